Context: an optimization exercise on an open-source flow, tuned for small area and a short achievable clock period. The choices shown serve that exercise and are no tape-out recipe.
Only simulation tests tie the RTL to the original design; equivalence was not proved.
The runs stand in the order in which they began. Some may have run side by side, so a run need not build on the results above it, and the first need not be the original design.
Not every run is shown, and edits may drop behaviour that the tests do not exercise.
No activity file was given, so power comes from the tool's default toggle rates.

==> flow/config.mk <==
export PLATFORM = sky130hd
export DESIGN_NAME = cpu_top
export DESIGN_NICKNAME = cpu_top
export VERILOG_FILES = /design/flow/design.v
export SDC_FILE = /design/flow/constraint.sdc
export NUM_CORES = 4
export LEC_CHECK = 0
export CAP_MARGIN = 20
export CORE_MARGIN = 2
export CORE_UTILIZATION = 40
export SLEW_MARGIN = 20
==> flow/constraint.sdc <==
create_clock -name core_clock -period 12.0 [get_ports {clk}]
set_input_delay 2.4000 -clock core_clock [delete_from_list [all_inputs] [get_ports {clk}]]
set_output_delay 2.4000 -clock core_clock [all_outputs]
set_load 0.01 [all_outputs]
==> flow/design.v <==
package cpu_pkg;
  localparam int WORD_W       = 32;
  localparam int REG_ADDR_W   = 5;
  localparam int OPCODE_W     = 6;
  localparam int FUNCT_W      = 6;
  localparam int ALU_CLASS_W  = 2;
  localparam int ALU_OP_W     = 4;
  localparam int JUMP_INDEX_W = 26;  
  localparam int REG_COUNT    = 32;
  typedef logic [WORD_W-1:0]      word_t;
  typedef logic [REG_ADDR_W-1:0]  reg_addr_t;
  typedef logic [OPCODE_W-1:0]    opcode_t;
  typedef logic [FUNCT_W-1:0]     funct_t;
  typedef logic [ALU_CLASS_W-1:0] alu_class_t;  
  typedef logic [ALU_OP_W-1:0]    alu_op_t;     
  localparam opcode_t OP_RTYPE = 6'b000000;
  localparam opcode_t OP_LW    = 6'b100011;
  localparam opcode_t OP_SW    = 6'b101011;
  localparam opcode_t OP_BEQ   = 6'b000100;
  localparam opcode_t OP_J     = 6'b000010;
  localparam opcode_t OP_JAL   = 6'b000011;
  localparam opcode_t OP_JR    = 6'b000101;  
  localparam opcode_t OP_ADDI  = 6'b001000;
  localparam funct_t FUNCT_ADD = 6'b100000;
  localparam funct_t FUNCT_SUB = 6'b100010;
  localparam funct_t FUNCT_AND = 6'b100100;
  localparam funct_t FUNCT_OR  = 6'b100101;
  localparam funct_t FUNCT_SLT = 6'b101010;
  localparam alu_class_t ALU_CLASS_ADD   = 2'b00;  
  localparam alu_class_t ALU_CLASS_SUB   = 2'b01;  
  localparam alu_class_t ALU_CLASS_FUNCT = 2'b10;  
  localparam alu_class_t ALU_CLASS_NONE  = 2'b11;
  localparam alu_op_t ALU_AND  = 4'b0000;
  localparam alu_op_t ALU_OR   = 4'b0001;
  localparam alu_op_t ALU_ADD  = 4'b0010;
  localparam alu_op_t ALU_SUB  = 4'b0110;
  localparam alu_op_t ALU_SLT  = 4'b0111;
  localparam alu_op_t ALU_NONE = 4'b1111;  
  localparam reg_addr_t REG_ZERO = 5'd0;   
  localparam reg_addr_t REG_RA   = 5'd31;  
  localparam word_t PC_STEP  = 32'd4;  
  localparam word_t RESET_PC = 32'd0;  
endpackage
`timescale 1ns/100ps
module main_decoder (
  input  cpu_pkg::opcode_t    opcode,
  input  logic                reset,
  output logic                reg_dst,
  output logic                alu_src,
  output logic                mem_to_reg,
  output logic                reg_write,
  output logic                mem_write,
  output logic                branch,
  output logic                jump,
  output logic                link,
  output logic                jump_reg,
  output logic                pc_hold,
  output logic                halted,
  output cpu_pkg::alu_class_t alu_class
);
  always_comb begin
    reg_dst    = 1'b0;
    alu_src    = 1'b0;
    mem_to_reg = 1'b0;
    reg_write  = 1'b0;
    mem_write  = 1'b0;
    branch     = 1'b0;
    jump       = 1'b0;
    link       = 1'b0;
    jump_reg   = 1'b0;
    pc_hold    = 1'b0;
    halted     = 1'b0;
    alu_class  = cpu_pkg::ALU_CLASS_NONE;
    case (opcode)
      cpu_pkg::OP_RTYPE: begin
        reg_dst   = 1'b1;
        reg_write = 1'b1;
        alu_class = cpu_pkg::ALU_CLASS_FUNCT;
      end
      cpu_pkg::OP_LW:    begin
        alu_src    = 1'b1;  
        mem_to_reg = 1'b1;
        reg_write  = 1'b1;
        alu_class  = cpu_pkg::ALU_CLASS_ADD;
      end
      cpu_pkg::OP_SW:    begin
        alu_src   = 1'b1;
        mem_write = 1'b1;
        alu_class = cpu_pkg::ALU_CLASS_ADD;
      end
      cpu_pkg::OP_BEQ:   begin
        branch    = 1'b1;
        alu_class = cpu_pkg::ALU_CLASS_SUB;  
      end
      cpu_pkg::OP_J:     jump = 1'b1;
      cpu_pkg::OP_JAL:   begin
        jump      = 1'b1;
        link      = 1'b1;
        reg_write = 1'b1;  
      end
      cpu_pkg::OP_JR:    jump_reg = 1'b1;                                       
      cpu_pkg::OP_ADDI:  begin
        alu_src   = 1'b1;
        reg_write = 1'b1;
        alu_class = cpu_pkg::ALU_CLASS_ADD;
      end
      default:  begin
        pc_hold = 1'b1;
        halted  = 1'b1;  
      end
    endcase
    if (reset) begin
      reg_write = 1'b0;
      mem_write = 1'b0;
    end
  end
endmodule
`timescale 1ns/100ps
module alu_decoder (
  input  cpu_pkg::alu_class_t alu_class,
  input  cpu_pkg::funct_t     funct,
  output cpu_pkg::alu_op_t    alu_op
);
  always_comb begin
    case (alu_class)
      cpu_pkg::ALU_CLASS_ADD: alu_op = cpu_pkg::ALU_ADD;  
      cpu_pkg::ALU_CLASS_SUB: alu_op = cpu_pkg::ALU_SUB;  
      cpu_pkg::ALU_CLASS_FUNCT: begin
        case (funct)
          cpu_pkg::FUNCT_ADD: alu_op = cpu_pkg::ALU_ADD;
          cpu_pkg::FUNCT_SUB: alu_op = cpu_pkg::ALU_SUB;
          cpu_pkg::FUNCT_AND: alu_op = cpu_pkg::ALU_AND;
          cpu_pkg::FUNCT_OR:  alu_op = cpu_pkg::ALU_OR;
          cpu_pkg::FUNCT_SLT: alu_op = cpu_pkg::ALU_SLT;
          default:   alu_op = cpu_pkg::ALU_NONE;
        endcase
      end
      default: alu_op = cpu_pkg::ALU_NONE;  
    endcase
  end
endmodule
`timescale 1ns/100ps
module alu (
  input  cpu_pkg::word_t   a,
  input  cpu_pkg::word_t   b,
  input  cpu_pkg::alu_op_t op,
  output cpu_pkg::word_t   result,
  output logic             zero
);
  cpu_pkg::word_t sum;   
  cpu_pkg::word_t diff;  
  assign sum  = a + b;
  assign diff = a - b;
  always_comb begin
    case (op)
      cpu_pkg::ALU_AND: result = a & b;
      cpu_pkg::ALU_OR:  result = a | b;
      cpu_pkg::ALU_ADD: result = sum;
      cpu_pkg::ALU_SUB: result = diff;
      cpu_pkg::ALU_SLT: result = {{(cpu_pkg::WORD_W-1){1'b0}}, diff[cpu_pkg::WORD_W-1]};  
      default: result = '0;  
    endcase
  end
  assign zero = (result == '0);
endmodule
`timescale 1ns/100ps
module reg_file (
  input  logic               clk,
  input  logic               reset,
  input  logic               write_en,
  input  cpu_pkg::reg_addr_t read_addr1,
  input  cpu_pkg::reg_addr_t read_addr2,
  input  cpu_pkg::reg_addr_t write_addr,
  input  cpu_pkg::word_t     write_data,
  output cpu_pkg::word_t     read_data1,
  output cpu_pkg::word_t     read_data2
);
  cpu_pkg::word_t regs [cpu_pkg::REG_COUNT];  
  always_ff @(posedge clk) begin
    if (reset) begin
      for (int i = 0; i < cpu_pkg::REG_COUNT; i++) begin
        regs[i] <= '0;  
      end
    end else if (write_en && (write_addr != cpu_pkg::REG_ZERO)) begin
      regs[write_addr] <= write_data;  
    end
  end
  assign read_data1 = (read_addr1 == cpu_pkg::REG_ZERO) ? '0 : regs[read_addr1];
  assign read_data2 = (read_addr2 == cpu_pkg::REG_ZERO) ? '0 : regs[read_addr2];
endmodule
`timescale 1ns/100ps
module pc_unit (
  input  logic                              clk,
  input  logic                              reset,
  input  logic                              hold,
  input  logic                              branch_taken,
  input  logic                              jump,
  input  logic                              jump_reg,
  input  cpu_pkg::word_t                    branch_offset,
  input  logic [cpu_pkg::JUMP_INDEX_W-1:0]  jump_index,
  input  cpu_pkg::word_t                    reg_target,
  output cpu_pkg::word_t                    pc,
  output cpu_pkg::word_t                    pc_plus4
);
  cpu_pkg::word_t branch_target;  
  cpu_pkg::word_t jump_target;    
  cpu_pkg::word_t pc_next;
  assign pc_plus4      = pc + cpu_pkg::PC_STEP;
  assign branch_target = pc_plus4 + {branch_offset[cpu_pkg::WORD_W-3:0], 2'b00};
  assign jump_target   = {pc_plus4[cpu_pkg::WORD_W-1:cpu_pkg::WORD_W-4], jump_index, 2'b00};
  always_comb begin
    if (jump_reg) begin
      pc_next = reg_target;      
    end else if (jump) begin
      pc_next = jump_target;     
    end else if (branch_taken) begin
      pc_next = branch_target;
    end else begin
      pc_next = pc_plus4;        
    end
  end
  always_ff @(posedge clk) begin
    if (reset) begin
      pc <= cpu_pkg::RESET_PC;
    end else if (!hold) begin
      pc <= pc_next;
    end
  end
endmodule
`timescale 1ns/100ps
module datapath (
  input  logic              clk,
  input  logic              reset,
  input  logic              reg_dst,
  input  logic              alu_src,
  input  logic              mem_to_reg,
  input  logic              reg_write,
  input  logic              mem_write,
  input  logic              branch,
  input  logic              jump,
  input  logic              link,
  input  logic              jump_reg,
  input  logic              pc_hold,
  input  cpu_pkg::alu_op_t  alu_op,
  input  cpu_pkg::word_t    imem_data,
  input  cpu_pkg::word_t    dmem_rdata,
  output cpu_pkg::opcode_t  opcode,
  output cpu_pkg::funct_t   funct,
  output cpu_pkg::word_t    imem_addr,
  output cpu_pkg::word_t    dmem_addr,
  output cpu_pkg::word_t    dmem_wdata,
  output logic              dmem_we
);
  cpu_pkg::reg_addr_t               rs;
  cpu_pkg::reg_addr_t               rt;
  cpu_pkg::reg_addr_t               rd;
  logic [15:0]             imm;
  logic [cpu_pkg::JUMP_INDEX_W-1:0] jump_index;
  cpu_pkg::word_t                   imm_ext;     
  cpu_pkg::word_t     pc_plus4;
  cpu_pkg::word_t     rs_data;
  cpu_pkg::word_t     rt_data;
  cpu_pkg::word_t     alu_b;
  cpu_pkg::word_t     alu_result;
  logic      alu_zero;
  cpu_pkg::reg_addr_t write_addr;
  cpu_pkg::word_t     write_data;
  assign opcode     = imem_data[31:26];
  assign rs         = imem_data[25:21];
  assign rt         = imem_data[20:16];
  assign rd         = imem_data[15:11];
  assign imm        = imem_data[15:0];
  assign jump_index = imem_data[cpu_pkg::JUMP_INDEX_W-1:0];
  assign funct      = imem_data[5:0];
  assign imm_ext    = {{(cpu_pkg::WORD_W-16){imm[15]}}, imm};
  pc_unit u_pc_unit (
    .clk           (clk),
    .reset         (reset),
    .hold          (pc_hold),
    .branch_taken  (branch & alu_zero),  
    .jump          (jump),
    .jump_reg      (jump_reg),
    .branch_offset (imm_ext),
    .jump_index    (jump_index),
    .reg_target    (rs_data),
    .pc            (imem_addr),
    .pc_plus4      (pc_plus4)
  );
  assign write_addr = link ? cpu_pkg::REG_RA : (reg_dst ? rd : rt);
  assign write_data = link ? pc_plus4 : (mem_to_reg ? dmem_rdata : alu_result);
  reg_file u_reg_file (
    .clk        (clk),
    .reset      (reset),
    .write_en   (reg_write),
    .read_addr1 (rs),
    .read_addr2 (rt),
    .write_addr (write_addr),
    .write_data (write_data),
    .read_data1 (rs_data),
    .read_data2 (rt_data)
  );
  assign alu_b = alu_src ? imm_ext : rt_data;  
  alu u_alu (
    .a      (rs_data),
    .b      (alu_b),
    .op     (alu_op),
    .result (alu_result),
    .zero   (alu_zero)
  );
  assign dmem_addr  = alu_result;
  assign dmem_wdata = rt_data;    
  assign dmem_we    = mem_write;
endmodule
`timescale 1ns/100ps
module cpu_top (
  input  logic           clk,
  input  logic           reset,
  input  cpu_pkg::word_t imem_data,
  input  cpu_pkg::word_t dmem_rdata,
  output cpu_pkg::word_t imem_addr,
  output cpu_pkg::word_t dmem_addr,
  output cpu_pkg::word_t dmem_wdata,
  output logic           dmem_we,
  output logic           halted
);
  cpu_pkg::opcode_t    opcode;
  cpu_pkg::funct_t     funct;
  cpu_pkg::alu_class_t alu_class;
  cpu_pkg::alu_op_t    alu_op;
  logic       reg_dst, alu_src, mem_to_reg, reg_write, mem_write;
  logic       branch, jump, link, jump_reg, pc_hold;
  main_decoder u_main_decoder (
    .opcode (opcode), .reset (reset),
    .reg_dst (reg_dst), .alu_src (alu_src), .mem_to_reg (mem_to_reg),
    .reg_write (reg_write), .mem_write (mem_write), .branch (branch),
    .jump (jump), .link (link), .jump_reg (jump_reg),
    .pc_hold (pc_hold), .halted (halted), .alu_class (alu_class)
  );
  alu_decoder u_alu_decoder (.alu_class (alu_class), .funct (funct), .alu_op (alu_op));
  datapath u_datapath (
    .clk (clk), .reset (reset),
    .reg_dst (reg_dst), .alu_src (alu_src), .mem_to_reg (mem_to_reg),
    .reg_write (reg_write), .mem_write (mem_write), .branch (branch),
    .jump (jump), .link (link), .jump_reg (jump_reg), .pc_hold (pc_hold),
    .alu_op (alu_op), .imem_data (imem_data), .dmem_rdata (dmem_rdata),
    .opcode (opcode), .funct (funct), .imem_addr (imem_addr),
    .dmem_addr (dmem_addr), .dmem_wdata (dmem_wdata), .dmem_we (dmem_we)
  );
endmodule
==> flow/run.sh <==
#!/bin/bash
# synth_recipe.tcl (not shown) runs the flow's synth.tcl, then flattens the netlist and writes it again
# the make line also repeats each setting of config.mk as NAME=value (left out here)
make -C /OpenROAD-flow-scripts/flow DESIGN_CONFIG=/design/flow/config.mk WORK_HOME=/design/flow/orfs CLKGATE_MAP_FILE= SYNTH_SCRIPT=/design/flow/synth_recipe.tcl finish
==> impl_results.md, run 1 <==
- Routability cong.: 0.953
- Worst-margin pin slew: 1.11 ns
- Final WS setup: 0.525 ns
- Crit-path slowest cell: a2111oi_1
- Share of power burned in registers: 0.424
- Switching portion of total power: 0.313
- Largest net degree at the start of global routing: 98
- CTS resizes: 0
- Slew Limit Fails: 0
- Tmin final: 11.47 ns
- Total Power: 0.0100 W
- Endpoints failing hold: 0
- CP Cell Sequence: buf_8 -> buf_4 -> mux4_2 -> mux4_2 -> mux2i_1 -> nor2_1 -> mux2i_1 -> ha_1 -> nor2b_1 -> nor4_1 -> a2111oi_1 -> o21ai_1 -> nor3_1 -> nor3_1 -> o31ai_1 -> mux2i_1 -> or4b_2 -> clkdlybuf4s50_1
- #FFs+latches synth: 1,056
- Post-synth EDFFs: 1,024
- Power Density: 142 mW/mm²
- Crit Reg-Reg Endpoint: u_datapath.u_pc_unit.pc[15]
- CP Launch Type: primary input
- PortBufs: 163
- GRT overflow: 0
- WL per Instance: 34.1 µm
- Status: timing/DRC/antenna clean
- Detailed Route Iter0 Violations: 6,593
- Synth unique cells: 93
- Lkg Pwr: 24.7 nW
- Setup TNS: 0 ns
- Main synth FF type: edfxtp_1
- Max-Cap Viols: 0
- Post-Place Cells: 6,900
- RR Startpoint: u_datapath.u_reg_file.regs[12][7]
- Worst path arrival time: 9.07 ns
- Num rows: 144
- Clk slew on worst S/H paths: 0.05 ns
- Vias per inst: 6.50
- Layout cell share with drive strength beyond 1: 0.226
- Worst Setup End Kind: output pin
- First-pass GRT wire length: 340,000 µm
- Cts bufs inserted: 113
- CTS hold repair buffers: 0
- Layout fillers: 13,682
- Worst min-delay path class: reg -> reg
- # H-tree levels: 3
- Mapped Cells: 4,895
- Mapped Area: 0.0618 mm²
- Final setup fails: 0
- FF-to-FF setup slack: 4.09 ns
- CP Max Fanout: 57
- Fmax: 87.1 MHz
- Cell Count, Final, Fillers Out: 7,115
- CTS Root Cell: clkbuf_16
- Fin area: 0.0703 mm²
- Crit path buffers/inverters: 3
- Setup Crit Path Kind: in -> out
- GRT Util Overall: 0.304
- Cell mode on critical path: mux2i_1
- DIE AREA: 0.158 mm²
- Maximum vdd drop: 0.000117 V
- Clk network pwr share: 0.342
- Syn_area_per_cell: 12.6 µm²
- Final nets: 5,167
- Final wirelength: 243,000 µm
- Period utilization: 0.956
- FF-to-FF path depth: 20
- Critical path's top delay family: multiplexers
- Clock latency on the worst-skew pair: 0.76 ns
- Final clock skew: 0.0451 ns
- CTS tree: built
- Async SR Flop Fraction: 0
- DRT Pass-1 Iters: 8
- Storage element area: 0.0314 mm²
- Post-route DRC: 0
- ANT nets after route: 0
- Top Ports: 164
- Max-slew headroom: 0.251
- CORE AREA: 0.154 mm²
- Hold endpoint: u_datapath.u_pc_unit.pc[16]
- Clk sinks: 1,056
- NetSw: 0.00314 W
- Worst slack, placed: 0.557 ns
- Comb pwr share: 0.235
- Seq/Total Area, Yosys: 0.508
- Die Y: 397 µm
- Synth-to-Final Area Change: 13.8%
- Placed Area: 0.0668 mm²
- Initial antenna violation count: 8
- Max incr delay on CP: 0.85 ns
- P_int: 0.00688 W
- Starting Density: 0.402
- Max clock buf depth: 3
- Hold Crit Depth: 2
- Number of global-route vias before repair: 44,712
- Hold Crit Start: u_datapath.u_pc_unit.pc[16]
- RSZ-0062 raised after global routing: false
- Via Count: 46,254
- Crit. Startpoint: imem_data[16]
- Die Wd: 397 µm
- Setup bufs post-CTS: 0
- Area of the multi-input gates: 0.0288 mm²
- Critical Path RT: 9.60 ns
- Final HPWL DP: 155,000 µm
- Ys Warns: 5
sequential cells by signal, indices dropped and copies added (netlist names):
register	flops
u_datapath.u_pc_unit.pc	32
u_datapath.u_reg_file.regs	1024
synth_stat cells (7+ instances only):
library cell	count	area, µm²
o22ai_1	43	269
edfxtp_1	1024	30700
buf_1	66	248
mux2i_1	133	1330
o31ai_1	10	75.1
nor2_1	1258	4720
buf_2	18	90.1
mux2_2	49	552
clkbuf_1	370	1390
a22o_1	16	140
or3_1	16	100
and2_1	16	100
o221ai_1	41	359
o221a_2	7	78.8
dfxtp_1	32	641
a31oi_1	9	56.3
o21a_1	13	97.6
a211oi_1	45	338
a21o_1	41	308
and3_1	19	119
o211ai_1	37	278
nor2b_1	18	113
inv_1	126	473
nand2b_1	27	169
a211o_1	15	131
xor2_1	29	254
nor4_1	16	100
nand2_1	163	612
a21oi_1	169	846
a221oi_1	45	394
ha_1	125	1560
a2111oi_0	7	61.3
o21bai_1	9	67.6
nand4_1	15	93.8
nor3_1	38	190
xnor2_1	29	254
o21ai_0	77	385
or2_2	8	50.1
mux4_2	562	12700
nand3_1	33	165
worst max path at each step:
stage	end	slack, ns	cells after the start
2_1_floorplan	dmem_addr[31]	0.80	21
3_3_place_gp	dmem_addr[31]	0.53	18
3_5_place_dp	dmem_addr[31]	0.56	18
4_1_cts	dmem_addr[31]	0.54	18
5_1_grt	dmem_addr[31]	0.16	19
6_report	dmem_addr[31]	0.53	18
stage by stage:
step           hold WS [ns]   util
6_report              0.570  0.458
5_1_grt               0.585  0.458
4_1_cts               0.560  0.457
3_5_place_dp          0.553  0.434
3_3_place_gp          0.541  0.434
2_1_floorplan         0.532      -
layout by cell type (no fill, tap or decap), types with 27 or more instances in the layout:
master and n:
xnor2_1 29, a21oi_1 146, nor3_1 35, nand2_1 100
nor2_1 1258, clkbuf_1 34, a221oi_1 36, ha_1 125
nand3_1 33, a211oi_1 45, a21o_1 41, nand2_2 60
mux2_2 49, clkbuf_16 115, edfxtp_1 1024, o211ai_1 37
o21ai_0 76, buf_4 216, mux2i_1 133, o221ai_1 41
mux4_2 562, o22ai_1 43, xor2_1 29, nand2b_1 27
dfxtp_1 32, inv_1 126, conb_1 32, clkdlybuf4s50_1 152
tightest hold or removal path: cells and delay by family (launching register included):
kind	cells	cell delay [ns]
AO/OA/AOI/OAI	1	0.05
flip-flops	1	0.35
AND/OR/NAND/NOR	1	0.12
power by group through the flow:
stage | Sequential, W | Combinational (W) | Clock [W]
final | 0.00424 | 0.00235 | 0.00342
after global routing | 0.00426 | 0.00247 | 0.00357
after detailed placement | 0.00432 | 0.00228 | 0
after global placement | 0.00431 | 0.00229 | 0
after CTS | 0.00424 | 0.00229 | 0.00344
after floorplan | 0.00429 | 0.00136 | 0
routing by layer:
metal	global-route usage	share of wire	up-vias
li1	-	-	18749
met1	0.403	0.37	23709
met2	0.472	0.46	3249
met3	0.0805	0.13	547
met4	0.128	0.045	0
met5	0	0	-
cells by family after synthesis:
group / after synthesis / synth area share
DFF: 1056 / 0.508
AOI/OAI and AO/OA: 661 / 0.0749
buffers and inverters: 589 / 0.0368
other: 1 / 0.0000607
adders and majority gates: 128 / 0.0263
muxes: 744 / 0.235
xor gates and xnor gates: 58 / 0.00822
and+or+nand+nor: 1658 / 0.111
cell type report:
cell class,count,share of cell area
Sequential cell,1056,0.446
Multi-Input combinational cell,3281,0.409
Timing Repair Buffer,393,0.0514
Clock buffer,149,0.0427
Tap cell,2044,0.0364
Clock inverter,57,0.00728
Inverter,128,0.00683
Antenna cell,7,0.000249
==> run 2, diff against run 1 <==
==> flow/design.v (replaced) <==
package cpu_pkg;
  localparam logic [5:0] OP_RTYPE = 6'b000000;
  localparam logic [5:0] OP_LW    = 6'b100011;
  localparam logic [5:0] OP_SW    = 6'b101011;
  localparam logic [5:0] OP_BEQ   = 6'b000100;
  localparam logic [5:0] OP_J     = 6'b000010;
  localparam logic [5:0] OP_JAL   = 6'b000011;
  localparam logic [5:0] OP_JR    = 6'b000101;  
  localparam logic [5:0] OP_ADDI  = 6'b001000;
  localparam logic [5:0] FUNCT_ADD = 6'b100000;
  localparam logic [5:0] FUNCT_SUB = 6'b100010;
  localparam logic [5:0] FUNCT_AND = 6'b100100;
  localparam logic [5:0] FUNCT_OR  = 6'b100101;
  localparam logic [5:0] FUNCT_SLT = 6'b101010;
endpackage
`timescale 1ns/100ps
module main_decoder (
  input  logic [5:0] opcode,
  input  logic [5:0] funct,
  input  logic       reset,
  output logic       alu_src,    
  output logic       sub,        
  output logic       sel_sum,    
  output logic       sel_and,
  output logic       sel_or,
  output logic       sel_slt,
  output logic       sel_mem,
  output logic       sel_link,
  output logic       reg_write,
  output logic       reg_dst,    
  output logic       mem_write,
  output logic       branch,
  output logic       jump,
  output logic       jump_reg,
  output logic       halted
);
  logic is_r, is_lw, is_sw, is_beq, is_j, is_jal, is_jr, is_addi;
  assign is_r    = (opcode == cpu_pkg::OP_RTYPE);
  assign is_lw   = (opcode == cpu_pkg::OP_LW);
  assign is_sw   = (opcode == cpu_pkg::OP_SW);
  assign is_beq  = (opcode == cpu_pkg::OP_BEQ);
  assign is_j    = (opcode == cpu_pkg::OP_J);
  assign is_jal  = (opcode == cpu_pkg::OP_JAL);
  assign is_jr   = (opcode == cpu_pkg::OP_JR);
  assign is_addi = (opcode == cpu_pkg::OP_ADDI);
  assign alu_src = opcode[5] | opcode[3];
  assign sub     = ~alu_src & (opcode[2] | funct[1]);
  assign sel_sum  = is_addi | (is_r & ((funct == cpu_pkg::FUNCT_ADD) | (funct == cpu_pkg::FUNCT_SUB)));
  assign sel_and  = is_r & (funct == cpu_pkg::FUNCT_AND);
  assign sel_or   = is_r & (funct == cpu_pkg::FUNCT_OR);
  assign sel_slt  = is_r & (funct == cpu_pkg::FUNCT_SLT);
  assign sel_mem  = is_lw;
  assign sel_link = is_jal;
  assign reg_write = ~reset & (is_r | is_addi | is_lw | is_jal);
  assign reg_dst   = is_r;
  assign mem_write = ~reset & is_sw;
  assign branch    = is_beq;
  assign jump      = is_j | is_jal;
  assign jump_reg  = is_jr;
  assign halted    = ~(is_r | is_lw | is_sw | is_beq | is_j | is_jal | is_jr | is_addi);
endmodule
`timescale 1ns/100ps
module alu (
  input  logic [31:0] a,
  input  logic [31:0] b,
  input  logic        sub,
  output logic [31:0] sum
);
  logic [31:0] bb, p, g, pp, c;
  assign bb = b ^ {32{sub}};
  assign p  = a ^ bb;
  always_comb begin
    g  = a & bb;
    pp = p;
    g[0] = g[0] | (p[0] & sub);    
    for (int l = 1; l < 32; l = l * 2) begin
      for (int i = 0; i < 32; i++) begin
        if ((i / l) % 2 == 1) begin
          g[i]  = g[i] | (pp[i] & g[(i / l) * l - 1]);
          pp[i] = pp[i] & pp[(i / l) * l - 1];
        end
      end
    end
    c = {g[30:0], sub};
  end
  assign sum = p ^ c;
endmodule
`timescale 1ns/100ps
module reg_file (
  input  logic        clk,
  input  logic        reset,
  input  logic        write_en,
  input  logic [4:0]  read_addr1,
  input  logic [4:0]  read_addr2,
  input  logic [4:0]  write_addr,
  input  logic [31:0] write_data,
  output logic [31:0] read_data1,
  output logic [31:0] read_data2
);
  logic [31:1][31:0] regs;
  logic [31:1]       valid;
  logic [31:1]       wsel, rsel1, rsel2;
  always_comb begin
    for (int i = 1; i < 32; i++) begin
      wsel[i]  = write_en & (write_addr == 5'(i));
      rsel1[i] = valid[i] & (read_addr1 == 5'(i));
      rsel2[i] = valid[i] & (read_addr2 == 5'(i));
    end
  end
  always_ff @(posedge clk) begin
    if (reset) valid <= '0;
    else       valid <= valid | wsel;
  end
  for (genvar i = 1; i < 32; i++) begin : g_reg
    always_ff @(posedge clk) begin
      if (wsel[i]) regs[i] <= write_data;
    end
  end
  always_comb begin
    read_data1 = '0;
    read_data2 = '0;
    for (int i = 1; i < 32; i++) begin
      read_data1 = read_data1 | ({32{rsel1[i]}} & regs[i]);
      read_data2 = read_data2 | ({32{rsel2[i]}} & regs[i]);
    end
  end
endmodule
`timescale 1ns/100ps
module pc_unit (
  input  logic        clk,
  input  logic        reset,
  input  logic        hold,
  input  logic        branch_taken,
  input  logic        jump,
  input  logic        jump_reg,
  input  logic [15:0] imm,
  input  logic [25:0] jump_index,
  input  logic [31:0] reg_target,
  output logic [31:0] pc,
  output logic [31:0] pc_plus4
);
  logic [31:0] branch_target, pc_next;
  assign pc_plus4      = pc + 32'd4;
  assign branch_target = pc_plus4 + {{14{imm[15]}}, imm, 2'b00};
  always_comb begin
    if (hold)              pc_next = pc;
    else if (jump_reg)     pc_next = reg_target;
    else if (jump)         pc_next = {pc_plus4[31:28], jump_index, 2'b00};
    else if (branch_taken) pc_next = branch_target;
    else                   pc_next = pc_plus4;
  end
  always_ff @(posedge clk) begin
    if (reset) pc <= '0;
    else       pc <= pc_next;
  end
endmodule
`timescale 1ns/100ps
module datapath (
  input  logic        clk,
  input  logic        reset,
  input  logic [31:0] imem_data,
  input  logic [31:0] dmem_rdata,
  input  logic        alu_src,
  input  logic        sub,
  input  logic        sel_sum,
  input  logic        sel_and,
  input  logic        sel_or,
  input  logic        sel_slt,
  input  logic        sel_mem,
  input  logic        sel_link,
  input  logic        reg_write,
  input  logic        reg_dst,
  input  logic        mem_write,
  input  logic        branch,
  input  logic        jump,
  input  logic        jump_reg,
  input  logic        halted,
  output logic [31:0] imem_addr,
  output logic [31:0] dmem_addr,
  output logic [31:0] dmem_wdata,
  output logic        dmem_we
);
  logic [4:0]  rs, rt, rd, write_addr;
  logic [31:0] imm_ext, rs_data, rt_data, alu_b, sum, write_data, pc_plus4;
  logic        zero;
  assign rs      = imem_data[25:21];
  assign rt      = imem_data[20:16];
  assign rd      = imem_data[15:11];
  assign imm_ext = {{16{imem_data[15]}}, imem_data[15:0]};
  assign write_addr = sel_link ? 5'd31 : (reg_dst ? rd : rt);
  reg_file u_reg_file (
    .clk (clk), .reset (reset), .write_en (reg_write),
    .read_addr1 (rs), .read_addr2 (rt), .write_addr (write_addr),
    .write_data (write_data), .read_data1 (rs_data), .read_data2 (rt_data)
  );
  assign alu_b = alu_src ? imm_ext : rt_data;
  alu u_alu (.a (rs_data), .b (alu_b), .sub (sub), .sum (sum));
  assign zero = (sum == 32'd0);
  assign write_data = ({32{sel_sum}}  & sum)
                    | ({32{sel_and}}  & (rs_data & rt_data))
                    | ({32{sel_or}}   & (rs_data | rt_data))
                    | ({32{sel_mem}}  & dmem_rdata)
                    | ({32{sel_link}} & pc_plus4)
                    | {31'd0, sel_slt & sum[31]};
  pc_unit u_pc_unit (
    .clk (clk), .reset (reset), .hold (halted),
    .branch_taken (branch & zero), .jump (jump), .jump_reg (jump_reg),
    .imm (imem_data[15:0]), .jump_index (imem_data[25:0]), .reg_target (rs_data),
    .pc (imem_addr), .pc_plus4 (pc_plus4)
  );
  assign dmem_addr  = sum;        
  assign dmem_wdata = rt_data;
  assign dmem_we    = mem_write;
endmodule
`timescale 1ns/100ps
module cpu_top (
  input  logic        clk,
  input  logic        reset,
  input  logic [31:0] imem_data,
  input  logic [31:0] dmem_rdata,
  output logic [31:0] imem_addr,
  output logic [31:0] dmem_addr,
  output logic [31:0] dmem_wdata,
  output logic        dmem_we,
  output logic        halted
);
  logic alu_src, sub, sel_sum, sel_and, sel_or, sel_slt, sel_mem, sel_link;
  logic reg_write, reg_dst, mem_write, branch, jump, jump_reg;
  main_decoder u_main_decoder (
    .opcode (imem_data[31:26]), .funct (imem_data[5:0]), .reset (reset),
    .alu_src (alu_src), .sub (sub), .sel_sum (sel_sum), .sel_and (sel_and),
    .sel_or (sel_or), .sel_slt (sel_slt), .sel_mem (sel_mem), .sel_link (sel_link),
    .reg_write (reg_write), .reg_dst (reg_dst), .mem_write (mem_write),
    .branch (branch), .jump (jump), .jump_reg (jump_reg), .halted (halted)
  );
  datapath u_datapath (
    .clk (clk), .reset (reset), .imem_data (imem_data), .dmem_rdata (dmem_rdata),
    .alu_src (alu_src), .sub (sub), .sel_sum (sel_sum), .sel_and (sel_and),
    .sel_or (sel_or), .sel_slt (sel_slt), .sel_mem (sel_mem), .sel_link (sel_link),
    .reg_write (reg_write), .reg_dst (reg_dst), .mem_write (mem_write),
    .branch (branch), .jump (jump), .jump_reg (jump_reg), .halted (halted),
    .imem_addr (imem_addr), .dmem_addr (dmem_addr), .dmem_wdata (dmem_wdata),
    .dmem_we (dmem_we)
  );
endmodule
--- a/flow/config.mk
+++ b/flow/config.mk
@@ -8,4 +8,10 @@
 export CAP_MARGIN = 20
 export CORE_MARGIN = 2
-export CORE_UTILIZATION = 40
+export CORE_UTILIZATION = 35
+export CTS_BUF_LIST = sky130_fd_sc_hd__clkbuf_8 sky130_fd_sc_hd__clkbuf_16
+export CTS_CLUSTER_DIAMETER = 80
+export CTS_CLUSTER_SIZE = 30
+export PLACE_DENSITY = 0.42
+export SETUP_SLACK_MARGIN = 4
 export SLEW_MARGIN = 20
+export TNS_END_PERCENT = 5
==> run 2 against run 1 <==
  * Still clean
  * Sequential power is 6.1% lower
  * Synthesized cell count is 24% lower
  * Clock power is 19% lower
  * Sequential share of layout area is 6.4 points higher
  * Critical path type unchanged
==> impl_results.md, run 2 <==
- Setup TNS: 0 ns (unchanged)
- Critical Path RT: 9.60 ns (about the same)
- Worst path arrival time: 7.08 ns (was 9.07 ns)
- Synth-to-Final Area Change: 23.5% (was 13.8%)
- Number of global-route vias before repair: 42,595 (was 44,712)
- Clock latency on the worst-skew pair: 0.75 ns (was 0.76 ns)
- CORE AREA: 0.140 mm² (was 0.154 mm²)
- Area of the multi-input gates: 0.0188 mm² (was 0.0288 mm²)
- DRT Pass-1 Iters: 14 (was 8)
- CTS tree: built (unchanged)
- CTS hold repair buffers: 0 (unchanged)
- Die Y: 379 µm (was 397 µm)
- Layout fillers: 12,703 (was 13,682)
- Worst Setup End Kind: output pin (unchanged)
- Final nets: 4,271 (was 5,167)
- # H-tree levels: 3 (unchanged)
- Max-Cap Viols: 0 (unchanged)
- Slew Limit Fails: 0 (unchanged)
- Area fraction of the dominant cell type after synthesis: 0.605 (was 0.498)
- WL per Instance: 51.4 µm (was 34.1 µm)
- Storage element area: 0.0310 mm² (was 0.0314 mm²)
- Vias per inst: 7.50 (was 6.50)
- Comb pwr share: 0.047 (was 0.235)
- CP Cell Sequence: buf_4 -> nor2b_2 -> and4_2 -> buf_6 -> a222oi_1 -> nand3_1 -> or4_4 -> fa_2 -> a211oi_4 -> o21ai_4 -> and4_4 -> o31ai_4 -> buf_12 -> a2111oi_4 -> buf_4 -> buf_6 -> o21a_1 -> o211ai_1 -> buf_2 (was buf_8 -> buf_4 -> mux4_2 -> mux4_2 -> mux2i_1 -> nor2_1 -> mux2i_1 -> ha_1 -> nor2b_1 -> nor4_1 -> a2111oi_1 -> o21ai_1 -> nor3_1 -> nor3_1 -> o31ai_1 -> mux2i_1 -> or4b_2 -> clkdlybuf4s50_1)
- Max-slew headroom: 0.145 (was 0.251)
- Largest Register: u_datapath.u_reg_file.regs (unchanged)
- Commonest non-fill, non-tap cell in the layout: edfxtp_1 (was nor2_1)
- Status: timing/DRC/antenna clean (unchanged)
- Tmin final: 9.48 ns (was 11.47 ns)
- Share of power burned in registers: 0.562 (was 0.424)
- Maximum vdd drop: 0.000131 V (was 0.000117 V)
- Clk sinks: 1,055 (was 1,056)
- Async SR Flop Fraction: 0 (unchanged)
- Cell Count, Final, Fillers Out: 6,078 (was 7,115)
- GRT overflow: 0 (unchanged)
- Crit path buffers/inverters: 6 (was 3)
- Starting Density: 0.353 (was 0.402)
- Clk network pwr share: 0.391 (was 0.342)
- PortBufs: 163 (unchanged)
- Largest net degree at the start of global routing: 48 (was 98)
- Mapped Area: 0.0493 mm² (was 0.0618 mm²)
- Final wirelength: 313,000 µm (was 243,000 µm)
- Period utilization: 0.790 (was 0.956)
- Synth area leaders: edfxtp_1 60%, a22oi_1 8.6%, a22o_1 3.0%, a221oi_1 2.9%, dfxtp_1 2.6% (was edfxtp_1 50%, mux4_2 20%, nor2_1 7.6%, ha_1 2.5%, clkbuf_1 2.2%)
- Final setup fails: 0 (unchanged)
- Via Count: 45,563 (was 46,254)
- Main synth FF type: edfxtp_1 (unchanged)
- Layout cell share with drive strength beyond 1: 0.226 (about the same)
- Setup Crit Path Kind: in -> out (unchanged)
- CTS Root Cell: clkbuf_16 (unchanged)
- Largest regs: u_datapath.u_reg_file.regs x992, u_datapath.u_pc_unit.pc x32, u_datapath.u_reg_file.valid x31 (was u_datapath.u_reg_file.regs x1024, u_datapath.u_pc_unit.pc x32)
- Endpoints failing hold: 0 (unchanged)
- Final clock skew: 0.0640 ns (was 0.0451 ns)
- Fmax: 105 MHz (was 87.1 MHz)
- Clk slew on worst S/H paths: 0.10 ns (was 0.05 ns)
- Worst min-delay path class: reg -> reg (unchanged)
- Switching portion of total power: 0.252 (was 0.313)
- Final HPWL DP: 182,000 µm (was 155,000 µm)
- CP Max Fanout: 14 (was 57)
- Seq/Total Area, Yosys: 0.630 (was 0.508)
- Power Density: 117 mW/mm² (was 142 mW/mm²)
- Cts bufs inserted: 69 (was 113)
- Syn_area_per_cell: 13.2 µm² (was 12.6 µm²)
- First-pass GRT wire length: 404,000 µm (was 340,000 µm)
- Max clock buf depth: 3 (unchanged)
- Detailed Route Iter0 Violations: 10,291 (was 6,593)
- Post-route DRC: 0 (unchanged)
- Max FFs per register: 992 (was 1,024)
- Num rows: 137 (was 144)
- Top Ports: 164 (unchanged)
- Synth area leader: edfxtp_1 (unchanged)
- GRT Util Overall: 0.423 (was 0.304)
- Synth unique cells: 83 (was 93)
- Ys Warns: 3 (was 5)
- Lkg Pwr: 19.8 nW (was 24.7 nW)
- Post-synth EDFFs: 992 (was 1,024)
- Critical path's top delay family: compound AO/OA/AOI/OAI gates (was multiplexers)
- Routability cong.: 0.998 (was 0.953)
- Total Power: 0.00709 W (was 0.0100 W)
- Most common library cells after synthesis: 992 x edfxtp_1, 566 x a22oi_1, 241 x nand3_1 (was 1,258 x nor2_1, 1,024 x edfxtp_1, 562 x mux4_2)
- Mapped Cells: 3,741 (was 4,895)
- CP Launch Type: primary input (unchanged)
- #FFs+latches synth: 1,055 (was 1,056)
- DIE AREA: 0.144 mm² (was 0.158 mm²)
- Most common cell in the netlist: edfxtp_1 (was nor2_1)
- Most frequent cells in the layout: 992 x edfxtp_1, 564 x a22oi_1, 342 x buf_4 (was 1,258 x nor2_1, 1,024 x edfxtp_1, 562 x mux4_2)
- ANT nets after route: 0 (unchanged)
- Crit-path slowest cell: or4_4 (was a2111oi_1)
- NetSw: 0.00179 W (was 0.00314 W)
- RSZ-0062 raised after global routing: true (was false)
- Initial antenna violation count: 16 (was 8)
- Die Wd: 379 µm (was 397 µm)
- Max incr delay on CP: 0.58 ns (was 0.85 ns)
- Worst-margin pin slew: 1.28 ns (was 1.11 ns)
- Post-Place Cells: 5,724 (was 6,900)
- P_int: 0.00530 W (was 0.00688 W)
[run 2: layout make-up]
type / count / area share
Clock inverter: 52 / 0.0123
Sequential cell: 1055 / 0.510
Tap cell: 1876 / 0.0386
Timing Repair Buffer: 609 / 0.0996
Clock buffer: 69 / 0.0284
Antenna cell: 12 / 0.000494
Multi-Input combinational cell: 2379 / 0.309
Inverter: 26 / 0.00160
[run 2: kinds of logic (layout without fill, tap and decap cells)]
family | count (synthesis) | count (layout) | share of synthesized area
AND/OR/NAND/NOR | 892 | 902 | 0.0965
other | 0 | 12 | 0
AO/OA/AOI/OAI | 1255 | 1255 | 0.201
buffers and inverters | 317 | 756 | 0.0250
flip-flops | 1055 | 1055 | 0.630
XOR/XNOR | 97 | 97 | 0.0176
multiplexers | 28 | 28 | 0.00579
adder cells (fa/ha/maj) | 97 | 97 | 0.0239
[run 2: power groups by stage]
stage	clock network (W)	registers [W]	logic, W
2_1_floorplan	0	0.00407	0.000135
3_3_place_gp	0	0.00407	0.000272
3_5_place_dp	0	0.00407	0.000272
4_1_cts	0.00278	0.00398	0.000314
5_1_grt	0.00290	0.00398	0.000344
6_report	0.00277	0.00398	0.000331
[run 2: layer usage]
layer  global-route usage  vias up  part of all wire  wire [µm]
met2                0.619     4924              0.42     130000
met1                0.522    22832              0.35     109000
met4                0.254       10             0.077      24000
li1                     -    16481                 -          -
met5                    0        -           0.00036        114
met3                0.173     1316              0.16      48900
[run 2: worst register-to-register path, delay by kind of cell (launching register included)]
kind,cells,cell delay [ns]
compound gates,4,0.49
xor+xnor,1,0.18
fa+ha+maj,2,0.98
buf+inv,7,1.12
flops,1,0.53
mux,1,0.34
simple gates,13,3.61
[run 2: stage by stage]
step	hold WS (ns)	worst slack [ns]	cell area (µm²)	utilization
after global routing	0.542	2.43	60800	0.436
final	0.524	2.52	60800	0.436
after global placement	0.476	0.440	54800	0.393
after detailed placement	0.485	0.469	54800	0.393
after CTS	0.515	2.62	60300	0.432
after floorplan	0.446	3.06	49900	-
[run 2: repair_timing]
item,4_1_cts,5_1_grt
setup endpoints to repair,870,95
resized for setup,434,37
cloned,14,2
setup buffers,177,26
pin swaps,136,37
[run 2: worst paths after layout]
| path | from | to | slack, ns | cells after the start |
|---|---|---|---|---|
| max reg2reg | u_datapath.u_reg_file.valid[23] | u_datapath.u_pc_unit.pc[15] | 4.65 | 28 |
| min reg2reg | u_datapath.u_reg_file.valid[28] | u_datapath.u_reg_file.valid[28] | 0.52 | 2 |
| max | imem_data[21] | dmem_addr[30] | 2.52 | 19 |
| min | u_datapath.u_reg_file.valid[28] | u_datapath.u_reg_file.valid[28] | 0.52 | 2 |
==> run 3, diff against run 2 <==
--- a/flow/config.mk
+++ b/flow/config.mk
@@ -10,8 +10,8 @@
 export CORE_UTILIZATION = 35
 export CTS_BUF_LIST = sky130_fd_sc_hd__clkbuf_8 sky130_fd_sc_hd__clkbuf_16
-export CTS_CLUSTER_DIAMETER = 80
-export CTS_CLUSTER_SIZE = 30
+export CTS_CLUSTER_DIAMETER = 60
+export CTS_CLUSTER_SIZE = 24
 export PLACE_DENSITY = 0.42
-export SETUP_SLACK_MARGIN = 4
+export SETUP_SLACK_MARGIN = 5
 export SLEW_MARGIN = 20
 export TNS_END_PERCENT = 5
==> run 3 against run 2 <==
  * Critical path type unchanged
  * Total power is 12% higher
  * Register-to-register slack better by 0.23 ns
  * Sequential power hardly changed
  * Global-route usage is 0.63 points higher
  * Combinational power is 6% higher
  * Wire length is 1.3% higher
==> impl_results.md, run 3 <==
- CP Cell Sequence: buf_16 -> buf_4 -> nor3b_4 -> and3_4 -> buf_4 -> a221oi_2 -> nand3_1 -> or4_4 -> nor2_2 -> a21oi_2 -> o21ai_2 -> fa_2 -> a211oi_4 -> o21ai_2 -> and4_4 -> o31ai_4 -> buf_6 -> a2111oi_4 -> o211a_4 -> o41ai_4 -> xnor2_2 -> buf_2 (was buf_4 -> nor2b_2 -> and4_2 -> buf_6 -> a222oi_1 -> nand3_1 -> or4_4 -> fa_2 -> a211oi_4 -> o21ai_4 -> and4_4 -> o31ai_4 -> buf_12 -> a2111oi_4 -> buf_4 -> buf_6 -> o21a_1 -> o211ai_1 -> buf_2)
- Total Power: 0.00795 W (was 0.00709 W)
- Endpoints failing hold: 0 (unchanged)
- Max-Cap Viols: 0 (unchanged)
- Synth unique cells: 83 (unchanged)
- DRT Pass-1 Iters: 10 (was 14)
- #FFs+latches synth: 1,055 (unchanged)
- Final setup fails: 0 (unchanged)
- ANT nets after route: 0 (unchanged)
- Clk slew on worst S/H paths: 0.06 ns (was 0.10 ns)
- Most common library cells after synthesis: 992 x edfxtp_1, 566 x a22oi_1, 241 x nand3_1 (unchanged)
- Slew Limit Fails: 0 (unchanged)
- Max clock buf depth: 3 (unchanged)
- Largest regs: u_datapath.u_reg_file.regs x992, u_datapath.u_pc_unit.pc x32, u_datapath.u_reg_file.valid x31 (unchanged)
- Worst min-delay path class: reg -> reg (unchanged)
- Max FFs per register: 992 (unchanged)
- Final wirelength: 317,000 µm (was 313,000 µm)
- Status: timing/DRC/antenna clean (unchanged)
- CTS Root Cell: clkbuf_16 (unchanged)
- Clock latency on the worst-skew pair: 0.77 ns (was 0.75 ns)
- First-pass GRT wire length: 409,000 µm (was 404,000 µm)
- Max incr delay on CP: 0.58 ns (about the same)
- DIE AREA: 0.144 mm² (unchanged)
- Ys Warns: 3 (unchanged)
- Setup TNS: 0 ns (unchanged)
- Lkg Pwr: 20.8 nW (was 19.8 nW)
- Critical path's top delay family: simple AND/OR/NAND/NOR gates (was compound AO/OA/AOI/OAI gates)
- Synth area leaders: edfxtp_1 60%, a22oi_1 8.6%, a22o_1 3.0%, a221oi_1 2.9%, dfxtp_1 2.6% (unchanged)
- PortBufs: 163 (unchanged)
- Async SR Flop Fraction: 0 (unchanged)
- Post-synth EDFFs: 992 (unchanged)
- Clk sinks: 1,055 (unchanged)
- Worst-margin pin slew: 1.25 ns (was 1.28 ns)
- Setup Crit Path Kind: in -> out (unchanged)
- Syn_area_per_cell: 13.2 µm² (unchanged)
- Placed Area: 0.0551 mm² (was 0.0548 mm²)
- Die Wd: 379 µm (unchanged)
- Number of global-route vias before repair: 43,348 (was 42,595)
- FF-to-FF setup slack: 4.88 ns (was 4.65 ns)
- Layout cell share with drive strength beyond 1: 0.256 (was 0.226)
- Crit-path slowest cell: nor3b_4 (was or4_4)
- Most common cell in the netlist: edfxtp_1 (unchanged)
- Crit path buffers/inverters: 5 (was 6)
- Largest net degree at the start of global routing: 48 (unchanged)
- Fmax: 105 MHz (about the same)
- Critical Path RT: 9.60 ns (about the same)
- Die Y: 379 µm (unchanged)
- Power Density: 127 mW/mm² (was 117 mW/mm²)
- Final HPWL DP: 182,000 µm (about the same)
- Final nets: 4,365 (was 4,271)
- CP Launch Type: primary input (unchanged)
- Post-route DRC: 0 (unchanged)
- Synth-to-Final Area Change: 27.6% (was 23.5%)
- CORE AREA: 0.140 mm² (unchanged)
- RSZ-0062 raised after global routing: true (unchanged)
- CP Max Fanout: 9 (was 14)
- WL per Instance: 51.0 µm (was 51.4 µm)
- Hold endpoint: u_datapath.u_reg_file.valid[21] (was u_datapath.u_reg_file.valid[28])
- Initial antenna violation count: 31 (was 16)
- Cts bufs inserted: 107 (was 69)
- CTS tree: built (unchanged)
- Num rows: 137 (unchanged)
- GRT Util Overall: 0.430 (was 0.423)
- Largest Register: u_datapath.u_reg_file.regs (unchanged)
- Crit Reg-Reg Endpoint: u_datapath.u_pc_unit.pc[2] (was u_datapath.u_pc_unit.pc[15])
- Hold Crit Depth: 2 (unchanged)
- Via Count: 46,227 (was 45,563)
- Routability cong.: 0.974 (was 0.998)
- GRT overflow: 0 (unchanged)
- RR Startpoint: u_datapath.u_reg_file.valid[6] (was u_datapath.u_reg_file.valid[23])
- Area fraction of the dominant cell type after synthesis: 0.605 (unchanged)
- Maximum vdd drop: 0.000115 V (was 0.000131 V)
- CTS hold repair buffers: 0 (unchanged)
- Seq/Total Area, Yosys: 0.630 (unchanged)
- Mapped Cells: 3,741 (unchanged)
- FF-to-FF path depth: 31 (was 28)
- Main synth FF type: edfxtp_1 (unchanged)
- Max-slew headroom: 0.164 (was 0.145)
- Hold Crit Start: u_datapath.u_reg_file.valid[21] (was u_datapath.u_reg_file.valid[28])
- Fin area: 0.0628 mm² (was 0.0608 mm²)
- Period utilization: 0.797 (was 0.790)
- Tmin final: 9.57 ns (was 9.48 ns)
- Starting Density: 0.353 (unchanged)
- Mapped Area: 0.0493 mm² (unchanged)
- Synth area leader: edfxtp_1 (unchanged)
- Worst Setup End Kind: output pin (unchanged)
- Commonest non-fill, non-tap cell in the layout: edfxtp_1 (unchanged)
- Worst path arrival time: 7.17 ns (was 7.08 ns)
- Most frequent cells in the layout: 992 x edfxtp_1, 563 x a22oi_1, 393 x buf_4 (was 992 x edfxtp_1, 564 x a22oi_1, 342 x buf_4)
- # H-tree levels: 3 (unchanged)
- Final clock skew: 0.0575 ns (was 0.0640 ns)
- Top Ports: 164 (unchanged)
- Vias per inst: 7.44 (was 7.50)
- Detailed Route Iter0 Violations: 10,255 (was 10,291)
## run 3: cell count changes in the layout (fill, tap and decap cells not counted), sizes merged, moves of 3 or more
cell / delta
buf: +60
clkbuf: +42
clkinv: +16
inv: +11
clkinvlp: +9
clkdlybuf4s50: -4
diode: +3
## run 3: cell type report
class	count	area, µm²
sequential	1055	31000
multi-input combinational	2381	19000
clock inverter	90	1020
fill	12586	76700
clock buffer	111	2780
tap	1876	2350
inverter	26	105
timing repair buffer	663	6500
antenna	15	37.5
## run 3: cells by family after synthesis
logic type	Yosys count	synth area share
adder cells (fa/ha/maj)	97	0.0239
buffers and inverters	317	0.0250
XOR/XNOR	97	0.0176
multiplexers	28	0.00579
flip-flops	1055	0.630
AO/OA/AOI/OAI	1255	0.201
AND/OR/NAND/NOR	892	0.0965
## run 3: metal layers
metal  up-vias  GRT usage  part of all wire
met4        26      0.266             0.080
li1      16730          -                 -
met3      1326      0.174              0.15
met1     23284      0.528              0.35
met5         -     0.0134            0.0013
met2      4861      0.626              0.42
## run 3: what timing repair did
action | 4_1_cts | 5_1_grt
setup buffers | 208 | 31
endpoints found under the setup margin | 1087 | 651
gates resized for setup | 467 | 59
pin swaps | 153 | 66
hold endpoints to repair | 0 | 0
cloned | 19 | 1
## run 3: stage by stage
step / setup slack, ns / hold WS (ns) / util / cells
global placement: 0.211 / 0.470 / 0.394 / 5740
global route: 2.37 / 0.540 / 0.450 / 6211
floorplan: 3.06 / 0.446 / - / 3741
CTS: 2.58 / 0.502 / 0.446 / 6170
finish: 2.43 / 0.507 / 0.450 / 6217
detailed placement: 0.146 / 0.478 / 0.395 / 5742
## run 3: where the power goes
group / total [W] / switching [W] / leakage [nW] / internal, W
clock: 0.00362 / 0.00176 / 1.84 / 0.00186
sequential: 0.00399 / 0.00000661 / 8.51 / 0.00398
combinational: 0.000350 / 0.000213 / 10.5 / 0.000137
## run 3: worst register-to-register path, delay by kind of cell (launching register included)
kind	cells	cell delay, ns
simple gates	12	2.94
buf+inv	9	1.35
xor+xnor	1	0.20
fa+ha+maj	2	0.91
compound gates	6	0.83
flops	1	0.57
mux	1	0.20
## run 3: worst max-delay path by stage
stage / start / to / slack, ns / depth (start not counted)
2_1_floorplan: imem_data[17] / dmem_addr[31] / 3.06 / 21
3_3_place_gp: imem_data[19] / dmem_addr[31] / 0.21 / 20
3_5_place_dp: imem_data[19] / dmem_addr[31] / 0.15 / 20
4_1_cts: imem_data[19] / dmem_addr[28] / 2.58 / 21
5_1_grt: imem_data[22] / dmem_addr[31] / 2.37 / 22
6_report: imem_data[20] / dmem_addr[31] / 2.43 / 22
==> run 4, diff against run 3 <==
==> flow/design.v (replaced) <==
package cpu_pkg;
  localparam logic [5:0] OP_RTYPE = 6'b000000;
  localparam logic [5:0] OP_LW    = 6'b100011;
  localparam logic [5:0] OP_SW    = 6'b101011;
  localparam logic [5:0] OP_BEQ   = 6'b000100;
  localparam logic [5:0] OP_J     = 6'b000010;
  localparam logic [5:0] OP_JAL   = 6'b000011;
  localparam logic [5:0] OP_JR    = 6'b000101;  
  localparam logic [5:0] OP_ADDI  = 6'b001000;
  localparam logic [5:0] FUNCT_ADD = 6'b100000;
  localparam logic [5:0] FUNCT_SUB = 6'b100010;
  localparam logic [5:0] FUNCT_AND = 6'b100100;
  localparam logic [5:0] FUNCT_OR  = 6'b100101;
  localparam logic [5:0] FUNCT_SLT = 6'b101010;
endpackage
`timescale 1ns/100ps
module main_decoder (
  input  logic [5:0] opcode,
  input  logic [5:0] funct,
  input  logic       reset,
  output logic       alu_src,    
  output logic       sub,        
  output logic       sel_sum,    
  output logic       sel_and,
  output logic       sel_or,
  output logic       sel_slt,
  output logic       sel_mem,
  output logic       sel_link,
  output logic       reg_write,
  output logic       reg_dst,    
  output logic       mem_write,
  output logic       branch,
  output logic       jump,
  output logic       jump_reg,
  output logic       halted
);
  logic is_r, is_lw, is_sw, is_beq, is_j, is_jal, is_jr, is_addi;
  assign is_r    = (opcode == cpu_pkg::OP_RTYPE);
  assign is_lw   = (opcode == cpu_pkg::OP_LW);
  assign is_sw   = (opcode == cpu_pkg::OP_SW);
  assign is_beq  = (opcode == cpu_pkg::OP_BEQ);
  assign is_j    = (opcode == cpu_pkg::OP_J);
  assign is_jal  = (opcode == cpu_pkg::OP_JAL);
  assign is_jr   = (opcode == cpu_pkg::OP_JR);
  assign is_addi = (opcode == cpu_pkg::OP_ADDI);
  assign alu_src = opcode[5] | opcode[3];
  assign sub     = ~alu_src & (opcode[2] | funct[1]);
  assign sel_sum  = is_addi | (is_r & ((funct == cpu_pkg::FUNCT_ADD) | (funct == cpu_pkg::FUNCT_SUB)));
  assign sel_and  = is_r & (funct == cpu_pkg::FUNCT_AND);
  assign sel_or   = is_r & (funct == cpu_pkg::FUNCT_OR);
  assign sel_slt  = is_r & (funct == cpu_pkg::FUNCT_SLT);
  assign sel_mem  = is_lw;
  assign sel_link = is_jal;
  assign reg_write = ~reset & (is_r | is_addi | is_lw | is_jal);
  assign reg_dst   = is_r;
  assign mem_write = ~reset & is_sw;
  assign branch    = is_beq;
  assign jump      = is_j | is_jal;
  assign jump_reg  = is_jr;
  assign halted    = ~(is_r | is_lw | is_sw | is_beq | is_j | is_jal | is_jr | is_addi);
endmodule
`timescale 1ns/100ps
module alu (
  input  logic [31:0] a,
  input  logic [31:0] b,
  input  logic        sub,
  output logic [31:0] sum
);
  logic [31:0] bb, p, g, pp, c;
  assign bb = b ^ {32{sub}};
  assign p  = a ^ bb;
  always_comb begin
    g  = a & bb;
    pp = p;
    g[0] = g[0] | (p[0] & sub);    
    for (int l = 1; l < 32; l = l * 2) begin
      for (int i = 0; i < 32; i++) begin
        if ((i / l) % 2 == 1) begin
          g[i]  = g[i] | (pp[i] & g[(i / l) * l - 1]);
          pp[i] = pp[i] & pp[(i / l) * l - 1];
        end
      end
    end
    c = {g[30:0], sub};
  end
  assign sum = p ^ c;
endmodule
`timescale 1ns/100ps
module cpu_top (
  input  logic        clk,
  input  logic        reset,
  input  logic [31:0] imem_data,
  input  logic [31:0] dmem_rdata,
  output logic [31:0] imem_addr,
  output logic [31:0] dmem_addr,
  output logic [31:0] dmem_wdata,
  output logic        dmem_we,
  output logic        halted
);
  logic alu_src, sub, sel_sum, sel_and, sel_or, sel_slt, sel_mem, sel_link;
  logic reg_write, reg_dst, mem_write, branch, jump, jump_reg;
  main_decoder u_main_decoder (
    .opcode (imem_data[31:26]), .funct (imem_data[5:0]), .reset (reset),
    .alu_src (alu_src), .sub (sub), .sel_sum (sel_sum), .sel_and (sel_and),
    .sel_or (sel_or), .sel_slt (sel_slt), .sel_mem (sel_mem), .sel_link (sel_link),
    .reg_write (reg_write), .reg_dst (reg_dst), .mem_write (mem_write),
    .branch (branch), .jump (jump), .jump_reg (jump_reg), .halted (halted)
  );
  logic [4:0]  rs, rt, rd, write_addr;
  logic [31:0] imm_ext, rs_data, rt_data, alu_b, sum, write_data;
  logic [31:0] pc, pc_plus4, branch_target, pc_next;
  logic        zero;
  assign rs      = imem_data[25:21];
  assign rt      = imem_data[20:16];
  assign rd      = imem_data[15:11];
  assign imm_ext = {{16{imem_data[15]}}, imem_data[15:0]};
  logic [31:1][31:0] regs;
  logic [31:1]       valid;
  logic [31:1]       wsel, rsel1, rsel2;
  assign write_addr = sel_link ? 5'd31 : (reg_dst ? rd : rt);
  always_comb begin
    for (int i = 1; i < 32; i++) begin
      wsel[i]  = reg_write & (write_addr == 5'(i));
      rsel1[i] = valid[i] & (rs == 5'(i));
      rsel2[i] = valid[i] & (rt == 5'(i));
    end
  end
  always_ff @(posedge clk) begin
    if (reset) valid <= '0;
    else       valid <= valid | wsel;
  end
  for (genvar i = 1; i < 32; i++) begin : g_reg
    always_ff @(posedge clk) begin
      if (wsel[i]) regs[i] <= write_data;
    end
  end
  always_comb begin
    rs_data = '0;
    rt_data = '0;
    for (int i = 1; i < 32; i++) begin
      rs_data = rs_data | ({32{rsel1[i]}} & regs[i]);
      rt_data = rt_data | ({32{rsel2[i]}} & regs[i]);
    end
  end
  assign alu_b = alu_src ? imm_ext : rt_data;
  alu u_alu (.a (rs_data), .b (alu_b), .sub (sub), .sum (sum));
  assign zero = (sum == 32'd0);
  assign write_data = ({32{sel_sum}}  & sum)
                    | ({32{sel_and}}  & (rs_data & rt_data))
                    | ({32{sel_or}}   & (rs_data | rt_data))
                    | ({32{sel_mem}}  & dmem_rdata)
                    | ({32{sel_link}} & pc_plus4)
                    | {31'd0, sel_slt & sum[31]};
  assign pc_plus4      = pc + 32'd4;
  assign branch_target = pc_plus4 + {imm_ext[29:0], 2'b00};
  always_comb begin
    if (halted)              pc_next = pc;
    else if (jump_reg)       pc_next = rs_data;
    else if (jump)           pc_next = {pc_plus4[31:28], imem_data[25:0], 2'b00};
    else if (branch & zero)  pc_next = branch_target;
    else                     pc_next = pc_plus4;
  end
  always_ff @(posedge clk) begin
    if (reset) pc <= '0;
    else       pc <= pc_next;
  end
  assign imem_addr  = pc;
  assign dmem_addr  = sum;        
  assign dmem_wdata = rt_data;
  assign dmem_we    = mem_write;
endmodule
--- a/flow/config.mk
+++ b/flow/config.mk
@@ -13,5 +13,7 @@
 export CTS_CLUSTER_SIZE = 24
 export PLACE_DENSITY = 0.42
-export SETUP_SLACK_MARGIN = 5
+export SETUP_SLACK_MARGIN = 4
 export SLEW_MARGIN = 20
+export SYNTH_HIERARCHICAL = 1
+export SYNTH_MINIMUM_KEEP_SIZE = 100
 export TNS_END_PERCENT = 5
==> run 4 against run 3 <==
  * Critical path type unchanged
  * Critical endpoint is now dmem_addr[29]
  * Largest cell class unchanged
  * Synthesized cell count up 0.86%
  * Fmax up 1.3%
  * Flip-flop and latch count unchanged
==> impl_results.md, run 4 <==
- CP Launch Type: primary input (unchanged)
- Setup TNS: 0 ns (unchanged)
- Most frequent cells in the layout: 992 x edfxtp_1, 470 x a22oi_1, 412 x buf_4 (was 992 x edfxtp_1, 563 x a22oi_1, 393 x buf_4)
- Clk sinks: 1,055 (unchanged)
- GRT Util Overall: 0.416 (was 0.430)
- Final hold slack: 0.504 ns (was 0.507 ns)
- Endpoints failing hold: 0 (unchanged)
- Vias per inst: 7.42 (was 7.44)
- XOR/XNOR Fraction of Synth Area: 0.0187 (was 0.0176)
- ANT nets after route: 0 (unchanged)
- Initial antenna violation count: 24 (was 31)
- Status: timing/DRC/antenna clean (unchanged)
- Syn_area_per_cell: 13.1 µm² (was 13.2 µm²)
- Cts bufs inserted: 107 (unchanged)
- Post-synthesis compound-gate area fraction: 0.207 (was 0.201)
- Die Wd: 380 µm (was 379 µm)
- Post-synth EDFFs: 992 (unchanged)
- Max FFs per register: 992 (unchanged)
- Lkg Pwr: 21.8 nW (was 20.8 nW)
- Clock latency on the worst-skew pair: 0.76 ns (was 0.77 ns)
- WL per Instance: 49.8 µm (was 51.0 µm)
- Seq/Total Area, Yosys: 0.627 (was 0.630)
- Area fraction of the dominant cell type after synthesis: 0.601 (was 0.605)
- DIE AREA: 0.145 mm² (was 0.144 mm²)
- Synth area leader: edfxtp_1 (unchanged)
- Final nets: 4,390 (was 4,365)
- Fmax: 106 MHz (was 105 MHz)
- Max clock buf depth: 3 (unchanged)
- Ys Warns: 8 (was 3)
- Storage element area: 0.0310 mm² (unchanged)
- Largest regs: regs x992, pc x32, valid x31 (was u_datapath.u_reg_file.regs x992, u_datapath.u_pc_unit.pc x32, u_datapath.u_reg_file.valid x31)
- Worst min-delay path class: reg -> reg (unchanged)
- Slew Limit Fails: 0 (unchanged)
- Simple-Gate Fraction of Synth Area: 0.0952 (was 0.0965)
- Largest Register: regs (was u_datapath.u_reg_file.regs)
- DRT Pass-1 Iters: 13 (was 10)
- GRT overflow: 0 (unchanged)
- Setup Crit Path Kind: in -> out (unchanged)
- Detailed Route Iter0 Violations: 9,685 (was 10,255)
- Synth unique cells: 93 (was 83)
- Final clock skew: 0.0469 ns (was 0.0575 ns)
- Clk network pwr share: 0.457 (was 0.455)
- Total Power: 0.00811 W (was 0.00795 W)
- Worst Setup End Kind: output pin (unchanged)
- Layout cell share with drive strength beyond 1: 0.259 (was 0.256)
- Starting Density: 0.351 (was 0.353)
- Post-route DRC: 0 (unchanged)
- Final HPWL DP: 181,000 µm (was 182,000 µm)
- Die Y: 380 µm (was 379 µm)
- Largest family of logic cells by synthesized area: compound AO/OA/AOI/OAI gates (unchanged)
- NetSw: 0.00203 W (was 0.00198 W)
- Area of the multi-input gates: 0.0190 mm² (about the same)
- Synth area leaders: edfxtp_1 60%, a22oi_1 7.1%, a221oi_1 3.9%, a22o_1 3.9%, dfxtp_1 2.5% (was edfxtp_1 60%, a22oi_1 8.6%, a22o_1 3.0%, a221oi_1 2.9%, dfxtp_1 2.6%)
- Num rows: 138 (was 137)
- Most common library cells after synthesis: 992 x edfxtp_1, 470 x a22oi_1, 231 x nand3_1 (was 992 x edfxtp_1, 566 x a22oi_1, 241 x nand3_1)
- Max-slew headroom: 0.128 (was 0.164)
- Largest net degree at the start of global routing: 69 (was 48)
- RSZ-0062 raised after global routing: true (unchanged)
- Top Ports: 164 (unchanged)
- PortBufs: 163 (unchanged)
- Switching portion of total power: 0.250 (was 0.249)
- Main synth FF type: edfxtp_1 (unchanged)
- Worst path arrival time: 7.05 ns (was 7.17 ns)
- Worst-margin pin slew: 1.31 ns (was 1.25 ns)
- Adder-Cell Fraction of Synth Area: 0.0173 (was 0.0239)
- CP Max Fanout: 21 (was 9)
- Layout fillers: 12,750 (was 12,586)
- Max-Cap Viols: 0 (unchanged)
- Mapped Area: 0.0496 mm² (was 0.0493 mm²)
- Async SR Flop Fraction: 0 (unchanged)
- CTS tree: built (unchanged)
- Final wirelength: 312,000 µm (was 317,000 µm)
- Critical Path RT: 9.60 ns (about the same)
- Finished Core Util: 0.446 (was 0.450)
- Number of global-route vias before repair: 43,278 (was 43,348)
- Comb pwr share: 0.051 (was 0.044)
- Via Count: 46,449 (was 46,227)
- Clk slew on worst S/H paths: 0.06 ns (about the same)
- #FFs+latches synth: 1,055 (unchanged)
- Synth-to-Final Area Change: 27.0% (was 27.6%)
- # H-tree levels: 3 (unchanged)
- Mapped Cells: 3,773 (was 3,741)
- CTS Root Cell: clkbuf_16 (unchanged)
- Period utilization: 0.787 (was 0.797)
- Power Density: 129 mW/mm² (was 127 mW/mm²)
- CORE AREA: 0.141 mm² (was 0.140 mm²)
- Commonest non-fill, non-tap cell in the layout: edfxtp_1 (unchanged)
- Routability cong.: 0.949 (was 0.974)
- Share of power burned in registers: 0.492 (was 0.501)
- Maximum vdd drop: 0.000109 V (was 0.000115 V)
- P_int: 0.00608 W (was 0.00597 W)
- Final setup fails: 0 (unchanged)
- Mux share of post-synthesis cell area: 0.00480 (was 0.00579)
- First-pass GRT wire length: 405,000 µm (was 409,000 µm)
- Most common cell in the netlist: edfxtp_1 (unchanged)
- Tmin final: 9.45 ns (was 9.57 ns)
## run 4: changes by cell type after synthesis, sizes merged, moves of 28 or more
cell	change
a22o	+52
xor2	+34
maj3	-32
buf	+44
clkbuf	-28
nand4	+39
or4	-32
nand2	-35
a221oi	+62
a22oi	-96
or3	+30
## run 4: power groups by stage
| stage | Clock, W | Combinational (W) | Sequential (W) |
|---|---|---|---|
| 6_report | 0.00371 | 0.000416 | 0.00399 |
| 5_1_grt | 0.00385 | 0.000437 | 0.00399 |
| 4_1_cts | 0.00373 | 0.000402 | 0.00399 |
| 3_5_place_dp | 0 | 0.000346 | 0.00407 |
| 3_3_place_gp | 0 | 0.000344 | 0.00407 |
| 2_1_floorplan | 0 | 0.000183 | 0.00407 |
## run 4: routing by layer
layer | vias up | track usage | share of wire
met1 | 23318 | 0.536 | 0.37
met4 | 24 | 0.240 | 0.073
met2 | 5001 | 0.584 | 0.40
met3 | 1251 | 0.172 | 0.15
li1 | 16855 | - | -
met5 | - | 0 | 0.00048
## run 4: modules after synthesis (local to each module, per instance)
module        flops+latches  times used
cpu_top                1055           1
alu                       0           1
main_decoder              0           1
## run 4: path summary, 6_finish.rpt
kind                  from            end  slack (ns)  cells after the start
min reg2reg       valid[9]       valid[9]        0.50                      2
max reg2reg      valid[20]         pc[23]        4.88                     29
min               valid[9]       valid[9]        0.50                      2
max          imem_data[16]  dmem_addr[29]        2.55                     20
## run 4: repair_timing
item / CTS / global route
resized for setup: 535 / 10
hold buffers: 0 / 0
gates cloned: 17 / 1
setup endpoints to repair: 993 / 98
pin swaps: 148 / 17
setup buffers: 233 / 10
## run 4: area by class of cell
type                            count  share of cell area
Antenna cell                       19            0.000755
Clock buffer                      108              0.0429
Clock inverter                     91              0.0188
Inverter                           40             0.00239
Multi-Input combinational cell   2383               0.302
Sequential cell                  1055               0.493
Tap cell                         1890              0.0376
Timing Repair Buffer              672               0.102
## run 4: cell families (layout without fill, tap and decap cells)
kind of cell               after synthesis  count (layout)
buffers and inverters                  347             911
DFF                                   1055            1055
muxes                                   22              22
other                                    0              19
adders and majority gates               65              65
and+or+nand+nor                        882             894
xor gates and xnor gates               106             106
AOI/OAI and AO/OA                     1296            1296
## run 4: critical path: stages
cell and delay [ns]:
buf_12 0.11, and3b_4 0.27, and3_4 0.28, buf_12 0.24, a222oi_1 0.31, nand3_1 0.11, or3_4 0.45, mux2_4 0.31
xor2_1 0.17, ha_4 0.33, nand4_1 0.11, buf_4 0.18, a211oi_4 0.34, o2111ai_4 0.15, buf_12 0.18, a2111oi_4 0.33
buf_4 0.20, o31a_1 0.22, o311ai_4 0.12, buf_2 0.16
## run 4: metrics by stage
step / worst slack, ns / instance area (µm²) / cells
floorplan: 3.29 / 49800 / 3773
global placement: -0.671 / 54800 / 5776
detailed placement: -0.0781 / 54900 / 5779
CTS: 2.67 / 62700 / 6228
global route: 2.51 / 62900 / 6240
finish: 2.55 / 62900 / 6258
==> run 5, diff against run 4 <==
--- a/flow/design.v
+++ b/flow/design.v
@@ -19,7 +19,7 @@
   input  logic [5:0] funct,
   input  logic       reset,
-  output logic       alu_src,    
   output logic       sub,        
   output logic       sel_sum,    
+  output logic       sel_addi,
   output logic       sel_and,
   output logic       sel_or,
@@ -44,7 +44,7 @@
   assign is_jr   = (opcode == cpu_pkg::OP_JR);
   assign is_addi = (opcode == cpu_pkg::OP_ADDI);
-  assign alu_src = opcode[5] | opcode[3];
-  assign sub     = ~alu_src & (opcode[2] | funct[1]);
-  assign sel_sum  = is_addi | (is_r & ((funct == cpu_pkg::FUNCT_ADD) | (funct == cpu_pkg::FUNCT_SUB)));
+  assign sub     = opcode[2] | funct[1];
+  assign sel_addi = is_addi;
+  assign sel_sum  = (is_r & ((funct == cpu_pkg::FUNCT_ADD) | (funct == cpu_pkg::FUNCT_SUB)));
   assign sel_and  = is_r & (funct == cpu_pkg::FUNCT_AND);
   assign sel_or   = is_r & (funct == cpu_pkg::FUNCT_OR);
@@ -61,17 +61,16 @@
 endmodule
 `timescale 1ns/100ps
-module alu (
+module prefix_add (
   input  logic [31:0] a,
   input  logic [31:0] b,
-  input  logic        sub,
+  input  logic        cin,
   output logic [31:0] sum
 );
-  logic [31:0] bb, p, g, pp, c;
-  assign bb = b ^ {32{sub}};
-  assign p  = a ^ bb;
+  logic [31:0] p, g, pp, c;
+  assign p = a ^ b;
   always_comb begin
-    g  = a & bb;
+    g  = a & b;
     pp = p;
-    g[0] = g[0] | (p[0] & sub);    
+    g[0] = g[0] | (p[0] & cin);
     for (int l = 1; l < 32; l = l * 2) begin
       for (int i = 0; i < 32; i++) begin
@@ -82,5 +81,5 @@
       end
     end
-    c = {g[30:0], sub};
+    c = {g[30:0], cin};
   end
   assign sum = p ^ c;
@@ -98,9 +97,9 @@
   output logic        halted
 );
-  logic alu_src, sub, sel_sum, sel_and, sel_or, sel_slt, sel_mem, sel_link;
+  logic sub, sel_sum, sel_addi, sel_and, sel_or, sel_slt, sel_mem, sel_link;
   logic reg_write, reg_dst, mem_write, branch, jump, jump_reg;
   main_decoder u_main_decoder (
     .opcode (imem_data[31:26]), .funct (imem_data[5:0]), .reset (reset),
-    .alu_src (alu_src), .sub (sub), .sel_sum (sel_sum), .sel_and (sel_and),
+    .sub (sub), .sel_sum (sel_sum), .sel_addi (sel_addi), .sel_and (sel_and),
     .sel_or (sel_or), .sel_slt (sel_slt), .sel_mem (sel_mem), .sel_link (sel_link),
     .reg_write (reg_write), .reg_dst (reg_dst), .mem_write (mem_write),
@@ -108,5 +107,5 @@
   );
   logic [4:0]  rs, rt, rd, write_addr;
-  logic [31:0] imm_ext, rs_data, rt_data, alu_b, sum, write_data;
+  logic [31:0] imm_ext, rs_data, rt_data, sum, addr, write_data;
   logic [31:0] pc, pc_plus4, branch_target, pc_next;
   logic        zero;
@@ -143,8 +142,9 @@
     end
   end
-  assign alu_b = alu_src ? imm_ext : rt_data;
-  alu u_alu (.a (rs_data), .b (alu_b), .sub (sub), .sum (sum));
+  prefix_add u_add_rr (.a (rs_data), .b (rt_data ^ {32{sub}}), .cin (sub), .sum (sum));
+  prefix_add u_add_ri (.a (rs_data), .b (imm_ext), .cin (1'b0), .sum (addr));
   assign zero = (sum == 32'd0);
   assign write_data = ({32{sel_sum}}  & sum)
+                    | ({32{sel_addi}} & addr)
                     | ({32{sel_and}}  & (rs_data & rt_data))
                     | ({32{sel_or}}   & (rs_data | rt_data))
@@ -166,5 +166,5 @@
   end
   assign imem_addr  = pc;
-  assign dmem_addr  = sum;        
+  assign dmem_addr  = addr;       
   assign dmem_wdata = rt_data;
   assign dmem_we    = mem_write;
--- a/flow/config.mk
+++ b/flow/config.mk
@@ -10,6 +10,6 @@
 export CORE_UTILIZATION = 35
 export CTS_BUF_LIST = sky130_fd_sc_hd__clkbuf_8 sky130_fd_sc_hd__clkbuf_16
-export CTS_CLUSTER_DIAMETER = 60
-export CTS_CLUSTER_SIZE = 24
+export CTS_CLUSTER_DIAMETER = 70
+export CTS_CLUSTER_SIZE = 30
 export PLACE_DENSITY = 0.42
 export SETUP_SLACK_MARGIN = 4
==> run 5 against run 4 <==
  * Highest routed layer unchanged
  * Largest cell class unchanged
  * Worst setup slack improved by 0.31 ns
  * Critical path depth decreased by 1
  * Wire length about the same
  * Clock skew increased by 0.013 ns
  * Final cell count increased by 5.9%
  * Area after synthesis increased by 3.5%
  * Clock power decreased by 11%
  * Still clean
  * Total power decreased by 6.2%
==> impl_results.md, run 5 <==
- Period utilization: 0.762 (was 0.787)
- Synth unique cells: 86 (was 93)
- PortBufs: 163 (unchanged)
- Most common cell in the netlist: edfxtp_1 (unchanged)
- Async SR Flop Fraction: 0 (unchanged)
- Max-Cap Viols: 0 (unchanged)
- Synth area leaders: edfxtp_1 58%, a22oi_1 9.9%, dfxtp_1 2.5%, ha_1 2.1%, nand3_1 2.1% (was edfxtp_1 60%, a22oi_1 7.1%, a221oi_1 3.9%, a22o_1 3.9%, dfxtp_1 2.5%)
- Clk slew on worst S/H paths: 0.08 ns (was 0.06 ns)
- Clock latency on the worst-skew pair: 0.77 ns (was 0.76 ns)
- Met2 WL: 130,000 µm (was 125,000 µm)
- Ys Warns: 8 (unchanged)
- Die Wd: 387 µm (was 380 µm)
- Routability cong.: 0.956 (was 0.949)
- Largest regs: regs x992, pc x32, valid x31 (unchanged)
- First-pass GRT wire length: 408,000 µm (was 405,000 µm)
- Layout cell share with drive strength beyond 1: 0.236 (was 0.259)
- Die Y: 387 µm (was 380 µm)
- Main synth FF type: edfxtp_1 (unchanged)
- Worst Setup End Kind: output pin (unchanged)
- Crit-path slowest cell: or4_4 (was or3_4)
- Vias per inst: 7.30 (was 7.42)
- Clk network pwr share: 0.432 (was 0.457)
- Setup TNS: 0 ns (unchanged)
- RSZ-0062 raised after global routing: true (unchanged)
- Via Count: 48,344 (was 46,449)
- Worst path arrival time: 6.74 ns (was 7.05 ns)
- Commonest non-fill, non-tap cell in the layout: edfxtp_1 (unchanged)
- GRT overflow: 0 (unchanged)
- Initial antenna violation count: 17 (was 24)
- CP Launch Type: primary input (unchanged)
- Switching portion of total power: 0.259 (was 0.250)
- ANT nets after route: 0 (unchanged)
- Status: timing/DRC/antenna clean (unchanged)
- Final wirelength: 311,000 µm (was 312,000 µm)
- Area of the multi-input gates: 0.0203 mm² (was 0.0190 mm²)
- Share of power burned in registers: 0.524 (was 0.492)
- Maximum vdd drop: 0.000128 V (was 0.000109 V)
- Area fraction of the dominant cell type after synthesis: 0.581 (was 0.601)
- Finished Core Util: 0.441 (was 0.446)
- Syn_area_per_cell: 12.5 µm² (was 13.1 µm²)
- NetSw: 0.00198 W (was 0.00203 W)
- CTS tree: built (unchanged)
- DIE AREA: 0.150 mm² (was 0.145 mm²)
- Clk sinks: 1,055 (unchanged)
- Worst-margin pin slew: 1.24 ns (was 1.31 ns)
- Layout fillers: 13,330 (was 12,750)
- P_int: 0.00564 W (was 0.00608 W)
- Top Ports: 164 (unchanged)
- WL met3: 44,700 µm (was 47,900 µm)
- CTS Root Cell: clkbuf_16 (unchanged)
- GRT Util Overall: 0.401 (was 0.416)
- Max-slew headroom: 0.175 (was 0.128)
- Synth area leader: edfxtp_1 (unchanged)
- Lkg Pwr: 22.8 nW (was 21.8 nW)
- Max FFs per register: 992 (unchanged)
- Largest Register: regs (unchanged)
- Max Used Layer: met5 (unchanged)
- Cts bufs inserted: 85 (was 107)
- Synth-to-Final Area Change: 25.0% (was 27.0%)
- Mapped Area: 0.0513 mm² (was 0.0496 mm²)
- Starting Density: 0.352 (was 0.351)
- Num rows: 140 (was 138)
- Largest net degree at the start of global routing: 63 (was 69)
- CORE AREA: 0.146 mm² (was 0.141 mm²)
- Met1 WL: 114,000 µm (was 115,000 µm)
- Seq/Total Area, Yosys: 0.605 (was 0.627)
- # H-tree levels: 3 (unchanged)
- Number of global-route vias before repair: 44,480 (was 43,278)
- Tmin final: 9.14 ns (was 9.45 ns)
- Post-synth EDFFs: 992 (unchanged)
- Max clock buf depth: 3 (unchanged)
- Detailed Route Iter0 Violations: 9,688 (was 9,685)
- WL per Instance: 47.0 µm (was 49.8 µm)
- CP Max Fanout: 13 (was 21)
- CP Cell Sequence: buf_12 -> buf_8 -> and3b_4 -> buf_6 -> and2_4 -> buf_4 -> buf_6 -> a222oi_1 -> nand3_1 -> or4_4 -> ha_1 -> and4_1 -> and2_1 -> a22oi_2 -> a211oi_4 -> buf_12 -> a21oi_4 -> mux2i_2 -> buf_2 (was buf_12 -> and3b_4 -> and3_4 -> buf_12 -> a222oi_1 -> nand3_1 -> or3_4 -> mux2_4 -> xor2_1 -> ha_4 -> nand4_1 -> buf_4 -> a211oi_4 -> o2111ai_4 -> buf_12 -> a2111oi_4 -> buf_4 -> o31a_1 -> o311ai_4 -> buf_2)
- Power Density: 119 mW/mm² (was 129 mW/mm²)
- Final HPWL DP: 185,000 µm (was 181,000 µm)
- CTS hold repair buffers: 0 (unchanged)
- Storage element area: 0.0310 mm² (unchanged)
- Fmax: 109 MHz (was 106 MHz)
- Slew Limit Fails: 0 (unchanged)
- Post-route DRC: 0 (unchanged)
- Endpoints failing hold: 0 (unchanged)
- Most frequent cells in the layout: 992 x edfxtp_1, 667 x a22oi_1, 496 x buf_4 (was 992 x edfxtp_1, 470 x a22oi_1, 412 x buf_4)
- Worst min-delay path class: reg -> reg (unchanged)
- Critical Path RT: 9.60 ns (about the same)
- #FFs+latches synth: 1,055 (unchanged)
- Max incr delay on CP: 0.68 ns (was 0.45 ns)
- Total Power: 0.00761 W (was 0.00811 W)
- Mapped Cells: 4,098 (was 3,773)
- DRT Pass-1 Iters: 10 (was 13)
- Final clock skew: 0.0600 ns (was 0.0469 ns)
- Final setup fails: 0 (unchanged)
- Setup Crit Path Kind: in -> out (unchanged)
- Most common library cells after synthesis: 992 x edfxtp_1, 676 x a22oi_1, 241 x nand2_1 (was 992 x edfxtp_1, 470 x a22oi_1, 231 x nand3_1)
- Final nets: 4,790 (was 4,390)
- Comb pwr share: 0.045 (was 0.051)
-- run 5: cell count changes after synthesis, sizes merged, moves of 20 or more --
| cell | delta |
|---|---|
| nand3 | -20 |
| a221oi | -119 |
| ha | +29 |
| a22o | -117 |
| a22oi | +206 |
| or3 | -27 |
| inv | +20 |
| and3 | +40 |
| nand2 | +143 |
-- run 5: final cells by class --
class,instances,area share
multi-input combinational,2669,0.316
tap,1917,0.0374
timing repair buffer,750,0.107
clock inverter,72,0.0166
sequential,1055,0.484
clock buffer,88,0.0343
inverter,62,0.00369
antenna,14,0.000546
-- run 5: cells by family (layout without fill, tap and decap cells) --
kind of cell,count (synthesis),in the layout,synth area share
flops,1055,1055,0.605
buf+inv,380,972,0.0317
xor+xnor,125,125,0.0213
other cells,1,15,0.0000731
mux,10,10,0.00195
fa+ha+maj,101,101,0.0265
simple gates,1101,1107,0.114
compound gates,1325,1325,0.199
-- run 5: timing repair --
| item | CTS | global route |
|---|---|---|
| gates cloned | 12 | 0 |
| resized for setup | 493 | 38 |
| setup buffers | 292 | 34 |
| hold endpoints to repair | 0 | 0 |
| pin swaps | 142 | 46 |
| setup endpoints to repair | 931 | 129 |
-- run 5: worst paths after layout --
kind | cells past startpoint | endpoint | startpoint | slack [ns]
setup reg to reg | 30 | pc[29] | valid[20] | 5.01
setup / recovery | 19 | dmem_addr[31] | imem_data[25] | 2.86
hold reg to reg | 2 | pc[27] | pc[27] | 0.51
hold / removal | 2 | pc[27] | pc[27] | 0.51
-- run 5: routing by layer --
layer	up-vias	track usage
li1	17931	-
met1	24297	0.517
met2	4932	0.582
met3	1176	0.141
met4	8	0.232
met5	-	0
-- run 5: Yosys stat by module, one instance, submodules excluded --
module | cells | flops+latches | cell area (µm²)
cpu_top | 3698 | 1055 | 48200
main_decoder | 36 | 0 | 216
prefix_add | 182 | 0 | 1420
-- run 5: through the flow --
stage	hold slack (ns)	instance area (µm²)	setup slack [ns]	instances
after global placement	0.470	56400	0.927	6115
after floorplan	0.444	51500	3.68	4098
after CTS	0.504	63600	2.91	6579
final	0.509	64100	2.86	6627
after detailed placement	0.475	56400	0.844	6115
after global routing	0.522	64100	2.79	6613
-- run 5: critical path: cells and delay by family --
family | cells | cell delay [ns]
AOI/OAI and AO/OA | 4 | 0.89
muxes | 1 | 0.25
and+or+nand+nor | 6 | 1.74
buffers and inverters | 7 | 1.01
adders and majority gates | 1 | 0.39
-- run 5: power groups by stage --
stage                     Sequential, W  Combinational, W  Clock [W]
after global placement          0.00407          0.000287          0
after floorplan                 0.00407          0.000152          0
after detailed placement        0.00407          0.000285          0
after CTS                       0.00399          0.000326    0.00330
final                           0.00399          0.000340    0.00329
after global routing            0.00399          0.000356    0.00343
==> run 6, diff against run 5 <==
==> flow/design.v: back to that of run 2 <==
--- a/flow/config.mk
+++ b/flow/config.mk
@@ -10,10 +10,9 @@
 export CORE_UTILIZATION = 35
 export CTS_BUF_LIST = sky130_fd_sc_hd__clkbuf_8 sky130_fd_sc_hd__clkbuf_16
-export CTS_CLUSTER_DIAMETER = 70
+export CTS_CLUSTER_DIAMETER = 80
 export CTS_CLUSTER_SIZE = 30
+export GPL_TIMING_DRIVEN = 0
 export PLACE_DENSITY = 0.42
 export SETUP_SLACK_MARGIN = 4
 export SLEW_MARGIN = 20
-export SYNTH_HIERARCHICAL = 1
-export SYNTH_MINIMUM_KEEP_SIZE = 100
 export TNS_END_PERCENT = 5
==> run 6 against run 5 <==
  * Still clean on timing, DRC and antenna
  * Synthesized cell count is 8.7% lower
  * Wire length up 9.1%
  * Design area is 2.0% higher
  * Total power fell by 5.3%
  * Worst setup slack worse by 0.73 ns
  * Flip-flop and latch count unchanged
  * Combinational power down 4%
  * Fmax fell by 7.4%
  * Area after synthesis decreased by 4.0%
==> impl_results.md, run 6 <==
- Status: timing/DRC/antenna clean (unchanged)
- Number of global-route vias before repair: 42,721 (was 44,480)
- Final clock skew: 0.0524 ns (was 0.0600 ns)
- Final nets: 4,453 (was 4,790)
- CTS Root Cell: clkbuf_16 (unchanged)
- Via Count: 47,185 (was 48,344)
- WL per Instance: 54.0 µm (was 47.0 µm)
- Finished Core Util: 0.469 (was 0.441)
- Worst min-delay path class: reg -> reg (unchanged)
- Max FFs per register: 992 (unchanged)
- Most common library cells after synthesis: 992 x edfxtp_1, 566 x a22oi_1, 241 x nand3_1 (was 992 x edfxtp_1, 676 x a22oi_1, 241 x nand2_1)
- Ys Warns: 3 (was 8)
- Max incr delay on CP: 0.64 ns (was 0.68 ns)
- Most frequent cells in the layout: 992 x edfxtp_1, 561 x a22oi_1, 238 x nand3_1 (was 992 x edfxtp_1, 667 x a22oi_1, 496 x buf_4)
- Clk slew on worst S/H paths: 0.09 ns (was 0.08 ns)
- Layout cell share with drive strength beyond 1: 0.241 (was 0.236)
- Period utilization: 0.823 (was 0.762)
- Critical Path RT: 9.60 ns (about the same)
- # H-tree levels: 3 (unchanged)
- CORE AREA: 0.140 mm² (was 0.146 mm²)
- CP Cell Sequence: buf_6 -> nor3b_4 -> and3_2 -> buf_2 -> a22oi_1 -> nand3_1 -> or4_4 -> xnor2_4 -> a21oi_4 -> ha_4 -> a211oi_4 -> o21ai_2 -> buf_4 -> a31oi_2 -> buf_4 -> o211ai_1 -> xor2_1 -> clkdlybuf4s50_1 (was buf_12 -> buf_8 -> and3b_4 -> buf_6 -> and2_4 -> buf_4 -> buf_6 -> a222oi_1 -> nand3_1 -> or4_4 -> ha_1 -> and4_1 -> and2_1 -> a22oi_2 -> a211oi_4 -> buf_12 -> a21oi_4 -> mux2i_2 -> buf_2)
- Layout fillers: 12,432 (was 13,330)
- Fmax: 101 MHz (was 109 MHz)
- CTS hold repair buffers: 0 (unchanged)
- Die Wd: 379 µm (was 387 µm)
- Storage element area: 0.0310 mm² (unchanged)
- Final HPWL DP: 233,000 µm (was 185,000 µm)
- CTS tree: built (unchanged)
- Mapped Area: 0.0493 mm² (was 0.0513 mm²)
- Maximum vdd drop: 0.000106 V (was 0.000128 V)
- Post-Place Cells: 5,919 (was 6,115)
- Max clock buf depth: 3 (unchanged)
- RSZ-0062 raised after global routing: true (unchanged)
- Cell Count, Final, Fillers Out: 6,287 (was 6,627)
- Cell mode on critical path: buf_4
- Slew Limit Fails: 0 (unchanged)
- Syn_area_per_cell: 13.2 µm² (was 12.5 µm²)
- Post-synth EDFFs: 992 (unchanged)
- Area of the multi-input gates: 0.0187 mm² (was 0.0203 mm²)
- Main synth FF type: edfxtp_1 (unchanged)
- Endpoints failing hold: 0 (unchanged)
- GRT overflow: 0 (unchanged)
- Final wirelength: 340,000 µm (was 311,000 µm)
- Clock latency on the worst-skew pair: 0.75 ns (was 0.77 ns)
- GRT Util Overall: 0.460 (was 0.401)
- Mapped Cells: 3,741 (was 4,098)
- ANT nets after route: 0 (unchanged)
- Worst Setup End Kind: output pin (unchanged)
- Final hold slack: 0.504 ns (was 0.509 ns)
- Num rows: 137 (was 140)
- Synth area leader: edfxtp_1 (unchanged)
- Seq/Total Area, Yosys: 0.630 (was 0.605)
- Cts bufs inserted: 70 (was 85)
- Crit. Startpoint: imem_data[16] (was imem_data[25])
- Starting Density: 0.353 (was 0.352)
- Max-Cap Viols: 0 (unchanged)
- Top Ports: 164 (unchanged)
- Async SR Flop Fraction: 0 (unchanged)
- Post-route DRC: 0 (unchanged)
- Largest regs: u_datapath.u_reg_file.regs x992, u_datapath.u_pc_unit.pc x32, u_datapath.u_reg_file.valid x31 (was regs x992, pc x32, valid x31)
- Most common cell in the netlist: edfxtp_1 (unchanged)
- Largest net degree at the start of global routing: 32 (was 63)
- Area fraction of the dominant cell type after synthesis: 0.605 (was 0.581)
- Worst path arrival time: 7.47 ns (was 6.74 ns)
- Initial antenna violation count: 32 (was 17)
- Final setup fails: 0 (unchanged)
- Worst-margin pin slew: 1.19 ns (was 1.24 ns)
- Clk sinks: 1,055 (unchanged)
- CP Max Fanout: 10 (was 13)
- Largest Register: u_datapath.u_reg_file.regs (was regs)
- Setup Crit Path Kind: in -> out (unchanged)
- Vias per inst: 7.51 (was 7.30)
- Power Density: 110 mW/mm² (was 119 mW/mm²)
- DRT Pass-1 Iters: 12 (was 10)
- Detailed Route Iter0 Violations: 11,674 (was 9,688)
- Commonest non-fill, non-tap cell in the layout: edfxtp_1 (unchanged)
- CP Launch Type: primary input (unchanged)
- Synth unique cells: 83 (was 86)
- Crit-path slowest cell: buf_2 (was or4_4)
- PortBufs: 159 (was 163)
- Critical path's top delay family: buffers and inverters (was simple AND/OR/NAND/NOR gates)
- Crit path buffers/inverters: 5 (was 7)
- Tmin final: 9.87 ns (was 9.14 ns)
- Lkg Pwr: 21.6 nW (was 22.8 nW)
- Hold Crit Start: u_datapath.u_reg_file.valid[30] (was pc[27])
- Die Y: 379 µm (was 387 µm)
- Routability cong.: 0.968 (was 0.956)
- DIE AREA: 0.144 mm² (was 0.150 mm²)
- #FFs+latches synth: 1,055 (unchanged)
- Max-slew headroom: 0.204 (was 0.175)
- Setup TNS: 0 ns (unchanged)
- RR Startpoint: u_datapath.u_reg_file.valid[27] (was valid[20])
- Synth-to-Final Area Change: 32.8% (was 25.0%)
- First-pass GRT wire length: 429,000 µm (was 408,000 µm)
- Synth area leaders: edfxtp_1 60%, a22oi_1 8.6%, a22o_1 3.0%, a221oi_1 2.9%, dfxtp_1 2.6% (was edfxtp_1 58%, a22oi_1 9.9%, dfxtp_1 2.5%, ha_1 2.1%, nand3_1 2.1%)
-- run 6: cells by family (layout without fill, tap and decap cells) --
kind of cell    Yosys count  in the layout  synth area share
fa+ha+maj                97             97            0.0239
buf+inv                 317            954            0.0250
xor+xnor                 97             97            0.0176
flops                  1055           1055             0.630
other cells               0             33                 0
compound gates         1255           1255             0.201
simple gates            892            892            0.0965
mux                      28             28           0.00579
-- run 6: worst min-delay path, cell delays in order (launching register included) --
cell and delay, ns:
dfxtp_1 0.33, nor2_1 0.10, nor2_1 0.04
-- run 6: path summary, 6_finish.rpt --
kind | endpoint | slack, ns | depth (start not counted)
min reg2reg | u_datapath.u_reg_file.valid[30] | 0.50 | 2
max | dmem_addr[13] | 2.13 | 18
max reg2reg | u_datapath.u_pc_unit.pc[2] | 4.43 | 28
min | u_datapath.u_reg_file.valid[30] | 0.50 | 2
-- run 6: power by group --
group	leakage [nW]	switching [W]	internal [W]
Combinational	11.9	0.000201	0.000126
Clock	1.26	0.00160	0.00130
Sequential	8.51	0.00000621	0.00398
Total	21.6	0.00181	0.00540
-- run 6: timing repair --
item / in CTS / in global routing
gates resized for setup: 759 / 56
endpoints found under the setup margin: 1087 / 122
setup buffers: 163 / 40
pin swaps: 121 / 59
gates cloned: 3 / 1
-- run 6: cell type report --
| cell class | count | area share |
|---|---|---|
| diodes | 33 | 0.00126 |
| plain buffers | 291 | 0.0578 |
| clock buffers | 73 | 0.0277 |
| clock inverters | 55 | 0.0119 |
| inverters | 26 | 0.00153 |
| multi-input cells | 2369 | 0.286 |
| flip-flops and latches | 1055 | 0.474 |
| well taps | 1876 | 0.0359 |
| repair buffers | 509 | 0.103 |
-- run 6: per-layer routing --
| layer | part of all wire | track usage | up-vias |
|---|---|---|---|
| met5 | 0.0018 | 0.0244 | - |
| met4 | 0.083 | 0.309 | 32 |
| met3 | 0.16 | 0.214 | 1380 |
| met2 | 0.40 | 0.639 | 5113 |
| met1 | 0.36 | 0.564 | 23774 |
| li1 | - | - | 16886 |
-- run 6: through the flow --
step                      area (µm²)  setup slack [ns]  total power [W]
final                          65400              2.13          0.00721
after global routing           65400              2.13          0.00732
after CTS                      64800              2.30          0.00718
after detailed placement       57800            -0.660          0.00434
after global placement         53900             -2.49          0.00434
after floorplan                49900              3.06          0.00420
==> run 7, diff against run 6 <==
--- a/flow/config.mk
+++ b/flow/config.mk
@@ -12,7 +12,6 @@
 export CTS_CLUSTER_DIAMETER = 80
 export CTS_CLUSTER_SIZE = 30
-export GPL_TIMING_DRIVEN = 0
 export PLACE_DENSITY = 0.42
 export SETUP_SLACK_MARGIN = 4
 export SLEW_MARGIN = 20
-export TNS_END_PERCENT = 5
+export TNS_END_PERCENT = 2
==> run 7 against run 6 <==
  * Via count decreased by 2.5%
  * Combinational power increased by 1%
  * Synthesized cell count unchanged
  * Critical endpoint is now dmem_addr[29]
==> impl_results.md, run 7 <==
- Async SR Flop Fraction: 0 (unchanged)
- # H-tree levels: 3 (unchanged)
- Most frequent cells in the layout: 992 x edfxtp_1, 561 x a22oi_1, 404 x buf_4 (was 992 x edfxtp_1, 561 x a22oi_1, 238 x nand3_1)
- Max clock buf depth: 3 (unchanged)
- CP Launch Type: primary input (unchanged)
- Most common cell in the netlist: edfxtp_1 (unchanged)
- Fmax: 104 MHz (was 101 MHz)
- Top Ports: 164 (unchanged)
- Via Count: 46,001 (was 47,185)
- DIE AREA: 0.144 mm² (unchanged)
- Maximum vdd drop: 0.0000921 V (was 0.000106 V)
- Synth area leader: edfxtp_1 (unchanged)
- Critical Path RT: 9.60 ns (about the same)
- Mux share of post-synthesis cell area: 0.00579 (unchanged)
- Post-route DRC: 0 (unchanged)
- RSZ-0062 raised after global routing: true (unchanged)
- Max-Cap Viols: 0 (unchanged)
- GRT Util Overall: 0.423 (was 0.460)
- GRT overflow: 0 (unchanged)
- Mapped Area: 0.0493 mm² (unchanged)
- CORE AREA: 0.140 mm² (unchanged)
- ANT nets after route: 0 (unchanged)
- Mapped Cells: 3,741 (unchanged)
- Vias per inst: 7.49 (was 7.51)
- CTS hold repair buffers: 0 (unchanged)
- DRT Pass-1 Iters: 14 (was 12)
- Most common library cells after synthesis: 992 x edfxtp_1, 566 x a22oi_1, 241 x nand3_1 (unchanged)
- Largest Register: u_datapath.u_reg_file.regs (unchanged)
- Tmin final: 9.58 ns (was 9.87 ns)
- Worst-margin pin slew: 1.26 ns (was 1.19 ns)
- Routability cong.: 0.973 (was 0.968)
- Synth unique cells: 83 (unchanged)
- #FFs+latches synth: 1,055 (unchanged)
- Post-synth EDFFs: 992 (unchanged)
- Worst min-delay path class: reg -> reg (unchanged)
- Endpoints failing hold: 0 (unchanged)
- Worst path arrival time: 7.18 ns (was 7.47 ns)
- PortBufs: 163 (was 159)
- Max-slew headroom: 0.157 (was 0.204)
- Period utilization: 0.798 (was 0.823)
- Synth-to-Final Area Change: 24.3% (was 32.8%)
- Adder-Cell Fraction of Synth Area: 0.0239 (unchanged)
- WL per Instance: 50.8 µm (was 54.0 µm)
- XOR/XNOR Fraction of Synth Area: 0.0176 (unchanged)
- Die Y: 379 µm (unchanged)
- First-pass GRT wire length: 404,000 µm (was 429,000 µm)
- Cell Count, Final, Fillers Out: 6,143 (was 6,287)
- Max FFs per register: 992 (unchanged)
- Layout fillers: 12,697 (was 12,432)
- Power Density: 117 mW/mm² (was 110 mW/mm²)
- Post-synthesis compound-gate area fraction: 0.201 (unchanged)
- Status: timing/DRC/antenna clean (unchanged)
- Synth area leaders: edfxtp_1 60%, a22oi_1 8.6%, a22o_1 3.0%, a221oi_1 2.9%, dfxtp_1 2.6% (unchanged)
- Final HPWL DP: 183,000 µm (was 233,000 µm)
- Ys Warns: 3 (unchanged)
- Commonest non-fill, non-tap cell in the layout: edfxtp_1 (unchanged)
- Setup Crit Path Kind: in -> out (unchanged)
- Cts bufs inserted: 69 (was 70)
- Slew Limit Fails: 0 (unchanged)
- CTS tree: built (unchanged)
- Initial antenna violation count: 21 (was 32)
- CP Max Fanout: 27 (was 10)
- Die Wd: 379 µm (unchanged)
- Final nets: 4,329 (was 4,453)
- Clk sinks: 1,055 (unchanged)
- Number of global-route vias before repair: 42,505 (was 42,721)
- CTS Root Cell: clkbuf_16 (unchanged)
- Clock latency on the worst-skew pair: 0.74 ns (was 0.75 ns)
- Final setup fails: 0 (unchanged)
- Setup TNS: 0 ns (unchanged)
- Detailed Route Iter0 Violations: 10,534 (was 11,674)
- Simple-Gate Fraction of Synth Area: 0.0965 (unchanged)
- Worst Setup End Kind: output pin (unchanged)
- Seq/Total Area, Yosys: 0.630 (unchanged)
- Clk slew on worst S/H paths: 0.11 ns (was 0.09 ns)
- Final clock skew: 0.0721 ns (was 0.0524 ns)
- Largest net degree at the start of global routing: 43 (was 32)
- Area fraction of the dominant cell type after synthesis: 0.605 (unchanged)
- Lkg Pwr: 20.1 nW (was 21.6 nW)
- Num rows: 137 (unchanged)
- Final wirelength: 312,000 µm (was 340,000 µm)
- Syn_area_per_cell: 13.2 µm² (unchanged)
- Post-Place Cells: 5,756 (was 5,919)
- Largest regs: u_datapath.u_reg_file.regs x992, u_datapath.u_pc_unit.pc x32, u_datapath.u_reg_file.valid x31 (unchanged)
- Main synth FF type: edfxtp_1 (unchanged)
- Largest family of logic cells by synthesized area: compound AO/OA/AOI/OAI gates (unchanged)
- Layout cell share with drive strength beyond 1: 0.228 (was 0.241)
- Starting Density: 0.353 (unchanged)
## run 7: cell type report
type | instances | area [µm²] | area share
flip-flops and latches | 1055 | 31000 | 0.507
multi-input cells | 2374 | 18500 | 0.302
repair buffers | 672 | 6590 | 0.108
well taps | 1876 | 2350 | 0.0383
clock buffers | 72 | 1800 | 0.0294
clock inverters | 54 | 810 | 0.0132
inverters | 26 | 100 | 0.00163
diodes | 14 | 35.0 | 0.000572
## run 7: repair_timing
action,in CTS,in global routing
pin swaps,131,36
cloned,11,0
setup endpoints to repair,932,65
setup buffers,209,23
gates resized for setup,378,9
## run 7: final timing paths
path	startpoint	end	slack [ns]	cells after the start
max	imem_data[21]	dmem_addr[29]	2.42	18
min reg2reg	u_datapath.u_reg_file.valid[27]	u_datapath.u_reg_file.valid[27]	0.52	2
max reg2reg	u_datapath.u_reg_file.valid[6]	u_datapath.u_pc_unit.pc[20]	4.38	27
min	u_datapath.u_reg_file.valid[27]	u_datapath.u_reg_file.valid[27]	0.52	2
## run 7: metal layers
layer  global-route usage  wire length (µm)  up-vias
li1                     -                 -    16608
met1                0.525            112000    23044
met2                0.618            129000     4972
met3                0.176             47200     1349
met4                0.242             23500       28
met5              0.00103               329        -
## run 7: worst max-delay path, stage by stage
cell	delay, ns
buf_4	0.15
nor2b_2	0.23
and4b_2	0.25
buf_12	0.19
buf_4	0.28
a22o_1	0.25
a221oi_1	0.26
nand3_1	0.12
or4_1	0.87
ha_2	0.36
a21o_1	0.16
a21o_1	0.20
a21o_1	0.21
a21o_1	0.24
or2_2	0.29
o211ai_1	0.25
inv_1	0.06
dlygate4sd2_1	0.29
## run 7: per-stage QoR
stage / util / setup slack (ns) / instance area [µm²] / total power (W) / hold slack (ns)
after floorplan: - / 3.06 / 49900 / 0.00420 / 0.446
after global placement: 0.394 / 0.168 / 55000 / 0.00434 / 0.460
after detailed placement: 0.395 / 0.542 / 55100 / 0.00434 / 0.476
after CTS: 0.437 / 2.59 / 60900 / 0.00719 / 0.508
after global routing: 0.439 / 2.38 / 61200 / 0.00733 / 0.528
final: 0.439 / 2.42 / 61300 / 0.00719 / 0.518
## run 7: cell families after synthesis
group,Yosys count
adders and majority gates,97
muxes,28
DFF,1055
xor gates and xnor gates,97
AOI/OAI and AO/OA,1255
and+or+nand+nor,892
buffers and inverters,317
## run 7: report_power, final
part	leakage, nW	total, W	switching, W	internal, W
sequential	8.51	0.00398	0.00000665	0.00398
combinational	10.3	0.000331	0.000202	0.000130
clock	1.27	0.00288	0.00161	0.00127
total	20.1	0.00719	0.00181	0.00538
==> run 8, diff against run 7 <==
==> flow/flow/run.sh (new file) <==
#!/bin/bash
set -euo pipefail
cd "$(dirname "$0")/.."
CTS="-sink_clustering_enable -repair_clock_nets -dont_use_dummy_load"
CTS="$CTS -sink_clustering_size 30 -sink_clustering_max_diameter 80"
CTS="$CTS -buf_list {sky130_fd_sc_hd__clkbuf_8 sky130_fd_sc_hd__clkbuf_16}"
bash standard.sh "CTS_ARGS=$CTS" finish > standard_flow.log 2>&1
==> flow/standard.sh (new file) <==
#!/bin/bash
# synth_recipe.tcl (not shown) runs the flow's synth.tcl, then flattens the netlist and writes it again
# the make line also repeats each setting of config.mk as NAME=value (left out here)
make -C /OpenROAD-flow-scripts/flow DESIGN_CONFIG=/design/flow/config.mk WORK_HOME=/design/flow/orfs CLKGATE_MAP_FILE= SYNTH_SCRIPT=/design/flow/synth_recipe.tcl "${@:-finish}"
--- a/flow/config.mk
+++ b/flow/config.mk
@@ -15,3 +15,3 @@
 export SETUP_SLACK_MARGIN = 4
 export SLEW_MARGIN = 20
-export TNS_END_PERCENT = 2
+export TNS_END_PERCENT = 5
removed: flow/run.sh
==> run 8 against run 7 <==
  * Critical endpoint is now dmem_addr[31]
  * Total power shrank 8.1%
  * Non-clock buffer count is 81 lower
  * Final cell count shrank 2.2%
  * Core utilization decreased by 0.98 points
  * Worst setup slack improved by 0.044 ns
  * Clock power down about 20%
  * Register-to-register slack better by 0.38 ns
  * Area after synthesis unchanged
  * Sequential share of layout area is 1.2 points higher
==> impl_results.md, run 8 <==
- Final HPWL DP: 182,000 µm (was 183,000 µm)
- Mapped Area: 0.0493 mm² (unchanged)
- #FFs+latches synth: 1,055 (unchanged)
- Vias per inst: 7.56 (was 7.49)
- Synth-to-Final Area Change: 21.6% (was 24.3%)
- Seq/Total Area, Yosys: 0.630 (unchanged)
- Max-slew headroom: 0.147 (was 0.157)
- GRT Util Overall: 0.422 (was 0.423)
- Die Wd: 379 µm (unchanged)
- DRT Pass-1 Iters: 13 (was 14)
- Number of global-route vias before repair: 42,451 (was 42,505)
- Finished Core Util: 0.429 (was 0.439)
- Via Count: 45,433 (was 46,001)
- Status: timing/DRC/antenna clean (unchanged)
- Final hold slack: 0.514 ns (was 0.518 ns)
- Routability cong.: 0.998 (was 0.973)
- Slew Limit Fails: 0 (unchanged)
- Crit-path slowest cell: and3_4 (was or4_1)
- Mapped Cells: 3,741 (unchanged)
- Synth unique cells: 83 (unchanged)
- Most common cell in the netlist: edfxtp_1 (unchanged)
- DIE AREA: 0.144 mm² (unchanged)
- Largest Register: u_datapath.u_reg_file.regs (unchanged)
- Max clock buf depth: 3 (unchanged)
- Layout fillers: 12,759 (was 12,697)
- CTS Root Cell: clkbuf_16 (unchanged)
- Clk slew on worst S/H paths: 0.06 ns (was 0.11 ns)
- Critical Path RT: 9.60 ns (about the same)
- Final setup fails: 0 (unchanged)
- Most common library cells after synthesis: 992 x edfxtp_1, 566 x a22oi_1, 241 x nand3_1 (unchanged)
- Post-Place Cells: 5,724 (was 5,756)
- Final wirelength: 311,000 µm (was 312,000 µm)
- First-pass GRT wire length: 402,000 µm (was 404,000 µm)
- Crit path buffers/inverters: 5 (unchanged)
- Post-synth EDFFs: 992 (unchanged)
- Detailed Route Iter0 Violations: 10,267 (was 10,534)
- Layout cell share with drive strength beyond 1: 0.212 (was 0.228)
- Fmax: 105 MHz (was 104 MHz)
- Maximum vdd drop: 0.000118 V (was 0.0000921 V)
- Largest regs: u_datapath.u_reg_file.regs x992, u_datapath.u_pc_unit.pc x32, u_datapath.u_reg_file.valid x31 (unchanged)
- Max-Cap Viols: 0 (unchanged)
- Worst-margin pin slew: 1.28 ns (was 1.26 ns)
- Die Y: 379 µm (unchanged)
- Period utilization: 0.794 (was 0.798)
- Post-route DRC: 0 (unchanged)
- Ys Warns: 3 (unchanged)
- Initial antenna violation count: 23 (was 21)
- Critical path's top delay family: simple AND/OR/NAND/NOR gates (unchanged)
- Synth area leaders: edfxtp_1 60%, a22oi_1 8.6%, a22o_1 3.0%, a221oi_1 2.9%, dfxtp_1 2.6% (unchanged)
- Power Density: 110 mW/mm² (was 117 mW/mm²)
- Placed Area: 0.0548 mm² (was 0.0551 mm²)
- Lkg Pwr: 19.3 nW (was 20.1 nW)
- Setup Crit Path Kind: in -> out (unchanged)
- Num rows: 137 (unchanged)
- # H-tree levels: 3 (unchanged)
- Final clock skew: 0.0961 ns (was 0.0721 ns)
- PortBufs: 163 (unchanged)
- Syn_area_per_cell: 13.2 µm² (unchanged)
- Max incr delay on CP: 0.64 ns (was 0.87 ns)
- Worst min-delay path class: reg -> reg (unchanged)
- Main synth FF type: edfxtp_1 (unchanged)
- Final nets: 4,253 (was 4,329)
- Cell Count, Final, Fillers Out: 6,007 (was 6,143)
- Clock latency on the worst-skew pair: 0.74 ns (about the same)
- Fin area: 0.0599 mm² (was 0.0613 mm²)
- CP Cell Sequence: buf_16 -> buf_4 -> nor3b_4 -> and3_4 -> buf_4 -> a22oi_1 -> nand3_1 -> or4_4 -> xnor2_1 -> a21oi_2 -> ha_4 -> and4_4 -> a221o_1 -> buf_4 -> nor2_4 -> nor3_4 -> o211a_4 -> o41ai_4 -> xnor2_2 -> buf_2 (was buf_4 -> nor2b_2 -> and4b_2 -> buf_12 -> buf_4 -> a22o_1 -> a221oi_1 -> nand3_1 -> or4_1 -> ha_2 -> a21o_1 -> a21o_1 -> a21o_1 -> a21o_1 -> or2_2 -> o211ai_1 -> inv_1 -> dlygate4sd2_1)
- ANT nets after route: 0 (unchanged)
- Cell mode on critical path: buf_4 (was a21o_1)
- Async SR Flop Fraction: 0 (unchanged)
- WL per Instance: 51.8 µm (was 50.8 µm)
- Setup TNS: 0 ns (unchanged)
- GRT overflow: 0 (unchanged)
- Endpoints failing hold: 0 (unchanged)
- Largest net degree at the start of global routing: 48 (was 43)
- Worst Setup End Kind: output pin (unchanged)
- Synth area leader: edfxtp_1 (unchanged)
- Most frequent cells in the layout: 992 x edfxtp_1, 564 x a22oi_1, 324 x buf_4 (was 992 x edfxtp_1, 561 x a22oi_1, 404 x buf_4)
- Starting Density: 0.353 (unchanged)
- CP Max Fanout: 13 (was 27)
- Area fraction of the dominant cell type after synthesis: 0.605 (unchanged)
- CORE AREA: 0.140 mm² (unchanged)
- CTS tree: built (unchanged)
- Commonest non-fill, non-tap cell in the layout: edfxtp_1 (unchanged)
- Max FFs per register: 992 (unchanged)
- CP Launch Type: primary input (unchanged)
- Clk sinks: 1,055 (unchanged)
- Worst path arrival time: 7.13 ns (was 7.18 ns)
- Cts bufs inserted: 69 (unchanged)
- Top Ports: 164 (unchanged)
- Tmin final: 9.53 ns (was 9.58 ns)
- RSZ-0062 raised after global routing: true (unchanged)
==> run 8: cell counts after synthesis <==
Identical to the previous run, type by type.
==> run 8: area by class of cell <==
type | instances | area, µm² | share of cell area
antenna | 11 | 27.5 | 0.000460
clock buffer | 69 | 1730 | 0.0288
inverter | 26 | 97.6 | 0.00163
multi-input combinational | 2379 | 18700 | 0.313
sequential | 1055 | 31000 | 0.518
tap | 1876 | 2350 | 0.0392
timing repair buffer | 591 | 5900 | 0.0985
==> run 8: layer usage <==
metal,track usage,share of wire,up-vias,routed length (µm)
met2,0.618,0.42,4873,130000
met1,0.522,0.35,22793,110000
met3,0.169,0.15,1382,47300
met5,0,0.00056,-,175
li1,-,-,16367,-
met4,0.255,0.076,18,23500
==> run 8: kinds of logic (layout without fill, tap and decap cells) <==
family / Yosys count / after routing / share of synthesized area
DFF: 1055 / 1055 / 0.630
adders and majority gates: 97 / 97 / 0.0239
and+or+nand+nor: 892 / 902 / 0.0965
muxes: 28 / 28 / 0.00579
buffers and inverters: 317 / 686 / 0.0250
xor gates and xnor gates: 97 / 97 / 0.0176
AOI/OAI and AO/OA: 1255 / 1255 / 0.201
other: 0 / 11 / 0
==> run 8: path summary, 6_finish.rpt <==
path                                  start                             end  slack, ns  cells after the start
min          u_datapath.u_reg_file.valid[5]  u_datapath.u_reg_file.valid[5]       0.51                      2
max reg2reg  u_datapath.u_reg_file.valid[6]     u_datapath.u_pc_unit.pc[19]       4.76                     28
min reg2reg  u_datapath.u_reg_file.valid[5]  u_datapath.u_reg_file.valid[5]       0.51                      2
max                           imem_data[19]                   dmem_addr[31]       2.47                     20
==> run 8: worst register-to-register path, delay by kind of cell, from the launching register on <==
kind            cells  cell delay [ns]
mux                 1             0.36
flops               1             0.50
simple gates       12             3.31
xor+xnor            1             0.18
buf+inv             6             1.00
fa+ha+maj           2             0.91
compound gates      6             0.87
==> run 8: timing repair <==
action	4_1_cts	5_1_grt
endpoints found under the setup margin	872	95
endpoints found under the hold margin	0	0
setup buffers	153	31
cloned	16	1
pin swaps	127	50
hold buffers	0	0
resized for setup	424	35
==> run 8: power by group <==
part	total, W	switching (W)	leakage [nW]	internal [W]
logic	0.000332	0.000205	9.96	0.000127
clock network	0.00229	0.00127	0.850	0.00102
registers	0.00398	0.00000670	8.51	0.00398
total	0.00661	0.00148	19.3	0.00513
==> run 8: stage by stage <==
step	power, W	setup WS, ns
after CTS	0.00659	2.59
after global routing	0.00674	2.42
after detailed placement	0.00434	0.469
after floorplan	0.00420	3.06
after global placement	0.00434	0.440
final	0.00661	2.47
==> run 9, diff against run 8 <==
--- a/flow/config.mk
+++ b/flow/config.mk
@@ -13,5 +13,5 @@
 export CTS_CLUSTER_SIZE = 30
 export PLACE_DENSITY = 0.42
-export SETUP_SLACK_MARGIN = 4
+export SETUP_SLACK_MARGIN = 3
 export SLEW_MARGIN = 20
 export TNS_END_PERCENT = 5
==> run 9 against run 8 <==
  * Still clean on timing, DRC and antenna
  * Non-clock buffer count fell by 56
  * Synthesized cell count did not move
  * Clock skew rose by 0.017 ns
  * Register-to-register slack got worse by 0.27 ns
  * Fmax fell by 0.44%
  * Die area did not move
  * Sequential share of layout area rose by 0.97 points
  * Critical endpoint is now dmem_addr[29]
  * Largest cell class unchanged
==> impl_results.md, run 9 <==
- Placed Area: 0.0548 mm² (about the same)
- Max FFs per register: 992 (unchanged)
- Status: timing/DRC/antenna clean (unchanged)
- Die Wd: 379 µm (unchanged)
- First-pass GRT wire length: 398,000 µm (was 402,000 µm)
- GR Util met3: 0.179 (was 0.169)
- GRT overflow: 0 (unchanged)
- Post-route DRC: 0 (unchanged)
- Final nets: 4,185 (was 4,253)
- Die Y: 379 µm (unchanged)
- PortBufs: 163 (unchanged)
- Largest Register: u_datapath.u_reg_file.regs (unchanged)
- GRT Util Overall: 0.418 (was 0.422)
- Main synth FF type: edfxtp_1 (unchanged)
- Max-Cap Viols: 0 (unchanged)
- Worst-margin pin slew: 1.29 ns (was 1.28 ns)
- Crit Reg-Reg Endpoint: u_datapath.u_pc_unit.pc[21] (was u_datapath.u_pc_unit.pc[19])
- Synth area leaders: edfxtp_1 60%, a22oi_1 8.6%, a22o_1 3.0%, a221oi_1 2.9%, dfxtp_1 2.6% (unchanged)
- Cts bufs inserted: 66 (was 69)
- Setup TNS: 0 ns (unchanged)
- CORE AREA: 0.140 mm² (unchanged)
- Simple-Gate Fraction of Synth Area: 0.0965 (unchanged)
- Worst min-delay path class: reg -> reg (unchanged)
- XOR/XNOR Fraction of Synth Area: 0.0176 (unchanged)
- Worst Setup End Kind: output pin (unchanged)
- CTS Root Cell: clkbuf_16 (unchanged)
- Initial antenna violation count: 20 (was 23)
- Post-synth EDFFs: 992 (unchanged)
- Hold Crit Start: u_datapath.u_reg_file.valid[30] (was u_datapath.u_reg_file.valid[5])
- Final HPWL DP: 183,000 µm (was 182,000 µm)
- Vias per inst: 7.57 (was 7.56)
- Async SR Flop Fraction: 0 (unchanged)
- Area of the multi-input gates: 0.0184 mm² (was 0.0187 mm²)
- Mapped Area: 0.0493 mm² (unchanged)
- Post-synthesis compound-gate area fraction: 0.201 (unchanged)
- Largest regs: u_datapath.u_reg_file.regs x992, u_datapath.u_pc_unit.pc x32, u_datapath.u_reg_file.valid x31 (unchanged)
- Setup Crit Path Kind: in -> out (unchanged)
- Starting Density: 0.353 (unchanged)
- Clock latency on the worst-skew pair: 0.74 ns (about the same)
- Detailed Route Iter0 Violations: 10,472 (was 10,267)
- Most common library cells after synthesis: 992 x edfxtp_1, 566 x a22oi_1, 241 x nand3_1 (unchanged)
- CP Launch Type: primary input (unchanged)
- Mapped Cells: 3,741 (unchanged)
- Area fraction of the dominant cell type after synthesis: 0.605 (unchanged)
- Seq/Total Area, Yosys: 0.630 (unchanged)
- DRT Pass-1 Iters: 11 (was 13)
- WL per Instance: 52.0 µm (was 51.8 µm)
- #FFs+latches synth: 1,055 (unchanged)
- Layout fillers: 12,856 (was 12,759)
- CTS tree: built (unchanged)
- Ys Warns: 3 (unchanged)
- Tmin final: 9.57 ns (was 9.53 ns)
- Fin area: 0.0588 mm² (was 0.0599 mm²)
- Critical Path RT: 9.60 ns (about the same)
- Synth unique cells: 83 (unchanged)
- Via Count: 44,960 (was 45,433)
- Synth-to-Final Area Change: 19.3% (was 21.6%)
- Most common cell in the netlist: edfxtp_1 (unchanged)
- Max clock buf depth: 3 (unchanged)
- Storage element area: 0.0310 mm² (unchanged)
- Layout cell share with drive strength beyond 1: 0.193 (was 0.212)
- Final hold slack: 0.508 ns (was 0.514 ns)
- Clk sinks: 1,055 (unchanged)
- FF-to-FF setup slack: 4.49 ns (was 4.76 ns)
- Max-slew headroom: 0.138 (was 0.147)
- Power Density: 111 mW/mm² (was 110 mW/mm²)
- GR met1 Demand/Resource: 0.526 (was 0.522)
- DIE AREA: 0.144 mm² (unchanged)
- Most frequent cells in the layout: 992 x edfxtp_1, 565 x a22oi_1, 289 x buf_4 (was 992 x edfxtp_1, 564 x a22oi_1, 324 x buf_4)
- ANT nets after route: 0 (unchanged)
- Routability cong.: 0.990 (was 0.998)
- Final setup fails: 0 (unchanged)
- RSZ-0062 raised after global routing: true (unchanged)
- Largest family of logic cells by synthesized area: compound AO/OA/AOI/OAI gates (unchanged)
- Final wirelength: 309,000 µm (was 311,000 µm)
- Commonest non-fill, non-tap cell in the layout: edfxtp_1 (unchanged)
- Hold endpoint: u_datapath.u_reg_file.valid[30] (was u_datapath.u_reg_file.valid[5])
- Hold Crit Depth: 2 (unchanged)
- Period utilization: 0.798 (was 0.794)
- GRT busiest layer: met2 (unchanged)
- Top Ports: 164 (unchanged)
- Syn_area_per_cell: 13.2 µm² (unchanged)
- Routing usage on met2: 0.598 (was 0.618)
- Lkg Pwr: 18.9 nW (was 19.3 nW)
- Clk slew on worst S/H paths: 0.05 ns (was 0.06 ns)
- Final clock skew: 0.113 ns (was 0.0961 ns)
- Worst path arrival time: 7.17 ns (was 7.13 ns)
- RR Startpoint: u_datapath.u_reg_file.valid[23] (was u_datapath.u_reg_file.valid[6])
- Endpoints failing hold: 0 (unchanged)
- Slew Limit Fails: 0 (unchanged)
- Adder-Cell Fraction of Synth Area: 0.0239 (unchanged)
- # H-tree levels: 3 (unchanged)
- Mux share of post-synthesis cell area: 0.00579 (unchanged)
- Largest net degree at the start of global routing: 43 (was 48)
- Num rows: 137 (unchanged)
- CP Max Fanout: 9 (was 13)
- Maximum vdd drop: 0.0000934 V (was 0.000118 V)
- FF-to-FF path depth: 26 (was 28)
- Fmax: 104 MHz (was 105 MHz)
- Number of global-route vias before repair: 42,082 (was 42,451)
- Synth area leader: edfxtp_1 (unchanged)
## run 9: changes by cell type in the layout (fill, tap and decap cells not counted), moves of 5 or more
| cell | delta |
|---|---|
| ha_4 | -5 |
| buf_2 | -6 |
| buf_12 | -18 |
| buf_4 | -35 |
| and3_4 | -11 |
## run 9: worst max-delay path by stage
stage	start	end	slack, ns	cells after the start
5_1_grt	imem_data[18]	dmem_addr[25]	2.36	20
4_1_cts	imem_data[18]	dmem_addr[28]	2.58	22
2_1_floorplan	imem_data[16]	dmem_addr[31]	3.00	19
3_5_place_dp	imem_data[19]	dmem_addr[31]	0.29	20
6_report	imem_data[18]	dmem_addr[29]	2.43	22
3_3_place_gp	imem_data[19]	dmem_addr[31]	0.37	20
## run 9: logic make-up (layout without fill, tap and decap cells)
family,after synthesis,count (layout)
xor gates and xnor gates,97,97
muxes,28,28
buffers and inverters,317,627
DFF,1055,1055
and+or+nand+nor,892,893
adders and majority gates,97,97
AOI/OAI and AO/OA,1255,1255
other,0,10
## run 9: worst max-delay path: stages
cell and delay [ns]:
buf_12 0.12, buf_8 0.14, and3b_2 0.25, and3_4 0.23, buf_12 0.18, buf_4 0.17, buf_4 0.21, a22o_1 0.24
a221oi_1 0.24, nand3_1 0.14, or4_4 0.51, xnor2_1 0.18, a21oi_2 0.21, ha_4 0.26, a21o_1 0.18, a21o_1 0.22
a21o_1 0.22, a21o_1 0.25, or2_2 0.30, o211ai_1 0.24, inv_1 0.07, buf_2 0.15
## run 9: final cells by class
class	count	area share
sequential	1055	0.528
tap	1876	0.0399
antenna	10	0.000426
clock buffer	66	0.0281
timing repair buffer	535	0.0880
inverter	26	0.00170
multi-input combinational	2370	0.314
## run 9: power by group
part | switching (W) | internal, W | leakage, nW
registers | 0.00000613 | 0.00398 | 8.51
clock network | 0.00127 | 0.000980 | 0.813
logic | 0.000197 | 0.000115 | 9.53
total | 0.00147 | 0.00507 | 18.9
## run 9: stage by stage
stage | std cells | utilization | setup slack [ns] | power (W)
after floorplan | 3741 | - | 3.00 | 0.00420
after global placement | 5734 | 0.392 | 0.367 | 0.00434
after detailed placement | 5737 | 0.392 | 0.289 | 0.00434
after CTS | 5919 | 0.419 | 2.58 | 0.00653
after global routing | 5931 | 0.421 | 2.36 | 0.00668
final | 5938 | 0.421 | 2.43 | 0.00654
## run 9: layer usage
layer / vias to the layer above / wire, µm
met5: - / 573
met4: 34 / 22200
met3: 1253 / 48300
met2: 4862 / 126000
met1: 22604 / 111000
li1: 16207 / -
## run 9: repair_timing
action	CTS	global route
setup endpoints to repair	319	60
resized for setup	384	23
gates cloned	3	0
setup buffers	113	7
pin swaps	104	18
hold buffers	0	0
==> run 10, diff against run 9 <==
--- a/flow/config.mk
+++ b/flow/config.mk
@@ -13,5 +13,5 @@
 export CTS_CLUSTER_SIZE = 30
 export PLACE_DENSITY = 0.42
-export SETUP_SLACK_MARGIN = 3
+export SETUP_SLACK_MARGIN = 2
 export SLEW_MARGIN = 20
 export TNS_END_PERCENT = 5
==> run 10 against run 9 <==
  * Worst hold slack improved by 0.0065 ns
  * Sequential power about the same
  * Wire length decreased by 2.2%
  * Final cell count decreased by 1.3%
  * Fmax decreased by 6.1%
  * Global-route usage decreased by 0.95 points
  * Count of clock-buffer cells in the layout increased by 3
  * Highest routed layer unchanged
==> impl_results.md, run 10 <==
- Via Count: 44,453 (was 44,960)
- Crit. Startpoint: imem_data[23] (was imem_data[18])
- CTS Root Cell: clkbuf_16 (unchanged)
- CTS hold repair buffers: 0 (unchanged)
- Commonest non-fill, non-tap cell in the layout: edfxtp_1 (unchanged)
- Share of power burned in registers: 0.608 (was 0.609)
- Final wirelength: 302,000 µm (was 309,000 µm)
- Synth-to-Final Area Change: 17.2% (was 19.3%)
- Final clock skew: 0.124 ns (was 0.113 ns)
- Post-synth EDFFs: 992 (unchanged)
- Num rows: 137 (unchanged)
- Mapped Area: 0.0493 mm² (unchanged)
- Final nets: 4,111 (was 4,185)
- ANT nets after route: 0 (unchanged)
- Clk network pwr share: 0.347 (was 0.344)
- Largest net degree at the start of global routing: 52 (was 43)
- Hold Crit Depth: 2 (unchanged)
- Period utilization: 0.850 (was 0.798)
- Most common cell in the netlist: edfxtp_1 (unchanged)
- Setup Crit Path Kind: in -> out (unchanged)
- Max clock buf depth: 3 (unchanged)
- Maximum vdd drop: 0.0000938 V (was 0.0000934 V)
- Die Y: 379 µm (unchanged)
- Vias per inst: 7.58 (was 7.57)
- Async SR Flop Fraction: 0 (unchanged)
- Layout fillers: 12,991 (was 12,856)
- Worst-margin pin slew: 1.25 ns (was 1.29 ns)
- Crit-path slowest cell: or4_1 (was or4_4)
- GRT Util Overall: 0.409 (was 0.418)
- Max incr delay on CP: 0.84 ns (was 0.51 ns)
- Comb pwr share: 0.045 (was 0.048)
- Clk slew on worst S/H paths: 0.07 ns (was 0.05 ns)
- DIE AREA: 0.144 mm² (unchanged)
- Initial antenna violation count: 13 (was 20)
- Detailed Route Iter0 Violations: 9,811 (was 10,472)
- CTS tree: built (unchanged)
- Clk sinks: 1,055 (unchanged)
- GRT busiest layer: met2 (unchanged)
- P_int: 0.00510 W (was 0.00507 W)
- CP Max Fanout: 25 (was 9)
- Worst path arrival time: 7.80 ns (was 7.17 ns)
- CP Launch Type: primary input (unchanged)
- GR Util met3: 0.162 (was 0.179)
- Seq/Total Area, Yosys: 0.630 (unchanged)
- Area fraction of the dominant cell type after synthesis: 0.605 (unchanged)
- GRT overflow: 0 (unchanged)
- Post-route DRC: 0 (unchanged)
- Die Wd: 379 µm (unchanged)
- Most common library cells after synthesis: 992 x edfxtp_1, 566 x a22oi_1, 241 x nand3_1 (unchanged)
- Syn_area_per_cell: 13.2 µm² (unchanged)
- Critical path's top delay family: simple AND/OR/NAND/NOR gates (was compound AO/OA/AOI/OAI gates)
- Storage element area: 0.0310 mm² (unchanged)
- Endpoints failing hold: 0 (unchanged)
- NetSw: 0.00145 W (was 0.00147 W)
- FF-to-FF path depth: 27 (was 26)
- Synth unique cells: 83 (unchanged)
- Final hold slack: 0.515 ns (was 0.508 ns)
- DRT Pass-1 Iters: 12 (was 11)
- Max-Cap Viols: 0 (unchanged)
- Stages on worst setup path: 17 (was 22)
- Critical Path RT: 9.60 ns (about the same)
- Largest regs: u_datapath.u_reg_file.regs x992, u_datapath.u_pc_unit.pc x32, u_datapath.u_reg_file.valid x31 (unchanged)
- PortBufs: 163 (unchanged)
- Routability cong.: 0.973 (was 0.990)
- Clock latency on the worst-skew pair: 0.73 ns (was 0.74 ns)
- Max FFs per register: 992 (unchanged)
- Layout cell share with drive strength beyond 1: 0.154 (was 0.193)
- Switching portion of total power: 0.221 (was 0.225)
- #FFs+latches synth: 1,055 (unchanged)
- Final HPWL DP: 175,000 µm (was 183,000 µm)
- Starting Density: 0.353 (unchanged)
- Power Density: 113 mW/mm² (was 111 mW/mm²)
- Status: timing/DRC/antenna clean (unchanged)
- Synth area leaders: edfxtp_1 60%, a22oi_1 8.6%, a22o_1 3.0%, a221oi_1 2.9%, dfxtp_1 2.6% (unchanged)
- Worst Setup End Kind: output pin (unchanged)
- Setup TNS: 0 ns (unchanged)
- GR met1 Demand/Resource: 0.510 (was 0.526)
- Lkg Pwr: 18.3 nW (was 18.9 nW)
- Main synth FF type: edfxtp_1 (unchanged)
- RR Startpoint: u_datapath.u_reg_file.valid[2] (was u_datapath.u_reg_file.valid[23])
- Hold Crit Start: u_datapath.u_reg_file.valid[26] (was u_datapath.u_reg_file.valid[30])
- RSZ-0062 raised after global routing: true (unchanged)
- Slew Limit Fails: 0 (unchanged)
- Synth area leader: edfxtp_1 (unchanged)
- Top Ports: 164 (unchanged)
- Largest Register: u_datapath.u_reg_file.regs (unchanged)
- Most frequent cells in the layout: 992 x edfxtp_1, 565 x a22oi_1, 241 x nand3_1 (was 992 x edfxtp_1, 565 x a22oi_1, 289 x buf_4)
- First-pass GRT wire length: 390,000 µm (was 398,000 µm)
- CORE AREA: 0.140 mm² (unchanged)
- Mapped Cells: 3,741 (unchanged)
- Tmin final: 10.20 ns (was 9.57 ns)
- FF-to-FF setup slack: 4.72 ns (was 4.49 ns)
- WL per Instance: 51.5 µm (was 52.0 µm)
- Final setup fails: 0 (unchanged)
- Fmax: 98.1 MHz (was 104 MHz)
- Ys Warns: 3 (unchanged)
- Routing usage on met2: 0.603 (was 0.598)
- Area of the multi-input gates: 0.0179 mm² (was 0.0184 mm²)
- Max-slew headroom: 0.168 (was 0.138)
- Crit path buffers/inverters: 5 (was 7)
- CP Cell Sequence: dlygate4sd2_1 -> nor3b_1 -> and3_2 -> buf_12 -> a22o_1 -> a221oi_1 -> nand3_1 -> or4_1 -> ha_1 -> and4_1 -> a22o_1 -> o31ai_4 -> buf_12 -> nand2_1 -> buf_4 -> nor2_2 -> clkdlybuf4s50_1 (was buf_12 -> buf_8 -> and3b_2 -> and3_4 -> buf_12 -> buf_4 -> buf_4 -> a22o_1 -> a221oi_1 -> nand3_1 -> or4_4 -> xnor2_1 -> a21oi_2 -> ha_4 -> a21o_1 -> a21o_1 -> a21o_1 -> a21o_1 -> or2_2 -> o211ai_1 -> inv_1 -> buf_2)
- Worst min-delay path class: reg -> reg (unchanged)
- # H-tree levels: 3 (unchanged)
- Cts bufs inserted: 69 (was 66)
- Number of global-route vias before repair: 41,401 (was 42,082)
[run 10: final timing paths]
kind	to
max	dmem_addr[15]
min	u_datapath.u_reg_file.valid[26]
max reg2reg	u_datapath.u_pc_unit.pc[10]
min reg2reg	u_datapath.u_reg_file.valid[26]
[run 10: cell type report]
cell class | instances | area share
Antenna cell | 9 | 0.000390
Tap cell | 1876 | 0.0407
Inverter | 26 | 0.00169
Multi-Input combinational cell | 2370 | 0.311
Clock buffer | 69 | 0.0299
Timing Repair Buffer | 458 | 0.0788
Sequential cell | 1055 | 0.538
[run 10: kinds of logic after synthesis]
logic type,Yosys count,share of synthesized area
xor+xnor,97,0.0176
mux,28,0.00579
compound gates,1255,0.201
fa+ha+maj,97,0.0239
simple gates,892,0.0965
flops,1055,0.630
buf+inv,317,0.0250
[run 10: stage by stage]
stage,cell area [µm²],utilization,total power (W),std cells,setup slack [ns]
after detailed placement,54700,0.392,0.00434,5729,0.306
final,57700,0.414,0.00655,5863,1.80
after floorplan,49300,-,0.00419,3741,2.58
after global routing,57700,0.414,0.00669,5857,1.76
after global placement,54700,0.392,0.00434,5728,0.270
after CTS,57500,0.412,0.00656,5842,1.83
[run 10: power groups by stage]
| stage | clock network (W) | logic (W) | registers [W] |
|---|---|---|---|
| after global placement | 0 | 0.000273 | 0.00407 |
| after floorplan | 0 | 0.000129 | 0.00407 |
| final | 0.00227 | 0.000293 | 0.00398 |
| after CTS | 0.00230 | 0.000283 | 0.00398 |
| after detailed placement | 0 | 0.000274 | 0.00407 |
| after global routing | 0.00240 | 0.000306 | 0.00398 |
[run 10: layer usage]
metal / share of wire / vias up
li1: - / 16046
met1: 0.36 / 22388
met2: 0.42 / 4769
met3: 0.15 / 1230
met4: 0.072 / 20
met5: 0.00065 / -
[run 10: worst register-to-register path: stages, from the launching register on]
cell and delay (ns):
dfxtp_1 0.39, and4b_4 0.38, buf_4 0.28, a222oi_1 0.46, nand3_1 0.16, or4_4 0.63
xnor2_1 0.17, o21ai_0 0.11, ha_1 0.39, inv_1 0.07, o21bai_1 0.19, a22o_1 0.27
o31ai_4 0.10, buf_12 0.14, nand2_1 0.08, nor2_1 0.06, fa_1 0.62, inv_2 0.08
or4_1 0.51, nor4_1 0.19, nand3_1 0.15, nor3_1 0.16, buf_4 0.17, nand4b_1 0.17
nor4_4 0.36, buf_12 0.31, mux2_2 0.42, o21ai_0 0.14
[run 10: repair_timing]
item                                   4_1_cts  5_1_grt
pin swaps                                   37       22
setup buffers                               38       12
setup endpoints to repair                   60       26
resized for setup                          168       36
gates cloned                                 6        0
endpoints found under the hold margin        0        0
==> run 11, diff against run 10 <==
==> flow/flow/run.sh (replaced) <==
#!/bin/bash
set -euo pipefail
cd "$(dirname "$0")/.."
CTS="-sink_clustering_enable -repair_clock_nets -dont_use_dummy_load"
CTS="$CTS -sink_clustering_size 30 -sink_clustering_max_diameter 80"
CTS="$CTS -buf_list {sky130_fd_sc_hd__clkbuf_8 sky130_fd_sc_hd__clkbuf_16}"
bash standard.sh "CTS_ARGS=$CTS" RECOVER_POWER=50 finish > standard_flow.log 2>&1
--- a/flow/config.mk
+++ b/flow/config.mk
@@ -13,5 +13,5 @@
 export CTS_CLUSTER_SIZE = 30
 export PLACE_DENSITY = 0.42
-export SETUP_SLACK_MARGIN = 2
+export SETUP_SLACK_MARGIN = 3
 export SLEW_MARGIN = 20
 export TNS_END_PERCENT = 5
==> run 11 against run 10 <==
  * Fmax decreased by 3.6%
  * Wire length up 2.1%
  * The layout now fails its checks (capacitance limit, slew limit)
  * Via count is 1.2% higher
  * Total power down 0.29%
  * Critical path depth down 5
  * Clock skew decreased by 0.0075 ns
  * Count of clock-buffer cells in the layout shrank 3
  * Highest routed layer unchanged
  * Worst hold slack improved by 0.0018 ns
  * Worst setup slack got worse by 0.38 ns
  * Clock power is essentially flat
  * Sequential share of layout area shrank 0.74 points
==> impl_results.md, run 11 <==
- Status: failed layout checks (was timing/DRC/antenna clean)
- Layout check faults: capacitance limit, slew limit
- Simple-Gate Fraction of Synth Area: 0.0965 (unchanged)
- Seq/Total Area, Yosys: 0.630 (unchanged)
- Final setup fails: 0 (unchanged)
- DRT Pass-1 Iters: 11 (was 12)
- Post-synthesis compound-gate area fraction: 0.201 (unchanged)
- PortBufs: 163 (unchanged)
- Setup TNS: 0 ns (unchanged)
- Power Density: 112 mW/mm² (was 113 mW/mm²)
- First-pass GRT wire length: 398,000 µm (was 390,000 µm)
- Layout fillers: 12,906 (was 12,991)
- Clk network pwr share: 0.343 (was 0.347)
- Main synth FF type: edfxtp_1 (unchanged)
- Setup Crit Path Kind: in -> out (unchanged)
- Max FFs per register: 992 (unchanged)
- Synth area leaders: edfxtp_1 60%, a22oi_1 8.6%, a22o_1 3.0%, a221oi_1 2.9%, dfxtp_1 2.6% (unchanged)
- Final nets: 4,185 (was 4,111)
- CP Cell Sequence: dlygate4sd3_1 -> or2_0 -> o21ai_0 -> clkbuf_1 -> fa_1 -> a211oi_1 -> o21ai_0 -> a31oi_1 -> clkbuf_4 -> o211ai_1 -> xor2_2 -> clkdlybuf4s50_1 (was dlygate4sd2_1 -> nor3b_1 -> and3_2 -> buf_12 -> a22o_1 -> a221oi_1 -> nand3_1 -> or4_1 -> ha_1 -> and4_1 -> a22o_1 -> o31ai_4 -> buf_12 -> nand2_1 -> buf_4 -> nor2_2 -> clkdlybuf4s50_1)
- Final HPWL DP: 183,000 µm (was 175,000 µm)
- Ys Warns: 3 (unchanged)
- Post-synth EDFFs: 992 (unchanged)
- Finished Core Util: 0.419 (was 0.414)
- Largest net degree at the start of global routing: 43 (was 52)
- Critical Path RT: 9.60 ns (about the same)
- Worst min-delay path class: reg -> reg (unchanged)
- Top Ports: 164 (unchanged)
- CP Max Fanout: 30 (was 25)
- CORE AREA: 0.140 mm² (unchanged)
- XOR/XNOR Fraction of Synth Area: 0.0176 (unchanged)
- Clock latency on the worst-skew pair: 0.74 ns (was 0.73 ns)
- Max clock buf depth: 3 (unchanged)
- ANT nets after route: 0 (unchanged)
- Worst Setup End Kind: output pin (unchanged)
- Max incr delay on CP: 1.47 ns (was 0.84 ns)
- Final wirelength: 308,000 µm (was 302,000 µm)
- Starting Density: 0.353 (unchanged)
- Adder-Cell Fraction of Synth Area: 0.0239 (unchanged)
- # H-tree levels: 3 (unchanged)
- Crit-path slowest cell: or2_0 (was or4_1)
- Period utilization: 0.882 (was 0.850)
- Num rows: 137 (unchanged)
- Final clock skew: 0.116 ns (was 0.124 ns)
- Post-route DRC: 0 (unchanged)
- Cell mode on critical path: o21ai_0
- Die Y: 379 µm (unchanged)
- P_int: 0.00507 W (was 0.00510 W)
- Slew Limit Fails: 1,068 (was 0)
- Endpoints failing hold: 0 (unchanged)
- Largest regs: u_datapath.u_reg_file.regs x992, u_datapath.u_pc_unit.pc x32, u_datapath.u_reg_file.valid x31 (unchanged)
- Max-Cap Viols: 36 (was 0)
- Share of power burned in registers: 0.610 (was 0.608)
- GRT overflow: 0 (unchanged)
- Worst path arrival time: 8.18 ns (was 7.80 ns)
- Crit Reg-Reg Endpoint: u_datapath.u_pc_unit.pc[21] (was u_datapath.u_pc_unit.pc[10])
- Largest Register: u_datapath.u_reg_file.regs (unchanged)
- Routability cong.: 0.990 (was 0.973)
- Async SR Flop Fraction: 0 (unchanged)
- RR Startpoint: u_datapath.u_reg_file.valid[31] (was u_datapath.u_reg_file.valid[2])
- Synth area leader: edfxtp_1 (unchanged)
- Mux share of post-synthesis cell area: 0.00579 (unchanged)
- Most common cell in the netlist: edfxtp_1 (unchanged)
- Initial antenna violation count: 20 (was 13)
- Via Count: 44,989 (was 44,453)
- Worst-margin pin slew: 5.35 ns (was 1.25 ns)
- Cts bufs inserted: 66 (was 69)
- Tmin final: 10.58 ns (was 10.20 ns)
- CTS tree: built (unchanged)
- Area fraction of the dominant cell type after synthesis: 0.605 (unchanged)
- Clk slew on worst S/H paths: 0.05 ns (was 0.07 ns)
- CP Launch Type: primary input (unchanged)
- WL per Instance: 51.9 µm (was 51.5 µm)
- Synth unique cells: 83 (unchanged)
- Mapped Area: 0.0493 mm² (unchanged)
- Most common library cells after synthesis: 992 x edfxtp_1, 566 x a22oi_1, 241 x nand3_1 (unchanged)
- Layout cell share with drive strength beyond 1: 0.181 (was 0.154)
- Most frequent cells in the layout: 992 x edfxtp_1, 565 x a22oi_1, 256 x buf_4 (was 992 x edfxtp_1, 565 x a22oi_1, 241 x nand3_1)
- Largest family of logic cells by synthesized area: compound AO/OA/AOI/OAI gates (unchanged)
- Commonest non-fill, non-tap cell in the layout: edfxtp_1 (unchanged)
- Detailed Route Iter0 Violations: 10,562 (was 9,811)
- FF-to-FF path depth: 29 (was 27)
- Die Wd: 379 µm (unchanged)
- Comb pwr share: 0.047 (was 0.045)
- RSZ-0062 raised after global routing: true (unchanged)
- Vias per inst: 7.57 (was 7.58)
- Number of global-route vias before repair: 42,082 (was 41,401)
- GRT Util Overall: 0.418 (was 0.409)
- CTS Root Cell: clkbuf_16 (unchanged)
- FF-to-FF setup slack: 4.11 ns (was 4.72 ns)
- Clk sinks: 1,055 (unchanged)
- Maximum vdd drop: 0.0000918 V (was 0.0000938 V)
- #FFs+latches synth: 1,055 (unchanged)
- Mapped Cells: 3,741 (unchanged)
- DIE AREA: 0.144 mm² (unchanged)
- Switching portion of total power: 0.224 (was 0.221)
- Max-slew headroom: -2.57 (was 0.168)
- Syn_area_per_cell: 13.2 µm² (unchanged)
- Hold endpoint: u_datapath.u_reg_file.valid[30] (was u_datapath.u_reg_file.valid[26])
- Lkg Pwr: 18.8 nW (was 18.3 nW)
- Hold Crit Start: u_datapath.u_reg_file.valid[30] (was u_datapath.u_reg_file.valid[26])
- NetSw: 0.00146 W (was 0.00145 W)
- Synth-to-Final Area Change: 18.8% (was 17.2%)
- Hold Crit Depth: 2 (unchanged)
- Fmax: 94.5 MHz (was 98.1 MHz)
run 11: worst max path at each step:
| stage | from | endpoint | slack (ns) | depth (start not counted) |
|---|---|---|---|---|
| 2_1_floorplan | imem_data[16] | dmem_addr[31] | 3.00 | 19 |
| 3_3_place_gp | imem_data[19] | dmem_addr[31] | 0.37 | 20 |
| 3_5_place_dp | imem_data[19] | dmem_addr[31] | 0.29 | 20 |
| 4_1_cts | imem_data[18] | dmem_addr[28] | 2.58 | 22 |
| 5_1_grt | imem_data[29] | dmem_addr[13] | 1.19 | 12 |
| 6_report | imem_data[29] | dmem_addr[13] | 1.42 | 12 |
run 11: cell type report:
class	instances	area (µm²)	share of cell area
sequential	1055	31000	0.531
multi-input combinational	2370	18300	0.313
timing repair buffer	535	5010	0.0856
tap	1876	2350	0.0401
clock buffer	66	1650	0.0282
inverter	26	100	0.00171
antenna	13	32.5	0.000556
run 11: through the flow:
stage	worst slack (ns)	cell area, µm²	total power [W]	hold slack [ns]	instances
after floorplan	3.00	49700	0.00420	0.446	3741
after global placement	0.367	54700	0.00434	0.470	5734
after detailed placement	0.289	54800	0.00434	0.482	5737
after CTS	2.58	58500	0.00653	0.504	5919
after global routing	1.19	58500	0.00667	0.548	5931
final	1.42	58500	0.00653	0.517	5941
run 11: kinds of logic after synthesis:
logic type / after synthesis
flops: 1055
mux: 28
compound gates: 1255
fa+ha+maj: 97
simple gates: 892
xor+xnor: 97
buf+inv: 317
run 11: worst max-delay path, delay by kind of cell:
family          cells  cell delay, ns
buf+inv             4            1.81
compound gates      5            1.63
simple gates        1            1.47
fa+ha+maj           1            0.45
xor+xnor            1            0.40
run 11: layer usage:
| metal | track usage | routed length, µm |
|---|---|---|
| met1 | 0.526 | 111000 |
| met2 | 0.598 | 125000 |
| met5 | 0.0130 | 406 |
| met3 | 0.179 | 48200 |
| met4 | 0.240 | 23700 |
run 11: power by group through the flow:
stage | clock network [W] | logic (W) | registers, W
after floorplan | 0 | 0.000131 | 0.00407
after CTS | 0.00225 | 0.000300 | 0.00398
after global routing | 0.00237 | 0.000323 | 0.00398
after detailed placement | 0 | 0.000275 | 0.00407
final | 0.00224 | 0.000309 | 0.00398
after global placement | 0 | 0.000275 | 0.00407
run 11: what timing repair did:
action | in CTS | in global routing
resized for setup | 384 | 23
setup buffers | 113 | 7
hold buffers | 0 | 0
pin swaps | 104 | 18
endpoints found under the setup margin | 319 | 60
gates cloned | 3 | 0
==> run 12, diff against run 11 <==
==> flow/flow/run.sh (replaced) <==
#!/bin/bash
set -euo pipefail
cd "$(dirname "$0")/.."
CTS="-sink_clustering_enable -repair_clock_nets -dont_use_dummy_load"
CTS="$CTS -sink_clustering_size 30 -sink_clustering_max_diameter 80"
CTS="$CTS -buf_list {sky130_fd_sc_hd__clkbuf_8 sky130_fd_sc_hd__clkbuf_16}"
bash standard.sh "CTS_ARGS=$CTS" finish > standard_flow.log 2>&1
--- a/flow/config.mk
+++ b/flow/config.mk
@@ -13,5 +13,5 @@
 export CTS_CLUSTER_SIZE = 30
 export PLACE_DENSITY = 0.42
-export SETUP_SLACK_MARGIN = 3
+export SETUP_SLACK_MARGIN = 3.5
 export SLEW_MARGIN = 20
 export TNS_END_PERCENT = 5
==> run 12 against run 11 <==
  * The run now finishes clean
  * Critical endpoint is now dmem_addr[29]
  * Highest routed layer unchanged
  * Wire length rose by 2.3%
  * Global-route usage rose by 0.81 points
  * Largest cell class unchanged
  * Combinational power rose by 9.7%
  * Sequential power barely moved
  * First-iteration DRC count fell by 7.1%
==> impl_results.md, run 12 <==
- Status: timing/DRC/antenna clean (was failed layout checks)
- CORE AREA: 0.140 mm² (unchanged)
- Number of global-route vias before repair: 42,562 (was 42,082)
- Worst Setup End Kind: output pin (unchanged)
- Worst-margin pin slew: 1.25 ns (was 5.35 ns)
- Commonest non-fill, non-tap cell in the layout: edfxtp_1 (unchanged)
- Initial antenna violation count: 25 (was 20)
- Max clock buf depth: 3 (unchanged)
- Starting Density: 0.353 (unchanged)
- PortBufs: 163 (unchanged)
- Final setup fails: 0 (unchanged)
- WL per Instance: 52.1 µm (was 51.9 µm)
- Mapped Cells: 3,741 (unchanged)
- Most frequent cells in the layout: 992 x edfxtp_1, 560 x a22oi_1, 345 x buf_4 (was 992 x edfxtp_1, 565 x a22oi_1, 256 x buf_4)
- Final wirelength: 315,000 µm (was 308,000 µm)
- Mapped Area: 0.0493 mm² (unchanged)
- ANT nets after route: 0 (unchanged)
- Maximum vdd drop: 0.0000966 V (was 0.0000918 V)
- CTS Root Cell: clkbuf_16 (unchanged)
- Clk sinks: 1,055 (unchanged)
- NetSw: 0.00148 W (was 0.00146 W)
- Final clock skew: 0.101 ns (was 0.116 ns)
- RSZ-0062 raised after global routing: true (unchanged)
- Ys Warns: 3 (unchanged)
- Top Ports: 164 (unchanged)
- Clock latency on the worst-skew pair: 0.73 ns (was 0.74 ns)
- Cell Count, Final, Fillers Out: 6,056 (was 5,941)
- Post-Place Cells: 5,721 (was 5,737)
- Synth-to-Final Area Change: 23.0% (was 18.8%)
- DIE AREA: 0.144 mm² (unchanged)
- Critical Path RT: 9.60 ns (about the same)
- Num rows: 137 (unchanged)
- Switching portion of total power: 0.225 (was 0.224)
- Layout cell share with drive strength beyond 1: 0.224 (was 0.181)
- Worst min-delay path class: reg -> reg (unchanged)
- First-pass GRT wire length: 405,000 µm (was 398,000 µm)
- Synth area leader: edfxtp_1 (unchanged)
- P_int: 0.00511 W (was 0.00507 W)
- GRT Util Overall: 0.427 (was 0.418)
- Slew Limit Fails: 0 (was 1,068)
- Setup Crit Path Kind: in -> out (unchanged)
- Async SR Flop Fraction: 0 (unchanged)
- Power Density: 109 mW/mm² (was 112 mW/mm²)
- Max-Cap Viols: 0 (was 36)
- Max-slew headroom: 0.169 (was -2.57)
- DRT Pass-1 Iters: 15 (was 11)
- Most common cell in the netlist: edfxtp_1 (unchanged)
- CP Max Fanout: 11 (was 30)
- Die Wd: 379 µm (unchanged)
- Synth unique cells: 83 (unchanged)
- Detailed Route Iter0 Violations: 9,813 (was 10,562)
- CTS tree: built (unchanged)
- Tmin final: 9.49 ns (was 10.58 ns)
- Largest Register: u_datapath.u_reg_file.regs (unchanged)
- #FFs+latches synth: 1,055 (unchanged)
- Worst path arrival time: 7.09 ns (was 8.18 ns)
- Post-route DRC: 0 (unchanged)
- Main synth FF type: edfxtp_1 (unchanged)
- Setup TNS: 0 ns (unchanged)
- Post-synth EDFFs: 992 (unchanged)
- Routability cong.: 0.989 (was 0.990)
- Via Count: 45,746 (was 44,989)
- Final HPWL DP: 171,000 µm (was 183,000 µm)
- Endpoints failing hold: 0 (unchanged)
- Synth area leaders: edfxtp_1 60%, a22oi_1 8.6%, a22o_1 3.0%, a221oi_1 2.9%, dfxtp_1 2.6% (unchanged)
- Lkg Pwr: 19.7 nW (was 18.8 nW)
- Die Y: 379 µm (unchanged)
- CP Launch Type: primary input (unchanged)
- Finished Core Util: 0.434 (was 0.419)
- GRT overflow: 0 (unchanged)
- Share of power burned in registers: 0.605 (was 0.610)
- Vias per inst: 7.55 (was 7.57)
- Largest regs: u_datapath.u_reg_file.regs x992, u_datapath.u_pc_unit.pc x32, u_datapath.u_reg_file.valid x31 (unchanged)
- Seq/Total Area, Yosys: 0.630 (unchanged)
- Clk network pwr share: 0.344 (was 0.343)
- Most common library cells after synthesis: 992 x edfxtp_1, 566 x a22oi_1, 241 x nand3_1 (unchanged)
- Final hold slack: 0.537 ns (was 0.517 ns)
- Clk slew on worst S/H paths: 0.11 ns (was 0.05 ns)
- Area fraction of the dominant cell type after synthesis: 0.605 (unchanged)
- Comb pwr share: 0.051 (was 0.047)
- Fmax: 105 MHz (was 94.5 MHz)
- Largest net degree at the start of global routing: 43 (unchanged)
- # H-tree levels: 3 (unchanged)
- Cts bufs inserted: 67 (was 66)
- Syn_area_per_cell: 13.2 µm² (unchanged)
- Max FFs per register: 992 (unchanged)
- Total Power: 0.00659 W (was 0.00653 W)
- Final nets: 4,296 (was 4,185)
- Period utilization: 0.791 (was 0.882)
## run 12: cell families after synthesis
logic type               synth area share
AO/OA/AOI/OAI                       0.201
XOR/XNOR                           0.0176
buffers and inverters              0.0250
multiplexers                      0.00579
flip-flops                          0.630
AND/OR/NAND/NOR                    0.0965
adder cells (fa/ha/maj)            0.0239
## run 12: area by class of cell
cell class | instances | area, µm²
Fill cell | 12755 | 78900
Sequential cell | 1055 | 31000
Multi-Input combinational cell | 2380 | 18800
Timing Repair Buffer | 635 | 6610
Tap cell | 1876 | 2350
Clock buffer | 67 | 1680
Inverter | 26 | 100
Antenna cell | 17 | 42.5
## run 12: power by group through the flow
stage	sequential, W	combinational (W)	clock, W
after global placement	0.00407	0.000271	0
after global routing	0.00398	0.000353	0.00238
final	0.00398	0.000339	0.00227
after CTS	0.00398	0.000326	0.00226
after detailed placement	0.00407	0.000272	0
after floorplan	0.00407	0.000133	0
## run 12: per-stage QoR
step                      worst slack, ns  instance area, µm²
after floorplan                      3.06               49800
after global placement              0.533               54800
after global routing                 2.31               60600
final                                2.51               60600
after CTS                            2.63               60400
after detailed placement            0.629               54800
## run 12: worst max-delay path: stages
cell and delay [ns]:
buf_12 0.12, buf_6 0.14, nor2b_4 0.15, and4_4 0.23
buf_12 0.18, buf_4 0.26, a222oi_1 0.38, nand3_1 0.13
or4_4 0.70, xnor2_1 0.18, o21ai_0 0.10, ha_1 0.39
and4_1 0.27, o31ai_4 0.09, buf_6 0.14, a2111oi_4 0.42
buf_4 0.22, o2111ai_1 0.13, o211ai_1 0.20, inv_1 0.09
buf_2 0.15
## run 12: timing repair
action,4_1_cts,5_1_grt
endpoints found under the setup margin,625,61
cloned,23,0
hold buffers,0,0
gates resized for setup,511,10
setup buffers,222,4
pin swaps,158,19
## run 12: path summary, 6_finish.rpt
| path | endpoint | depth (start not counted) | startpoint | slack (ns) |
|---|---|---|---|---|
| max reg2reg | u_datapath.u_pc_unit.pc[28] | 27 | u_datapath.u_reg_file.valid[10] | 4.71 |
| min | u_datapath.u_reg_file.valid[26] | 2 | u_datapath.u_reg_file.valid[26] | 0.54 |
| min reg2reg | u_datapath.u_reg_file.valid[26] | 2 | u_datapath.u_reg_file.valid[26] | 0.54 |
| max | dmem_addr[29] | 21 | imem_data[20] | 2.51 |
## run 12: metal layers
metal,global-route usage,share of wire,vias up
met5,0.0113,0.0018,-
met4,0.276,0.083,32
met3,0.180,0.15,1423
met2,0.616,0.41,4972
met1,0.519,0.35,22869
li1,-,-,16450
==> run 13, diff against run 12 <==
--- a/flow/config.mk
+++ b/flow/config.mk
@@ -13,5 +13,5 @@
 export CTS_CLUSTER_SIZE = 30
 export PLACE_DENSITY = 0.42
-export SETUP_SLACK_MARGIN = 3.5
+export SETUP_SLACK_MARGIN = 3
 export SLEW_MARGIN = 20
-export TNS_END_PERCENT = 5
+export TNS_END_PERCENT = 10
==> run 13 against run 12 <==
  * Die area is the same
  * Combinational power shrank 6.5%
  * Largest cell class unchanged
  * Worst hold slack lost 0.023 ns
  * Area after synthesis is the same
  * Clock power is essentially flat
  * Still clean
  * Sequential share of layout area grew 1.4 points
  * Synthesized cell count is the same
  * Count of clock-buffer cells in the layout shrank 1
==> impl_results.md, run 13 <==
- Final wirelength: 308,000 µm (was 315,000 µm)
- Setup TNS: 0 ns (unchanged)
- GRT Util Overall: 0.419 (was 0.427)
- Worst-margin pin slew: 1.27 ns (was 1.25 ns)
- First-pass GRT wire length: 398,000 µm (was 405,000 µm)
- Synth area leader: edfxtp_1 (unchanged)
- Worst Setup End Kind: output pin (unchanged)
- Power Density: 111 mW/mm² (was 109 mW/mm²)
- Commonest non-fill, non-tap cell in the layout: edfxtp_1 (unchanged)
- Most common library cells after synthesis: 992 x edfxtp_1, 566 x a22oi_1, 241 x nand3_1 (unchanged)
- FF-to-FF path depth: 26 (was 27)
- Number of global-route vias before repair: 42,161 (was 42,562)
- Mapped Cells: 3,741 (unchanged)
- Hold Crit Depth: 2 (unchanged)
- Main synth FF type: edfxtp_1 (unchanged)
- PortBufs: 163 (unchanged)
- # H-tree levels: 3 (unchanged)
- Period utilization: 0.795 (was 0.791)
- RSZ-0062 raised after global routing: true (unchanged)
- Slew Limit Fails: 0 (unchanged)
- Final setup fails: 0 (unchanged)
- Final clock skew: 0.110 ns (was 0.101 ns)
- Cts bufs inserted: 66 (was 67)
- Tmin final: 9.53 ns (was 9.49 ns)
- #FFs+latches synth: 1,055 (unchanged)
- CTS tree: built (unchanged)
- Clk sinks: 1,055 (unchanged)
- Clock latency on the worst-skew pair: 0.74 ns (was 0.73 ns)
- Mapped Area: 0.0493 mm² (unchanged)
- Largest Register: u_datapath.u_reg_file.regs (unchanged)
- Initial antenna violation count: 19 (was 25)
- CP Cell Sequence: buf_12 -> buf_8 -> nor3b_2 -> and3_4 -> buf_4 -> a22oi_1 -> and3_1 -> nand4_1 -> buf_12 -> xnor2_1 -> a21oi_1 -> ha_1 -> and4_4 -> a221o_1 -> buf_6 -> nor3_4 -> nand3_2 -> a21o_1 -> and2_2 -> dlygate4sd2_1 (was buf_12 -> buf_6 -> nor2b_4 -> and4_4 -> buf_12 -> buf_4 -> a222oi_1 -> nand3_1 -> or4_4 -> xnor2_1 -> o21ai_0 -> ha_1 -> and4_1 -> o31ai_4 -> buf_6 -> a2111oi_4 -> buf_4 -> o2111ai_1 -> o211ai_1 -> inv_1 -> buf_2)
- RR Startpoint: u_datapath.u_reg_file.valid[23] (was u_datapath.u_reg_file.valid[10])
- Setup Crit Path Kind: in -> out (unchanged)
- WL per Instance: 51.8 µm (was 52.1 µm)
- Die Y: 379 µm (unchanged)
- CORE AREA: 0.140 mm² (unchanged)
- Critical Path RT: 9.60 ns (about the same)
- Status: timing/DRC/antenna clean (unchanged)
- Max-slew headroom: 0.153 (was 0.169)
- CP Launch Type: primary input (unchanged)
- Via Count: 44,894 (was 45,746)
- Ys Warns: 3 (unchanged)
- CTS Root Cell: clkbuf_16 (unchanged)
- Max incr delay on CP: 0.55 ns (was 0.70 ns)
- Most common cell in the netlist: edfxtp_1 (unchanged)
- Final HPWL DP: 183,000 µm (was 171,000 µm)
- Synth unique cells: 83 (unchanged)
- CP Max Fanout: 10 (was 11)
- Routability cong.: 0.990 (was 0.989)
- Seq/Total Area, Yosys: 0.630 (unchanged)
- Maximum vdd drop: 0.0000929 V (was 0.0000966 V)
- Crit-path slowest cell: and3_4 (was or4_4)
- Worst min-delay path class: reg -> reg (unchanged)
- Max FFs per register: 992 (unchanged)
- Most frequent cells in the layout: 992 x edfxtp_1, 566 x a22oi_1, 306 x buf_4 (was 992 x edfxtp_1, 560 x a22oi_1, 345 x buf_4)
- Top Ports: 164 (unchanged)
- Detailed Route Iter0 Violations: 10,932 (was 9,813)
- Post-route DRC: 0 (unchanged)
- Post-synth EDFFs: 992 (unchanged)
- Fmax: 105 MHz (about the same)
- Max clock buf depth: 3 (unchanged)
- Num rows: 137 (unchanged)
- Die Wd: 379 µm (unchanged)
- Synth-to-Final Area Change: 19.7% (was 23.0%)
- Endpoints failing hold: 0 (unchanged)
- Syn_area_per_cell: 13.2 µm² (unchanged)
- Vias per inst: 7.54 (was 7.55)
- Hold Crit Start: u_datapath.u_reg_file.valid[30] (was u_datapath.u_reg_file.valid[26])
- Synth area leaders: edfxtp_1 60%, a22oi_1 8.6%, a22o_1 3.0%, a221oi_1 2.9%, dfxtp_1 2.6% (unchanged)
- Crit. Startpoint: imem_data[18] (was imem_data[20])
- Worst path arrival time: 7.13 ns (was 7.09 ns)
- DRT Pass-1 Iters: 11 (was 15)
- Starting Density: 0.353 (unchanged)
- Clk slew on worst S/H paths: 0.05 ns (was 0.11 ns)
- Area fraction of the dominant cell type after synthesis: 0.605 (unchanged)
- Async SR Flop Fraction: 0 (unchanged)
- Finished Core Util: 0.423 (was 0.434)
- Lkg Pwr: 19.0 nW (was 19.7 nW)
- Max-Cap Viols: 0 (unchanged)
- Largest regs: u_datapath.u_reg_file.regs x992, u_datapath.u_pc_unit.pc x32, u_datapath.u_reg_file.valid x31 (unchanged)
- Final nets: 4,204 (was 4,296)
- DIE AREA: 0.144 mm² (unchanged)
- ANT nets after route: 0 (unchanged)
- Cell mode on critical path: buf_12
- Largest net degree at the start of global routing: 43 (unchanged)
- Layout cell share with drive strength beyond 1: 0.200 (was 0.224)
- GRT overflow: 0 (unchanged)
[run 13: critical path: cells and delay by family]
family | cells | cell delay [ns]
simple gates | 8 | 2.08
buf+inv | 6 | 1.21
compound gates | 4 | 0.88
fa+ha+maj | 1 | 0.39
xor+xnor | 1 | 0.12
[run 13: where the power goes]
| group | internal, W | switching [W] | leakage, nW | total [W] |
|---|---|---|---|---|
| registers | 0.00398 | 0.00000615 | 8.51 | 0.00398 |
| clock network | 0.000980 | 0.00126 | 0.813 | 0.00224 |
| logic | 0.000119 | 0.000198 | 9.63 | 0.000317 |
| total | 0.00508 | 0.00147 | 19.0 | 0.00655 |
[run 13: kinds of logic after synthesis]
group | after synthesis | synth area share
AO/OA/AOI/OAI | 1255 | 0.201
flip-flops | 1055 | 0.630
AND/OR/NAND/NOR | 892 | 0.0965
buffers and inverters | 317 | 0.0250
XOR/XNOR | 97 | 0.0176
adder cells (fa/ha/maj) | 97 | 0.0239
multiplexers | 28 | 0.00579
[run 13: routing by layer]
metal,global-route usage,share of wire,vias up
li1,-,-,16243
met1,0.526,0.36,22494
met2,0.598,0.41,4790
met4,0.240,0.074,38
met3,0.180,0.16,1329
met5,0.0130,0.0015,-
[run 13: through the flow]
stage	setup WS [ns]	cell area (µm²)	cells	hold WS (ns)	total power [W]
floorplan	3.00	49700	3741	0.446	0.00420
global placement	0.367	54700	5734	0.470	0.00434
detailed placement	0.289	54800	5737	0.482	0.00434
CTS	2.58	58600	5926	0.504	0.00654
global route	2.39	59000	5949	0.548	0.00668
finish	2.47	59000	5952	0.513	0.00655
[run 13: cell type report]
class	count	area, µm²
diodes	5	12.5
clock buffers	66	1650
fillers	12846	80600
inverters	26	100
multi-input cells	2371	18500
flip-flops and latches	1055	31000
well taps	1876	2350
repair buffers	553	5310
[run 13: what timing repair did]
action,4_1_cts,5_1_grt
cloned,3,1
endpoints found under the setup margin,319,60
pin swaps,108,24
hold buffers,0,0
setup buffers,120,18
resized for setup,418,34
[run 13: worst paths after layout]
check	end	slack (ns)
worst min register to register	u_datapath.u_reg_file.valid[30]	0.51
worst max register to register	u_datapath.u_pc_unit.pc[21]	4.52
worst max-delay path	dmem_addr[25]	2.47
worst min-delay path	u_datapath.u_reg_file.valid[30]	0.51
==> run 14, diff against run 13 <==
==> flow/design.v: back to that of run 5 <==
--- a/flow/config.mk
+++ b/flow/config.mk
@@ -15,3 +15,5 @@
 export SETUP_SLACK_MARGIN = 3
 export SLEW_MARGIN = 20
-export TNS_END_PERCENT = 10
+export SYNTH_HIERARCHICAL = 1
+export SYNTH_MINIMUM_KEEP_SIZE = 100
+export TNS_END_PERCENT = 5
==> run 14 against run 13 <==
  * Area after synthesis increased by 4.1%
  * First-iteration DRC count decreased by 16%
  * Core utilization decreased by 0.31 points
  * Combinational power decreased by 3%
  * Critical path depth decreased by 2
  * Count of clock-buffer cells in the layout increased by 5
  * Sequential power about the same
  * Non-clock buffer count increased by 75
  * Register-to-register slack improved by 0.33 ns
  * Fmax increased by 3.6%
  * Largest cell class unchanged
  * Still clean
  * Clock skew decreased by 0.010 ns
==> impl_results.md, run 14 <==
- Largest Register: regs (was u_datapath.u_reg_file.regs)
- Ys Warns: 8 (was 3)
- Mapped Area: 0.0513 mm² (was 0.0493 mm²)
- Seq/Total Area, Yosys: 0.605 (was 0.630)
- Maximum vdd drop: 0.0000960 V (was 0.0000929 V)
- Max-slew headroom: 0.197 (was 0.153)
- Tmin final: 9.20 ns (was 9.53 ns)
- Initial antenna violation count: 10 (was 19)
- CP Cell Sequence: buf_12 -> buf_4 -> and3b_4 -> and2_4 -> buf_6 -> buf_4 -> a222oi_1 -> nand3_1 -> or4_4 -> ha_2 -> a211oi_2 -> o21bai_2 -> a211oi_4 -> buf_4 -> a21oi_2 -> or4_1 -> nand3_2 -> clkdlybuf4s15_2 (was buf_12 -> buf_8 -> nor3b_2 -> and3_4 -> buf_4 -> a22oi_1 -> and3_1 -> nand4_1 -> buf_12 -> xnor2_1 -> a21oi_1 -> ha_1 -> and4_4 -> a221o_1 -> buf_6 -> nor3_4 -> nand3_2 -> a21o_1 -> and2_2 -> dlygate4sd2_1)
- Worst path arrival time: 6.80 ns (was 7.13 ns)
- Async SR Flop Fraction: 0 (unchanged)
- Max FFs per register: 992 (unchanged)
- Layout fillers: 13,596 (was 12,846)
- GRT busiest layer: met2 (unchanged)
- Cts bufs inserted: 71 (was 66)
- Synth area leader: edfxtp_1 (unchanged)
- Endpoints failing hold: 0 (unchanged)
- Critical Path RT: 9.60 ns (about the same)
- Area fraction of the dominant cell type after synthesis: 0.581 (was 0.605)
- Worst Setup End Kind: output pin (unchanged)
- CTS tree: built (unchanged)
- Detailed Route Iter0 Violations: 9,190 (was 10,932)
- Mapped Cells: 4,098 (was 3,741)
- CP Max Fanout: 14 (was 10)
- Crit path buffers/inverters: 6 (unchanged)
- Most frequent cells in the layout: 992 x edfxtp_1, 672 x a22oi_1, 408 x buf_4 (was 992 x edfxtp_1, 566 x a22oi_1, 306 x buf_4)
- Synth-to-Final Area Change: 19.0% (was 19.7%)
- CTS hold repair buffers: 0 (unchanged)
- Clk network pwr share: 0.350 (was 0.343)
- Num rows: 140 (was 137)
- DRT Pass-1 Iters: 14 (was 11)
- Most common cell in the netlist: edfxtp_1 (unchanged)
- Routing usage on met2: 0.578 (was 0.598)
- Synth unique cells: 86 (was 83)
- Crit Reg-Reg Endpoint: pc[15] (was u_datapath.u_pc_unit.pc[21])
- Setup TNS: 0 ns (unchanged)
- Share of power burned in registers: 0.603 (was 0.609)
- Commonest non-fill, non-tap cell in the layout: edfxtp_1 (unchanged)
- CORE AREA: 0.146 mm² (was 0.140 mm²)
- Via Count: 47,011 (was 44,894)
- Crit. Startpoint: imem_data[25] (was imem_data[18])
- WL per Instance: 47.9 µm (was 51.8 µm)
- RR Startpoint: valid[16] (was u_datapath.u_reg_file.valid[23])
- Fmax: 109 MHz (was 105 MHz)
- Final hold slack: 0.507 ns (was 0.513 ns)
- Cell mode on critical path: buf_4 (was buf_12)
- Hold Crit Depth: 2 (unchanged)
- Most common library cells after synthesis: 992 x edfxtp_1, 676 x a22oi_1, 241 x nand2_1 (was 992 x edfxtp_1, 566 x a22oi_1, 241 x nand3_1)
- DIE AREA: 0.150 mm² (was 0.144 mm²)
- Main synth FF type: edfxtp_1 (unchanged)
- Stages on worst setup path: 18 (was 20)
- Syn_area_per_cell: 12.5 µm² (was 13.2 µm²)
- Starting Density: 0.352 (was 0.353)
- RSZ-0062 raised after global routing: true (unchanged)
- Final HPWL DP: 189,000 µm (was 183,000 µm)
- Largest regs: regs x992, pc x32, valid x31 (was u_datapath.u_reg_file.regs x992, u_datapath.u_pc_unit.pc x32, u_datapath.u_reg_file.valid x31)
- Synth area leaders: edfxtp_1 58%, a22oi_1 9.9%, dfxtp_1 2.5%, ha_1 2.1%, nand3_1 2.1% (was edfxtp_1 60%, a22oi_1 8.6%, a22o_1 3.0%, a221oi_1 2.9%, dfxtp_1 2.6%)
- Worst-margin pin slew: 1.19 ns (was 1.27 ns)
- Max incr delay on CP: 0.63 ns (was 0.55 ns)
- P_int: 0.00514 W (was 0.00508 W)
- Final clock skew: 0.0996 ns (was 0.110 ns)
- Clock latency on the worst-skew pair: 0.73 ns (was 0.74 ns)
- Final wirelength: 307,000 µm (was 308,000 µm)
- # H-tree levels: 3 (unchanged)
- Worst setup path endpoint: dmem_addr[26] (was dmem_addr[25])
- Setup Crit Path Kind: in -> out (unchanged)
- Die Y: 387 µm (was 379 µm)
- Worst min-delay path class: reg -> reg (unchanged)
- Area of the multi-input gates: 0.0199 mm² (was 0.0185 mm²)
- Routability cong.: 0.980 (was 0.990)
- Vias per inst: 7.34 (was 7.54)
- First-pass GRT wire length: 399,000 µm (was 398,000 µm)
- Status: timing/DRC/antenna clean (unchanged)
- GRT overflow: 0 (unchanged)
- Layout cell share with drive strength beyond 1: 0.182 (was 0.200)
- Top Ports: 164 (unchanged)
- Largest net degree at the start of global routing: 63 (was 43)
- Slew Limit Fails: 0 (unchanged)
- Storage element area: 0.0310 mm² (unchanged)
- GR Util met3: 0.129 (was 0.180)
- #FFs+latches synth: 1,055 (unchanged)
- ANT nets after route: 0 (unchanged)
- CTS Root Cell: clkbuf_16 (unchanged)
- Switching portion of total power: 0.222 (was 0.224)
- Max-Cap Viols: 0 (unchanged)
- Die Wd: 387 µm (was 379 µm)
- Critical path's top delay family: simple AND/OR/NAND/NOR gates (unchanged)
- CP Launch Type: primary input (unchanged)
- Power Density: 108 mW/mm² (was 111 mW/mm²)
- Period utilization: 0.767 (was 0.795)
- Post-synth EDFFs: 992 (unchanged)
- Final nets: 4,653 (was 4,204)
- PortBufs: 163 (unchanged)
- GRT Util Overall: 0.393 (was 0.419)
- Final setup fails: 0 (unchanged)
- Post-route DRC: 0 (unchanged)
- Comb pwr share: 0.047 (was 0.048)
- NetSw: 0.00147 W (about the same)
- Max clock buf depth: 3 (unchanged)
- FF-to-FF setup slack: 4.85 ns (was 4.52 ns)
- Clk slew on worst S/H paths: 0.05 ns (about the same)
- Number of global-route vias before repair: 43,031 (was 42,161)
- Clk sinks: 1,055 (unchanged)
- GR met1 Demand/Resource: 0.518 (was 0.526)
- Crit-path slowest cell: or4_4 (was and3_4)
- FF-to-FF path depth: 28 (was 26)
- Lkg Pwr: 21.3 nW (was 19.0 nW)
## run 14: cell count changes in the layout (fill, tap and decap cells not counted), moves of 36 or more
cell and change:
buf_4 +102, a221oi_1 -38, xor2_1 +41, a22oi_1 +106
and3_1 +49, a22o_1 -63, nand4_1 +39, nand2_1 +110
inv_1 +36
## run 14: timing repair
action,in CTS,in global routing
endpoints found under the hold margin,0,0
pin swaps,68,34
endpoints found under the setup margin,114,56
gates resized for setup,268,60
cloned,6,2
setup buffers,136,38
## run 14: layer usage
layer | up-vias | share of wire
li1 | 17558 | -
met1 | 23913 | 0.38
met2 | 4514 | 0.42
met3 | 1014 | 0.14
met4 | 12 | 0.063
met5 | - | 0.00027
## run 14: kinds of logic after synthesis
| kind of cell | count (synthesis) | share of synthesized area |
|---|---|---|
| AOI/OAI and AO/OA | 1325 | 0.199 |
| xor gates and xnor gates | 125 | 0.0213 |
| adders and majority gates | 101 | 0.0265 |
| buffers and inverters | 380 | 0.0317 |
| DFF | 1055 | 0.605 |
| muxes | 10 | 0.00195 |
| other | 1 | 0.0000731 |
| and+or+nand+nor | 1101 | 0.114 |
## run 14: layout make-up
cell class / instances / share of cell area
tap: 1917 / 0.0393
inverter: 62 / 0.00381
clock buffer: 71 / 0.0291
multi-input combinational: 2668 / 0.326
timing repair buffer: 628 / 0.0931
sequential: 1055 / 0.508
antenna: 5 / 0.000205
## run 14: worst min-delay path by stage
stage	from	endpoint	slack [ns]
after floorplan	valid[10]	valid[10]	0.45
after global placement	valid[20]	valid[20]	0.48
after detailed placement	valid[20]	valid[20]	0.48
after CTS	pc[27]	pc[27]	0.50
after global routing	valid[3]	valid[3]	0.54
final	pc[27]	pc[27]	0.51
## run 14: metrics by stage
step           utilization  worst slack (ns)  cells  area (µm²)  power [W]
2_1_floorplan            -              3.51   4098       51300    0.00422
3_3_place_gp         0.389             0.714   6146       56600    0.00435
3_5_place_dp         0.389             0.700   6148       56600    0.00435
4_1_cts              0.416              2.79   6361       60500    0.00661
5_1_grt              0.419              2.77   6401       61100    0.00675
6_report             0.420              2.80   6406       61100    0.00661
## run 14: power groups by stage
stage / clock, W / sequential (W) / combinational [W]
after detailed placement: 0 / 0.00407 / 0.000282
after global placement: 0 / 0.00407 / 0.000284
after CTS: 0.00232 / 0.00399 / 0.000298
after floorplan: 0 / 0.00407 / 0.000150
final: 0.00232 / 0.00399 / 0.000308
after global routing: 0.00244 / 0.00399 / 0.000326
## run 14: worst reg2reg max path, delay by kind of cell, from the launching register on
| kind | cells | cell delay (ns) |
|---|---|---|
| AO/OA/AOI/OAI | 9 | 2.15 |
| XOR/XNOR | 1 | 0.18 |
| adder cells (fa/ha/maj) | 1 | 0.33 |
| buffers and inverters | 8 | 1.58 |
| flip-flops | 1 | 0.44 |
| AND/OR/NAND/NOR | 9 | 2.28 |
## run 14: Yosys stat by module, one instance, submodules excluded
| module | cells inside | flops+latches | cell area (µm²) |
|---|---|---|---|
| cpu_top | 3698 | 1055 | 48200 |
| prefix_add | 182 | 0 | 1420 |
| main_decoder | 36 | 0 | 216 |
==> run 15, diff against run 14 <==
==> flow/design.v: back to that of run 2 <==
--- a/flow/config.mk
+++ b/flow/config.mk
@@ -15,5 +15,3 @@
 export SETUP_SLACK_MARGIN = 3
 export SLEW_MARGIN = 20
-export SYNTH_HIERARCHICAL = 1
-export SYNTH_MINIMUM_KEEP_SIZE = 100
-export TNS_END_PERCENT = 5
+export TNS_END_PERCENT = 20
==> run 15 against run 14 <==
  * Sequential power about the same
  * Global-route usage up 2.5 points
  * Fmax decreased by 3.5%
  * First-iteration DRC count increased by 15%
  * Worst setup slack worse by 0.34 ns
  * Total power down 0.99%
  * Largest cell class unchanged
  * Highest routed layer unchanged
==> impl_results.md, run 15 <==
- # H-tree levels: 3 (unchanged)
- Most common cell in the netlist: edfxtp_1 (unchanged)
- GR Util met3: 0.180 (was 0.129)
- Clk sinks: 1,055 (unchanged)
- Final setup fails: 0 (unchanged)
- Maximum vdd drop: 0.0000934 V (was 0.0000960 V)
- Comb pwr share: 0.049 (was 0.047)
- Final wirelength: 308,000 µm (was 307,000 µm)
- Commonest non-fill, non-tap cell in the layout: edfxtp_1 (unchanged)
- Total Power: 0.00655 W (was 0.00661 W)
- #FFs+latches synth: 1,055 (unchanged)
- Finished Core Util: 0.424 (was 0.420)
- GRT overflow: 0 (unchanged)
- Cell Count, Final, Fillers Out: 5,963 (was 6,406)
- Most frequent cells in the layout: 992 x edfxtp_1, 566 x a22oi_1, 310 x buf_4 (was 992 x edfxtp_1, 672 x a22oi_1, 408 x buf_4)
- GRT Util Overall: 0.419 (was 0.393)
- Crit-path slowest cell: or4_4 (unchanged)
- CTS Root Cell: clkbuf_16 (unchanged)
- Critical Path RT: 9.60 ns (about the same)
- DRT Pass-1 Iters: 13 (was 14)
- Routability cong.: 0.990 (was 0.980)
- Mapped Cells: 3,741 (was 4,098)
- Setup TNS: 0 ns (unchanged)
- Largest net degree at the start of global routing: 43 (was 63)
- Post-route DRC: 0 (unchanged)
- Final HPWL DP: 183,000 µm (was 189,000 µm)
- Area fraction of the dominant cell type after synthesis: 0.605 (was 0.581)
- Clock latency on the worst-skew pair: 0.74 ns (was 0.73 ns)
- Num rows: 137 (was 140)
- P_int: 0.00508 W (was 0.00514 W)
- Via Count: 44,786 (was 47,011)
- First-pass GRT wire length: 398,000 µm (was 399,000 µm)
- Top Ports: 164 (unchanged)
- Most common library cells after synthesis: 992 x edfxtp_1, 566 x a22oi_1, 241 x nand3_1 (was 992 x edfxtp_1, 676 x a22oi_1, 241 x nand2_1)
- Seq/Total Area, Yosys: 0.630 (was 0.605)
- Max FFs per register: 992 (unchanged)
- CORE AREA: 0.140 mm² (was 0.146 mm²)
- Clk slew on worst S/H paths: 0.05 ns (about the same)
- Final clock skew: 0.115 ns (was 0.0996 ns)
- CP Max Fanout: 8 (was 14)
- Mapped Area: 0.0493 mm² (was 0.0513 mm²)
- Routing usage on met2: 0.598 (was 0.578)
- Vias per inst: 7.51 (was 7.34)
- Worst Setup End Kind: output pin (unchanged)
- Ys Warns: 3 (was 8)
- Synth-to-Final Area Change: 20.0% (was 19.0%)
- GR met1 Demand/Resource: 0.526 (was 0.518)
- Cell mode on critical path: a21o_1 (was buf_4)
- Post-Place Cells: 5,737 (was 6,148)
- Synth unique cells: 83 (was 86)
- Share of power burned in registers: 0.608 (was 0.603)
- Cts bufs inserted: 66 (was 71)
- Syn_area_per_cell: 13.2 µm² (was 12.5 µm²)
- Worst-margin pin slew: 1.28 ns (was 1.19 ns)
- Critical path's top delay family: compound AO/OA/AOI/OAI gates (was simple AND/OR/NAND/NOR gates)
- Crit path buffers/inverters: 7 (was 6)
- Number of global-route vias before repair: 42,165 (was 43,031)
- Final nets: 4,209 (was 4,653)
- Largest regs: u_datapath.u_reg_file.regs x992, u_datapath.u_pc_unit.pc x32, u_datapath.u_reg_file.valid x31 (was regs x992, pc x32, valid x31)
- CTS tree: built (unchanged)
- Detailed Route Iter0 Violations: 10,588 (was 9,190)
- CP Cell Sequence: buf_12 -> buf_8 -> and3b_2 -> and3_4 -> buf_12 -> buf_4 -> buf_4 -> a22o_1 -> a221oi_1 -> nand3_1 -> or4_4 -> xnor2_1 -> a21oi_2 -> ha_4 -> a21o_1 -> a21o_1 -> a21o_1 -> a21o_1 -> or2_2 -> o211ai_1 -> inv_1 -> buf_6 (was buf_12 -> buf_4 -> and3b_4 -> and2_4 -> buf_6 -> buf_4 -> a222oi_1 -> nand3_1 -> or4_4 -> ha_2 -> a211oi_2 -> o21bai_2 -> a211oi_4 -> buf_4 -> a21oi_2 -> or4_1 -> nand3_2 -> clkdlybuf4s15_2)
- Async SR Flop Fraction: 0 (unchanged)
- DIE AREA: 0.144 mm² (was 0.150 mm²)
- CP Launch Type: primary input (unchanged)
- Max-slew headroom: 0.139 (was 0.197)
- Tmin final: 9.54 ns (was 9.20 ns)
- Worst path arrival time: 7.14 ns (was 6.80 ns)
- Endpoints failing hold: 0 (unchanged)
- Max incr delay on CP: 0.51 ns (was 0.63 ns)
- WL per Instance: 51.6 µm (was 47.9 µm)
- Power Density: 111 mW/mm² (was 108 mW/mm²)
- Die Wd: 379 µm (was 387 µm)
- Max-Cap Viols: 0 (unchanged)
- Synth area leaders: edfxtp_1 60%, a22oi_1 8.6%, a22o_1 3.0%, a221oi_1 2.9%, dfxtp_1 2.6% (was edfxtp_1 58%, a22oi_1 9.9%, dfxtp_1 2.5%, ha_1 2.1%, nand3_1 2.1%)
- PortBufs: 163 (unchanged)
- Worst min-delay path class: reg -> reg (unchanged)
- Clk network pwr share: 0.343 (was 0.350)
- Max clock buf depth: 3 (unchanged)
- Layout fillers: 12,834 (was 13,596)
- Status: timing/DRC/antenna clean (unchanged)
- GRT busiest layer: met2 (unchanged)
- Lkg Pwr: 19.0 nW (was 21.3 nW)
- Post-synth EDFFs: 992 (unchanged)
- Slew Limit Fails: 0 (unchanged)
- Setup Crit Path Kind: in -> out (unchanged)
- Synth area leader: edfxtp_1 (unchanged)
- Switching portion of total power: 0.225 (was 0.222)
- ANT nets after route: 0 (unchanged)
- Period utilization: 0.795 (was 0.767)
- Starting Density: 0.353 (was 0.352)
- Largest Register: u_datapath.u_reg_file.regs (was regs)
- RSZ-0062 raised after global routing: true (unchanged)
- Main synth FF type: edfxtp_1 (unchanged)
- Fmax: 105 MHz (was 109 MHz)
- Initial antenna violation count: 20 (was 10)
- Layout cell share with drive strength beyond 1: 0.203 (was 0.182)
- NetSw: 0.00147 W (about the same)
- Die Y: 379 µm (was 387 µm)
## run 15: cell count changes after synthesis, sizes merged, moves of 33 or more
cell / delta
a221oi: +57
a22o: +65
a22oi: -110
and3: -37
buf: -52
inv: -33
nand2: -108
nand4: -40
xor2: -39
## run 15: power groups by stage
stage / clock network [W] / logic [W] / registers, W
3_5_place_dp: 0 / 0.000275 / 0.00407
5_1_grt: 0.00237 / 0.000333 / 0.00398
4_1_cts: 0.00225 / 0.000303 / 0.00398
2_1_floorplan: 0 / 0.000131 / 0.00407
3_3_place_gp: 0 / 0.000275 / 0.00407
6_report: 0.00225 / 0.000318 / 0.00398
## run 15: worst register-to-register path, delay by kind of cell, from the launching register on
family / cells / cell delay, ns
AOI/OAI and AO/OA: 7 / 1.36
buffers and inverters: 9 / 1.52
muxes: 1 / 0.35
adders and majority gates: 2 / 0.87
DFF: 1 / 0.33
and+or+nand+nor: 10 / 2.86
## run 15: cell type report
type / count / area [µm²] / area share
Sequential cell: 1055 / 31000 / 0.525
Multi-Input combinational cell: 2371 / 18600 / 0.315
Timing Repair Buffer: 558 / 5350 / 0.0905
Tap cell: 1876 / 2350 / 0.0397
Clock buffer: 66 / 1650 / 0.0279
Inverter: 26 / 100 / 0.00169
Antenna cell: 11 / 27.5 / 0.000466
## run 15: per-stage QoR
step / setup WS, ns / hold WS (ns) / cell area (µm²)
floorplan: 3.00 / 0.446 / 49700
global placement: 0.367 / 0.470 / 54700
detailed placement: 0.289 / 0.482 / 54800
CTS: 2.58 / 0.504 / 58600
global route: 2.40 / 0.548 / 59100
finish: 2.46 / 0.511 / 59100
## run 15: path summary, 6_finish.rpt
path	start	to	slack, ns	cells after the start
max	imem_data[18]	dmem_addr[29]	2.46	22
min	u_datapath.u_reg_file.valid[30]	u_datapath.u_reg_file.valid[30]	0.51	2
max reg2reg	u_datapath.u_reg_file.valid[31]	u_datapath.u_pc_unit.pc[21]	4.50	29
min reg2reg	u_datapath.u_reg_file.valid[30]	u_datapath.u_reg_file.valid[30]	0.51	2
## run 15: metal layers
layer | up-vias | routed length (µm)
met5 | - | 411
met4 | 30 | 22500
met3 | 1281 | 49000
met2 | 4813 | 125000
met1 | 22402 | 110000
li1 | 16260 | -
## run 15: kinds of logic after synthesis
logic type / Yosys count / share of synthesized area
AO/OA/AOI/OAI: 1255 / 0.201
flip-flops: 1055 / 0.630
AND/OR/NAND/NOR: 892 / 0.0965
buffers and inverters: 317 / 0.0250
XOR/XNOR: 97 / 0.0176
adder cells (fa/ha/maj): 97 / 0.0239
multiplexers: 28 / 0.00579
## run 15: what timing repair did
action | in CTS | in global routing
gates cloned | 3 | 1
setup buffers | 120 | 23
pin swaps | 108 | 43
resized for setup | 421 | 51
hold buffers | 0 | 0
endpoints found under the setup margin | 319 | 60
==> run 16, diff against run 15 <==
==> flow/design.v: back to that of run 5 <==
--- a/flow/config.mk
+++ b/flow/config.mk
@@ -15,3 +15,5 @@
 export SETUP_SLACK_MARGIN = 3
 export SLEW_MARGIN = 20
-export TNS_END_PERCENT = 20
+export SYNTH_HIERARCHICAL = 1
+export SYNTH_MINIMUM_KEEP_SIZE = 100
+export TNS_END_PERCENT = 10
==> run 16 against run 15 <==
  * Still clean
  * Critical path depth is 1 lower
  * First-iteration DRC count is 12% lower
  * Sequential share of layout area is 1.7 points lower
  * Fmax is 4.0% higher
==> impl_results.md, run 16 <==
- RSZ-0062 raised after global routing: true (unchanged)
- Largest net degree at the start of global routing: 63 (was 43)
- Synth area leader: edfxtp_1 (unchanged)
- Final wirelength: 307,000 µm (was 308,000 µm)
- Top Ports: 164 (unchanged)
- Lkg Pwr: 21.3 nW (was 19.0 nW)
- Area fraction of the dominant cell type after synthesis: 0.581 (was 0.605)
- First-pass GRT wire length: 399,000 µm (was 398,000 µm)
- Layout fillers: 13,600 (was 12,834)
- CP Max Fanout: 10 (was 8)
- Via Count: 47,090 (was 44,786)
- Worst-margin pin slew: 1.21 ns (was 1.28 ns)
- Mapped Area: 0.0513 mm² (was 0.0493 mm²)
- Final HPWL DP: 189,000 µm (was 183,000 µm)
- Final WS setup: 2.83 ns (was 2.46 ns)
- Finished Core Util: 0.420 (was 0.424)
- Fmax: 109 MHz (was 105 MHz)
- Most frequent cells in the layout: 992 x edfxtp_1, 672 x a22oi_1, 406 x buf_4 (was 992 x edfxtp_1, 566 x a22oi_1, 310 x buf_4)
- GRT overflow: 0 (unchanged)
- Post-route DRC: 0 (unchanged)
- Vias per inst: 7.35 (was 7.51)
- Num rows: 140 (was 137)
- CTS tree: built (unchanged)
- Tmin final: 9.17 ns (was 9.54 ns)
- Period utilization: 0.764 (was 0.795)
- #FFs+latches synth: 1,055 (unchanged)
- Area of the multi-input gates: 0.0199 mm² (was 0.0186 mm²)
- Post-synth EDFFs: 992 (unchanged)
- Status: timing/DRC/antenna clean (unchanged)
- CP Launch Type: primary input (unchanged)
- Critical Path RT: 9.60 ns (about the same)
- Largest regs: regs x992, pc x32, valid x31 (was u_datapath.u_reg_file.regs x992, u_datapath.u_pc_unit.pc x32, u_datapath.u_reg_file.valid x31)
- Worst min-delay path class: reg -> reg (unchanged)
- Final setup fails: 0 (unchanged)
- Commonest non-fill, non-tap cell in the layout: edfxtp_1 (unchanged)
- Cts bufs inserted: 71 (was 66)
- Ys Warns: 8 (was 3)
- Worst Setup End Kind: output pin (unchanged)
- Clk sinks: 1,055 (unchanged)
- Number of global-route vias before repair: 43,030 (was 42,165)
- DRT Pass-1 Iters: 12 (was 13)
- CORE AREA: 0.146 mm² (was 0.140 mm²)
- Setup TNS: 0 ns (unchanged)
- Worst path arrival time: 6.77 ns (was 7.14 ns)
- Synth unique cells: 86 (was 83)
- Die Wd: 387 µm (was 379 µm)
- Die Y: 387 µm (was 379 µm)
- Largest Register: regs (was u_datapath.u_reg_file.regs)
- Crit-path slowest cell: or4_4 (unchanged)
- Final clock skew: 0.0984 ns (was 0.115 ns)
- Max incr delay on CP: 0.66 ns (was 0.51 ns)
- Most common cell in the netlist: edfxtp_1 (unchanged)
- Main synth FF type: edfxtp_1 (unchanged)
- Slew Limit Fails: 0 (unchanged)
- Cell mode on critical path: buf_4 (was a21o_1)
- Max FFs per register: 992 (unchanged)
- Starting Density: 0.352 (was 0.353)
- Maximum vdd drop: 0.0000957 V (was 0.0000934 V)
- PortBufs: 163 (unchanged)
- Clock latency on the worst-skew pair: 0.73 ns (was 0.74 ns)
- Storage element area: 0.0310 mm² (unchanged)
- Seq/Total Area, Yosys: 0.605 (was 0.630)
- Max-slew headroom: 0.196 (was 0.139)
- Detailed Route Iter0 Violations: 9,278 (was 10,588)
- Synth area leaders: edfxtp_1 58%, a22oi_1 9.9%, dfxtp_1 2.5%, ha_1 2.1%, nand3_1 2.1% (was edfxtp_1 60%, a22oi_1 8.6%, a22o_1 3.0%, a221oi_1 2.9%, dfxtp_1 2.6%)
- Final hold slack: 0.504 ns (was 0.511 ns)
- Final nets: 4,652 (was 4,209)
- Worst slack, placed: 0.700 ns (was 0.289 ns)
- ANT nets after route: 0 (unchanged)
- # H-tree levels: 3 (unchanged)
- Total Power: 0.00662 W (was 0.00655 W)
- Mapped Cells: 4,098 (was 3,741)
- GRT Util Overall: 0.393 (was 0.419)
- Critical path's top delay family: buffers and inverters (was compound AO/OA/AOI/OAI gates)
- Async SR Flop Fraction: 0 (unchanged)
- Power Density: 108 mW/mm² (was 111 mW/mm²)
- Max clock buf depth: 3 (unchanged)
- Max-Cap Viols: 0 (unchanged)
- WL per Instance: 47.9 µm (was 51.6 µm)
- CP Cell Sequence: buf_12 -> buf_4 -> and3b_4 -> buf_12 -> and2_4 -> buf_4 -> buf_4 -> a22oi_1 -> nand3_1 -> or4_4 -> ha_4 -> nand2_1 -> a2111oi_4 -> buf_12 -> a211oi_4 -> buf_4 -> a211oi_4 -> buf_4 -> o41ai_4 -> xnor2_1 -> buf_2 (was buf_12 -> buf_8 -> and3b_2 -> and3_4 -> buf_12 -> buf_4 -> buf_4 -> a22o_1 -> a221oi_1 -> nand3_1 -> or4_4 -> xnor2_1 -> a21oi_2 -> ha_4 -> a21o_1 -> a21o_1 -> a21o_1 -> a21o_1 -> or2_2 -> o211ai_1 -> inv_1 -> buf_6)
- Crit path buffers/inverters: 9 (was 7)
- CTS Root Cell: clkbuf_16 (unchanged)
- DIE AREA: 0.150 mm² (was 0.144 mm²)
- Syn_area_per_cell: 12.5 µm² (was 13.2 µm²)
- Clk slew on worst S/H paths: 0.05 ns (about the same)
- Synth-to-Final Area Change: 19.1% (was 20.0%)
- Layout cell share with drive strength beyond 1: 0.182 (was 0.203)
- Routability cong.: 0.980 (was 0.990)
- Setup Crit Path Kind: in -> out (unchanged)
- Initial antenna violation count: 10 (was 20)
- Most common library cells after synthesis: 992 x edfxtp_1, 676 x a22oi_1, 241 x nand2_1 (was 992 x edfxtp_1, 566 x a22oi_1, 241 x nand3_1)
- Endpoints failing hold: 0 (unchanged)
-- run 16: cell types whose count changed in the layout (fill, tap and decap cells not counted), sizes merged, moves of 29 or more --
| cell | before | now |
|---|---|---|
| a22oi | 566 | 676 |
| nand2 | 133 | 241 |
| a22o | 166 | 101 |
| a221oi | 168 | 111 |
| buf | 423 | 475 |
| nand4 | 51 | 91 |
| xor2 | 22 | 61 |
| and3 | 79 | 117 |
| inv | 26 | 59 |
| maj3 | 32 | 0 |
| nand3 | 241 | 211 |
| ha | 59 | 88 |
-- run 16: logic make-up after synthesis --
| kind of cell | share of synthesized area |
|---|---|
| compound gates | 0.199 |
| simple gates | 0.114 |
| flops | 0.605 |
| buf+inv | 0.0317 |
| xor+xnor | 0.0213 |
| fa+ha+maj | 0.0265 |
| mux | 0.00195 |
| other cells | 0.0000731 |
-- run 16: tightest hold or removal path, stage by stage, from the launching register on --
cell and delay, ns:
dfxtp_1 0.34, nand2_1 0.07, o21ai_1 0.05
-- run 16: path summary, 6_finish.rpt --
check	start	to	slack, ns	depth (start not counted)
worst min register to register	pc[27]	pc[27]	0.50	2
worst max register to register	valid[16]	pc[15]	4.87	28
worst min-delay path	pc[27]	pc[27]	0.50	2
worst max-delay path	imem_data[25]	dmem_addr[30]	2.83	21
-- run 16: what timing repair did --
item / 4_1_cts / 5_1_grt
hold endpoints to repair: 0 / 0
setup buffers: 137 / 36
setup endpoints to repair: 114 / 56
pin swaps: 70 / 33
cloned: 6 / 2
gates resized for setup: 278 / 52
hold buffers: 0 / 0
-- run 16: stage by stage --
step,cell area (µm²),std cells
floorplan,51300,4098
global placement,56600,6146
detailed placement,56600,6148
CTS,60500,6362
global route,61100,6400
finish,61100,6409
-- run 16: Yosys stat by module, one instance, submodules excluded --
| module | cell area [µm²] | flops+latches | copies in the design |
|---|---|---|---|
| cpu_top | 48200 | 1055 | 1 |
| prefix_add | 1420 | 0 | 2 |
| main_decoder | 216 | 0 | 1 |
-- run 16: final cells by class --
type                       count  share of cell area
antenna                        9            0.000369
clock buffer                  71              0.0291
inverter                      62             0.00381
multi-input combinational   2668               0.326
sequential                  1055               0.508
tap                         1917              0.0393
timing repair buffer         627              0.0932
-- run 16: power by group --
| part | internal, W | total [W] | leakage (nW) | switching, W |
|---|---|---|---|---|
| registers | 0.00398 | 0.00399 | 9.56 | 0.00000866 |
| logic | 0.000114 | 0.000308 | 10.8 | 0.000193 |
| clock network | 0.00105 | 0.00232 | 0.875 | 0.00127 |
-- run 16: metal layers --
metal | GRT usage | vias up | wire (µm)
li1 | - | 17560 | -
met5 | 0 | - | 92
met1 | 0.518 | 23978 | 116000
met4 | 0.202 | 12 | 19700
met3 | 0.129 | 1019 | 42100
met2 | 0.577 | 4521 | 128000

re-timing with driven ports:
Ports are ideal in the flow. The routed layouts listed here were re-timed in OpenROAD. Step 1 sets driving cells, clkbuf_16 on the clock port and buf_2 on the other inputs (assumed; they add their load-dependent delay and slew). Step 2 moves the port delays by t, midway between the first and last clock arrival at a register: inputs arrive t later, outputs are due t later. That takes back most of the time a late clock gives input paths. Three values: ideal, step 1, step 2; two values: the first two.
run | t (ns) | setup WS [ns] | worst hold slack (ns) | worst setup path after step 2 | slew at the worst register clock pin (ns)
run 1 | 0.810 | 0.525 / 0.458 / 0.458 | 0.570 / 0.570 / 0.570 | input to output | 0.07 / 0.07
run 2 | 0.799 | 2.516 / 2.327 / 2.250 | 0.524 / 0.524 / 0.524 | input to register | 0.12 / 0.12
run 3 | 0.817 | 2.434 / 2.254 / 2.254 | 0.507 / 0.507 / 0.507 | input to output | 0.09 / 0.09
run 4 | 0.820 | 2.553 / 2.365 / 2.365 | 0.504 / 0.504 / 0.504 | input to output | 0.09 / 0.09
run 5 | 0.823 | 2.861 / 2.792 / 2.792 | 0.509 / 0.509 / 0.509 | input to output | 0.11 / 0.11
run 6 | 0.803 | 2.126 / 2.091 / 1.903 | 0.504 / 0.504 / 0.504 | input to register | 0.12 / 0.12
run 7 | 0.785 | 2.424 / 2.273 / 1.953 | 0.518 / 0.518 / 0.518 | input to register | 0.12 / 0.12
run 8 | 0.777 | 2.468 / 2.250 / 2.250 | 0.514 / 0.514 / 0.514 | input to output | 0.12 / 0.12
run 9 | 0.767 | 2.426 / 2.357 / 2.118 | 0.508 / 0.508 / 0.508 | input to register | 0.11 / 0.11
run 10 | 0.748 | 1.802 / 1.763 / 1.763 | 0.515 / 0.515 / 0.515 | input to output | 0.11 / 0.11
run 11 | 0.766 | 1.419 / 1.393 / 1.183 | 0.517 / 0.517 / 0.517 | input to register | 0.11 / 0.11
run 12 | 0.757 | 2.506 / 2.325 / 2.299 | 0.537 / 0.537 / 0.537 | input to register | 0.11 / 0.11
run 13 | 0.765 | 2.466 / 2.404 / 2.173 | 0.513 / 0.513 / 0.513 | input to register | 0.11 / 0.11
run 14 | 0.770 | 2.800 / 2.751 / 2.354 | 0.507 / 0.507 / 0.507 | input to register | 0.11 / 0.11
run 15 | 0.766 | 2.463 / 2.394 / 2.145 | 0.511 / 0.511 / 0.511 | input to register | 0.11 / 0.11
run 16 | 0.767 | 2.827 / 2.762 / 2.328 | 0.504 / 0.504 / 0.504 | input to register | 0.11 / 0.11
The setup slack of run 16, which loses most, moves by -0.065 ns with the drivers and by -0.499 ns with both steps.
